Source: an optimization exercise on an open RTL-to-GDS flow (aim: small area, a short achievable clock period and few clock cycles per item). Production flows keep margins and buffers that such runs may drop.
Where RTL was checked, it was by simulation tests only, not by an equivalence proof against the original.
Order is by start time. A run may have started before the one above it ended, and the first run may already hold edits.
Some runs may be left out. An edit can pass the tests and still lose a function that they never use.
The RTL of runs 2 to 4 and 8 was laid out without a check of its function.
No activity file was given, so power comes from the tool's default toggle rates.

### flow/config.mk
export PLATFORM = sky130hd
export DESIGN_NAME = rotation_matrix_to_quaternion
export DESIGN_NICKNAME = rotation_matrix_to_quaternion
export VERILOG_FILES = /design/flow/design.v
export SDC_FILE = /design/flow/constraint.sdc
export NUM_CORES = 4
export LEC_CHECK = 0
export CAP_MARGIN = 20
export CORE_MARGIN = 2
export CORE_UTILIZATION = 40
export SLEW_MARGIN = 20
### flow/constraint.sdc
create_clock -name core_clock -period 7.5 [get_ports {i_clk}]
set_input_delay 1.5000 -clock core_clock [delete_from_list [all_inputs] [get_ports {i_clk}]]
set_output_delay 1.5000 -clock core_clock [all_outputs]
set_load 0.01 [all_outputs]
### flow/design.v
`default_nettype none
package rmq_pkg;
    localparam int DW = 16;
    localparam int FB = 14;
    localparam int ONE = 1 << FB;
    localparam int AW = DW + 1;
    localparam int XW = AW + FB + 1;
    localparam int RW = (XW + 1) / 2;
    localparam int NW = DW + 1;
    localparam int QW = DW;
    localparam int DEN_W = RW + 1;
    localparam int LW = DEN_W + QW + 1;
    localparam int SQ_STAGES = RW;
    localparam int DIV_STAGES = QW + 2;
    localparam int VD = 2 + SQ_STAGES + DIV_STAGES + 1;
    localparam int LANES = 3;
    localparam int SIDE_W = 2 + 3 * NW;
    localparam int TAG_W = 2 + QW + 1;
    typedef enum logic [1:0] {
        BR_TRACE = 2'd0,
        BR_X     = 2'd1,
        BR_Y     = 2'd2,
        BR_Z     = 2'd3
    } t_branch;
    typedef struct packed {
        logic signed [DW-1:0] m00;
        logic signed [DW-1:0] m01;
        logic signed [DW-1:0] m02;
        logic signed [DW-1:0] m10;
        logic signed [DW-1:0] m11;
        logic signed [DW-1:0] m12;
        logic signed [DW-1:0] m20;
        logic signed [DW-1:0] m21;
        logic signed [DW-1:0] m22;
    } t_mat;
    typedef struct packed {
        t_branch              br;
        logic signed [NW-1:0] n0;
        logic signed [NW-1:0] n1;
        logic signed [NW-1:0] n2;
    } t_side;
    typedef struct packed {
        t_branch         br;
        logic [QW-1:0]   big;
        logic            fault;
    } t_tag;
    localparam logic [QW-1:0] POS_MAX = QW'((1 << (DW - 1)) - 1);
    localparam logic [QW-1:0] NEG_MAG = QW'(1 << (DW - 1));
    function automatic logic signed [DW-1:0] sat_q(input logic neg, input logic ovf,
                                                   input logic [QW-1:0] mag);
        logic signed [DW-1:0] res;
        if (!neg) begin
            res = (ovf || mag > POS_MAX) ? $signed(POS_MAX) : $signed(mag);
        end else if (ovf || mag > NEG_MAG) begin
            res = $signed(NEG_MAG);
        end else begin
            res = $signed(QW'(0) - mag);
        end
        sat_q = res;
    endfunction
endpackage
`default_nettype wire
`default_nettype none
import rmq_pkg::*;
module rmq_sqrt (
    input  wire logic                  i_clk,
    input  wire logic                  i_ce,
    input  wire logic [rmq_pkg::XW-1:0] i_x,
    input  rmq_pkg::t_side             i_side,
    output logic [rmq_pkg::RW-1:0]     o_root,
    output rmq_pkg::t_side             o_side
);
    logic [XW-1:0] w_rem  [0:RW];
    logic [RW-1:0] w_root [0:RW];
    logic [rmq_pkg::SIDE_W-1:0] w_side [0:RW];
    logic [XW-1:0] r_rem  [0:RW-1];
    logic [RW-1:0] r_root [0:RW-1];
    logic [rmq_pkg::SIDE_W-1:0] r_side [0:RW-1];
    assign w_rem[0]  = i_x;
    assign w_root[0] = '0;
    assign w_side[0] = i_side;
    for (genvar k = 0; k < RW; k++) begin : g_stage
        localparam int B = RW - 1 - k;
        logic [XW+1:0] w_trial;
        logic [XW-1:0] n_rem;
        logic [RW-1:0] n_root;
        always_comb begin
            w_trial = ((XW + 2)'(w_root[k]) << (B + 1)) + ((XW + 2)'(1) << (2 * B));
            if ((XW + 2)'(w_rem[k]) >= w_trial) begin
                n_rem  = XW'((XW + 2)'(w_rem[k]) - w_trial);
                n_root = w_root[k] | (RW'(1) << B);
            end else begin
                n_rem  = w_rem[k];
                n_root = w_root[k];
            end
        end
        always_ff @(posedge i_clk) begin
            if (i_ce) begin
                r_rem[k]  <= n_rem;
                r_root[k] <= n_root;
                r_side[k] <= w_side[k];
            end
        end
        assign w_rem[k+1]  = r_rem[k];
        assign w_root[k+1] = r_root[k];
        assign w_side[k+1] = r_side[k];
    end
    assign o_root = w_root[RW];
    assign o_side = w_side[RW];
endmodule
`default_nettype wire
`default_nettype none
import rmq_pkg::*;
module rmq_div_lane (
    input  wire logic                         i_clk,
    input  wire logic                         i_ce,
    input  wire logic signed [rmq_pkg::NW-1:0] i_num,
    input  wire logic [rmq_pkg::RW-1:0]       i_root,
    output logic [rmq_pkg::QW-1:0]            o_mag,
    output logic                              o_ovf,
    output logic                              o_neg
);
    logic [NW-1:0]    w_mag;
    logic             r_neg_p;
    logic [LW-1:0]    r_rem_p;
    logic [DEN_W-1:0] r_den_p;
    logic [LW-1:0]    w_rem [0:QW];
    logic [QW-1:0]    w_q   [0:QW];
    logic [DEN_W-1:0] w_den [0:QW];
    logic             w_neg [0:QW];
    logic             w_ovf [0:QW];
    logic [LW-1:0]    r_rem [0:QW];
    logic [QW-1:0]    r_q   [0:QW-1];
    logic [DEN_W-1:0] r_den [0:QW];
    logic             r_neg [0:QW];
    logic             r_ovf [0:QW];
    assign w_mag = i_num[NW-1] ? NW'(-i_num) : NW'(i_num);
    always_ff @(posedge i_clk) begin
        if (i_ce) begin
            r_neg_p <= i_num[NW-1];
            r_rem_p <= (LW'(w_mag) << FB) + LW'(i_root);
            r_den_p <= {i_root, 1'b0};
        end
    end
    always_ff @(posedge i_clk) begin
        if (i_ce) begin
            r_ovf[0] <= r_rem_p >= (LW'(r_den_p) << QW);
            r_rem[0] <= r_rem_p;
            r_den[0] <= r_den_p;
            r_neg[0] <= r_neg_p;
        end
    end
    assign w_rem[0] = r_rem[0];
    assign w_q[0]   = '0;
    assign w_den[0] = r_den[0];
    assign w_neg[0] = r_neg[0];
    assign w_ovf[0] = r_ovf[0];
    for (genvar j = 0; j < QW; j++) begin : g_bit
        localparam int B = QW - 1 - j;
        logic [LW-1:0] w_sub;
        logic [LW-1:0] n_rem;
        logic [QW-1:0] n_q;
        always_comb begin
            w_sub = LW'(w_den[j]) << B;
            if (w_rem[j] >= w_sub) begin
                n_rem = w_rem[j] - w_sub;
                n_q   = w_q[j] | (QW'(1) << B);
            end else begin
                n_rem = w_rem[j];
                n_q   = w_q[j];
            end
        end
        always_ff @(posedge i_clk) begin
            if (i_ce) begin
                r_rem[j+1] <= n_rem;
                r_q[j]     <= n_q;
                r_den[j+1] <= w_den[j];
                r_neg[j+1] <= w_neg[j];
                r_ovf[j+1] <= w_ovf[j];
            end
        end
        assign w_rem[j+1] = r_rem[j+1];
        assign w_q[j+1]   = r_q[j];
        assign w_den[j+1] = r_den[j+1];
        assign w_neg[j+1] = r_neg[j+1];
        assign w_ovf[j+1] = r_ovf[j+1];
    end
    assign o_mag = w_q[QW];
    assign o_ovf = w_ovf[QW];
    assign o_neg = w_neg[QW];
endmodule
`default_nettype wire
`default_nettype none
import rmq_pkg::*;
module rotation_matrix_to_quaternion (
    input  wire logic                         i_clk,
    input  wire logic                         i_rst_n,
    input  wire logic                         i_valid,
    output logic                              o_stall,
    input  wire logic signed [rmq_pkg::DW-1:0] i_m00,
    input  wire logic signed [rmq_pkg::DW-1:0] i_m01,
    input  wire logic signed [rmq_pkg::DW-1:0] i_m02,
    input  wire logic signed [rmq_pkg::DW-1:0] i_m10,
    input  wire logic signed [rmq_pkg::DW-1:0] i_m11,
    input  wire logic signed [rmq_pkg::DW-1:0] i_m12,
    input  wire logic signed [rmq_pkg::DW-1:0] i_m20,
    input  wire logic signed [rmq_pkg::DW-1:0] i_m21,
    input  wire logic signed [rmq_pkg::DW-1:0] i_m22,
    output logic                              o_valid,
    input  wire logic                         i_stall,
    output logic signed [rmq_pkg::DW-1:0]     o_quat_w,
    output logic signed [rmq_pkg::DW-1:0]     o_quat_x,
    output logic signed [rmq_pkg::DW-1:0]     o_quat_y,
    output logic signed [rmq_pkg::DW-1:0]     o_quat_z,
    output logic [1:0]                        o_branch_used,
    output logic                              o_div_fault
);
    logic ce;
    logic r_vld [0:VD-1];
    rmq_pkg::t_mat  r_mat;
    rmq_pkg::t_side r_side;
    logic [XW-1:0] r_x;
    logic signed [DW+1:0] w_trace;
    logic signed [DW+2:0] w_rad;
    logic [AW-1:0]        w_a;
    rmq_pkg::t_branch              w_br;
    rmq_pkg::t_side                w_side;
    logic [RW-1:0] w_root;
    rmq_pkg::t_side         w_sq_side;
    rmq_pkg::t_tag          w_tag;
    logic [rmq_pkg::TAG_W-1:0] r_tag [0:DIV_STAGES-1];
    logic signed [NW-1:0] w_num [0:LANES-1];
    logic [QW-1:0]        w_mag [0:LANES-1];
    logic                 w_ovf [0:LANES-1];
    logic                 w_neg [0:LANES-1];
    logic signed [DW-1:0] w_q   [0:LANES-1];
    rmq_pkg::t_tag                 w_fin;
    logic signed [DW-1:0] w_big;
    logic signed [DW-1:0] n_w, n_x, n_y, n_z;
    logic signed [DW-1:0] r_w, r_x_q, r_y, r_z;
    rmq_pkg::t_branch              r_br;
    logic                 r_fault;
    assign ce      = !(r_vld[VD-1] && i_stall);
    assign o_stall = !ce;
    always_ff @(posedge i_clk) begin
        if (!i_rst_n) begin
            for (int i = 0; i < VD; i++) r_vld[i] <= 1'b0;
        end else if (ce) begin
            r_vld[0] <= i_valid;
            for (int i = 1; i < VD; i++) r_vld[i] <= r_vld[i-1];
        end
    end
    always_ff @(posedge i_clk) begin
        if (ce) begin
            r_mat <= {i_m00, i_m01, i_m02, i_m10, i_m11, i_m12, i_m20, i_m21, i_m22};
        end
    end
    always_comb begin
        w_trace = (DW + 2)'(r_mat.m00) + (DW + 2)'(r_mat.m11) + (DW + 2)'(r_mat.m22);
        if (w_trace > 0) begin
            w_br = BR_TRACE;
        end else if (r_mat.m11 > r_mat.m00) begin
            w_br = (r_mat.m22 > r_mat.m11) ? BR_Z : BR_Y;
        end else begin
            w_br = (r_mat.m22 > r_mat.m00) ? BR_Z : BR_X;
        end
        w_side.br = w_br;
        unique case (w_br)
            BR_TRACE: begin
                w_rad = (DW + 3)'(w_trace) + (DW + 3)'(ONE);
                w_side.n0 = NW'(r_mat.m21) - NW'(r_mat.m12);
                w_side.n1 = NW'(r_mat.m02) - NW'(r_mat.m20);
                w_side.n2 = NW'(r_mat.m10) - NW'(r_mat.m01);
            end
            BR_X: begin
                w_rad = (DW + 3)'(ONE) + (DW + 3)'(r_mat.m00)
                      - (DW + 3)'(r_mat.m11) - (DW + 3)'(r_mat.m22);
                w_side.n0 = NW'(r_mat.m21) - NW'(r_mat.m12);
                w_side.n1 = NW'(r_mat.m01) + NW'(r_mat.m10);
                w_side.n2 = NW'(r_mat.m02) + NW'(r_mat.m20);
            end
            BR_Y: begin
                w_rad = (DW + 3)'(ONE) + (DW + 3)'(r_mat.m11)
                      - (DW + 3)'(r_mat.m00) - (DW + 3)'(r_mat.m22);
                w_side.n0 = NW'(r_mat.m02) - NW'(r_mat.m20);
                w_side.n1 = NW'(r_mat.m01) + NW'(r_mat.m10);
                w_side.n2 = NW'(r_mat.m12) + NW'(r_mat.m21);
            end
            default: begin
                w_rad = (DW + 3)'(ONE) + (DW + 3)'(r_mat.m22)
                      - (DW + 3)'(r_mat.m00) - (DW + 3)'(r_mat.m11);
                w_side.n0 = NW'(r_mat.m10) - NW'(r_mat.m01);
                w_side.n1 = NW'(r_mat.m02) + NW'(r_mat.m20);
                w_side.n2 = NW'(r_mat.m12) + NW'(r_mat.m21);
            end
        endcase
        w_a = w_rad[DW+2] ? '0 : w_rad[AW-1:0];
    end
    always_ff @(posedge i_clk) begin
        if (ce) begin
            r_x    <= XW'(w_a) << FB;
            r_side <= w_side;
        end
    end
    rmq_sqrt u_sqrt (
        .i_clk  (i_clk),
        .i_ce   (ce),
        .i_x    (r_x),
        .i_side (r_side),
        .o_root (w_root),
        .o_side (w_sq_side)
    );
    assign w_tag.br    = w_sq_side.br;
    assign w_tag.big   = QW'(((RW + 1)'(w_root) + (RW + 1)'(1)) >> 1);
    assign w_tag.fault = (w_root == '0);
    always_ff @(posedge i_clk) begin
        if (ce) begin
            r_tag[0] <= w_tag;
            for (int i = 1; i < DIV_STAGES; i++) r_tag[i] <= r_tag[i-1];
        end
    end
    assign w_num[0] = w_sq_side.n0;
    assign w_num[1] = w_sq_side.n1;
    assign w_num[2] = w_sq_side.n2;
    for (genvar l = 0; l < LANES; l++) begin : g_lane
        rmq_div_lane u_lane (
            .i_clk  (i_clk),
            .i_ce   (ce),
            .i_num  (w_num[l]),
            .i_root (w_root),
            .o_mag  (w_mag[l]),
            .o_ovf  (w_ovf[l]),
            .o_neg  (w_neg[l])
        );
        assign w_q[l] = rmq_pkg::sat_q(w_neg[l], w_ovf[l], w_mag[l]);
    end
    always_comb begin
        w_fin = r_tag[DIV_STAGES-1];
        w_big = $signed(w_fin.big);
        unique case (w_fin.br)
            BR_TRACE: begin n_w = w_big; n_x = w_q[0]; n_y = w_q[1]; n_z = w_q[2]; end
            BR_X:     begin n_w = w_q[0]; n_x = w_big; n_y = w_q[1]; n_z = w_q[2]; end
            BR_Y:     begin n_w = w_q[0]; n_x = w_q[1]; n_y = w_big; n_z = w_q[2]; end
            default:  begin n_w = w_q[0]; n_x = w_q[1]; n_y = w_q[2]; n_z = w_big; end
        endcase
        if (w_fin.fault) begin
            n_w = '0;
            n_x = '0;
            n_y = '0;
            n_z = '0;
        end
    end
    always_ff @(posedge i_clk) begin
        if (ce) begin
            r_w     <= n_w;
            r_x_q   <= n_x;
            r_y     <= n_y;
            r_z     <= n_z;
            r_br    <= w_fin.br;
            r_fault <= w_fin.fault;
        end
    end
    assign o_valid       = r_vld[VD-1];
    assign o_quat_w      = r_w;
    assign o_quat_x      = r_x_q;
    assign o_quat_y      = r_y;
    assign o_quat_z      = r_z;
    assign o_branch_used = r_br;
    assign o_div_fault   = r_fault;
endmodule
`default_nettype wire
### flow/run.sh
#!/bin/bash
# synth_recipe.tcl (not shown) runs the flow's synth.tcl, then flattens the netlist and writes it again
# the make line also repeats each setting of config.mk as NAME=value (left out here)
make -C /OpenROAD-flow-scripts/flow DESIGN_CONFIG=/design/flow/config.mk WORK_HOME=/design/flow/orfs CLKGATE_MAP_FILE= SYNTH_SCRIPT=/design/flow/synth_recipe.tcl finish
==> results of run 1 <==
==> power by group through the flow <==
stage | Sequential [mW] | Clock (mW) | Combinational (mW)
after floorplan | 38.6 | 0 | 18.1
after global placement | 41.4 | 0 | 24.2
after detailed placement | 41.5 | 0 | 24.3
after CTS | 41.1 | 21.5 | 24.5
after global routing | 42.0 | 22.3 | 27.4
final | 41.1 | 20.9 | 24.6
==> worst paths after layout <==
| kind | endpoint | slack (ns) | cells after the start |
|---|---|---|---|
| hold reg to reg | u_sqrt.r_side[14][16] | 0.34 | 0 |
| setup / recovery | r_x[14] | 0.62 | 24 |
| setup reg to reg | r_x[14] | 0.62 | 24 |
| hold / removal | u_sqrt.r_side[14][16] | 0.34 | 0 |
==> cells in the mapped netlist (all sizes together), types with 229 or more instances <==
| library cell | n |
|---|---|
| xor2 | 614 |
| nor3 | 411 |
| nand2 | 1107 |
| a21oi | 896 |
| o21ai | 934 |
| nor2 | 978 |
| edfxtp | 3940 |
| a21o | 316 |
| inv | 950 |
| clkbuf | 271 |
| ha | 1239 |
| nand2b | 229 |
| xnor2 | 657 |
==> metrics by stage <==
stage	cell area (µm²)	worst slack [ns]	hold WS [ns]	power (mW)
6_report	220000	0.6228	0.3421	86.54
5_1_grt	220000	0.05394	0.3452	91.68
3_3_place_gp	206000	0.5991	0.4004	65.54
2_1_floorplan	195700	-4.211	0.4003	56.67
4_1_cts	219900	0.5392	0.3463	87.14
3_5_place_dp	206000	0.5358	0.4045	65.82
==> sequential cells by signal, summed over array words and instances, names as in the netlist, 17 cells and up <==
signal	cells
g_lane.u_lane.r_rem_p	54
g_lane.u_lane.r_rem	1306
g_lane.u_lane.r_neg	51
r_side	53
u_sqrt.r_side	848
g_lane.u_lane.r_den	138
r_x	17
u_sqrt.r_root	136
u_sqrt.r_rem	306
r_vld	37
g_lane.u_lane.r_q	408
g_lane.u_lane.r_ovf	51
r_tag	342
r_mat	144
==> logic make-up (layout without fill, tap and decap cells) <==
family	after synthesis	count (layout)	synth area share, %
buffers and inverters	1256	2043	2.429
DFF	3977	3977	60.85
xor gates and xnor gates	1271	1271	5.690
muxes	169	169	0.9522
and+or+nand+nor	4101	4101	10.32
adders and majority gates	1367	1367	9.233
other	1	25	0.001917
AOI/OAI and AO/OA	3290	3290	10.52
==> routing by layer <==
metal / vias up / GRT usage [%]
li1: 58390 / -
met1: 56900 / 23.99
met2: 2797 / 29.97
met3: 711 / 2.085
met4: 2 / 7.178
met5: - / 0
==> area by class of cell <==
cell class,count,area [µm²]
repair buffers,325,3218
diodes,20,50.05
clock inverters,282,3274
flip-flops and latches,3977,119100
fillers,43510,266500
inverters,952,3573
clock buffers,484,10710
well taps,6450,8070
multi-input cells,10203,72070
==> load_flow_metrics.sql, run 1 <==
INSERT INTO impl_metrics (metric_group, metric, value, unit) VALUES
('outcome', 'status', 'no timing/DRC/antenna violations', ''),
('worst_hold_path', 'hp-class', 'flip-flop to flip-flop', ''),
('sta', 'finClkSkew', '0.1101', 'ns'),
('layout', 'most-common-layout-cells', 'sky130_fd_sc_hd__edfxtp_1 (3,940), sky130_fd_sc_hd__ha_1 (1,238), sky130_fd_sc_hd__nand2_1 (1,106), sky130_fd_sc_hd__nor2_1 (974), sky130_fd_sc_hd__inv_1 (950)', ''),
('clocking', 'clkLatencyLatePin', '1.05', 'ns'),
('synthesis', 'netlist.top_cell.by_area', 'sky130_fd_sc_hd__edfxtp_1', ''),
('routing', 'detailroute.wirelength.met2', '212900', 'µm'),
('routing', 'wl_met3', '21190', 'µm'),
('layout', 'final_common_cell', 'sky130_fd_sc_hd__edfxtp_1', ''),
('routing', 'route.layer.met1.wl', '201000', 'µm'),
('clocking', 'tritoncts_clock_tree', 'built', ''),
('clocking', 'htree_num_levels', '5', ''),
('die', 'die_height', '703.4', 'µm'),
('die', 'placeableCoreArea', '486500', 'µm²'),
('sta', 'setup-violations-final', '0', ''),
('synthesis', 'synth_top_area_share', '60.47', '%'),
('die', 'die_x', '703.4', 'µm'),
('placed_design', 'gp_congestion', '0.9331', ''),
('grt', 'vias_in_the_first_global_route', '114953', ''),
('routing', 'top_layer', 'met5', ''),
('clocking', 'post_cts.resized_instances', '0', ''),
('clocking', 'cts-buffers-inserted', '415', ''),
('power_and_ir_drop', 'internal_power', '58.19', 'mW'),
('clocking', 'post_cts_buffers', '0', ''),
('grt', 'grt_antenna_before_repair', '14', ''),
('synthesis', 'synthArstFlopShare', '0', '%'),
('setup_path', 'crit_reg_reg_startpoint', 'r_mat[5]', ''),
('setup_path', 'worst-path-buf-inv', '4', ''),
('clocking', 'clock_tree.root_cell', 'sky130_fd_sc_hd__clkbuf_16', ''),
('synthesis', 'post_synth.cell_area_avg', '12.68', 'µm²'),
('routing', 'detail_route.wl_per_cell', '20.04', 'µm'),
('clocking', 'cts.reportedPaths.clkPinSlew', '0.06', 'ns'),
('placed_design', 'hpwl_detailed', '344900', 'µm'),
('sta', 'rsz0062_at_grt', 'no', ''),
('setup_path', 'max_fanout_on_critical_path', '31', ''),
('synthesis', 'yosysSeqAreaShare', '60.85', '%'),
('setup_path', 'cpLargestDelayFamily', 'compound AO/OA/AOI/OAI gates', ''),
('grt', 'overflow', '0', ''),
('job', 'cap_viol_max_count', '0', ''),
('setup_path', 'cp_cell_sequence', 'inv_1, fa_1, inv_1, ha_1, a21oi_1, o211ai_1, a41oi_1, o21ai_0, o21a_1, nor2_1, xnor2_1, ha_1, nand2_1, or4_1, or4_1, nor4_1, nand4b_1, o31ai_2, and2_1, ha_2, buf_4, a22oi_1, buf_4, a311oi_1', ''),
('sta', 'fin_crit_sh', '91.70', '%'),
('power_and_ir_drop', 'power-per-cell-area', '393.3', 'nW/µm²'),
('sta', 'worst_rel_slew_slack', '22.90', '%'),
('routing', 'drt-total-wl', '454900', 'µm'),
('routing', 'detail_route.drc_violations', '0', ''),
('setup_path', 'required', '8.30', 'ns'),
('synthesis', 'post_synth_instance_area', '195700', 'µm²'),
('layout', 'utilization_after_layout', '45.22', '%'),
('routing', 'routed_via_count', '118800', ''),
('sta', 'timing_max_transition_violations_final', '0', ''),
('sta', 'final_hold_viol_count', '0', ''),
('synthesis', 'post_synth_main_area_contributors', 'sky130_fd_sc_hd__edfxtp_1 (60%), sky130_fd_sc_hd__ha_1 (7.9%), sky130_fd_sc_hd__xnor2_1 (2.9%)', ''),
('sta', 'fin_setup_tns', '0', 'ns'),
('clocking', 'clock_path_buffers', '4', ''),
('routing', 'number_of_detailed_routing_iterations_run_before_antenna_repair', '5', ''),
('layout', 'areaGrowthSynthToFinish', '12.45', '%'),
('power_and_ir_drop', 'pwr-share-seq', '47.5', '%'),
('layout', 'layout-drive-gt1-share', '6.158', '%'),
('setup_path', 'crit_arrival', '7.68', 'ns'),
('placed_design', 'numPlacedInstances', '21907', ''),
('layout', 'final_cell_count_no_fill', '22693', ''),
('clocking', 'post_cts_hold_buffer_count', '0', ''),
('setup_path', 'critPathKind', 'flip-flop to flip-flop', ''),
('synthesis', 'synth_flop_cell', 'sky130_fd_sc_hd__edfxtp_1', ''),
('placed_design', 'port-buffer-count', '216', ''),
('power_and_ir_drop', 'switching_power', '28.35', 'mW'),
('grt', 'global_route_wire_length_before_repair', '690200', 'µm'),
('sta', 'worst_pin_slew', '1.142', 'ns'),
('layout', 'finish.net_count', '17389', ''),
('routing', 'drt.antenna.violating_nets', '0', ''),
('synthesis', 'synth_enable_flop_cells', '3940', '');
Testbench counts, summed over its fixed seeds: cycles 4,296, items 4,000.
==> inputs of run 2 (changes only) <==
==> flow/design.v (replaced) <==
`default_nettype none
package rmq_pkg;
    localparam int DW = 16;
    localparam int FB = 14;
    localparam int ONE = 1 << FB;
    localparam int AW = 17;
    localparam int RW = 16;
    localparam int NW = 17;
    localparam int QB = 15;
    localparam int PW = 17;
    localparam int SIDE_W = 2 + 3 + 3 * NW;
    localparam logic [15:0] SQ_CUT  = 16'b1111_1111_1101_0100;
    localparam logic [13:0] DV_CUT  = 14'b11_1111_1111_1111;
    typedef enum logic [1:0] {
        BR_TRACE = 2'd0,
        BR_X     = 2'd1,
        BR_Y     = 2'd2,
        BR_Z     = 2'd3
    } t_branch;
endpackage
`default_nettype wire
`default_nettype none
import rmq_pkg::*;
module rmq_sqrt (
    input  wire logic                        i_clk,
    input  wire logic                        i_ce,
    input  wire logic [rmq_pkg::AW-1:0]      i_rad,
    input  wire logic [rmq_pkg::SIDE_W-1:0]  i_side,
    output logic [rmq_pkg::RW-1:0]           o_root,
    output logic [rmq_pkg::SIDE_W-1:0]       o_side
);
    logic [17:0]                w_x    [0:16];
    logic [17:0]                w_rem  [0:16];
    logic [15:0]                w_root [0:16];
    logic [rmq_pkg::SIDE_W-1:0] w_side [0:16];
    assign w_x[0]    = {1'b0, i_rad};
    assign w_rem[0]  = '0;
    assign w_root[0] = '0;
    assign w_side[0] = i_side;
    for (genvar k = 0; k < 16; k++) begin : g_it
        localparam logic [17:0] RMASK = 18'((19'd1 << (k + 2)) - 1);
        localparam logic [15:0] QMASK = 16'((17'd1 << (k + 1)) - 1);
        logic [17:0] w_cur;
        logic [17:0] w_trial;
        logic [18:0] w_diff;
        logic [17:0] n_x;
        logic [17:0] n_rem;
        logic [15:0] n_root;
        always_comb begin
            w_cur   = {w_rem[k][15:0], w_x[k][17:16]};
            w_trial = {w_root[k], 2'b01};
            w_diff  = {1'b0, w_cur} - {1'b0, w_trial};
            n_x     = {w_x[k][15:0], 2'b00};
            if (!w_diff[18]) begin
                n_rem  = w_diff[17:0] & RMASK;
                n_root = ({w_root[k][14:0], 1'b1}) & QMASK;
            end else begin
                n_rem  = w_cur & RMASK;
                n_root = ({w_root[k][14:0], 1'b0}) & QMASK;
            end
        end
        if (rmq_pkg::SQ_CUT[k]) begin : g_reg
            logic [17:0]                r_x;
            logic [17:0]                r_rem;
            logic [15:0]                r_root;
            logic [rmq_pkg::SIDE_W-1:0] r_side;
            always_ff @(posedge i_clk) begin
                if (i_ce) begin
                    r_x    <= n_x;
                    r_rem  <= n_rem;
                    r_root <= n_root;
                    r_side <= w_side[k];
                end
            end
            assign w_x[k+1]    = r_x;
            assign w_rem[k+1]  = r_rem;
            assign w_root[k+1] = r_root;
            assign w_side[k+1] = r_side;
        end else begin : g_pass
            assign w_x[k+1]    = n_x;
            assign w_rem[k+1]  = n_rem;
            assign w_root[k+1] = n_root;
            assign w_side[k+1] = w_side[k];
        end
    end
    assign o_root = w_root[16];
    assign o_side = w_side[16];
endmodule
`default_nettype wire
`default_nettype none
import rmq_pkg::*;
module rmq_div (
    input  wire logic                        i_clk,
    input  wire logic                        i_ce,
    input  wire logic [3*rmq_pkg::NW-1:0]    i_mag,
    input  wire logic [2:0]                  i_neg,
    input  wire logic [rmq_pkg::RW-1:0]      i_root,
    input  wire logic [1:0]                  i_br,
    output logic [3*rmq_pkg::QB-1:0]         o_q,
    output logic [3*rmq_pkg::PW-1:0]         o_p,
    output logic [2:0]                       o_ovf,
    output logic [2:0]                       o_neg,
    output logic [rmq_pkg::RW-1:0]           o_root,
    output logic [1:0]                       o_br
);
    logic [3*PW-1:0] w_p    [0:14];
    logic [3*QB-1:0] w_q    [0:14];
    logic [2:0]      w_ovf  [0:14];
    logic [2:0]      w_neg  [0:14];
    logic [RW-1:0]   w_root [0:14];
    logic [1:0]      w_br   [0:14];
    logic [3*PW-1:0] n0_p;
    logic [3*QB-1:0] n0_q;
    logic [2:0]      n0_ovf;
    for (genvar l = 0; l < 3; l++) begin : g_first
        logic [NW:0]   w_hi;
        logic [PW-1:0] w_p0;
        logic [PW:0]   w_d1;
        logic [PW:0]   w_d2;
        always_comb begin
            w_hi = {1'b0, i_mag[l*NW +: NW]} + {{(NW - 1){1'b0}}, i_root[15:14]};
            w_p0 = w_hi[NW:1];
            w_d1 = {1'b0, w_p0} - {2'b00, i_root};
            w_d2 = {1'b0, w_p0} - {1'b0, i_root, 1'b0};
            n0_ovf[l] = !w_d2[PW];
            n0_q[l*QB +: QB] = {!w_d1[PW], {(QB - 1){1'b0}}};
            n0_p[l*PW +: PW] = w_d1[PW] ? {w_p0[PW-2:0], w_hi[0]} : {w_d1[PW-2:0], w_hi[0]};
        end
    end
    for (genvar t = 0; t < 14; t++) begin : g_it
        logic [3*PW-1:0] n_p;
        logic [3*QB-1:0] n_q;
        logic [2:0]      n_ovf;
        if (t == 0) begin : g_first_bit
            assign n_p   = n0_p;
            assign n_q   = n0_q;
            assign n_ovf = n0_ovf;
        end else begin : g_bit
            localparam int J = 14 - t;
            for (genvar l = 0; l < 3; l++) begin : g_lane
                logic [PW-1:0] w_pc;
                logic [PW:0]   w_d;
                always_comb begin
                    w_pc = w_p[t][l*PW +: PW];
                    w_d  = {1'b0, w_pc} - {2'b00, w_root[t]};
                    n_q[l*QB +: QB] = w_q[t][l*QB +: QB] | (QB'(!w_d[PW]) << J);
                    if (w_d[PW]) begin
                        n_p[l*PW +: PW] = {w_pc[PW-2:0], w_root[t][J]};
                    end else begin
                        n_p[l*PW +: PW] = {w_d[PW-2:0], w_root[t][J]};
                    end
                end
            end
            assign n_ovf = w_ovf[t];
        end
        logic [2:0]    c_neg;
        logic [RW-1:0] c_root;
        logic [1:0]    c_br;
        if (t == 0) begin : g_src0
            assign c_neg  = i_neg;
            assign c_root = i_root;
            assign c_br   = i_br;
        end else begin : g_srcn
            assign c_neg  = w_neg[t];
            assign c_root = w_root[t];
            assign c_br   = w_br[t];
        end
        if (rmq_pkg::DV_CUT[t]) begin : g_reg
            logic [3*PW-1:0] r_p;
            logic [3*QB-1:0] r_q;
            logic [2:0]      r_ovf;
            logic [2:0]      r_neg;
            logic [RW-1:0]   r_root;
            logic [1:0]      r_br;
            always_ff @(posedge i_clk) begin
                if (i_ce) begin
                    r_p    <= n_p;
                    r_q    <= n_q;
                    r_ovf  <= n_ovf;
                    r_neg  <= c_neg;
                    r_root <= c_root;
                    r_br   <= c_br;
                end
            end
            assign w_p[t+1]    = r_p;
            assign w_q[t+1]    = r_q;
            assign w_ovf[t+1]  = r_ovf;
            assign w_neg[t+1]  = r_neg;
            assign w_root[t+1] = r_root;
            assign w_br[t+1]   = r_br;
        end else begin : g_pass
            assign w_p[t+1]    = n_p;
            assign w_q[t+1]    = n_q;
            assign w_ovf[t+1]  = n_ovf;
            assign w_neg[t+1]  = c_neg;
            assign w_root[t+1] = c_root;
            assign w_br[t+1]   = c_br;
        end
    end
    assign w_p[0]    = '0;
    assign w_q[0]    = '0;
    assign w_ovf[0]  = '0;
    assign w_neg[0]  = '0;
    assign w_root[0] = '0;
    assign w_br[0]   = '0;
    assign o_q    = w_q[14];
    assign o_p    = w_p[14];
    assign o_ovf  = w_ovf[14];
    assign o_neg  = w_neg[14];
    assign o_root = w_root[14];
    assign o_br   = w_br[14];
endmodule
`default_nettype wire
`default_nettype none
import rmq_pkg::*;
module rotation_matrix_to_quaternion (
    input  wire logic                         i_clk,
    input  wire logic                         i_rst_n,
    input  wire logic                         i_valid,
    output logic                              o_stall,
    input  wire logic signed [rmq_pkg::DW-1:0] i_m00,
    input  wire logic signed [rmq_pkg::DW-1:0] i_m01,
    input  wire logic signed [rmq_pkg::DW-1:0] i_m02,
    input  wire logic signed [rmq_pkg::DW-1:0] i_m10,
    input  wire logic signed [rmq_pkg::DW-1:0] i_m11,
    input  wire logic signed [rmq_pkg::DW-1:0] i_m12,
    input  wire logic signed [rmq_pkg::DW-1:0] i_m20,
    input  wire logic signed [rmq_pkg::DW-1:0] i_m21,
    input  wire logic signed [rmq_pkg::DW-1:0] i_m22,
    output logic                              o_valid,
    input  wire logic                         i_stall,
    output logic signed [rmq_pkg::DW-1:0]     o_quat_w,
    output logic signed [rmq_pkg::DW-1:0]     o_quat_x,
    output logic signed [rmq_pkg::DW-1:0]     o_quat_y,
    output logic signed [rmq_pkg::DW-1:0]     o_quat_z,
    output logic [1:0]                        o_branch_used,
    output logic                              o_div_fault
);
    localparam int NSQ = $countones(rmq_pkg::SQ_CUT);
    localparam int NDV = $countones(rmq_pkg::DV_CUT);
    localparam int VD  = 3 + NSQ + NDV;
    logic ce;
    logic [VD-1:0] r_vld;
    assign ce      = !(r_vld[VD-1] && i_stall);
    assign o_stall = !ce;
    always_ff @(posedge i_clk) begin
        if (!i_rst_n) begin
            r_vld <= '0;
        end else if (ce) begin
            r_vld <= {r_vld[VD-2:0], i_valid};
        end
    end
    logic signed [DW-1:0] m00, m01, m02, m10, m11, m12, m20, m21, m22;
    always_ff @(posedge i_clk) begin
        if (ce) begin
            {m00, m01, m02, m10, m11, m12, m20, m21, m22} <=
                {i_m00, i_m01, i_m02, i_m10, i_m11, i_m12, i_m20, i_m21, i_m22};
        end
    end
    logic signed [DW+1:0] w_tr;
    logic signed [DW+2:0] w_rx, w_ry, w_rz, w_rad;
    logic [1:0]           w_br;
    logic signed [NW-1:0] w_n0, w_n1, w_n2;
    logic [AW:0]          w_a;
    logic signed [DW+2:0] w_rt;
    logic                 w_tpos, w_c10, w_c21, w_c20;
    logic signed [NW-1:0] w_d0, w_d1, w_d2, w_s0, w_s1, w_s2;
    always_comb begin
        w_tr = (DW + 2)'(m00) + (DW + 2)'(m11) + (DW + 2)'(m22) - (DW + 2)'(1);
        w_rt = (DW + 3)'(ONE) + (DW + 3)'(m00) + (DW + 3)'(m11) + (DW + 3)'(m22);
        w_rx = (DW + 3)'(ONE) + (DW + 3)'(m00) - (DW + 3)'(m11) - (DW + 3)'(m22);
        w_ry = (DW + 3)'(ONE) + (DW + 3)'(m11) - (DW + 3)'(m00) - (DW + 3)'(m22);
        w_rz = (DW + 3)'(ONE) + (DW + 3)'(m22) - (DW + 3)'(m00) - (DW + 3)'(m11);
        w_tpos = !w_tr[DW+1];
        w_c10  = (m11 > m00);
        w_c21  = (m22 > m11);
        w_c20  = (m22 > m00);
        w_d0 = NW'(m21) - NW'(m12);
        w_d1 = NW'(m02) - NW'(m20);
        w_d2 = NW'(m10) - NW'(m01);
        w_s0 = NW'(m01) + NW'(m10);
        w_s1 = NW'(m02) + NW'(m20);
        w_s2 = NW'(m12) + NW'(m21);
        if (w_tpos) begin
            w_br = BR_TRACE;
        end else if (w_c10) begin
            w_br = w_c21 ? BR_Z : BR_Y;
        end else begin
            w_br = w_c20 ? BR_Z : BR_X;
        end
        unique case (w_br)
            BR_TRACE: begin w_rad = w_rt; w_n0 = w_d0; w_n1 = w_d1; w_n2 = w_d2; end
            BR_X:     begin w_rad = w_rx; w_n0 = w_d0; w_n1 = w_s0; w_n2 = w_s1; end
            BR_Y:     begin w_rad = w_ry; w_n0 = w_d1; w_n1 = w_s0; w_n2 = w_s2; end
            default:  begin w_rad = w_rz; w_n0 = w_d2; w_n1 = w_s1; w_n2 = w_s2; end
        endcase
        w_a = w_rad[AW:0];
    end
    logic [AW:0]          f_a;
    logic [1:0]           f_br;
    logic signed [NW-1:0] f_n0, f_n1, f_n2;
    always_ff @(posedge i_clk) begin
        if (ce) begin
            f_a  <= w_a;
            f_br <= w_br;
            f_n0 <= w_n0;
            f_n1 <= w_n1;
            f_n2 <= w_n2;
        end
    end
    function automatic logic [NW:0] mag_sign(input logic signed [NW-1:0] n);
        mag_sign = {n[NW-1], n[NW-1] ? NW'(-n) : NW'(n)};
    endfunction
    logic [NW:0] w_ms0, w_ms1, w_ms2;
    assign w_ms0 = mag_sign(f_n0);
    assign w_ms1 = mag_sign(f_n1);
    assign w_ms2 = mag_sign(f_n2);
    logic [RW-1:0]     w_root;
    logic [SIDE_W-1:0] w_sq_side;
    rmq_sqrt u_sqrt (
        .i_clk  (i_clk),
        .i_ce   (ce),
        .i_rad  (f_a[AW] ? AW'(0) : f_a[AW-1:0]),
        .i_side ({f_br, w_ms2[NW], w_ms1[NW], w_ms0[NW],
                  w_ms2[NW-1:0], w_ms1[NW-1:0], w_ms0[NW-1:0]}),
        .o_root (w_root),
        .o_side (w_sq_side)
    );
    logic [3*QB-1:0] w_q;
    logic [3*PW-1:0] w_p;
    logic [2:0]      w_ovf, w_neg;
    logic [RW-1:0]   w_rt_d;
    logic [1:0]      w_br_d;
    rmq_div u_div (
        .i_clk  (i_clk),
        .i_ce   (ce),
        .i_mag  (w_sq_side[3*NW-1:0]),
        .i_neg  (w_sq_side[3*NW +: 3]),
        .i_root (w_root),
        .i_br   (w_sq_side[SIDE_W-1 -: 2]),
        .o_q    (w_q),
        .o_p    (w_p),
        .o_ovf  (w_ovf),
        .o_neg  (w_neg),
        .o_root (w_rt_d),
        .o_br   (w_br_d)
    );
    function automatic logic signed [DW-1:0] lane_out(input logic neg, input logic ovf,
                                                      input logic [QB-1:0] q,
                                                      input logic [PW-1:0] p,
                                                      input logic [RW-1:0] r);
        logic [PW:0]   d;
        logic          q0;
        logic [DW-2:0] hi, nhi, nhi1;
        d    = {1'b0, p} - {2'b00, r};
        q0   = !d[PW];
        hi   = {1'b0, q[QB-1:1]};
        nhi  = ~hi;
        nhi1 = (DW - 1)'(0) - hi;
        if (ovf)       lane_out = neg ? 16'sh8000 : 16'sh7fff;
        else if (!neg) lane_out = $signed({hi, q0});
        else if (q0)   lane_out = $signed({nhi, 1'b1});
        else           lane_out = $signed({nhi1, 1'b0});
    endfunction
    logic signed [DW-1:0] w_c0, w_c1, w_c2, w_big;
    logic                 w_fault;
    logic signed [DW-1:0] n_w, n_x, n_y, n_z;
    always_comb begin
        w_c0    = lane_out(w_neg[0], w_ovf[0], w_q[0*QB +: QB], w_p[0*PW +: PW], w_rt_d);
        w_c1    = lane_out(w_neg[1], w_ovf[1], w_q[1*QB +: QB], w_p[1*PW +: PW], w_rt_d);
        w_c2    = lane_out(w_neg[2], w_ovf[2], w_q[2*QB +: QB], w_p[2*PW +: PW], w_rt_d);
        w_big   = $signed(DW'(({1'b0, w_rt_d} + 17'd1) >> 1));
        w_fault = (w_rt_d == '0);
        unique case (w_br_d)
            BR_TRACE: begin n_w = w_big; n_x = w_c0;  n_y = w_c1;  n_z = w_c2;  end
            BR_X:     begin n_w = w_c0;  n_x = w_big; n_y = w_c1;  n_z = w_c2;  end
            BR_Y:     begin n_w = w_c0;  n_x = w_c1;  n_y = w_big; n_z = w_c2;  end
            default:  begin n_w = w_c0;  n_x = w_c1;  n_y = w_c2;  n_z = w_big; end
        endcase
        if (w_fault) begin
            n_w = '0;
            n_x = '0;
            n_y = '0;
            n_z = '0;
        end
    end
    logic signed [DW-1:0] r_w, r_x, r_y, r_z;
    logic [1:0]           r_br;
    logic                 r_fault;
    always_ff @(posedge i_clk) begin
        if (ce) begin
            r_w     <= n_w;
            r_x     <= n_x;
            r_y     <= n_y;
            r_z     <= n_z;
            r_br    <= w_br_d;
            r_fault <= w_fault;
        end
    end
    assign o_valid       = r_vld[VD-1];
    assign o_quat_w      = r_w;
    assign o_quat_x      = r_x;
    assign o_quat_y      = r_y;
    assign o_quat_z      = r_z;
    assign o_branch_used = r_br;
    assign o_div_fault   = r_fault;
endmodule
`default_nettype wire
--- a/flow/config.mk
+++ b/flow/config.mk
@@ -7,2 +7,3 @@
 export LEC_CHECK = 0
+export ABC_CLOCK_PERIOD_IN_PS = 2500
 export CAP_MARGIN = 20
@@ -10,2 +11,3 @@
 export CORE_UTILIZATION = 40
+export SETUP_SLACK_MARGIN = 3.5
 export SLEW_MARGIN = 20
==> load_flow_metrics.sql, run 2 <==
INSERT INTO impl_metrics (metric_group, metric, value, unit) VALUES
('synthesis', 'synth_flop_cell', 'sky130_fd_sc_hd__edfxtp_1', ''),
('synthesis', 'netlist.top_cell.by_area', 'sky130_fd_sc_hd__edfxtp_1', ''),
('clocking', 'htree_num_levels', '5', ''),
('placed_design', 'port-buffer-count', '216', ''),
('layout', 'finish.net_count', '13075', ''),
('setup_path', 'max_fanout_on_critical_path', '4', ''),
('routing', 'drt.antenna.violating_nets', '0', ''),
('sta', 'worst_rel_slew_slack', '19.19', '%'),
('clocking', 'clock_path_buffers', '4', ''),
('setup_path', 'rr_endpoint', 'f_n0[15]', ''),
('die', 'design.die.area', '354400', 'µm²'),
('synthesis', 'post_synth.cell_area_avg', '12.78', 'µm²'),
('layout', 'most-common-layout-cells', 'sky130_fd_sc_hd__edfxtp_1 (2,541), sky130_fd_sc_hd__ha_1 (1,166), sky130_fd_sc_hd__inv_1 (770), sky130_fd_sc_hd__nor2_1 (703), sky130_fd_sc_hd__mux2_1 (569)', ''),
('setup_path', 'cpLargestDelayFamily', 'compound AO/OA/AOI/OAI gates', ''),
('grt', 'grt_antenna_before_repair', '3', ''),
('setup_path', 'crit_reg_reg_startpoint', 'm00[4]', ''),
('setup_path', 'critical-path-slowest-cell', 'sky130_fd_sc_hd__edfxtp_1', ''),
('clocking', 'cts-buffers-inserted', '288', ''),
('grt', 'maximum_number_of_pins_on_one_net_before_global_route_repair', '206', ''),
('worst_hold_path', 'hold_path.startpoint', 'u_div.g_it[9].g_reg.r_q[21]', ''),
('die', 'die_x', '595.3', 'µm'),
('synthesis', 'synth.yosys.warnings', '13', ''),
('clocking', 'cts_num_sinks', '2570', ''),
('setup_path', 'crit_arrival', '4.85', 'ns'),
('routing', 'routed_via_count', '88138', ''),
('setup_path', 'cp_cell_sequence', 'inv_4, ha_4, xor2_2, ha_2, o21bai_1, ha_1, o21a_1, o21ai_1, nand2b_1, a21oi_2, nor4_4, o22ai_2, xnor2_2, o21ai_2, buf_4, ha_4, clkinv_4, nand2_4, buf_12, buf_6, nand3b_1, mux2i_1, o32a_1', ''),
('setup_path', 'worst_setup_path_start_kind', 'flip-flop', ''),
('placed_design', 'numPlacedInstances', '15674', ''),
('job', 'cap_viol_max_count', '0', ''),
('sta', 'fin_setup_tns', '0', 'ns'),
('clocking', 'clkLatencyLatePin', '0.95', 'ns'),
('synthesis', 'synthTopCellsByCount', 'sky130_fd_sc_hd__edfxtp_1 (2,541), sky130_fd_sc_hd__ha_1 (1,209), sky130_fd_sc_hd__inv_1 (817)', ''),
('routing', 'drt-total-wl', '343800', 'µm'),
('clocking', 'tritoncts_clock_tree', 'built', ''),
('synthesis', 'netlist-cell-type-count', '101', ''),
('placed_design', 'gp_congestion', '0.8770', ''),
('grt', 'overflow', '0', ''),
('layout', 'areaGrowthSynthToFinish', '15.34', '%'),
('worst_hold_path', 'hold_crit_endpoint', 'u_div.g_it[10].g_reg.r_q[21]', ''),
('layout', 'num-fill-cells', '30798', ''),
('layout', 'layout-drive-gt1-share', '9.887', '%'),
('layout', 'max_reg_flops', '680', ''),
('synthesis', 'synth_top_area_share', '54.56', '%'),
('outcome', 'status', 'no timing/DRC/antenna violations', ''),
('sta', 'finClkSkew', '0.07957', 'ns'),
('setup_path', 'critPathKind', 'flip-flop to flip-flop', ''),
('setup_path', 'end_kind', 'flip-flop', ''),
('setup_path', 'worst-path-buf-inv', '5', ''),
('placed_design', 'hpwl_detailed', '254800', 'µm'),
('setup_path', 'critical_path.max_stage_delay', '0.43', 'ns'),
('sta', 'fmax', '0.2405', 'GHz'),
('grt', 'grt.total_usage', '18.87', '%'),
('routing', 'detail_route.drc_violations', '0', ''),
('grt', 'vias_in_the_first_global_route', '88444', ''),
('die', 'placeableCoreArea', '348600', 'µm²'),
('sta', 'rsz0062_at_grt', 'yes', ''),
('layout', 'top_register', 'u_div.g_it.g_reg.r_p', ''),
('placed_design', 'pre_cts_ws', '1.904', 'ns'),
('worst_hold_path', 'hp-class', 'flip-flop to flip-flop', ''),
('synthesis', 'yosysMostFrequentCell', 'sky130_fd_sc_hd__edfxtp_1', ''),
('routing', 'detail_route.wl_per_cell', '20.94', 'µm'),
('sta', 'setup-violations-final', '0', ''),
('sta', 'final_hold_viol_count', '0', ''),
('routing', 'detailed_route_iter0_violations', '6324', ''),
('die', 'die_height', '595.3', 'µm'),
('layout', 'finalInstanceArea', '161300', 'µm²'),
('placed_design', 'detailed_place.area', '147900', 'µm²'),
('setup_path', 'setup.reg_to_reg.worst_slack', '3.34', 'ns'),
('synthesis', 'netlist_instances', '10943', ''),
('die', 'boundaryPins', '217', ''),
('clocking', 'clock_tree.root_cell', 'sky130_fd_sc_hd__clkbuf_16', ''),
('sta', 'final_critical_path_setup_slack', '3.342', 'ns'),
('setup_path', 'required', '8.19', 'ns'),
('synthesis', 'yosysSeqAreaShare', '54.98', '%'),
('setup_path', 'reg2regPathDepth', '23', ''),
('die', 'starting_density', '40.11', '%'),
('synthesis', 'post_synth_instance_area', '139800', 'µm²'),
('layout', 'largestRegisters', 'u_div.g_it.g_reg.r_p x680, u_sqrt.g_it.g_reg.r_side x672, u_div.g_it.g_reg.r_q x315', ''),
('synthesis', 'post_synth_main_area_contributors', 'sky130_fd_sc_hd__edfxtp_1 (55%), sky130_fd_sc_hd__ha_1 (11%), sky130_fd_sc_hd__mux2_1 (4.9%)', ''),
('sta', 'worst_pin_slew', '1.212', 'ns'),
('routing', 'routed_via_density', '5.369', ''),
('layout', 'final_cell_count_no_fill', '16415', ''),
('sta', 'finalWorstPathRequiredPeriod', '4.158', 'ns'),
('synthesis', 'synthArstFlopShare', '0', '%'),
('layout', 'final_common_cell', 'sky130_fd_sc_hd__edfxtp_1', ''),
('worst_hold_path', 'hold_depth', '0', ''),
('clocking', 'cts.reportedPaths.clkPinSlew', '0.06', 'ns'),
('sta', 'timing_max_transition_violations_final', '0', ''),
('die', 'rows', '217', ''),
('sta', 'fin_crit_sh', '55.44', '%'),
('routing', 'number_of_detailed_routing_iterations_run_before_antenna_repair', '6', ''),
('grt', 'global_route_wire_length_before_repair', '524300', 'µm'),
('setup_path', 'critical_path.most_common_cell', 'sky130_fd_sc_hd__ha_4', ''),
('synthesis', 'yosys_register_bits', '2570', ''),
('synthesis', 'synth_enable_flop_cells', '2541', '');
run 2: kinds of logic (layout without fill, tap and decap cells):
family                   after synthesis  count (layout)  synth area share, %
AO/OA/AOI/OAI                       2393            2393                11.56
XOR/XNOR                             725             725                4.541
adder cells (fa/ha/maj)             1342            1342                12.72
buffers and inverters               1003            1869                2.738
flip-flops                          2570            2570                54.98
multiplexers                         740             740                5.858
other                                  0               3                    0
AND/OR/NAND/NOR                     2170            2174                7.608
run 2: worst max-delay path by stage:
stage | from | endpoint | slack [ns] | cells after the start
floorplan | i_stall | f_a[0] | -0.67 | 2
global placement | m00[6] | f_n0[15] | 2.00 | 19
detailed placement | m00[6] | f_n0[13] | 1.90 | 18
CTS | m00[6] | f_n0[13] | 3.27 | 21
global route | m11[4] | f_n1[15] | 3.17 | 22
finish | m00[4] | f_n0[15] | 3.34 | 23
run 2: layout make-up:
class / count / area (µm²) / area share [%]
well taps: 4599 / 5754 / 3.567
clock buffers: 346 / 7471 / 4.632
diodes: 3 / 7.507 / 0.004654
clock inverters: 172 / 2009 / 1.246
repair inverters: 1 / 5.005 / 0.003103
repair buffers: 510 / 4991 / 3.094
multi-input cells: 7374 / 60960 / 37.79
flip-flops and latches: 2570 / 76890 / 47.67
inverters: 840 / 3213 / 1.992
run 2: layer usage:
layer	routed length, µm	vias up	part of all wire, %	global-route usage (%)
li1	-	42456	-	-
met2	162400	1992	47	31.36
met4	10570	0	3.1	5.625
met3	13890	511	4.0	2.282
met1	156900	43179	46	25.85
met5	0	-	0	0
run 2: timing repair:
action,in CTS,in global routing
resized for setup,278,194
hold buffers,0,0
setup buffers,126,80
hold endpoints to repair,0,0
cloned,10,3
pin swaps,64,79
setup endpoints to repair,1147,224
run 2: per-stage QoR:
| stage | util (%) | hold WS [ns] |
|---|---|---|
| after floorplan | - | 0.4003 |
| after global placement | 42.41 | 0.4005 |
| final | 46.27 | 0.3939 |
| after detailed placement | 42.41 | 0.4045 |
| after CTS | 45.78 | 0.3851 |
| after global routing | 46.27 | 0.4019 |
Power of run 2 is not shown: the default activity estimate is doubtful for this run.
==> inputs of run 3 (changes only) <==
--- a/flow/design.v
+++ b/flow/design.v
@@ -11,3 +11,4 @@
     localparam int SIDE_W = 2 + 3 + 3 * NW;
-    localparam logic [15:0] SQ_CUT  = 16'b1111_1111_1101_0100;
+    localparam int HI_IT = 2;
+    localparam logic [15:0] SQ_CUT  = 16'b1111_1111_1111_0100;
     localparam logic [13:0] DV_CUT  = 14'b11_1111_1111_1111;
@@ -61,2 +62,18 @@
         end
+        logic [rmq_pkg::SIDE_W-1:0] n_side;
+        if (k == rmq_pkg::HI_IT) begin : g_hi
+            logic [1:0] w_r;
+            assign w_r = w_root[k][k-1:k-2];
+            for (genvar l = 0; l < 3; l++) begin : g_lane
+                logic [NW-1:0] w_n;
+                logic          w_neg;
+                assign w_n   = w_side[k][l*NW +: NW];
+                assign w_neg = w_n[NW-1];
+                assign n_side[l*NW +: NW] = (w_n ^ {NW{w_neg}}) + NW'(w_neg) + NW'(w_r);
+                assign n_side[3*NW + l]   = w_neg;
+            end
+            assign n_side[SIDE_W-1 -: 2] = w_side[k][SIDE_W-1 -: 2];
+        end else begin : g_side
+            assign n_side = w_side[k];
+        end
         if (rmq_pkg::SQ_CUT[k]) begin : g_reg
@@ -71,3 +88,3 @@
                     r_root <= n_root;
-                    r_side <= w_side[k];
+                    r_side <= n_side;
                 end
@@ -82,3 +99,3 @@
             assign w_root[k+1] = n_root;
-            assign w_side[k+1] = w_side[k];
+            assign w_side[k+1] = n_side;
         end
@@ -94,3 +111,3 @@
     input  wire logic                        i_ce,
-    input  wire logic [3*rmq_pkg::NW-1:0]    i_mag,
+    input  wire logic [3*rmq_pkg::NW-1:0]    i_hi,
     input  wire logic [2:0]                  i_neg,
@@ -115,3 +132,3 @@
     for (genvar l = 0; l < 3; l++) begin : g_first
-        logic [NW:0]   w_hi;
+        logic [NW-1:0] w_hi;
         logic [PW-1:0] w_p0;
@@ -120,4 +137,4 @@
         always_comb begin
-            w_hi = {1'b0, i_mag[l*NW +: NW]} + {{(NW - 1){1'b0}}, i_root[15:14]};
-            w_p0 = w_hi[NW:1];
+            w_hi = i_hi[l*NW +: NW];
+            w_p0 = PW'(w_hi[NW-1:1]);
             w_d1 = {1'b0, w_p0} - {2'b00, i_root};
@@ -252,3 +269,17 @@
     end
+    logic signed [DW+1:0] w_tm1;
+    logic [1:0]           w_br_in;
+    always_comb begin
+        w_tm1 = (DW + 2)'(i_m00) + (DW + 2)'(i_m11) + (DW + 2)'(i_m22) - (DW + 2)'(1);
+        if (!w_tm1[DW+1]) begin
+            w_br_in = BR_TRACE;
+        end else if (i_m11 > i_m00) begin
+            w_br_in = (i_m22 > i_m11) ? BR_Z : BR_Y;
+        end else begin
+            w_br_in = (i_m22 > i_m00) ? BR_Z : BR_X;
+        end
+    end
     logic signed [DW-1:0] m00, m01, m02, m10, m11, m12, m20, m21, m22;
+    logic [1:0]           m_br;
+    logic                 w_p0, w_p1, w_p2;
     always_ff @(posedge i_clk) begin
@@ -257,40 +288,44 @@
                 {i_m00, i_m01, i_m02, i_m10, i_m11, i_m12, i_m20, i_m21, i_m22};
+            m_br <= w_br_in;
+            w_p0 <= (w_br_in == BR_TRACE) || (w_br_in == BR_X);
+            w_p1 <= (w_br_in == BR_TRACE) || (w_br_in == BR_Y);
+            w_p2 <= (w_br_in == BR_TRACE) || (w_br_in == BR_Z);
         end
     end
-    logic signed [DW+1:0] w_tr;
-    logic signed [DW+2:0] w_rx, w_ry, w_rz, w_rad;
-    logic [1:0]           w_br;
+    logic signed [DW+2:0] w_t0, w_t1, w_t2, w_rad;
+    logic [DW+2:0]        w_k, w_s1, w_s2;
+    logic [DW+3:0]        w_cy1, w_cy2;
     logic signed [NW-1:0] w_n0, w_n1, w_n2;
     logic [AW:0]          w_a;
-    logic signed [DW+2:0] w_rt;
-    logic                 w_tpos, w_c10, w_c21, w_c20;
-    logic signed [NW-1:0] w_d0, w_d1, w_d2, w_s0, w_s1, w_s2;
     always_comb begin
-        w_tr = (DW + 2)'(m00) + (DW + 2)'(m11) + (DW + 2)'(m22) - (DW + 2)'(1);
-        w_rt = (DW + 3)'(ONE) + (DW + 3)'(m00) + (DW + 3)'(m11) + (DW + 3)'(m22);
-        w_rx = (DW + 3)'(ONE) + (DW + 3)'(m00) - (DW + 3)'(m11) - (DW + 3)'(m22);
-        w_ry = (DW + 3)'(ONE) + (DW + 3)'(m11) - (DW + 3)'(m00) - (DW + 3)'(m22);
-        w_rz = (DW + 3)'(ONE) + (DW + 3)'(m22) - (DW + 3)'(m00) - (DW + 3)'(m11);
-        w_tpos = !w_tr[DW+1];
-        w_c10  = (m11 > m00);
-        w_c21  = (m22 > m11);
-        w_c20  = (m22 > m00);
-        w_d0 = NW'(m21) - NW'(m12);
-        w_d1 = NW'(m02) - NW'(m20);
-        w_d2 = NW'(m10) - NW'(m01);
-        w_s0 = NW'(m01) + NW'(m10);
-        w_s1 = NW'(m02) + NW'(m20);
-        w_s2 = NW'(m12) + NW'(m21);
-        if (w_tpos) begin
-            w_br = BR_TRACE;
-        end else if (w_c10) begin
-            w_br = w_c21 ? BR_Z : BR_Y;
-        end else begin
-            w_br = w_c20 ? BR_Z : BR_X;
-        end
-        unique case (w_br)
-            BR_TRACE: begin w_rad = w_rt; w_n0 = w_d0; w_n1 = w_d1; w_n2 = w_d2; end
-            BR_X:     begin w_rad = w_rx; w_n0 = w_d0; w_n1 = w_s0; w_n2 = w_s1; end
-            BR_Y:     begin w_rad = w_ry; w_n0 = w_d1; w_n1 = w_s0; w_n2 = w_s2; end
-            default:  begin w_rad = w_rz; w_n0 = w_d2; w_n1 = w_s1; w_n2 = w_s2; end
+        w_t0 = (DW + 3)'(m00) ^ {(DW + 3){!w_p0}};
+        w_t1 = (DW + 3)'(m11) ^ {(DW + 3){!w_p1}};
+        w_t2 = (DW + 3)'(m22) ^ {(DW + 3){!w_p2}};
+        w_k  = (DW + 3)'(ONE + 3) - (DW + 3)'(w_p0) - (DW + 3)'(w_p1) - (DW + 3)'(w_p2);
+        w_s1 = w_t0 ^ w_t1 ^ w_t2;
+        w_cy1 = {((w_t0 & w_t1) | (w_t0 & w_t2) | (w_t1 & w_t2)), 1'b0};
+        w_s2 = w_s1 ^ w_cy1[DW+2:0] ^ w_k;
+        w_cy2 = {((w_s1 & w_cy1[DW+2:0]) | (w_s1 & w_k) | (w_cy1[DW+2:0] & w_k)), 1'b0};
+        w_rad = w_s2 + w_cy2[DW+2:0];
+        unique case (m_br)
+            BR_TRACE: begin
+                w_n0 = NW'(m21) - NW'(m12);
+                w_n1 = NW'(m02) - NW'(m20);
+                w_n2 = NW'(m10) - NW'(m01);
+            end
+            BR_X: begin
+                w_n0 = NW'(m21) - NW'(m12);
+                w_n1 = NW'(m01) + NW'(m10);
+                w_n2 = NW'(m02) + NW'(m20);
+            end
+            BR_Y: begin
+                w_n0 = NW'(m02) - NW'(m20);
+                w_n1 = NW'(m01) + NW'(m10);
+                w_n2 = NW'(m12) + NW'(m21);
+            end
+            default: begin
+                w_n0 = NW'(m10) - NW'(m01);
+                w_n1 = NW'(m02) + NW'(m20);
+                w_n2 = NW'(m12) + NW'(m21);
+            end
         endcase
@@ -304,3 +339,3 @@
             f_a  <= w_a;
-            f_br <= w_br;
+            f_br <= m_br;
             f_n0 <= w_n0;
@@ -310,9 +345,2 @@
     end
-    function automatic logic [NW:0] mag_sign(input logic signed [NW-1:0] n);
-        mag_sign = {n[NW-1], n[NW-1] ? NW'(-n) : NW'(n)};
-    endfunction
-    logic [NW:0] w_ms0, w_ms1, w_ms2;
-    assign w_ms0 = mag_sign(f_n0);
-    assign w_ms1 = mag_sign(f_n1);
-    assign w_ms2 = mag_sign(f_n2);
     logic [RW-1:0]     w_root;
@@ -323,4 +351,3 @@
         .i_rad  (f_a[AW] ? AW'(0) : f_a[AW-1:0]),
-        .i_side ({f_br, w_ms2[NW], w_ms1[NW], w_ms0[NW],
-                  w_ms2[NW-1:0], w_ms1[NW-1:0], w_ms0[NW-1:0]}),
+        .i_side ({f_br, 3'b000, f_n2, f_n1, f_n0}),
         .o_root (w_root),
@@ -336,3 +363,3 @@
         .i_ce   (ce),
-        .i_mag  (w_sq_side[3*NW-1:0]),
+        .i_hi   (w_sq_side[3*NW-1:0]),
         .i_neg  (w_sq_side[3*NW +: 3]),
--- a/flow/config.mk
+++ b/flow/config.mk
@@ -11,3 +11,3 @@
 export CORE_UTILIZATION = 40
-export SETUP_SLACK_MARGIN = 3.5
+export SETUP_SLACK_MARGIN = 4.0
 export SLEW_MARGIN = 20
==> load_flow_metrics.sql, run 3 <==
INSERT INTO impl_metrics (metric_group, metric, value, unit) VALUES
('worst_hold_path', 'hp-class', 'flip-flop to flip-flop', ''),
('grt', 'global_route_wire_length_before_repair', '509900', 'µm'),
('grt', 'maximum_number_of_pins_on_one_net_before_global_route_repair', '160', ''),
('setup_path', 'cpLargestDelayFamily', 'compound AO/OA/AOI/OAI gates', ''),
('synthesis', 'netlist-cell-type-count', '93', ''),
('grt', 'vias_in_the_first_global_route', '86644', ''),
('setup_path', 'cp_cell_sequence', 'xor2_2, fa_1, fa_1, inv_1, ha_2, fa_2, a21o_1, a21oi_4, nor2b_2, o41ai_4, o21ai_2, o41a_1, nand4_1, a21oi_2, a2111oi_2', ''),
('setup_path', 'path_depth', '15', ''),
('synthesis', 'yosysMostFrequentCell', 'sky130_fd_sc_hd__edfxtp_1', ''),
('layout', 'areaGrowthSynthToFinish', '17.38', '%'),
('synthesis', 'synth_enable_flop_cells', '2621', ''),
('setup_path', 'required', '8.21', 'ns'),
('synthesis', 'post_synth_instance_area', '137600', 'µm²'),
('clocking', 'cts_num_sinks', '2651', ''),
('synthesis', 'synth_flop_cell', 'sky130_fd_sc_hd__edfxtp_1', ''),
('placed_design', 'gp_congestion', '0.8714', ''),
('synthesis', 'synth.yosys.warnings', '13', ''),
('layout', 'final_common_cell', 'sky130_fd_sc_hd__edfxtp_1', ''),
('synthesis', 'synthTopCellsByCount', 'sky130_fd_sc_hd__edfxtp_1 (2,621), sky130_fd_sc_hd__ha_1 (1,085), sky130_fd_sc_hd__inv_1 (745)', ''),
('clocking', 'htree_num_levels', '5', ''),
('die', 'design.die.area', '348800', 'µm²'),
('sta', 'worst_pin_slew', '1.052', 'ns'),
('grt', 'grt_antenna_before_repair', '7', ''),
('grt', 'overflow', '0', ''),
('sta', 'fmax', '0.2387', 'GHz'),
('layout', 'layout-drive-gt1-share', '17.07', '%'),
('sta', 'fin_crit_sh', '55.85', '%'),
('clocking', 'clkLatencyLatePin', '0.93', 'ns'),
('job', 'cap_viol_max_count', '0', ''),
('synthesis', 'post_synth.cell_area_avg', '13.11', 'µm²'),
('clocking', 'clock_path_buffers', '4', ''),
('clocking', 'cts-buffers-inserted', '297', ''),
('outcome', 'status', 'no timing/DRC/antenna violations', ''),
('setup_path', 'critPathKind', 'flip-flop to flip-flop', ''),
('sta', 'finalWorstPathRequiredPeriod', '4.188', 'ns'),
('clocking', 'cts.reportedPaths.clkPinSlew', '0.06', 'ns'),
('die', 'boundaryPins', '217', ''),
('layout', 'largestRegisters', 'u_sqrt.g_it.g_reg.r_side x728, u_div.g_it.g_reg.r_p x680, u_div.g_it.g_reg.r_q x315', ''),
('die', 'rows', '215', ''),
('sta', 'rsz0062_at_grt', 'yes', ''),
('synthesis', 'netlist_instances', '10500', ''),
('routing', 'routed_via_density', '5.330', ''),
('routing', 'drt.antenna.violating_nets', '0', ''),
('setup_path', 'reg2regPathDepth', '15', ''),
('synthesis', 'yosys_register_bits', '2651', ''),
('layout', 'top_register', 'u_sqrt.g_it.g_reg.r_side', ''),
('routing', 'drt-total-wl', '336700', 'µm'),
('layout', 'final_cell_count_no_fill', '16044', ''),
('sta', 'setup-violations-final', '0', ''),
('die', 'placeableCoreArea', '342700', 'µm²'),
('worst_hold_path', 'hold_depth', '0', ''),
('setup_path', 'critical_path.most_common_cell', 'sky130_fd_sc_hd__fa_1', ''),
('die', 'die_x', '590.6', 'µm'),
('setup_path', 'critical-path-slowest-cell', 'sky130_fd_sc_hd__edfxtp_1', ''),
('sta', 'timing_max_transition_violations_final', '0', ''),
('routing', 'number_of_detailed_routing_iterations_run_before_antenna_repair', '5', ''),
('setup_path', 'max_fanout_on_critical_path', '3', ''),
('setup_path', 'end_kind', 'flip-flop', ''),
('die', 'die_height', '590.6', 'µm'),
('synthesis', 'post_synth_main_area_contributors', 'sky130_fd_sc_hd__edfxtp_1 (57%), sky130_fd_sc_hd__ha_1 (9.9%), sky130_fd_sc_hd__mux2_2 (4.8%)', ''),
('setup_path', 'worst_setup_path_start_kind', 'flip-flop', ''),
('sta', 'worst_rel_slew_slack', '29.88', '%'),
('clocking', 'clock_tree.root_cell', 'sky130_fd_sc_hd__clkbuf_16', ''),
('setup_path', 'critical_path.max_stage_delay', '0.53', 'ns'),
('synthesis', 'synth_top_area_share', '57.19', '%'),
('layout', 'finish.net_count', '12564', ''),
('sta', 'finClkSkew', '0.04948', 'ns'),
('synthesis', 'netlist.top_cell.by_area', 'sky130_fd_sc_hd__edfxtp_1', ''),
('clocking', 'tritoncts_clock_tree', 'built', ''),
('placed_design', 'numPlacedInstances', '15131', ''),
('sta', 'final_hold_viol_count', '0', ''),
('die', 'starting_density', '40.16', '%'),
('synthesis', 'synthArstFlopShare', '0', '%'),
('setup_path', 'worst-path-buf-inv', '1', ''),
('placed_design', 'port-buffer-count', '216', ''),
('routing', 'detail_route.wl_per_cell', '20.98', 'µm'),
('routing', 'routed_via_count', '85513', ''),
('routing', 'detail_route.drc_violations', '0', ''),
('synthesis', 'yosysSeqAreaShare', '57.63', '%'),
('setup_path', 'crit_arrival', '4.89', 'ns'),
('layout', 'max_reg_flops', '728', ''),
('placed_design', 'hpwl_detailed', '234300', 'µm'),
('routing', 'detailed_route_iter0_violations', '5566', ''),
('grt', 'grt.total_usage', '18.66', '%'),
('layout', 'most-common-layout-cells', 'sky130_fd_sc_hd__edfxtp_1 (2,621), sky130_fd_sc_hd__ha_1 (1,041), sky130_fd_sc_hd__inv_1 (684), sky130_fd_sc_hd__nor2_1 (619), sky130_fd_sc_hd__xnor2_1 (603)', '');
[run 3: cell types whose count changed in the layout (fill, tap and decap cells not counted), sizes merged, moves of 75 or more]
cell    before   now
nand3       92   251
edfxtp    2541  2621
nor2       712   622
buf        292   409
a21oi      471   656
a21o       137   212
inv        848   754
or3        154    64
a31oi      126    51
o21ai      564   314
ha        1209  1085
xnor2      466   606
[run 3: logic make-up (layout without fill, tap and decap cells)]
logic type,count (synthesis),after routing,synth area share [%]
AO/OA/AOI/OAI,2060,2060,9.915
adder cells (fa/ha/maj),1175,1175,11.17
XOR/XNOR,849,849,5.403
multiplexers,712,712,5.715
AND/OR/NAND/NOR,2097,2120,7.407
flip-flops,2651,2651,57.63
other,0,1,0
buffers and inverters,956,1919,2.758
[run 3: worst reg2reg max path, cell delays in order, from the launching register on]
cell and delay (ns):
sky130_fd_sc_hd__edfxtp_1 0.53, sky130_fd_sc_hd__xor2_2 0.21, sky130_fd_sc_hd__fa_1 0.48, sky130_fd_sc_hd__fa_1 0.49
sky130_fd_sc_hd__inv_1 0.04, sky130_fd_sc_hd__ha_2 0.18, sky130_fd_sc_hd__fa_2 0.34, sky130_fd_sc_hd__a21o_1 0.20
sky130_fd_sc_hd__a21oi_4 0.19, sky130_fd_sc_hd__nor2b_2 0.08, sky130_fd_sc_hd__o41ai_4 0.28, sky130_fd_sc_hd__o21ai_2 0.10
sky130_fd_sc_hd__o41a_1 0.37, sky130_fd_sc_hd__nand4_1 0.12, sky130_fd_sc_hd__a21oi_2 0.07, sky130_fd_sc_hd__a2111oi_2 0.29
[run 3: worst paths after layout]
| check | start | to | slack, ns |
|---|---|---|---|
| worst max-delay path | w_p1 | f_a[17] | 3.31 |
| worst min-delay path | u_sqrt.g_it[2].g_reg.r_side[9] | u_sqrt.g_it[4].g_reg.r_side[9] | 0.39 |
| worst max register to register | w_p1 | f_a[17] | 3.31 |
| worst min register to register | u_sqrt.g_it[2].g_reg.r_side[9] | u_sqrt.g_it[4].g_reg.r_side[9] | 0.39 |
[run 3: timing repair]
item	in CTS	in global routing
pin swaps	164	147
gates cloned	30	11
resized for setup	569	320
setup buffers	210	116
setup endpoints to repair	2004	1339
hold buffers	0	0
[run 3: through the flow]
| stage | TNS [ns] | worst slack (ns) | utilization, % | hold WS [ns] | area, µm² |
|---|---|---|---|---|---|
| after floorplan | -2288.98 | -0.8709 | - | 0.4003 | 137700 |
| after global placement | 0 | 1.752 | 42.35 | 0.4002 | 145200 |
| after detailed placement | 0 | 1.750 | 42.35 | 0.4045 | 145200 |
| after CTS | 0 | 3.061 | 46.44 | 0.3827 | 159200 |
| after global routing | 0 | 3.143 | 47.13 | 0.3876 | 161500 |
| final | 0 | 3.312 | 47.13 | 0.3889 | 161500 |
[run 3: layer usage]
layer / up-vias / track usage [%] / part of all wire (%)
li1: 40891 / - / -
met1: 42198 / 23.20 / 42
met2: 1803 / 33.64 / 51
met3: 615 / 2.146 / 3.8
met4: 6 / 6.023 / 3.5
met5: - / 0 / 0.0098
[run 3: cell type report]
| cell class | count | area, µm² |
|---|---|---|
| Timing Repair inverter | 1 | 5.005 |
| Timing Repair Buffer | 627 | 6402 |
| Sequential cell | 2651 | 79310 |
| Inverter | 747 | 2846 |
| Fill cell | 30099 | 181200 |
| Antenna cell | 1 | 2.502 |
| Multi-Input combinational cell | 6916 | 57510 |
| Clock buffer | 359 | 7731 |
| Clock inverter | 185 | 2023 |
| Tap cell | 4557 | 5702 |
Power of run 3 is not shown: the default activity estimate is doubtful for this run.
==> inputs of run 4 (changes only) <==
--- a/flow/design.v
+++ b/flow/design.v
@@ -11,5 +11,5 @@
     localparam int SIDE_W = 2 + 3 + 3 * NW;
-    localparam int HI_IT = 2;
-    localparam logic [15:0] SQ_CUT  = 16'b1111_1111_1111_0100;
-    localparam logic [13:0] DV_CUT  = 14'b11_1111_1111_1111;
+    localparam int HI_IT = 3;
+    localparam logic [15:0] SQ_CUT  = 16'b1010_1010_1010_1000;
+    localparam logic [13:0] DV_CUT  = 14'b10_1010_1010_1010;
     typedef enum logic [1:0] {
@@ -283,3 +283,3 @@
     logic [1:0]           m_br;
-    logic                 w_p0, w_p1, w_p2;
+    logic signed [DW+1:0] m_tm1;
     always_ff @(posedge i_clk) begin
@@ -288,11 +288,8 @@
                 {i_m00, i_m01, i_m02, i_m10, i_m11, i_m12, i_m20, i_m21, i_m22};
-            m_br <= w_br_in;
-            w_p0 <= (w_br_in == BR_TRACE) || (w_br_in == BR_X);
-            w_p1 <= (w_br_in == BR_TRACE) || (w_br_in == BR_Y);
-            w_p2 <= (w_br_in == BR_TRACE) || (w_br_in == BR_Z);
+            m_br  <= w_br_in;
+            m_tm1 <= w_tm1;
         end
     end
-    logic signed [DW+2:0] w_t0, w_t1, w_t2, w_rad;
-    logic [DW+2:0]        w_k, w_s1, w_s2;
-    logic [DW+3:0]        w_cy1, w_cy2;
+    logic signed [DW-1:0] w_msel;
+    logic signed [DW+2:0] w_rad_t, w_rad_o, w_rad;
     logic signed [NW-1:0] w_n0, w_n1, w_n2;
@@ -300,11 +297,10 @@
     always_comb begin
-        w_t0 = (DW + 3)'(m00) ^ {(DW + 3){!w_p0}};
-        w_t1 = (DW + 3)'(m11) ^ {(DW + 3){!w_p1}};
-        w_t2 = (DW + 3)'(m22) ^ {(DW + 3){!w_p2}};
-        w_k  = (DW + 3)'(ONE + 3) - (DW + 3)'(w_p0) - (DW + 3)'(w_p1) - (DW + 3)'(w_p2);
-        w_s1 = w_t0 ^ w_t1 ^ w_t2;
-        w_cy1 = {((w_t0 & w_t1) | (w_t0 & w_t2) | (w_t1 & w_t2)), 1'b0};
-        w_s2 = w_s1 ^ w_cy1[DW+2:0] ^ w_k;
-        w_cy2 = {((w_s1 & w_cy1[DW+2:0]) | (w_s1 & w_k) | (w_cy1[DW+2:0] & w_k)), 1'b0};
-        w_rad = w_s2 + w_cy2[DW+2:0];
+        unique case (m_br)
+            BR_X:    w_msel = m00;
+            BR_Y:    w_msel = m11;
+            default: w_msel = m22;
+        endcase
+        w_rad_t = (DW + 3)'(m_tm1) + (DW + 3)'(ONE + 1);
+        w_rad_o = ~((DW + 3)'(m_tm1)) + ((DW + 3)'(w_msel) <<< 1) + (DW + 3)'(ONE);
+        w_rad   = (m_br == BR_TRACE) ? w_rad_t : w_rad_o;
         unique case (m_br)
--- a/flow/config.mk
+++ b/flow/config.mk
@@ -7,3 +7,3 @@
 export LEC_CHECK = 0
-export ABC_CLOCK_PERIOD_IN_PS = 2500
+export ABC_AREA = 1
 export CAP_MARGIN = 20
@@ -11,3 +11,3 @@
 export CORE_UTILIZATION = 40
-export SETUP_SLACK_MARGIN = 4.0
+export SETUP_SLACK_MARGIN = 3.5
 export SLEW_MARGIN = 20
==> load_flow_metrics.sql, run 4 <==
INSERT INTO impl_metrics (metric_group, metric, value, unit) VALUES
('grt', 'gr-usage-met3', '2.403', '%'),
('setup_path', 'worst-path-buf-inv', '6', ''),
('routing', 'detail_route.drc_violations', '0', ''),
('placed_design', 'hpwl_detailed', '220000', 'µm'),
('grt', 'met1_usage', '29.32', '%'),
('setup_path', 'end_kind', 'flip-flop', ''),
('synthesis', 'netlist_instances', '12335', ''),
('clocking', 'htree_num_levels', '4', ''),
('sta', 'finalWorstPathRequiredPeriod', '4.280', 'ns'),
('setup_path', 'critical-path-slowest-cell', 'sky130_fd_sc_hd__edfxtp_1', ''),
('sta', 'fmax', '0.2337', 'GHz'),
('layout', 'utilization_after_layout', '54.57', '%'),
('grt', 'overflow', '0', ''),
('die', 'starting_density', '40.13', '%'),
('clocking', 'tritoncts_clock_tree', 'built', ''),
('setup_path', 'critical_path.max_stage_delay', '0.48', 'ns'),
('synthesis', 'post_synth.cell_area_avg', '8.693', 'µm²'),
('synthesis', 'yosysMostFrequentCell', 'sky130_fd_sc_hd__nand2_1', ''),
('synthesis', 'synthTopCellsByCount', 'sky130_fd_sc_hd__nand2_1 (3,006), sky130_fd_sc_hd__edfxtp_1 (1,511), sky130_fd_sc_hd__inv_1 (1,404)', ''),
('routing', 'number_of_detailed_routing_iterations_run_before_antenna_repair', '7', ''),
('layout', 'max_reg_flops', '392', ''),
('setup_path', 'required', '8.11', 'ns'),
('worst_hold_path', 'hp-class', 'flip-flop to flip-flop', ''),
('synthesis', 'synth_top_area_share', '42.31', '%'),
('synthesis', 'netlist-cell-type-count', '78', ''),
('die', 'die_height', '521.8', 'µm'),
('clocking', 'post_cts_hold_buffer_count', '0', ''),
('routing', 'routed_via_count', '94162', ''),
('sta', 'setup-violations-final', '0', ''),
('routing', 'detailed_route_iter0_violations', '8164', ''),
('sta', 'fin_crit_sh', '57.07', '%'),
('synthesis', 'yosys_register_bits', '1528', ''),
('sta', 'rsz0062_at_grt', 'yes', ''),
('clocking', 'cts_num_sinks', '1528', ''),
('synthesis', 'post_synth_instance_area', '107200', 'µm²'),
('setup_path', 'cpLargestDelayFamily', 'simple AND/OR/NAND/NOR gates', ''),
('layout', 'layout-drive-gt1-share', '28.73', '%'),
('synthesis', 'synth.yosys.warnings', '13', ''),
('layout', 'largestRegisters', 'u_sqrt.g_it.g_reg.r_side x392, u_div.g_it.g_reg.r_p x342, u_div.g_it.g_reg.r_q x168', ''),
('clocking', 'cts-buffers-inserted', '177', ''),
('placed_design', 'gp_congestion', '0.9372', ''),
('grt', 'globalRouteMet2Util', '37.13', '%'),
('sta', 'worst_pin_slew', '1.136', 'ns'),
('setup_path', 'critical_path.most_common_cell', 'sky130_fd_sc_hd__nand2_2', ''),
('die', 'boundaryPins', '217', ''),
('placed_design', 'numPlacedInstances', '15937', ''),
('routing', 'drt.antenna.violating_nets', '0', ''),
('synthesis', 'synth_enable_flop_cells', '1511', ''),
('grt', 'global_route_wire_length_before_repair', '479400', 'µm'),
('die', 'rows', '190', ''),
('synthesis', 'post_synth_main_area_contributors', 'sky130_fd_sc_hd__edfxtp_1 (42%), sky130_fd_sc_hd__ha_1 (13%), sky130_fd_sc_hd__nand2_1 (11%)', ''),
('grt', 'grt_antenna_before_repair', '7', ''),
('grt', 'maximum_number_of_pins_on_one_net_before_global_route_repair', '150', ''),
('setup_path', 'crit_reg_reg_startpoint', 'u_div.g_it[5].g_reg.r_p[34]', ''),
('layout', 'areaGrowthSynthToFinish', '35.99', '%'),
('grt', 'busiest_layer_in_global_routing', 'met2', ''),
('die', 'die_x', '521.8', 'µm'),
('layout', 'most-common-layout-cells', 'sky130_fd_sc_hd__nand2_1 (2,370), sky130_fd_sc_hd__edfxtp_1 (1,511), sky130_fd_sc_hd__inv_1 (1,205), sky130_fd_sc_hd__buf_4 (1,035), sky130_fd_sc_hd__a21oi_1 (725)', ''),
('placed_design', 'port-buffer-count', '216', ''),
('die', 'design.die.area', '272200', 'µm²'),
('grt', 'vias_in_the_first_global_route', '86693', ''),
('grt', 'grt.total_usage', '22.09', '%'),
('sta', 'finClkSkew', '0.09754', 'ns'),
('routing', 'detail_route.wl_per_cell', '18.95', 'µm'),
('clocking', 'clock_path_buffers', '4', ''),
('routing', 'drt-total-wl', '333900', 'µm'),
('sta', 'worst_hold_slack', '0.4036', 'ns'),
('synthesis', 'synth_flop_cell', 'sky130_fd_sc_hd__edfxtp_1', ''),
('worst_hold_path', 'hold_path.startpoint', 'u_div.g_it[11].g_reg.r_q[12]', ''),
('synthesis', 'yosysSeqAreaShare', '42.63', '%'),
('routing', 'routed_via_density', '5.345', ''),
('setup_path', 'crit_arrival', '4.89', 'ns'),
('setup_path', 'worst_setup_path_start_kind', 'flip-flop', ''),
('layout', 'top_register', 'u_sqrt.g_it.g_reg.r_side', ''),
('clocking', 'clock_tree.root_cell', 'sky130_fd_sc_hd__clkbuf_16', ''),
('layout', 'final_cell_count_no_fill', '17616', ''),
('outcome', 'status', 'no timing/DRC/antenna violations', ''),
('sta', 'worst_rel_slew_slack', '24.26', '%'),
('synthesis', 'synthArstFlopShare', '0', '%'),
('setup_path', 'critPathKind', 'flip-flop to flip-flop', ''),
('setup_path', 'max_fanout_on_critical_path', '9', ''),
('sta', 'final_hold_viol_count', '0', ''),
('clocking', 'cts.reportedPaths.clkPinSlew', '0.06', 'ns'),
('layout', 'final_common_cell', 'sky130_fd_sc_hd__nand2_1', ''),
('sta', 'fin_setup_tns', '0', 'ns'),
('die', 'placeableCoreArea', '267200', 'µm²'),
('clocking', 'clkLatencyLatePin', '0.89', 'ns'),
('synthesis', 'netlist.top_cell.by_area', 'sky130_fd_sc_hd__edfxtp_1', ''),
('setup_path', 'worst_setup_sp', 'u_div.g_it[5].g_reg.r_p[34]', ''),
('sta', 'timing_max_transition_violations_final', '0', ''),
('job', 'cap_viol_max_count', '0', ''),
('layout', 'finish.net_count', '15224', '');
## run 4: cell types whose count changed in the layout (fill, tap and decap cells not counted), sizes merged, moves of 542 or more
cell and delta:
o21ai +643, edfxtp -1110, buf +910, mux2 -589
nand3 +542, inv +608, nand2 +2582
## run 4: layout make-up
type / count / area, µm²
diodes: 1 / 2.502
clock buffers: 204 / 4573
inverters: 1448 / 6055
well taps: 3552 / 4444
clock inverters: 117 / 1328
repair inverters: 36 / 344.1
fillers: 22579 / 121400
multi-input cells: 9187 / 69010
repair buffers: 1543 / 14350
flip-flops and latches: 1528 / 45720
## run 4: final timing paths
check,to,slack [ns],cells past startpoint
setup / recovery,u_div.g_it[7].g_reg.r_p[13],3.22,25
hold / removal,u_div.g_it[13].g_reg.r_q[12],0.40,0
setup reg to reg,u_div.g_it[7].g_reg.r_p[13],3.22,25
hold reg to reg,u_div.g_it[13].g_reg.r_q[12],0.40,0
## run 4: metal layers
metal | part of all wire, % | vias up
met5 | 0.0054 | -
li1 | - | 45630
met3 | 6.2 | 879
met1 | 42 | 44356
met4 | 4.8 | 2
met2 | 47 | 3295
## run 4: cells by family (layout without fill, tap and decap cells)
logic type / count (synthesis) / in the layout / synth area share (%)
muxes: 1 / 1 / 0.01050
other: 0 / 1 / 0
AOI/OAI and AO/OA: 2343 / 2345 / 12.10
DFF: 1528 / 1528 / 42.63
adders and majority gates: 1155 / 1155 / 13.99
and+or+nand+nor: 4909 / 4960 / 19.21
xor gates and xnor gates: 726 / 726 / 5.958
buffers and inverters: 1673 / 3348 / 6.100
## run 4: what timing repair did
| action | CTS | global route |
|---|---|---|
| gates cloned | 81 | 29 |
| pin swaps | 382 | 786 |
| hold endpoints to repair | 0 | 0 |
| endpoints found under the setup margin | 707 | 421 |
| gates resized for setup | 1323 | 2154 |
| setup buffers | 714 | 533 |
## run 4: stage by stage
stage          cell area, µm²  setup WS (ns)
6_report               145800          3.220
5_1_grt                145800          3.101
4_1_cts                131800          3.363
3_5_place_dp           113200          1.820
3_3_place_gp           113200          1.765
2_1_floorplan          107300          1.616
Power of run 4 is not shown: default switching activity piles up to over one toggle a cycle in this logic, so the estimate is an artifact.
==> inputs of run 5 (changes only) <==
--- a/flow/design.v
+++ b/flow/design.v
@@ -14,2 +14,8 @@
     localparam logic [13:0] DV_CUT  = 14'b10_1010_1010_1010;
+    function automatic int n_cuts(input logic [15:0] m);
+        int c;
+        c = 0;
+        for (int i = 0; i < 16; i++) c = c + int'(m[i]);
+        n_cuts = c;
+    endfunction
     typedef enum logic [1:0] {
@@ -255,4 +261,4 @@
 );
-    localparam int NSQ = $countones(rmq_pkg::SQ_CUT);
-    localparam int NDV = $countones(rmq_pkg::DV_CUT);
+    localparam int NSQ = rmq_pkg::n_cuts(rmq_pkg::SQ_CUT);
+    localparam int NDV = rmq_pkg::n_cuts(16'(rmq_pkg::DV_CUT));
     localparam int VD  = 3 + NSQ + NDV;
--- a/flow/config.mk
+++ b/flow/config.mk
@@ -10,3 +10,4 @@
 export CORE_MARGIN = 2
-export CORE_UTILIZATION = 40
+export CORE_UTILIZATION = 55
+export CTS_BUF_LIST = sky130_fd_sc_hd__clkbuf_8
 export SETUP_SLACK_MARGIN = 3.5
==> load_flow_metrics.sql, run 5 <==
INSERT INTO impl_metrics (metric_group, metric, value, unit) VALUES
('outcome', 'status', 'no timing/DRC/antenna violations', ''),
('setup_path', 'reg2regPathDepth', '20', ''),
('grt', 'vias_in_the_first_global_route', '92129', ''),
('setup_path', 'required', '8.27', 'ns'),
('grt', 'grt.total_usage', '33.76', '%'),
('setup_path', 'setup.reg_to_reg.worst_slack', '2.89', 'ns'),
('worst_hold_path', 'hp-class', 'flip-flop to flip-flop', ''),
('synthesis', 'yosysSeqAreaShare', '42.63', '%'),
('sta', 'fmax', '0.2168', 'GHz'),
('layout', 'most-common-layout-cells', 'sky130_fd_sc_hd__nand2_1 (2,429), sky130_fd_sc_hd__edfxtp_1 (1,511), sky130_fd_sc_hd__inv_1 (1,299), sky130_fd_sc_hd__buf_4 (926), sky130_fd_sc_hd__a21oi_1 (717)', ''),
('routing', 'drt-total-wl', '371900', 'µm'),
('die', 'placeableCoreArea', '194400', 'µm²'),
('die', 'starting_density', '55.16', '%'),
('clocking', 'clock_tree.root_cell', 'sky130_fd_sc_hd__clkbuf_8', ''),
('sta', 'timing_max_transition_violations_final', '0', ''),
('grt', 'grt_antenna_before_repair', '16', ''),
('layout', 'top_register', 'u_sqrt.g_it.g_reg.r_side', ''),
('synthesis', 'netlist-cell-type-count', '78', ''),
('sta', 'fin_setup_tns', '0', 'ns'),
('synthesis', 'synthTopCellsByCount', 'sky130_fd_sc_hd__nand2_1 (3,006), sky130_fd_sc_hd__edfxtp_1 (1,511), sky130_fd_sc_hd__inv_1 (1,404)', ''),
('synthesis', 'post_synth_main_area_contributors', 'sky130_fd_sc_hd__edfxtp_1 (42%), sky130_fd_sc_hd__ha_1 (13%), sky130_fd_sc_hd__nand2_1 (11%)', ''),
('clocking', 'htree_num_levels', '5', ''),
('synthesis', 'netlist.top_cell.by_area', 'sky130_fd_sc_hd__edfxtp_1', ''),
('placed_design', 'numPlacedInstances', '14936', ''),
('clocking', 'tritoncts_clock_tree', 'built', ''),
('job', 'cap_viol_max_count', '0', ''),
('synthesis', 'synthArstFlopShare', '0', '%'),
('layout', 'max_reg_flops', '392', ''),
('sta', 'worst_pin_slew', '1.239', 'ns'),
('setup_path', 'worst-path-buf-inv', '5', ''),
('routing', 'routed_via_count', '99526', ''),
('routing', 'detail_route.wl_per_cell', '22.28', 'µm'),
('die', 'die_x', '445.6', 'µm'),
('die', 'die_height', '445.6', 'µm'),
('setup_path', 'cp_cell_sequence', 'clkinvlp_4, ha_1, a21oi_1, o21ai_0, nand2_1, nand2_1, nand2_1, nand3_4, clkinvlp_4, buf_6, buf_4, nand2_1, nand2_1, ha_4, nand2_1, o211ai_1, nand2_4, buf_12, nand3_1, nand2_1', ''),
('clocking', 'cts_num_sinks', '1528', ''),
('setup_path', 'critical_path.max_stage_delay', '0.47', 'ns'),
('sta', 'finClkSkew', '0.09501', 'ns'),
('synthesis', 'netlist_instances', '12335', ''),
('clocking', 'cts.reportedPaths.clkPinSlew', '0.08', 'ns'),
('die', 'design.die.area', '198500', 'µm²'),
('sta', 'fin_crit_sh', '61.51', '%'),
('setup_path', 'critical_path.most_common_cell', 'sky130_fd_sc_hd__nand2_1', ''),
('routing', 'detail_route.drc_violations', '0', ''),
('setup_path', 'cp-endpoint', 'u_div.g_it[9].g_reg.r_p[43]', ''),
('layout', 'layout-drive-gt1-share', '27.32', '%'),
('grt', 'global_route_wire_length_before_repair', '520500', 'µm'),
('layout', 'largestRegisters', 'u_sqrt.g_it.g_reg.r_side x392, u_div.g_it.g_reg.r_p x342, u_div.g_it.g_reg.r_q x168', ''),
('setup_path', 'crit_reg_reg_startpoint', 'u_div.g_it[7].g_reg.r_root[2]', ''),
('synthesis', 'post_synth_instance_area', '107200', 'µm²'),
('synthesis', 'synth_top_area_share', '42.31', '%'),
('synthesis', 'post_synth.cell_area_avg', '8.693', 'µm²'),
('setup_path', 'path_depth', '20', ''),
('layout', 'finish.net_count', '15255', ''),
('setup_path', 'max_fanout_on_critical_path', '8', ''),
('synthesis', 'synth_flop_cell', 'sky130_fd_sc_hd__edfxtp_1', ''),
('routing', 'routed_via_density', '5.964', ''),
('clocking', 'cts-buffers-inserted', '283', ''),
('setup_path', 'crit_arrival', '5.39', 'ns'),
('setup_path', 'worst_setup_path_start_kind', 'flip-flop', ''),
('sta', 'setup-violations-final', '0', ''),
('placed_design', 'detailed_place.area', '112100', 'µm²'),
('routing', 'number_of_detailed_routing_iterations_run_before_antenna_repair', '10', ''),
('sta', 'final_hold_viol_count', '0', ''),
('setup_path', 'critical-path-slowest-cell', 'sky130_fd_sc_hd__ha_1', ''),
('sta', 'finalWorstPathRequiredPeriod', '4.613', 'ns'),
('die', 'boundaryPins', '217', ''),
('clocking', 'clock_path_buffers', '4', ''),
('layout', 'final_common_cell', 'sky130_fd_sc_hd__nand2_1', ''),
('clocking', 'post_cts_hold_buffer_count', '0', ''),
('layout', 'finalInstanceArea', '142300', 'µm²'),
('synthesis', 'synth.yosys.warnings', '13', ''),
('setup_path', 'worst_setup_sp', 'u_div.g_it[7].g_reg.r_root[2]', ''),
('placed_design', 'port-buffer-count', '216', ''),
('clocking', 'clkLatencyLatePin', '1.07', 'ns'),
('layout', 'areaGrowthSynthToFinish', '32.75', '%'),
('sta', 'rsz0062_at_grt', 'yes', ''),
('synthesis', 'yosys_register_bits', '1528', ''),
('setup_path', 'rr_endpoint', 'u_div.g_it[9].g_reg.r_p[43]', ''),
('synthesis', 'synth_enable_flop_cells', '1511', ''),
('placed_design', 'gp_congestion', '1.001', ''),
('setup_path', 'critPathKind', 'flip-flop to flip-flop', ''),
('routing', 'drt.antenna.violating_nets', '0', ''),
('grt', 'maximum_number_of_pins_on_one_net_before_global_route_repair', '188', ''),
('die', 'rows', '162', ''),
('layout', 'utilization_after_layout', '73.23', '%'),
('routing', 'detailed_route_iter0_violations', '9934', ''),
('layout', 'final_cell_count_no_fill', '16689', ''),
('placed_design', 'hpwl_detailed', '243100', 'µm'),
('setup_path', 'end_kind', 'flip-flop', ''),
('setup_path', 'cpLargestDelayFamily', 'simple AND/OR/NAND/NOR gates', ''),
('sta', 'worst_rel_slew_slack', '17.30', '%'),
('layout', 'num-fill-cells', '13508', ''),
('grt', 'overflow', '0', ''),
('synthesis', 'yosysMostFrequentCell', 'sky130_fd_sc_hd__nand2_1', '');
## run 5: final cells by class
type / instances / area, µm² / share of cell area, %
well taps: 2542 / 3181 / 2.234
multi-input cells: 9183 / 67720 / 47.57
flip-flops and latches: 1528 / 45720 / 32.12
diodes: 12 / 30.03 / 0.02110
inverters: 1448 / 6015 / 4.225
clock buffers: 289 / 3978 / 2.794
clock inverters: 179 / 1170 / 0.8218
repair inverters: 41 / 416.7 / 0.2927
repair buffers: 1467 / 14120 / 9.921
## run 5: routing by layer
layer | up-vias | track usage, % | wire length, µm
met5 | - | 0 | 252
met2 | 5211 | 53.25 | 166500
met3 | 1510 | 5.747 | 33710
li1 | 45671 | - | -
met1 | 47128 | 44.91 | 147400
met4 | 6 | 17.05 | 23970
## run 5: how the worst min path moves through the flow
| stage | from | to | slack, ns | cells after the start |
|---|---|---|---|---|
| 5_1_grt | u_sqrt.g_it[11].g_reg.r_side[18] | u_sqrt.g_it[13].g_reg.r_side[18] | 0.36 | 0 |
| 2_1_floorplan | u_div.g_it[9].g_reg.r_br[0] | u_div.g_it[11].g_reg.r_br[0] | 0.40 | 0 |
| 3_3_place_gp | u_sqrt.g_it[11].g_reg.r_side[51] | u_sqrt.g_it[13].g_reg.r_side[51] | 0.40 | 0 |
| 4_1_cts | u_sqrt.g_it[11].g_reg.r_side[18] | u_sqrt.g_it[13].g_reg.r_side[18] | 0.34 | 0 |
| 3_5_place_dp | u_div.g_it[9].g_reg.r_br[0] | u_div.g_it[11].g_reg.r_br[0] | 0.40 | 0 |
| 6_report | u_sqrt.g_it[11].g_reg.r_side[18] | u_sqrt.g_it[13].g_reg.r_side[18] | 0.35 | 0 |
## run 5: repair_timing
item / CTS / global route
gates cloned: 86 / 30
setup buffers: 714 / 440
pin swaps: 355 / 651
gates resized for setup: 1444 / 1868
setup endpoints to repair: 429 / 422
## run 5: metrics by stage
step,setup slack (ns),hold slack (ns)
2_1_floorplan,1.616,0.4003
3_3_place_gp,1.402,0.4003
3_5_place_dp,1.568,0.4045
4_1_cts,3.299,0.3429
5_1_grt,2.855,0.3583
6_report,2.887,0.3509
## run 5: kinds of logic after synthesis
family,share of synthesized area (%)
adder cells (fa/ha/maj),13.99
AND/OR/NAND/NOR,19.21
multiplexers,0.01050
buffers and inverters,6.100
flip-flops,42.63
AO/OA/AOI/OAI,12.10
XOR/XNOR,5.958
Testbench counts for the RTL of run 5, summed over its fixed seeds: cycles 4,136, items 4,000.
Power of run 5 is left out for the same reason.
==> inputs of run 6 (changes only) <==
--- a/flow/config.mk
+++ b/flow/config.mk
@@ -8,7 +8,8 @@
 export ABC_AREA = 1
+export ABC_CLOCK_PERIOD_IN_PS = 4000
 export CAP_MARGIN = 20
 export CORE_MARGIN = 2
-export CORE_UTILIZATION = 55
-export CTS_BUF_LIST = sky130_fd_sc_hd__clkbuf_8
-export SETUP_SLACK_MARGIN = 3.5
+export CORE_UTILIZATION = 40
+export SETUP_SLACK_MARGIN = 2.8
 export SLEW_MARGIN = 20
+export TNS_END_PERCENT = 10
==> load_flow_metrics.sql, run 6 <==
INSERT INTO impl_metrics (metric_group, metric, value, unit) VALUES
('outcome', 'status', 'no timing/DRC/antenna violations', ''),
('setup_path', 'worst-path-buf-inv', '3', ''),
('synthesis', 'synthArstFlopShare', '0', '%'),
('clocking', 'tritoncts_clock_tree', 'built', ''),
('synthesis', 'synth_top_area_share', '42.31', '%'),
('sta', 'timing_max_transition_violations_final', '0', ''),
('synthesis', 'yosysSeqAreaShare', '42.63', '%'),
('sta', 'fin_setup_tns', '0', 'ns'),
('setup_path', 'crit_arrival', '5.28', 'ns'),
('synthesis', 'synth_flop_cell', 'sky130_fd_sc_hd__edfxtp_1', ''),
('die', 'placeableCoreArea', '267200', 'µm²'),
('layout', 'most-common-layout-cells', 'sky130_fd_sc_hd__nand2_1 (2,986), sky130_fd_sc_hd__edfxtp_1 (1,511), sky130_fd_sc_hd__inv_1 (1,337), sky130_fd_sc_hd__ha_1 (1,066), sky130_fd_sc_hd__a21oi_1 (912)', ''),
('layout', 'final_common_cell', 'sky130_fd_sc_hd__nand2_1', ''),
('synthesis', 'synth_simple_gate_area_share', '19.21', '%'),
('routing', 'drt.antenna.violating_nets', '0', ''),
('layout', 'largestRegisters', 'u_sqrt.g_it.g_reg.r_side x392, u_div.g_it.g_reg.r_p x342, u_div.g_it.g_reg.r_q x168', ''),
('synthesis', 'yosys_register_bits', '1528', ''),
('placed_design', 'pre_cts_ws', '1.820', 'ns'),
('synthesis', 'yosys.area_share.adder', '13.99', '%'),
('die', 'rows', '190', ''),
('layout', 'areaGrowthSynthToFinish', '14.44', '%'),
('setup_path', 'required', '8.05', 'ns'),
('sta', 'finalWorstPathRequiredPeriod', '4.733', 'ns'),
('synthesis', 'synthTopCellsByCount', 'sky130_fd_sc_hd__nand2_1 (3,006), sky130_fd_sc_hd__edfxtp_1 (1,511), sky130_fd_sc_hd__inv_1 (1,404)', ''),
('clocking', 'clock_path_buffers', '4', ''),
('die', 'starting_density', '40.13', '%'),
('setup_path', 'max_fanout_on_critical_path', '24', ''),
('setup_path', 'path_depth', '22', ''),
('synthesis', 'synth_compound_area_share', '12.10', '%'),
('sta', 'fmax', '0.2113', 'GHz'),
('die', 'boundaryPins', '217', ''),
('sta', 'finClkSkew', '0.09843', 'ns'),
('synthesis', 'netlist_instances', '12335', ''),
('setup_path', 'cp_cell_sequence', 'inv_1, ha_1, nand2_1, o21ai_0, nand2_1, nand2_1, nand2_1, nand3_4, inv_8, o21ai_0, ha_1, a21oi_1, o21ai_0, a21oi_1, nand2_1, nand3_1, o21bai_1, nand2_1, nand2_2, nor2_4, buf_4, o21ai_1', ''),
('routing', 'detail_route.wl_per_cell', '17.50', 'µm'),
('setup_path', 'end_kind', 'flip-flop', ''),
('synthesis', 'main_combinational_cell_family_by_area_after_synthesis', 'simple AND/OR/NAND/NOR gates', ''),
('setup_path', 'critical-path-slowest-cell', 'sky130_fd_sc_hd__edfxtp_1', ''),
('setup_path', 'critical_path.most_common_cell', 'sky130_fd_sc_hd__nand2_1', ''),
('job', 'cap_viol_max_count', '0', ''),
('sta', 'fin_crit_sh', '63.11', '%'),
('sta', 'setup-violations-final', '0', ''),
('clocking', 'cts-buffers-inserted', '177', ''),
('synthesis', 'yosysMostFrequentCell', 'sky130_fd_sc_hd__nand2_1', ''),
('clocking', 'clkLatencyLatePin', '0.89', 'ns'),
('grt', 'maximum_number_of_pins_on_one_net_before_global_route_repair', '150', ''),
('synthesis', 'netlist.top_cell.by_area', 'sky130_fd_sc_hd__edfxtp_1', ''),
('die', 'die_height', '521.8', 'µm'),
('setup_path', 'critical_path.max_stage_delay', '0.60', 'ns'),
('clocking', 'clock_tree.root_cell', 'sky130_fd_sc_hd__clkbuf_16', ''),
('synthesis', 'post_synth_main_area_contributors', 'sky130_fd_sc_hd__edfxtp_1 (42%), sky130_fd_sc_hd__ha_1 (13%), sky130_fd_sc_hd__nand2_1 (11%)', ''),
('synthesis', 'post_synth.cell_area_avg', '8.693', 'µm²'),
('worst_hold_path', 'hp-class', 'flip-flop to flip-flop', ''),
('grt', 'grt.total_usage', '20.54', '%'),
('routing', 'detailed_route_iter0_violations', '6435', ''),
('layout', 'top_register', 'u_sqrt.g_it.g_reg.r_side', ''),
('placed_design', 'gp_congestion', '0.9372', ''),
('sta', 'final_hold_viol_count', '0', ''),
('layout', 'finish.net_count', '14160', ''),
('placed_design', 'port-buffer-count', '216', ''),
('sta', 'worst_pin_slew', '1.120', 'ns'),
('setup_path', 'reg2regPathDepth', '22', ''),
('setup_path', 'worst_setup_path_start_kind', 'flip-flop', ''),
('layout', 'num-fill-cells', '25894', ''),
('routing', 'drt-total-wl', '289600', 'µm'),
('die', 'die_x', '521.8', 'µm'),
('die', 'design.die.area', '272200', 'µm²'),
('sta', 'rsz0062_at_grt', 'yes', ''),
('grt', 'grt_antenna_before_repair', '7', ''),
('synthesis', 'synth_enable_flop_cells', '1511', ''),
('grt', 'overflow', '0', ''),
('grt', 'vias_in_the_first_global_route', '80296', ''),
('routing', 'routed_via_count', '85294', ''),
('synthesis', 'netlist-cell-type-count', '78', ''),
('grt', 'global_route_wire_length_before_repair', '445200', 'µm'),
('synthesis', 'post_synth_instance_area', '107200', 'µm²'),
('synthesis', 'synth_mux_area_share', '0.01050', '%'),
('layout', 'utilization_after_layout', '45.93', '%'),
('placed_design', 'hpwl_detailed', '220000', 'µm'),
('routing', 'number_of_detailed_routing_iterations_run_before_antenna_repair', '8', ''),
('routing', 'routed_via_density', '5.153', ''),
('clocking', 'post_cts_hold_buffer_count', '0', ''),
('layout', 'final-seq-area', '45710', 'µm²'),
('layout', 'max_reg_flops', '392', ''),
('setup_path', 'cpLargestDelayFamily', 'simple AND/OR/NAND/NOR gates', ''),
('sta', 'final_critical_path_setup_slack', '2.767', 'ns'),
('setup_path', 'critPathKind', 'flip-flop to flip-flop', ''),
('routing', 'detail_route.drc_violations', '0', ''),
('layout', 'multiInputGateArea', '55960', 'µm²'),
('clocking', 'cts.reportedPaths.clkPinSlew', '0.06', 'ns'),
('synthesis', 'synth.yosys.warnings', '13', ''),
('clocking', 'htree_num_levels', '4', ''),
('sta', 'worst_rel_slew_slack', '25.34', '%'),
('synthesis', 'synth_xor_area_share', '5.958', '%'),
('worst_hold_path', 'hold_depth', '0', ''),
('clocking', 'cts_num_sinks', '1528', ''),
('layout', 'layout-drive-gt1-share', '7.616', '%');
-- run 6: cell counts after synthesis --
No cell type changed its count.
-- run 6: final cells by class --
class	instances	share of cell area, %
Timing Repair inverter	10	0.05914
Clock inverter	117	1.082
Multi-Input combinational cell	9159	45.60
Inverter	1448	4.698
Antenna cell	2	0.004078
Tap cell	3552	3.622
Clock buffer	204	3.727
Sequential cell	1528	37.25
Timing Repair Buffer	533	3.954
-- run 6: metrics by stage --
step | hold slack [ns] | area, µm² | std cells
after floorplan | 0.4003 | 107300 | 12335
after global placement | 0.4003 | 113200 | 15937
after detailed placement | 0.4045 | 113200 | 15937
after CTS | 0.3866 | 120200 | 16343
after global routing | 0.4077 | 122700 | 16553
final | 0.4001 | 122700 | 16553
-- run 6: final timing paths --
path                                 startpoint                      endpoint  slack [ns]
setup / recovery  u_div.g_it[5].g_reg.r_root[3]    u_div.g_it[7].g_reg.r_p[1]        2.77
hold / removal     u_div.g_it[11].g_reg.r_br[1]  u_div.g_it[13].g_reg.r_br[1]        0.40
setup reg to reg  u_div.g_it[5].g_reg.r_root[3]    u_div.g_it[7].g_reg.r_p[1]        2.77
hold reg to reg    u_div.g_it[11].g_reg.r_br[1]  u_div.g_it[13].g_reg.r_br[1]        0.40
-- run 6: worst register-to-register path, cell delays in order, from the launching register on --
cell,delay [ns]
sky130_fd_sc_hd__edfxtp_1,0.60
sky130_fd_sc_hd__inv_1,0.33
sky130_fd_sc_hd__ha_1,0.46
sky130_fd_sc_hd__nand2_1,0.09
sky130_fd_sc_hd__o21ai_0,0.20
sky130_fd_sc_hd__nand2_1,0.08
sky130_fd_sc_hd__nand2_1,0.06
sky130_fd_sc_hd__nand2_1,0.08
sky130_fd_sc_hd__nand3_4,0.22
sky130_fd_sc_hd__inv_8,0.10
sky130_fd_sc_hd__o21ai_0,0.35
sky130_fd_sc_hd__ha_1,0.34
sky130_fd_sc_hd__a21oi_1,0.17
sky130_fd_sc_hd__o21ai_0,0.11
sky130_fd_sc_hd__a21oi_1,0.12
sky130_fd_sc_hd__nand2_1,0.11
sky130_fd_sc_hd__nand3_1,0.11
sky130_fd_sc_hd__o21bai_1,0.11
sky130_fd_sc_hd__nand2_1,0.09
sky130_fd_sc_hd__nand2_2,0.15
sky130_fd_sc_hd__nor2_4,0.28
sky130_fd_sc_hd__buf_4,0.18
sky130_fd_sc_hd__o21ai_1,0.09
-- run 6: routing by layer --
metal / routed length [µm] / global-route usage [%] / vias to the layer above / share of wire [%]
met5: 0 / 0 / - / 0
met4: 9275 / 6.331 / 0 / 3.2
met3: 13900 / 2.013 / 421 / 4.8
met2: 134500 / 34.42 / 2090 / 46
met1: 131900 / 27.97 / 39434 / 46
li1: - / - / 43349 / -
-- run 6: timing repair --
action	CTS	global route
setup buffers	72	185
setup endpoints to repair	378	397
gates cloned	13	23
gates resized for setup	114	246
pin swaps	13	38
-- run 6: cells by family (layout without fill, tap and decap cells) --
kind of cell               Yosys count  count (layout)
other                                0               2
muxes                                1               1
buffers and inverters             1673            2312
xor gates and xnor gates           726             726
DFF                               1528            1528
adders and majority gates         1155            1155
and+or+nand+nor                   4909            4934
AOI/OAI and AO/OA                 2343            2343
Power of run 6 is left out for the same reason.
==> inputs of run 7 (changes only) <==
--- a/flow/config.mk
+++ b/flow/config.mk
@@ -8,3 +8,3 @@
 export ABC_AREA = 1
-export ABC_CLOCK_PERIOD_IN_PS = 4000
+export ABC_CLOCK_PERIOD_IN_PS = 4500
 export CAP_MARGIN = 20
@@ -12,4 +12,3 @@
 export CORE_UTILIZATION = 40
-export SETUP_SLACK_MARGIN = 2.8
+export SETUP_SLACK_MARGIN = 2.5
 export SLEW_MARGIN = 20
-export TNS_END_PERCENT = 10
==> load_flow_metrics.sql, run 7 <==
INSERT INTO impl_metrics (metric_group, metric, value, unit) VALUES
('setup_path', 'cpLargestDelayFamily', 'simple AND/OR/NAND/NOR gates', ''),
('routing', 'drt.antenna.violating_nets', '0', ''),
('sta', 'finalWorstPathRequiredPeriod', '4.835', 'ns'),
('clocking', 'cts-buffers-inserted', '177', ''),
('setup_path', 'worst_setup_sp', 'u_div.g_it[5].g_reg.r_root[7]', ''),
('synthesis', 'netlist-cell-type-count', '78', ''),
('setup_path', 'max_fanout_on_critical_path', '24', ''),
('sta', 'worst_rel_slew_slack', '23.33', '%'),
('clocking', 'cts_num_sinks', '1528', ''),
('clocking', 'htree_num_levels', '4', ''),
('routing', 'number_of_detailed_routing_iterations_run_before_antenna_repair', '6', ''),
('die', 'die_height', '521.8', 'µm'),
('grt', 'grt.total_usage', '20.47', '%'),
('setup_path', 'critical_path.most_common_cell', 'sky130_fd_sc_hd__nand2_1', ''),
('clocking', 'cts.reportedPaths.clkPinSlew', '0.06', 'ns'),
('grt', 'global_route_wire_length_before_repair', '443800', 'µm'),
('die', 'rows', '190', ''),
('grt', 'grt_antenna_before_repair', '7', ''),
('synthesis', 'yosysSeqAreaShare', '42.63', '%'),
('die', 'die_x', '521.8', 'µm'),
('synthesis', 'post_synth_main_area_contributors', 'sky130_fd_sc_hd__edfxtp_1 (42%), sky130_fd_sc_hd__ha_1 (13%), sky130_fd_sc_hd__nand2_1 (11%)', ''),
('routing', 'detail_route.wl_per_cell', '17.50', 'µm'),
('layout', 'largestRegisters', 'u_sqrt.g_it.g_reg.r_side x392, u_div.g_it.g_reg.r_p x342, u_div.g_it.g_reg.r_q x168', ''),
('worst_hold_path', 'hold_path.startpoint', 'u_div.g_it[11].g_reg.r_q[12]', ''),
('clocking', 'post_cts_hold_buffer_count', '0', ''),
('synthesis', 'synth_top_area_share', '42.31', '%'),
('worst_hold_path', 'hold_depth', '0', ''),
('layout', 'areaGrowthSynthToFinish', '13.21', '%'),
('synthesis', 'netlist_instances', '12335', ''),
('sta', 'setup-violations-final', '0', ''),
('synthesis', 'post_synth.cell_area_avg', '8.693', 'µm²'),
('sta', 'fin_crit_sh', '64.46', '%'),
('layout', 'final_common_cell', 'sky130_fd_sc_hd__nand2_1', ''),
('synthesis', 'yosysMostFrequentCell', 'sky130_fd_sc_hd__nand2_1', ''),
('layout', 'max_reg_flops', '392', ''),
('setup_path', 'end_kind', 'flip-flop', ''),
('setup_path', 'crit_reg_reg_startpoint', 'u_div.g_it[5].g_reg.r_root[7]', ''),
('setup_path', 'required', '8.08', 'ns'),
('routing', 'routed_via_count', '84715', ''),
('die', 'placeableCoreArea', '267200', 'µm²'),
('layout', 'top_register', 'u_sqrt.g_it.g_reg.r_side', ''),
('clocking', 'tritoncts_clock_tree', 'built', ''),
('synthesis', 'yosys_register_bits', '1528', ''),
('die', 'boundaryPins', '217', ''),
('synthesis', 'post_synth_instance_area', '107200', 'µm²'),
('worst_hold_path', 'hp-class', 'flip-flop to flip-flop', ''),
('setup_path', 'critPathKind', 'flip-flop to flip-flop', ''),
('synthesis', 'netlist.top_cell.by_area', 'sky130_fd_sc_hd__edfxtp_1', ''),
('synthesis', 'synthTopCellsByCount', 'sky130_fd_sc_hd__nand2_1 (3,006), sky130_fd_sc_hd__edfxtp_1 (1,511), sky130_fd_sc_hd__inv_1 (1,404)', ''),
('job', 'cap_viol_max_count', '0', ''),
('setup_path', 'critical-path-slowest-cell', 'sky130_fd_sc_hd__edfxtp_1', ''),
('routing', 'drt-total-wl', '287500', 'µm'),
('placed_design', 'port-buffer-count', '216', ''),
('setup_path', 'crit_arrival', '5.41', 'ns'),
('grt', 'overflow', '0', ''),
('synthesis', 'synthArstFlopShare', '0', '%'),
('outcome', 'status', 'no timing/DRC/antenna violations', ''),
('clocking', 'clock_tree.root_cell', 'sky130_fd_sc_hd__clkbuf_16', ''),
('synthesis', 'synth_flop_cell', 'sky130_fd_sc_hd__edfxtp_1', ''),
('layout', 'finish.net_count', '14038', ''),
('clocking', 'clkLatencyLatePin', '0.88', 'ns'),
('grt', 'vias_in_the_first_global_route', '79997', ''),
('synthesis', 'synth.yosys.warnings', '13', ''),
('routing', 'routed_via_density', '5.156', ''),
('setup_path', 'worst_setup_path_start_kind', 'flip-flop', ''),
('sta', 'rsz0062_at_grt', 'no', ''),
('setup_path', 'path_depth', '22', ''),
('layout', 'layout-drive-gt1-share', '6.251', '%'),
('sta', 'finClkSkew', '0.09631', 'ns'),
('layout', 'most-common-layout-cells', 'sky130_fd_sc_hd__nand2_1 (2,990), sky130_fd_sc_hd__edfxtp_1 (1,511), sky130_fd_sc_hd__inv_1 (1,358), sky130_fd_sc_hd__ha_1 (1,078), sky130_fd_sc_hd__a21oi_1 (918)', ''),
('setup_path', 'reg2regPathDepth', '22', ''),
('synthesis', 'synth_enable_flop_cells', '1511', ''),
('placed_design', 'hpwl_detailed', '220000', 'µm'),
('setup_path', 'worst-path-buf-inv', '2', ''),
('setup_path', 'cp_cell_sequence', 'inv_1, ha_1, nand2_1, nor2_1, nand2_1, nand2_1, nand2_1, nand3_4, inv_6, o21ai_0, ha_1, a21oi_1, o21ai_0, a21oi_1, nand2_1, nand3_1, o21bai_1, nand2_1, nand2_2, nor2_2, nand2_1, o21ai_1', ''),
('sta', 'final_hold_viol_count', '0', ''),
('sta', 'timing_max_transition_violations_final', '0', ''),
('sta', 'fin_setup_tns', '0', 'ns'),
('sta', 'worst_pin_slew', '1.150', 'ns'),
('routing', 'detail_route.drc_violations', '0', ''),
('placed_design', 'pre_cts_ws', '1.820', 'ns'),
('sta', 'final_critical_path_setup_slack', '2.665', 'ns'),
('die', 'starting_density', '40.13', '%'),
('placed_design', 'gp_congestion', '0.9372', ''),
('die', 'design.die.area', '272200', 'µm²'),
('grt', 'maximum_number_of_pins_on_one_net_before_global_route_repair', '150', ''),
('clocking', 'clock_path_buffers', '4', ''),
('sta', 'fmax', '0.2068', 'GHz'),
('setup_path', 'critical_path.max_stage_delay', '0.51', 'ns'),
('routing', 'detailed_route_iter0_violations', '6180', '');
run 7: cell types whose count changed in the layout (fill, tap and decap cells not counted), moves of 6 or more:
cell	delta
sky130_fd_sc_hd__a21oi_1	+6
sky130_fd_sc_hd__buf_4	-110
sky130_fd_sc_hd__clkinvlp_4	-22
sky130_fd_sc_hd__o21ai_0	+21
sky130_fd_sc_hd__ha_1	+12
sky130_fd_sc_hd__a21oi_2	-6
sky130_fd_sc_hd__inv_1	+21
sky130_fd_sc_hd__o21ai_1	-10
sky130_fd_sc_hd__o21ai_2	-11
sky130_fd_sc_hd__ha_2	-7
run 7: final cells by class:
cell class | instances | area [µm²]
diodes | 1 | 2.502
clock buffers | 204 | 4573
clock inverters | 117 | 1328
fillers | 25964 | 145800
inverters | 1448 | 5665
multi-input cells | 9154 | 55680
flip-flops and latches | 1528 | 45710
well taps | 3552 | 4444
repair buffers | 417 | 3924
repair inverters | 9 | 65.06
run 7: through the flow:
step                util, %  hold WS (ns)  cell area (µm²)  instances
detailed placement    42.38        0.4045           113200      15937
finish                45.43        0.4002           121400      16430
CTS                   44.84        0.3866           119800      16304
global route          45.43        0.4077           121400      16430
global placement      42.38        0.4003           113200      15937
floorplan                 -        0.4003           107300      12335
run 7: cell families (layout without fill, tap and decap cells):
kind of cell	count (synthesis)	in the layout	synth area share, %
other	0	1	0
AO/OA/AOI/OAI	2343	2343	12.10
AND/OR/NAND/NOR	4909	4929	19.21
buffers and inverters	1673	2195	6.100
adder cells (fa/ha/maj)	1155	1155	13.99
XOR/XNOR	726	726	5.958
flip-flops	1528	1528	42.63
multiplexers	1	1	0.01050
run 7: final timing paths:
| kind | to | slack, ns |
|---|---|---|
| setup reg to reg | u_div.g_it[7].g_reg.r_p[2] | 2.67 |
| hold / removal | u_div.g_it[13].g_reg.r_q[12] | 0.40 |
| hold reg to reg | u_div.g_it[13].g_reg.r_q[12] | 0.40 |
| setup / recovery | u_div.g_it[7].g_reg.r_p[2] | 2.67 |
run 7: what timing repair did:
action	4_1_cts	5_1_grt
hold endpoints to repair	0	0
pin swaps	10	19
gates resized for setup	84	168
setup buffers	35	107
gates cloned	11	18
endpoints found under the setup margin	341	377
run 7: metal layers:
layer | wire length, µm | vias to the layer above | global-route usage, %
li1 | - | 43081 | -
met1 | 131900 | 39158 | 27.82
met2 | 132400 | 2033 | 34.28
met3 | 13180 | 443 | 2.039
met4 | 10090 | 0 | 6.422
met5 | 0 | - | 0
Power of run 7 is left out for the same reason.
==> inputs of run 8 (changes only) <==
--- a/flow/design.v
+++ b/flow/design.v
@@ -11,5 +11,5 @@
     localparam int SIDE_W = 2 + 3 + 3 * NW;
-    localparam int HI_IT = 3;
-    localparam logic [15:0] SQ_CUT  = 16'b1010_1010_1010_1000;
-    localparam logic [13:0] DV_CUT  = 14'b10_1010_1010_1010;
+    localparam int HI_IT = 5;
+    localparam logic [15:0] SQ_CUT  = 16'b1111_1111_1111_0100;
+    localparam logic [13:0] DV_CUT  = 14'b11_1111_1111_1111;
     function automatic int n_cuts(input logic [15:0] m);
@@ -277,2 +277,3 @@
     logic [1:0]           w_br_in;
+    logic signed [AW:0]   w_rt_in, w_rx_in, w_ry_in, w_rz_in;
     always_comb begin
@@ -286,16 +287,20 @@
         end
+        w_rt_in = (AW + 1)'(ONE) + (AW + 1)'(i_m00) + (AW + 1)'(i_m11) + (AW + 1)'(i_m22);
+        w_rx_in = (AW + 1)'(ONE) + (AW + 1)'(i_m00) - (AW + 1)'(i_m11) - (AW + 1)'(i_m22);
+        w_ry_in = (AW + 1)'(ONE) - (AW + 1)'(i_m00) + (AW + 1)'(i_m11) - (AW + 1)'(i_m22);
+        w_rz_in = (AW + 1)'(ONE) - (AW + 1)'(i_m00) - (AW + 1)'(i_m11) + (AW + 1)'(i_m22);
     end
-    logic signed [DW-1:0] m00, m01, m02, m10, m11, m12, m20, m21, m22;
+    logic signed [DW-1:0] m01, m02, m10, m12, m20, m21;
     logic [1:0]           m_br;
-    logic signed [DW+1:0] m_tm1;
+    logic signed [AW:0]   m_rt, m_rx, m_ry, m_rz;
     always_ff @(posedge i_clk) begin
         if (ce) begin
-            {m00, m01, m02, m10, m11, m12, m20, m21, m22} <=
-                {i_m00, i_m01, i_m02, i_m10, i_m11, i_m12, i_m20, i_m21, i_m22};
-            m_br  <= w_br_in;
-            m_tm1 <= w_tm1;
+            {m01, m02, m10, m12, m20, m21} <= {i_m01, i_m02, i_m10, i_m12, i_m20, i_m21};
+            m_br <= w_br_in;
+            m_rt <= w_rt_in;
+            m_rx <= w_rx_in;
+            m_ry <= w_ry_in;
+            m_rz <= w_rz_in;
         end
     end
-    logic signed [DW-1:0] w_msel;
-    logic signed [DW+2:0] w_rad_t, w_rad_o, w_rad;
     logic signed [NW-1:0] w_n0, w_n1, w_n2;
@@ -304,11 +309,4 @@
         unique case (m_br)
-            BR_X:    w_msel = m00;
-            BR_Y:    w_msel = m11;
-            default: w_msel = m22;
-        endcase
-        w_rad_t = (DW + 3)'(m_tm1) + (DW + 3)'(ONE + 1);
-        w_rad_o = ~((DW + 3)'(m_tm1)) + ((DW + 3)'(w_msel) <<< 1) + (DW + 3)'(ONE);
-        w_rad   = (m_br == BR_TRACE) ? w_rad_t : w_rad_o;
-        unique case (m_br)
             BR_TRACE: begin
+                w_a  = m_rt;
                 w_n0 = NW'(m21) - NW'(m12);
@@ -318,2 +316,3 @@
             BR_X: begin
+                w_a  = m_rx;
                 w_n0 = NW'(m21) - NW'(m12);
@@ -323,2 +322,3 @@
             BR_Y: begin
+                w_a  = m_ry;
                 w_n0 = NW'(m02) - NW'(m20);
@@ -328,2 +328,3 @@
             default: begin
+                w_a  = m_rz;
                 w_n0 = NW'(m10) - NW'(m01);
@@ -333,3 +334,2 @@
         endcase
-        w_a = w_rad[AW:0];
     end
--- a/flow/config.mk
+++ b/flow/config.mk
@@ -8,3 +8,2 @@
 export ABC_AREA = 1
-export ABC_CLOCK_PERIOD_IN_PS = 4500
 export CAP_MARGIN = 20
@@ -12,3 +11,4 @@
 export CORE_UTILIZATION = 40
-export SETUP_SLACK_MARGIN = 2.5
+export SETUP_SLACK_MARGIN = 4.2
 export SLEW_MARGIN = 20
+export TNS_END_PERCENT = 10
==> load_flow_metrics.sql, run 8 <==
INSERT INTO impl_metrics (metric_group, metric, value, unit) VALUES
('placed_design', 'hpwl_detailed', '283400', 'µm'),
('synthesis', 'yosys_register_bits', '2664', ''),
('job', 'cap_viol_max_count', '0', ''),
('layout', 'most-common-layout-cells', 'sky130_fd_sc_hd__edfxtp_1 (2,634), sky130_fd_sc_hd__nand2_1 (2,111), sky130_fd_sc_hd__a21oi_1 (1,555), sky130_fd_sc_hd__inv_1 (1,473), sky130_fd_sc_hd__nor2_1 (1,367)', ''),
('outcome', 'status', 'no timing/DRC/antenna violations', ''),
('setup_path', 'critical-path-slowest-cell', 'sky130_fd_sc_hd__fa_1', ''),
('setup_path', 'cp_cell_sequence', 'buf_8, inv_6, ha_4, nand3_4, nor3_4, nand3_2, nor2_2, nand4_1, buf_4, xor2_1, inv_1, fa_1, inv_2, ha_4, nand2_2, nor2_1, inv_1, nor4_4, nand4_1, nand3_2, xor2_1', ''),
('setup_path', 'end_kind', 'flip-flop', ''),
('die', 'boundaryPins', '217', ''),
('sta', 'setup-violations-final', '0', ''),
('grt', 'overflow', '0', ''),
('synthesis', 'post_synth.cell_area_avg', '10.35', 'µm²'),
('synthesis', 'netlist-cell-type-count', '60', ''),
('routing', 'detailroute.wirelength.met2', '179400', 'µm'),
('clocking', 'clock_tree.root_cell', 'sky130_fd_sc_hd__clkbuf_16', ''),
('routing', 'detail_route.wl_per_cell', '18.98', 'µm'),
('routing', 'detail_route.drc_violations', '0', ''),
('clocking', 'clock_path_buffers', '4', ''),
('die', 'design.die.area', '369100', 'µm²'),
('sta', 'worst_rel_slew_slack', '26.34', '%'),
('sta', 'worst_pin_slew', '1.105', 'ns'),
('sta', 'fin_setup_tns', '0', 'ns'),
('sta', 'fmax', '0.2528', 'GHz'),
('synthesis', 'synth_flop_cell', 'sky130_fd_sc_hd__edfxtp_1', ''),
('synthesis', 'synth_top_area_share', '54.28', '%'),
('synthesis', 'synthTopCellsByCount', 'sky130_fd_sc_hd__edfxtp_1 (2,634), sky130_fd_sc_hd__nand2_1 (2,125), sky130_fd_sc_hd__a21oi_1 (1,582)', ''),
('synthesis', 'post_synth_main_area_contributors', 'sky130_fd_sc_hd__edfxtp_1 (54%), sky130_fd_sc_hd__ha_1 (9.8%), sky130_fd_sc_hd__nand2_1 (5.5%)', ''),
('setup_path', 'worst-path-buf-inv', '6', ''),
('routing', 'wl_met3', '16170', 'µm'),
('sta', 'finalWorstPathRequiredPeriod', '3.955', 'ns'),
('die', 'die_x', '607.6', 'µm'),
('sta', 'fin_crit_sh', '52.73', '%'),
('clocking', 'post_cts_hold_buffer_count', '0', ''),
('setup_path', 'crit_arrival', '4.63', 'ns'),
('routing', 'detailed_route_iter0_violations', '7704', ''),
('synthesis', 'yosysSeqAreaShare', '54.70', '%'),
('layout', 'finish.net_count', '15957', ''),
('clocking', 'cts_num_sinks', '2664', ''),
('routing', 'top_layer', 'met4', ''),
('sta', 'final_hold_viol_count', '0', ''),
('setup_path', 'critPathKind', 'input port to flip-flop', ''),
('synthesis', 'yosysMostFrequentCell', 'sky130_fd_sc_hd__edfxtp_1', ''),
('routing', 'drt.antenna.violating_nets', '0', ''),
('setup_path', 'critical_path.max_stage_delay', '0.50', 'ns'),
('clocking', 'clkLatencyLatePin', '0.95', 'ns'),
('layout', 'final-seq-area', '79700', 'µm²'),
('synthesis', 'netlist_instances', '14076', ''),
('placed_design', 'port-buffer-count', '216', ''),
('clocking', 'cts.reportedPaths.clkPinSlew', '0.06', 'ns'),
('worst_hold_path', 'hold_depth', '0', ''),
('grt', 'grt_antenna_before_repair', '4', ''),
('clocking', 'cts-buffers-inserted', '296', ''),
('synthesis', 'synth.yosys.warnings', '13', ''),
('setup_path', 'worst_setup_path_start_kind', 'input port', ''),
('die', 'starting_density', '40.19', '%'),
('die', 'placeableCoreArea', '362500', 'µm²'),
('grt', 'global_route_wire_length_before_repair', '565900', 'µm'),
('routing', 'route.layer.met1.wl', '160800', 'µm'),
('placed_design', 'gp_congestion', '0.9407', ''),
('layout', 'areaGrowthSynthToFinish', '13.27', '%'),
('die', 'die_height', '607.6', 'µm'),
('routing', 'number_of_detailed_routing_iterations_run_before_antenna_repair', '9', ''),
('sta', 'timing_max_transition_violations_final', '0', ''),
('clocking', 'tritoncts_clock_tree', 'built', ''),
('layout', 'max_reg_flops', '722', ''),
('grt', 'maximum_number_of_pins_on_one_net_before_global_route_repair', '188', ''),
('layout', 'num-fill-cells', '33800', ''),
('setup_path', 'required', '8.17', 'ns'),
('die', 'rows', '221', ''),
('setup_path', 'max_fanout_on_critical_path', '4', ''),
('worst_hold_path', 'hp-class', 'flip-flop to flip-flop', ''),
('placed_design', 'detailed_place.area', '153700', 'µm²'),
('grt', 'grt.total_usage', '19.53', '%'),
('layout', 'top_register', 'u_sqrt.g_it.g_reg.r_side', ''),
('setup_path', 'reg2regPathDepth', '8', ''),
('layout', 'utilization_after_layout', '45.53', '%'),
('layout', 'largestRegisters', 'u_sqrt.g_it.g_reg.r_side x722, u_div.g_it.g_reg.r_p x680, u_div.g_it.g_reg.r_q x315', ''),
('clocking', 'htree_num_levels', '5', ''),
('layout', 'final_common_cell', 'sky130_fd_sc_hd__edfxtp_1', ''),
('setup_path', 'path_depth', '21', ''),
('sta', 'rsz0062_at_grt', 'yes', ''),
('layout', 'finalInstanceArea', '165000', 'µm²'),
('synthesis', 'post_synth_instance_area', '145700', 'µm²'),
('routing', 'routed_via_density', '5.193', ''),
('synthesis', 'synth_enable_flop_cells', '2634', ''),
('layout', 'multiInputGateArea', '60290', 'µm²'),
('routing', 'drt-total-wl', '371200', 'µm'),
('setup_path', 'cpLargestDelayFamily', 'simple AND/OR/NAND/NOR gates', ''),
('layout', 'layout-drive-gt1-share', '6.124', '%'),
('sta', 'finClkSkew', '0.09676', 'ns'),
('synthesis', 'synthArstFlopShare', '0', '%'),
('grt', 'vias_in_the_first_global_route', '97913', ''),
('synthesis', 'netlist.top_cell.by_area', 'sky130_fd_sc_hd__edfxtp_1', ''),
('routing', 'routed_via_count', '101565', '');
[run 8: routing by layer]
| metal | up-vias | track usage, % |
|---|---|---|
| met5 | - | 0 |
| met4 | 0 | 7.531 |
| met3 | 598 | 2.083 |
| met2 | 2445 | 33.65 |
| met1 | 47998 | 25.21 |
| li1 | 50524 | - |
[run 8: cell families after synthesis]
logic type	count (synthesis)	synth area share [%]
compound gates	2862	10.69
fa+ha+maj	1280	11.72
xor+xnor	730	4.445
flops	2664	54.70
mux	3	0.02318
buf+inv	1772	4.610
simple gates	4765	13.82
[run 8: final cells by class]
cell class              count  area share, %
repair buffers            390          2.183
multi-input cells        9642          36.53
inverters                1534          3.511
diodes                      1       0.001516
well taps                4794          3.634
flip-flops and latches   2664          48.29
clock buffers             348          4.658
repair inverters            1       0.003032
clock inverters           183          1.193
[run 8: metrics by stage]
| stage | setup WS (ns) | cells | hold WS [ns] |
|---|---|---|---|
| 5_1_grt | 3.400 | 19557 | 0.3564 |
| 6_report | 3.545 | 19557 | 0.3475 |
| 3_3_place_gp | 1.004 | 18932 | 0.4003 |
| 2_1_floorplan | -1.229 | 14076 | 0.4003 |
| 3_5_place_dp | 1.040 | 18932 | 0.4045 |
| 4_1_cts | 3.477 | 19530 | 0.3473 |
[run 8: worst paths after layout]
kind | from | to | slack [ns]
min | u_sqrt.g_it[2].g_reg.r_side[37] | u_sqrt.g_it[4].g_reg.r_side[37] | 0.35
max | i_m00[0] | m_ry[17] | 3.54
max reg2reg | u_div.g_it[4].g_reg.r_p[34] | u_div.g_it[5].g_reg.r_p[32] | 3.88
min reg2reg | u_sqrt.g_it[2].g_reg.r_side[37] | u_sqrt.g_it[4].g_reg.r_side[37] | 0.35
[run 8: repair_timing]
item	in CTS	in global routing
setup buffers	64	24
cloned	3	2
resized for setup	283	134
pin swaps	47	48
endpoints found under the setup margin	1605	1477
Power of run 8 is not shown: the default activity estimate is doubtful for this run.
==> inputs of run 9 (changes only) <==
==> flow/design.v: back to that of run 5 <==
--- a/flow/config.mk
+++ b/flow/config.mk
@@ -11,4 +11,4 @@
 export CORE_UTILIZATION = 40
-export SETUP_SLACK_MARGIN = 4.2
+export SETUP_SLACK_MARGIN = 3.6
 export SLEW_MARGIN = 20
-export TNS_END_PERCENT = 10
+export TNS_END_PERCENT = 5
==> load_flow_metrics.sql, run 9 <==
INSERT INTO impl_metrics (metric_group, metric, value, unit) VALUES
('setup_path', 'worst_setup_path_start_kind', 'flip-flop', ''),
('synthesis', 'synth_flop_cell', 'sky130_fd_sc_hd__edfxtp_1', ''),
('outcome', 'status', 'no timing/DRC/antenna violations', ''),
('synthesis', 'yosysSeqAreaShare', '42.63', '%'),
('setup_path', 'worst-path-buf-inv', '5', ''),
('job', 'cap_viol_max_count', '0', ''),
('sta', 'fin_setup_tns', '0', 'ns'),
('grt', 'maximum_number_of_pins_on_one_net_before_global_route_repair', '150', ''),
('synthesis', 'yosysMostFrequentCell', 'sky130_fd_sc_hd__nand2_1', ''),
('grt', 'grt_antenna_before_repair', '6', ''),
('sta', 'setup-violations-final', '0', ''),
('routing', 'drt-total-wl', '312100', 'µm'),
('clocking', 'cts_num_sinks', '1528', ''),
('layout', 'multiInputGateArea', '62240', 'µm²'),
('synthesis', 'synth_enable_flop_cells', '1511', ''),
('sta', 'fin_crit_sh', '57.37', '%'),
('die', 'starting_density', '40.13', '%'),
('layout', 'most-common-layout-cells', 'sky130_fd_sc_hd__nand2_1 (2,813), sky130_fd_sc_hd__edfxtp_1 (1,511), sky130_fd_sc_hd__inv_1 (1,265), sky130_fd_sc_hd__ha_1 (794), sky130_fd_sc_hd__a21oi_1 (792)', ''),
('clocking', 'clock_path_buffers', '4', ''),
('setup_path', 'critPathKind', 'flip-flop to flip-flop', ''),
('synthesis', 'synth_top_area_share', '42.31', '%'),
('setup_path', 'max_fanout_on_critical_path', '7', ''),
('setup_path', 'critical_path.most_common_cell', 'sky130_fd_sc_hd__nand2_1', ''),
('layout', 'final_common_cell', 'sky130_fd_sc_hd__nand2_1', ''),
('routing', 'detail_route.wl_per_cell', '18.13', 'µm'),
('sta', 'final_hold_viol_count', '0', ''),
('clocking', 'tritoncts_clock_tree', 'built', ''),
('synthesis', 'post_synth_instance_area', '107200', 'µm²'),
('setup_path', 'critical-path-slowest-cell', 'sky130_fd_sc_hd__edfxtp_1', ''),
('layout', 'num-fill-cells', '24376', ''),
('routing', 'number_of_detailed_routing_iterations_run_before_antenna_repair', '8', ''),
('clocking', 'clkLatencyLatePin', '0.89', 'ns'),
('synthesis', 'synthArstFlopShare', '0', '%'),
('layout', 'top_register', 'u_sqrt.g_it.g_reg.r_side', ''),
('sta', 'fmax', '0.2324', 'GHz'),
('die', 'rows', '190', ''),
('grt', 'overflow', '0', ''),
('clocking', 'htree_num_levels', '4', ''),
('sta', 'worst_pin_slew', '1.139', 'ns'),
('die', 'design.die.area', '272200', 'µm²'),
('placed_design', 'hpwl_detailed', '220000', 'µm'),
('sta', 'finalWorstPathRequiredPeriod', '4.303', 'ns'),
('layout', 'finish.net_count', '14821', ''),
('setup_path', 'required', '8.05', 'ns'),
('clocking', 'post_cts_hold_buffer_count', '0', ''),
('setup_path', 'end_kind', 'flip-flop', ''),
('routing', 'detail_route.drc_violations', '0', ''),
('die', 'die_height', '521.8', 'µm'),
('layout', 'areaGrowthSynthToFinish', '25.92', '%'),
('layout', 'max_reg_flops', '392', ''),
('synthesis', 'netlist.top_cell.by_area', 'sky130_fd_sc_hd__edfxtp_1', ''),
('sta', 'worst_hold_slack', '0.4036', 'ns'),
('layout', 'final-seq-area', '45720', 'µm²'),
('placed_design', 'port-buffer-count', '216', ''),
('grt', 'global_route_wire_length_before_repair', '471900', 'µm'),
('routing', 'detailed_route_iter0_violations', '6888', ''),
('die', 'die_x', '521.8', 'µm'),
('synthesis', 'yosys_register_bits', '1528', ''),
('routing', 'routed_via_count', '90221', ''),
('clocking', 'cts-buffers-inserted', '177', ''),
('sta', 'timing_max_transition_violations_final', '0', ''),
('die', 'placeableCoreArea', '267200', 'µm²'),
('setup_path', 'crit_arrival', '4.85', 'ns'),
('routing', 'drt.antenna.violating_nets', '0', ''),
('sta', 'finClkSkew', '0.09517', 'ns'),
('die', 'boundaryPins', '217', ''),
('clocking', 'cts.reportedPaths.clkPinSlew', '0.06', 'ns'),
('sta', 'rsz0062_at_grt', 'yes', ''),
('synthesis', 'post_synth_main_area_contributors', 'sky130_fd_sc_hd__edfxtp_1 (42%), sky130_fd_sc_hd__ha_1 (13%), sky130_fd_sc_hd__nand2_1 (11%)', ''),
('routing', 'routed_via_density', '5.241', ''),
('synthesis', 'post_synth.cell_area_avg', '8.693', 'µm²'),
('layout', 'layout-drive-gt1-share', '18.92', '%'),
('synthesis', 'netlist-cell-type-count', '78', ''),
('worst_hold_path', 'hp-class', 'flip-flop to flip-flop', ''),
('layout', 'largestRegisters', 'u_sqrt.g_it.g_reg.r_side x392, u_div.g_it.g_reg.r_p x342, u_div.g_it.g_reg.r_q x168', ''),
('grt', 'grt.total_usage', '21.75', '%'),
('placed_design', 'gp_congestion', '0.9372', ''),
('setup_path', 'critical_path.max_stage_delay', '0.47', 'ns'),
('sta', 'worst_rel_slew_slack', '24.04', '%'),
('setup_path', 'cpLargestDelayFamily', 'simple AND/OR/NAND/NOR gates', ''),
('grt', 'vias_in_the_first_global_route', '85068', ''),
('synthesis', 'synth.yosys.warnings', '13', ''),
('clocking', 'clock_tree.root_cell', 'sky130_fd_sc_hd__clkbuf_16', ''),
('synthesis', 'netlist_instances', '12335', ''),
('synthesis', 'synthTopCellsByCount', 'sky130_fd_sc_hd__nand2_1 (3,006), sky130_fd_sc_hd__edfxtp_1 (1,511), sky130_fd_sc_hd__inv_1 (1,404)', '');
## run 9: cell types whose count changed after synthesis, sizes merged, moves of 123 or more
cell,previous run,this run
a31oi,218,72
nand3,613,778
edfxtp,2634,1511
nor3,226,103
o21ai,708,955
nand2,2133,3014
a21oi,1583,931
nor2,1390,730
## run 9: metrics by stage
step / instances / setup WS, ns / cell area (µm²) / util (%)
floorplan: 12335 / 1.616 / 107300 / -
global placement: 15937 / 1.765 / 113200 / 42.38
detailed placement: 15937 / 1.820 / 113200 / 42.38
CTS: 16925 / 3.354 / 129100 / 48.33
global route: 17213 / 3.034 / 135000 / 50.53
finish: 17214 / 3.197 / 135000 / 50.53
## run 9: cells by family (layout without fill, tap and decap cells)
| kind of cell | Yosys count | in the layout | share of synthesized area, % |
|---|---|---|---|
| AND/OR/NAND/NOR | 4909 | 4950 | 19.21 |
| AO/OA/AOI/OAI | 2343 | 2345 | 12.10 |
| buffers and inverters | 1673 | 2955 | 6.100 |
| flip-flops | 1528 | 1528 | 42.63 |
| adder cells (fa/ha/maj) | 1155 | 1155 | 13.99 |
| XOR/XNOR | 726 | 726 | 5.958 |
| multiplexers | 1 | 1 | 0.01050 |
| other | 0 | 2 | 0 |
## run 9: what timing repair did
action / in CTS / in global routing
endpoints found under the setup margin: 718 / 549
cloned: 66 / 21
pin swaps: 256 / 285
gates resized for setup: 1000 / 784
setup buffers: 601 / 266
## run 9: layer usage
layer | track usage [%] | vias to the layer above | wire length, µm
met2 | 36.39 | 2691 | 145500
met5 | 0 | - | 0
met4 | 7.805 | 0 | 13070
met1 | 29.18 | 42125 | 136000
met3 | 2.226 | 644 | 17510
li1 | - | 44761 | -
## run 9: cell type report
type,count,area share (%)
multi-input combinational,9177,46.09
sequential,1528,33.86
timing repair buffer,1152,7.757
inverter,1448,4.418
clock buffer,204,3.387
tap,3552,3.291
clock inverter,117,0.9831
timing repair inverter,34,0.2113
antenna,2,0.003706
## run 9: worst paths after layout
path / from / endpoint / slack [ns] / depth (start not counted)
setup / recovery: u_div.g_it[5].g_reg.r_root[6] / u_div.g_it[7].g_reg.r_p[43] / 3.20 / 25
hold / removal: u_div.g_it[11].g_reg.r_q[12] / u_div.g_it[13].g_reg.r_q[12] / 0.40 / 0
setup reg to reg: u_div.g_it[5].g_reg.r_root[6] / u_div.g_it[7].g_reg.r_p[43] / 3.20 / 25
hold reg to reg: u_div.g_it[11].g_reg.r_q[12] / u_div.g_it[13].g_reg.r_q[12] / 0.40 / 0
Testbench counts for the RTL of run 9, summed over its fixed seeds: cycles 4,136, items 4,000.
Power of run 9 is not shown: default switching activity piles up to over one toggle a cycle in this logic, so the estimate is an artifact.
==> inputs of run 10 (changes only) <==
--- a/flow/config.mk
+++ b/flow/config.mk
@@ -11,4 +11,4 @@
 export CORE_UTILIZATION = 40
-export SETUP_SLACK_MARGIN = 3.6
+export SETUP_SLACK_MARGIN = 3.0
 export SLEW_MARGIN = 20
-export TNS_END_PERCENT = 5
+export TNS_END_PERCENT = 10
==> load_flow_metrics.sql, run 10 <==
INSERT INTO impl_metrics (metric_group, metric, value, unit) VALUES
('grt', 'grt_antenna_before_repair', '5', ''),
('layout', 'max_reg_flops', '392', ''),
('job', 'cap_viol_max_count', '0', ''),
('worst_hold_path', 'hp-class', 'flip-flop to flip-flop', ''),
('sta', 'worst_rel_slew_slack', '24.79', '%'),
('synthesis', 'synthArstFlopShare', '0', '%'),
('setup_path', 'worst-path-buf-inv', '3', ''),
('setup_path', 'reg2regPathDepth', '23', ''),
('clocking', 'cts_num_sinks', '1528', ''),
('setup_path', 'cp_cell_sequence', 'clkdlybuf4s15_2, nand2_8, clkinv_2, clkdlybuf4s50_1', ''),
('clocking', 'htree_num_levels', '4', ''),
('setup_path', 'max_fanout_on_critical_path', '18', ''),
('sta', 'setup-violations-final', '0', ''),
('grt', 'vias_in_the_first_global_route', '80948', ''),
('setup_path', 'critical_path.max_stage_delay', '0.59', 'ns'),
('synthesis', 'synth_enable_flop_cells', '1511', ''),
('layout', 'final_common_cell', 'sky130_fd_sc_hd__nand2_1', ''),
('placed_design', 'gp_congestion', '0.9372', ''),
('synthesis', 'post_synth_instance_area', '107200', 'µm²'),
('setup_path', 'path_depth', '4', ''),
('die', 'die_height', '521.8', 'µm'),
('routing', 'drt-total-wl', '294600', 'µm'),
('sta', 'worst_pin_slew', '1.128', 'ns'),
('placed_design', 'port-buffer-count', '216', ''),
('die', 'starting_density', '40.13', '%'),
('layout', 'num-fill-cells', '25642', ''),
('setup_path', 'cpLargestDelayFamily', 'buffers and inverters', ''),
('synthesis', 'post_synth_main_area_contributors', 'sky130_fd_sc_hd__edfxtp_1 (42%), sky130_fd_sc_hd__ha_1 (13%), sky130_fd_sc_hd__nand2_1 (11%)', ''),
('sta', 'fin_setup_tns', '0', 'ns'),
('worst_hold_path', 'hold_depth', '0', ''),
('clocking', 'clkLatencyLatePin', '0.89', 'ns'),
('setup_path', 'crit_arrival', '3.08', 'ns'),
('routing', 'detail_route.wl_per_cell', '17.59', 'µm'),
('grt', 'grt.total_usage', '20.76', '%'),
('layout', 'layout-drive-gt1-share', '10.06', '%'),
('layout', 'most-common-layout-cells', 'sky130_fd_sc_hd__nand2_1 (2,973), sky130_fd_sc_hd__edfxtp_1 (1,511), sky130_fd_sc_hd__inv_1 (1,316), sky130_fd_sc_hd__ha_1 (1,032), sky130_fd_sc_hd__a21oi_1 (885)', ''),
('layout', 'largestRegisters', 'u_sqrt.g_it.g_reg.r_side x392, u_div.g_it.g_reg.r_p x342, u_div.g_it.g_reg.r_q x168', ''),
('sta', 'finClkSkew', '0.09592', 'ns'),
('setup_path', 'critPathKind', 'input port to primary output', ''),
('clocking', 'cts-buffers-inserted', '177', ''),
('synthesis', 'synth_flop_cell', 'sky130_fd_sc_hd__edfxtp_1', ''),
('layout', 'finalInstanceArea', '125300', 'µm²'),
('grt', 'overflow', '0', ''),
('die', 'die_x', '521.8', 'µm'),
('synthesis', 'netlist-cell-type-count', '78', ''),
('outcome', 'status', 'no timing/DRC/antenna violations', ''),
('synthesis', 'yosysMostFrequentCell', 'sky130_fd_sc_hd__nand2_1', ''),
('synthesis', 'yosysSeqAreaShare', '42.63', '%'),
('sta', 'fin_crit_sh', '61.05', '%'),
('grt', 'global_route_wire_length_before_repair', '449800', 'µm'),
('sta', 'fmax', '0.2184', 'GHz'),
('sta', 'finalWorstPathRequiredPeriod', '4.579', 'ns'),
('grt', 'maximum_number_of_pins_on_one_net_before_global_route_repair', '150', ''),
('die', 'design.die.area', '272200', 'µm²'),
('die', 'placeableCoreArea', '267200', 'µm²'),
('clocking', 'clock_path_buffers', '4', ''),
('sta', 'rsz0062_at_grt', 'yes', ''),
('synthesis', 'synthTopCellsByCount', 'sky130_fd_sc_hd__nand2_1 (3,006), sky130_fd_sc_hd__edfxtp_1 (1,511), sky130_fd_sc_hd__inv_1 (1,404)', ''),
('clocking', 'post_cts_hold_buffer_count', '0', ''),
('routing', 'drt.antenna.violating_nets', '0', ''),
('synthesis', 'synth.yosys.warnings', '13', ''),
('routing', 'number_of_detailed_routing_iterations_run_before_antenna_repair', '6', ''),
('layout', 'top_register', 'u_sqrt.g_it.g_reg.r_side', ''),
('sta', 'final_hold_viol_count', '0', ''),
('setup_path', 'end_kind', 'primary output', ''),
('synthesis', 'netlist_instances', '12335', ''),
('synthesis', 'synth_top_area_share', '42.31', '%'),
('setup_path', 'critical-path-slowest-cell', 'sky130_fd_sc_hd__clkdlybuf4s50_1', ''),
('layout', 'finish.net_count', '14357', ''),
('placed_design', 'hpwl_detailed', '220000', 'µm'),
('die', 'rows', '190', ''),
('placed_design', 'detailed_place.area', '113200', 'µm²'),
('setup_path', 'worst_setup_path_start_kind', 'input port', ''),
('synthesis', 'netlist.top_cell.by_area', 'sky130_fd_sc_hd__edfxtp_1', ''),
('routing', 'detailed_route_iter0_violations', '6361', ''),
('clocking', 'cts.reportedPaths.clkPinSlew', '0.06', 'ns'),
('synthesis', 'post_synth.cell_area_avg', '8.693', 'µm²'),
('die', 'boundaryPins', '217', ''),
('routing', 'routed_via_density', '5.162', ''),
('clocking', 'tritoncts_clock_tree', 'built', ''),
('layout', 'areaGrowthSynthToFinish', '16.84', '%'),
('synthesis', 'yosys_register_bits', '1528', ''),
('layout', 'multiInputGateArea', '56860', 'µm²'),
('setup_path', 'required', '6.00', 'ns'),
('layout', 'final-seq-area', '45710', 'µm²'),
('sta', 'timing_max_transition_violations_final', '0', ''),
('clocking', 'clock_tree.root_cell', 'sky130_fd_sc_hd__clkbuf_16', ''),
('routing', 'detail_route.drc_violations', '0', ''),
('routing', 'routed_via_count', '86459', '');
-- run 10: cell counts after synthesis --
Identical to the previous run, type by type.
-- run 10: logic make-up (layout without fill, tap and decap cells) --
logic type / Yosys count / count (layout) / share of synthesized area (%)
buf+inv: 1673 / 2496 / 6.100
compound gates: 2343 / 2344 / 12.10
xor+xnor: 726 / 726 / 5.958
simple gates: 4909 / 4946 / 19.21
flops: 1528 / 1528 / 42.63
fa+ha+maj: 1155 / 1155 / 13.99
mux: 1 / 1 / 0.01050
other cells: 0 / 2 / 0
-- run 10: final timing paths --
kind | end | slack, ns | from
worst max-delay path | o_stall | 2.92 | i_stall
worst min-delay path | u_div.g_it[13].g_reg.r_br[1] | 0.40 | u_div.g_it[11].g_reg.r_br[1]
worst max register to register | u_div.g_it[7].g_reg.r_p[36] | 2.94 | u_div.g_it[5].g_reg.r_root[3]
worst min register to register | u_div.g_it[13].g_reg.r_br[1] | 0.40 | u_div.g_it[11].g_reg.r_br[1]
-- run 10: per-layer routing --
| layer | vias up | routed length, µm | global-route usage, % |
|---|---|---|---|
| met3 | 436 | 13840 | 2.021 |
| met4 | 0 | 9754 | 6.371 |
| met5 | - | 0 | 0 |
| met2 | 2141 | 137200 | 34.79 |
| li1 | 43757 | - | - |
| met1 | 40125 | 133800 | 28.26 |
-- run 10: layout make-up --
| class | count | share of cell area [%] |
|---|---|---|
| repair buffers | 715 | 5.123 |
| flip-flops and latches | 1528 | 36.49 |
| multi-input cells | 9172 | 45.38 |
| diodes | 2 | 0.003995 |
| clock inverters | 117 | 1.060 |
| well taps | 3552 | 3.547 |
| clock buffers | 204 | 3.650 |
| inverters | 1448 | 4.679 |
| repair inverters | 12 | 0.06491 |
-- run 10: metrics by stage --
stage          util [%]  hold WS, ns  instances  setup WS [ns]
3_3_place_gp      42.38       0.4003      15937          1.765
3_5_place_dp      42.38       0.4045      15937          1.820
5_1_grt           46.89       0.4077      16750          2.789
2_1_floorplan         -       0.4003      12335          1.616
4_1_cts           45.37       0.3866      16427          2.810
6_report          46.89       0.4038      16750          2.921
-- run 10: what timing repair did --
item                                    4_1_cts  5_1_grt
gates cloned                                 27       25
pin swaps                                    24       88
setup buffers                               142      296
gates resized for setup                     216      367
endpoints found under the setup margin      429      406
Power of run 10 is left out for the same reason.
==> inputs of run 11 (changes only) <==
--- a/flow/design.v
+++ b/flow/design.v
@@ -263,7 +263,8 @@
     localparam int NDV = rmq_pkg::n_cuts(16'(rmq_pkg::DV_CUT));
-    localparam int VD  = 3 + NSQ + NDV;
+    localparam int VD  = 2 + NSQ + NDV;
     logic ce;
     logic [VD-1:0] r_vld;
-    assign ce      = !(r_vld[VD-1] && i_stall);
-    assign o_stall = !ce;
+    logic          r_ov, r_skv;
+    assign ce      = !r_skv;
+    assign o_stall = r_skv;
     always_ff @(posedge i_clk) begin
@@ -418,13 +419,34 @@
     logic                 r_fault;
+    logic [4*DW+2:0]      r_sk;
+    logic                 w_take, w_consume;
+    assign w_take    = ce && r_vld[VD-1];
+    assign w_consume = r_ov && !i_stall;
     always_ff @(posedge i_clk) begin
-        if (ce) begin
-            r_w     <= n_w;
-            r_x     <= n_x;
-            r_y     <= n_y;
-            r_z     <= n_z;
-            r_br    <= w_br_d;
-            r_fault <= w_fault;
+        if (!i_rst_n) begin
+            r_ov  <= 1'b0;
+            r_skv <= 1'b0;
+        end else if (r_skv) begin
+            if (w_consume) begin
+                r_ov  <= 1'b1;
+                r_skv <= 1'b0;
+            end
+        end else if (!r_ov || w_consume) begin
+            r_ov <= w_take;
+        end else if (w_take) begin
+            r_skv <= 1'b1;
+        end
+    end
+    always_ff @(posedge i_clk) begin
+        if (r_skv) begin
+            if (w_consume) {r_w, r_x, r_y, r_z, r_br, r_fault} <= r_sk;
+        end else if (!r_ov || w_consume) begin
+            {r_w, r_x, r_y, r_z, r_br, r_fault} <= {n_w, n_x, n_y, n_z, w_br_d, w_fault};
+        end
+    end
+    always_ff @(posedge i_clk) begin
+        if (!r_skv && r_ov && !w_consume) begin
+            r_sk <= {n_w, n_x, n_y, n_z, w_br_d, w_fault};
         end
     end
-    assign o_valid       = r_vld[VD-1];
+    assign o_valid       = r_ov;
     assign o_quat_w      = r_w;
==> load_flow_metrics.sql, run 11 <==
INSERT INTO impl_metrics (metric_group, metric, value, unit) VALUES
('outcome', 'status', 'no timing/DRC/antenna violations', ''),
('layout', 'most-common-layout-cells', 'sky130_fd_sc_hd__nand2_1 (2,887), sky130_fd_sc_hd__edfxtp_1 (1,578), sky130_fd_sc_hd__inv_1 (1,228), sky130_fd_sc_hd__ha_1 (1,018), sky130_fd_sc_hd__a21oi_1 (988)', ''),
('die', 'starting_density', '40.26', '%'),
('die', 'design.die.area', '280100', 'µm²'),
('sta', 'fmax', '0.2229', 'GHz'),
('synthesis', 'netlist-cell-type-count', '78', ''),
('synthesis', 'post_synth_main_area_contributors', 'sky130_fd_sc_hd__edfxtp_1 (43%), sky130_fd_sc_hd__ha_1 (12%), sky130_fd_sc_hd__nand2_1 (9.9%)', ''),
('worst_hold_path', 'hold_path.startpoint', 'u_sqrt.g_it[5].g_reg.r_side[26]', ''),
('clocking', 'tritoncts_clock_tree', 'built', ''),
('layout', 'largestRegisters', 'u_sqrt.g_it.g_reg.r_side x392, u_div.g_it.g_reg.r_p x342, u_div.g_it.g_reg.r_q x168', ''),
('synthesis', 'netlist.top_cell.by_area', 'sky130_fd_sc_hd__edfxtp_1', ''),
('sta', 'timing_max_transition_violations_final', '0', ''),
('routing', 'routed_via_density', '5.223', ''),
('synthesis', 'synthArstFlopShare', '0', '%'),
('placed_design', 'hpwl_detailed', '237100', 'µm'),
('grt', 'overflow', '0', ''),
('layout', 'num-fill-cells', '26189', ''),
('sta', 'fin_crit_sh', '59.81', '%'),
('sta', 'worst_rel_slew_slack', '29.13', '%'),
('setup_path', 'crit_arrival', '5.14', 'ns'),
('grt', 'maximum_number_of_pins_on_one_net_before_global_route_repair', '181', ''),
('layout', 'max_reg_flops', '392', ''),
('sta', 'final_hold_viol_count', '0', ''),
('layout', 'areaGrowthSynthToFinish', '16.05', '%'),
('die', 'die_x', '529.3', 'µm'),
('grt', 'global_route_wire_length_before_repair', '473300', 'µm'),
('setup_path', 'critical_path.most_common_cell', 'sky130_fd_sc_hd__nand2_1', ''),
('sta', 'finalWorstPathRequiredPeriod', '4.486', 'ns'),
('synthesis', 'synth.yosys.warnings', '13', ''),
('routing', 'routed_via_count', '88582', ''),
('synthesis', 'synthTopCellsByCount', 'sky130_fd_sc_hd__nand2_1 (2,914), sky130_fd_sc_hd__edfxtp_1 (1,578), sky130_fd_sc_hd__inv_1 (1,293)', ''),
('sta', 'setup-violations-final', '0', ''),
('grt', 'grt.total_usage', '21.43', '%'),
('setup_path', 'cpLargestDelayFamily', 'simple AND/OR/NAND/NOR gates', ''),
('routing', 'detailed_route_iter0_violations', '6532', ''),
('synthesis', 'yosys_register_bits', '1596', ''),
('clocking', 'htree_num_levels', '4', ''),
('die', 'rows', '192', ''),
('synthesis', 'post_synth_instance_area', '110400', 'µm²'),
('placed_design', 'port-buffer-count', '216', ''),
('clocking', 'cts.reportedPaths.clkPinSlew', '0.06', 'ns'),
('routing', 'drt.antenna.violating_nets', '0', ''),
('clocking', 'clock_path_buffers', '4', ''),
('routing', 'drt-total-wl', '311600', 'µm'),
('synthesis', 'yosysSeqAreaShare', '43.26', '%'),
('routing', 'number_of_detailed_routing_iterations_run_before_antenna_repair', '6', ''),
('clocking', 'cts_num_sinks', '1596', ''),
('layout', 'top_register', 'u_sqrt.g_it.g_reg.r_side', ''),
('setup_path', 'critPathKind', 'flip-flop to flip-flop', ''),
('setup_path', 'max_fanout_on_critical_path', '11', ''),
('synthesis', 'yosysMostFrequentCell', 'sky130_fd_sc_hd__nand2_1', ''),
('setup_path', 'required', '8.16', 'ns'),
('setup_path', 'crit_reg_reg_startpoint', 'u_div.g_it[1].g_reg.r_root[15]', ''),
('clocking', 'clock_tree.root_cell', 'sky130_fd_sc_hd__clkbuf_16', ''),
('synthesis', 'synth_flop_cell', 'sky130_fd_sc_hd__edfxtp_1', ''),
('setup_path', 'critical_path.max_stage_delay', '0.46', 'ns'),
('setup_path', 'worst_setup_sp', 'u_div.g_it[1].g_reg.r_root[15]', ''),
('sta', 'fin_setup_tns', '0', 'ns'),
('synthesis', 'post_synth.cell_area_avg', '8.808', 'µm²'),
('setup_path', 'worst-path-buf-inv', '7', ''),
('job', 'cap_viol_max_count', '0', ''),
('die', 'placeableCoreArea', '274100', 'µm²'),
('routing', 'detail_route.wl_per_cell', '18.37', 'µm'),
('grt', 'grt_antenna_before_repair', '11', ''),
('layout', 'finish.net_count', '14435', ''),
('setup_path', 'worst_setup_path_start_kind', 'flip-flop', ''),
('clocking', 'clkLatencyLatePin', '0.90', 'ns'),
('sta', 'rsz0062_at_grt', 'yes', ''),
('grt', 'vias_in_the_first_global_route', '83344', ''),
('placed_design', 'gp_congestion', '0.9682', ''),
('synthesis', 'synth_top_area_share', '42.94', '%'),
('clocking', 'cts-buffers-inserted', '183', ''),
('layout', 'multiInputGateArea', '58420', 'µm²'),
('die', 'boundaryPins', '217', ''),
('layout', 'final_common_cell', 'sky130_fd_sc_hd__nand2_1', ''),
('die', 'die_height', '529.3', 'µm'),
('setup_path', 'critical-path-slowest-cell', 'sky130_fd_sc_hd__edfxtp_1', ''),
('layout', 'final-seq-area', '47750', 'µm²'),
('clocking', 'post_cts_hold_buffer_count', '0', ''),
('routing', 'detail_route.drc_violations', '0', ''),
('worst_hold_path', 'hp-class', 'flip-flop to flip-flop', ''),
('synthesis', 'netlist_instances', '12530', ''),
('synthesis', 'synth_enable_flop_cells', '1578', ''),
('setup_path', 'end_kind', 'flip-flop', ''),
('sta', 'finClkSkew', '0.08561', 'ns'),
('sta', 'worst_pin_slew', '1.063', 'ns'),
('layout', 'layout-drive-gt1-share', '9.796', '%');
[run 11: cell types whose count changed in the layout (fill, tap and decap cells not counted), sizes merged, moves of 27 or more]
cell	delta
edfxtp	+67
o21ai	-51
a21oi	+183
nor3	+37
nand3	+33
nor2	+84
nand3b	+27
inv	-95
clkinvlp	-31
buf	-83
nand2	-73
[run 11: final cells by class]
type	count	share of cell area, %
Multi-Input combinational cell	9390	45.62
Inverter	1314	4.080
Timing Repair inverter	13	0.07620
Clock buffer	211	3.707
Tap cell	3686	3.601
Clock inverter	113	0.9349
Sequential cell	1596	37.28
Antenna cell	4	0.007816
Timing Repair Buffer	634	4.692
[run 11: final timing paths]
kind                                          end  slack [ns]  cells after the start
setup / recovery      u_div.g_it[3].g_reg.r_p[31]        3.01                     25
hold / removal    u_sqrt.g_it[7].g_reg.r_side[26]        0.38                      0
setup reg to reg      u_div.g_it[3].g_reg.r_p[31]        3.01                     25
hold reg to reg   u_sqrt.g_it[7].g_reg.r_side[26]        0.38                      0
[run 11: per-layer routing]
| metal | vias to the layer above | global-route usage, % | share of wire, % |
|---|---|---|---|
| li1 | 44584 | - | - |
| met1 | 41210 | 28.37 | 44 |
| met2 | 2301 | 36.06 | 47 |
| met3 | 485 | 2.177 | 4.6 |
| met4 | 2 | 8.088 | 4.2 |
| met5 | - | 0 | 0.0029 |
[run 11: through the flow]
step                util (%)  instances  worst slack (ns)  hold WS, ns  cell area, µm²
floorplan                  -      12530             2.969       0.4003          110400
global placement       42.55      16272             1.603       0.4002          116600
detailed placement     42.55      16272             1.641       0.4045          116600
CTS                    45.35      16726             2.789       0.3590          124300
global route           46.72      16960             2.809       0.3924          128100
finish                 46.72      16961             3.014       0.3761          128100
[run 11: logic make-up after synthesis]
family | synth area share (%)
buffers and inverters | 5.627
AOI/OAI and AO/OA | 12.21
adders and majority gates | 13.59
and+or+nand+nor | 19.42
xor gates and xnor gates | 5.861
DFF | 43.26
muxes | 0.02948
[run 11: repair_timing]
action / in CTS / in global routing
setup buffers: 117 / 208
pin swaps: 23 / 70
endpoints found under the setup margin: 375 / 412
gates cloned: 13 / 23
resized for setup: 171 / 449
Testbench counts for the RTL of run 11, summed over its fixed seeds: cycles 4,136, items 4,000.
Power of run 11 is left out for the same reason.
==> inputs of run 12 (changes only) <==
--- a/flow/design.v
+++ b/flow/design.v
@@ -263,8 +263,7 @@
     localparam int NDV = rmq_pkg::n_cuts(16'(rmq_pkg::DV_CUT));
-    localparam int VD  = 2 + NSQ + NDV;
+    localparam int VD  = 3 + NSQ + NDV;
     logic ce;
     logic [VD-1:0] r_vld;
-    logic          r_ov, r_skv;
-    assign ce      = !r_skv;
-    assign o_stall = r_skv;
+    assign ce      = !(r_vld[VD-1] && i_stall);
+    assign o_stall = !ce;
     always_ff @(posedge i_clk) begin
@@ -419,34 +418,13 @@
     logic                 r_fault;
-    logic [4*DW+2:0]      r_sk;
-    logic                 w_take, w_consume;
-    assign w_take    = ce && r_vld[VD-1];
-    assign w_consume = r_ov && !i_stall;
     always_ff @(posedge i_clk) begin
-        if (!i_rst_n) begin
-            r_ov  <= 1'b0;
-            r_skv <= 1'b0;
-        end else if (r_skv) begin
-            if (w_consume) begin
-                r_ov  <= 1'b1;
-                r_skv <= 1'b0;
-            end
-        end else if (!r_ov || w_consume) begin
-            r_ov <= w_take;
-        end else if (w_take) begin
-            r_skv <= 1'b1;
-        end
-    end
-    always_ff @(posedge i_clk) begin
-        if (r_skv) begin
-            if (w_consume) {r_w, r_x, r_y, r_z, r_br, r_fault} <= r_sk;
-        end else if (!r_ov || w_consume) begin
-            {r_w, r_x, r_y, r_z, r_br, r_fault} <= {n_w, n_x, n_y, n_z, w_br_d, w_fault};
-        end
-    end
-    always_ff @(posedge i_clk) begin
-        if (!r_skv && r_ov && !w_consume) begin
-            r_sk <= {n_w, n_x, n_y, n_z, w_br_d, w_fault};
+        if (ce) begin
+            r_w     <= n_w;
+            r_x     <= n_x;
+            r_y     <= n_y;
+            r_z     <= n_z;
+            r_br    <= w_br_d;
+            r_fault <= w_fault;
         end
     end
-    assign o_valid       = r_ov;
+    assign o_valid       = r_vld[VD-1];
     assign o_quat_w      = r_w;
--- a/flow/config.mk
+++ b/flow/config.mk
@@ -11,2 +11,3 @@
 export CORE_UTILIZATION = 40
+export CTS_BUF_LIST = sky130_fd_sc_hd__clkbuf_8
 export SETUP_SLACK_MARGIN = 3.0
==> load_flow_metrics.sql, run 12 <==
INSERT INTO impl_metrics (metric_group, metric, value, unit) VALUES
('layout', 'areaGrowthSynthToFinish', '16.64', '%'),
('synthesis', 'post_synth_instance_area', '107200', 'µm²'),
('layout', 'most-common-layout-cells', 'sky130_fd_sc_hd__nand2_1 (2,975), sky130_fd_sc_hd__edfxtp_1 (1,511), sky130_fd_sc_hd__inv_1 (1,383), sky130_fd_sc_hd__ha_1 (1,022), sky130_fd_sc_hd__a21oi_1 (881)', ''),
('grt', 'global_route_wire_length_before_repair', '452000', 'µm'),
('placed_design', 'port-buffer-count', '216', ''),
('sta', 'fin_setup_tns', '0', 'ns'),
('grt', 'grt.total_usage', '20.85', '%'),
('sta', 'finalWorstPathRequiredPeriod', '4.506', 'ns'),
('die', 'rows', '190', ''),
('synthesis', 'yosys_register_bits', '1528', ''),
('die', 'die_height', '521.8', 'µm'),
('routing', 'drt.antenna.violating_nets', '0', ''),
('die', 'starting_density', '40.13', '%'),
('sta', 'rsz0062_at_grt', 'yes', ''),
('layout', 'max_reg_flops', '392', ''),
('sta', 'worst_hold_slack', '0.3883', 'ns'),
('grt', 'grt_antenna_before_repair', '9', ''),
('synthesis', 'post_synth.cell_area_avg', '8.693', 'µm²'),
('sta', 'worst_rel_slew_slack', '23.37', '%'),
('setup_path', 'crit_reg_reg_startpoint', 'u_div.g_it[5].g_reg.r_root[5]', ''),
('routing', 'routed_via_density', '5.146', ''),
('setup_path', 'setup.reg_to_reg.worst_slack', '3.03', 'ns'),
('synthesis', 'synthArstFlopShare', '0', '%'),
('clocking', 'clock_tree.root_cell', 'sky130_fd_sc_hd__clkbuf_8', ''),
('synthesis', 'synthTopCellsByCount', 'sky130_fd_sc_hd__nand2_1 (3,006), sky130_fd_sc_hd__edfxtp_1 (1,511), sky130_fd_sc_hd__inv_1 (1,404)', ''),
('clocking', 'cts.reportedPaths.clkPinSlew', '0.06', 'ns'),
('routing', 'detail_route.drc_violations', '0', ''),
('die', 'boundaryPins', '217', ''),
('setup_path', 'crit_arrival', '3.01', 'ns'),
('sta', 'final_hold_viol_count', '0', ''),
('sta', 'fin_crit_sh', '60.08', '%'),
('routing', 'drt-total-wl', '295900', 'µm'),
('clocking', 'cts-buffers-inserted', '276', ''),
('sta', 'timing_max_transition_violations_final', '0', ''),
('setup_path', 'worst_setup_sp', 'i_stall', ''),
('setup_path', 'cp-endpoint', 'o_stall', ''),
('layout', 'final_cell_count_no_fill', '16919', ''),
('setup_path', 'max_fanout_on_critical_path', '18', ''),
('layout', 'finish.net_count', '14462', ''),
('layout', 'top_register', 'u_sqrt.g_it.g_reg.r_side', ''),
('grt', 'overflow', '0', ''),
('setup_path', 'required', '6.00', 'ns'),
('grt', 'vias_in_the_first_global_route', '82067', ''),
('outcome', 'status', 'no timing/DRC/antenna violations', ''),
('synthesis', 'netlist.top_cell.by_area', 'sky130_fd_sc_hd__edfxtp_1', ''),
('synthesis', 'synth.yosys.warnings', '13', ''),
('die', 'design.die.area', '272200', 'µm²'),
('worst_hold_path', 'hp-class', 'flip-flop to flip-flop', ''),
('sta', 'setup-violations-final', '0', ''),
('synthesis', 'netlist-cell-type-count', '78', ''),
('synthesis', 'synth_enable_flop_cells', '1511', ''),
('clocking', 'clkLatencyLatePin', '1.02', 'ns'),
('synthesis', 'yosysSeqAreaShare', '42.63', '%'),
('setup_path', 'reg2regPathDepth', '24', ''),
('placed_design', 'hpwl_detailed', '220000', 'µm'),
('routing', 'routed_via_count', '87068', ''),
('sta', 'finClkSkew', '0.1200', 'ns'),
('synthesis', 'netlist_instances', '12335', ''),
('layout', 'largestRegisters', 'u_sqrt.g_it.g_reg.r_side x392, u_div.g_it.g_reg.r_p x342, u_div.g_it.g_reg.r_q x168', ''),
('synthesis', 'yosysMostFrequentCell', 'sky130_fd_sc_hd__nand2_1', ''),
('sta', 'worst_pin_slew', '1.149', 'ns'),
('setup_path', 'worst_setup_path_start_kind', 'input port', ''),
('sta', 'fmax', '0.2219', 'GHz'),
('setup_path', 'rr_endpoint', 'u_div.g_it[7].g_reg.r_p[36]', ''),
('synthesis', 'synth_flop_cell', 'sky130_fd_sc_hd__edfxtp_1', ''),
('setup_path', 'end_kind', 'primary output', ''),
('layout', 'layout-drive-gt1-share', '10.84', '%'),
('layout', 'final_common_cell', 'sky130_fd_sc_hd__nand2_1', ''),
('routing', 'detailed_route_iter0_violations', '6380', ''),
('placed_design', 'gp_congestion', '0.9372', ''),
('grt', 'maximum_number_of_pins_on_one_net_before_global_route_repair', '150', ''),
('job', 'cap_viol_max_count', '0', ''),
('setup_path', 'critPathKind', 'input port to primary output', ''),
('clocking', 'clock_path_buffers', '4', ''),
('die', 'die_x', '521.8', 'µm'),
('routing', 'number_of_detailed_routing_iterations_run_before_antenna_repair', '7', ''),
('die', 'placeableCoreArea', '267200', 'µm²'),
('routing', 'detail_route.wl_per_cell', '17.49', 'µm'),
('clocking', 'tritoncts_clock_tree', 'built', ''),
('placed_design', 'numPlacedInstances', '15937', ''),
('synthesis', 'post_synth_main_area_contributors', 'sky130_fd_sc_hd__edfxtp_1 (42%), sky130_fd_sc_hd__ha_1 (13%), sky130_fd_sc_hd__nand2_1 (11%)', ''),
('clocking', 'cts_num_sinks', '1528', ''),
('synthesis', 'synth_top_area_share', '42.31', '%'),
('clocking', 'htree_num_levels', '5', '');
[run 12: cell types whose count changed after synthesis, moves of 20 or more]
| cell | change |
|---|---|
| sky130_fd_sc_hd__nand2_1 | +92 |
| sky130_fd_sc_hd__a31oi_1 | +20 |
| sky130_fd_sc_hd__buf_2 | -25 |
| sky130_fd_sc_hd__o21ai_1 | +93 |
| sky130_fd_sc_hd__nor3_1 | -38 |
| sky130_fd_sc_hd__o21ai_0 | -44 |
| sky130_fd_sc_hd__nand3b_1 | -28 |
| sky130_fd_sc_hd__a21o_1 | +22 |
| sky130_fd_sc_hd__nand3_1 | -37 |
| sky130_fd_sc_hd__o21bai_1 | +26 |
| sky130_fd_sc_hd__nor2_1 | -93 |
| sky130_fd_sc_hd__a21oi_1 | -160 |
| sky130_fd_sc_hd__edfxtp_1 | -67 |
| sky130_fd_sc_hd__inv_1 | +111 |
[run 12: worst max-delay path, cell delays in order]
cell                              delay, ns
sky130_fd_sc_hd__clkdlybuf4s15_2       0.45
sky130_fd_sc_hd__nand2_8               0.19
sky130_fd_sc_hd__clkinv_2              0.28
sky130_fd_sc_hd__clkdlybuf4s50_1       0.59
[run 12: per-stage QoR]
stage | instance area [µm²] | util (%) | setup slack (ns)
after floorplan | 107300 | - | 1.616
after global placement | 113200 | 42.38 | 1.765
after detailed placement | 113200 | 42.38 | 1.820
after CTS | 120900 | 45.26 | 2.804
after global routing | 125100 | 46.81 | 2.803
final | 125100 | 46.81 | 2.994
[run 12: cell type report]
class / instances / area [µm²]
Fill cell: 25789 / 142100
Multi-Input combinational cell: 9172 / 57040
Sequential cell: 1528 / 45710
Timing Repair Buffer: 722 / 6636
Inverter: 1448 / 5834
Tap cell: 3552 / 4444
Clock buffer: 282 / 3881
Clock inverter: 201 / 1435
Timing Repair inverter: 11 / 77.57
Antenna cell: 3 / 7.507
[run 12: worst min-delay path by stage]
stage                                          from                               to  cells after the start
finish               u_sqrt.g_it[9].g_reg.r_root[5]  u_sqrt.g_it[11].g_reg.r_root[7]                      0
floorplan               u_div.g_it[9].g_reg.r_br[0]     u_div.g_it[11].g_reg.r_br[0]                      0
global route         u_sqrt.g_it[9].g_reg.r_root[5]  u_sqrt.g_it[11].g_reg.r_root[7]                      0
CTS                  u_sqrt.g_it[9].g_reg.r_root[5]  u_sqrt.g_it[11].g_reg.r_root[7]                      0
global placement    u_sqrt.g_it[7].g_reg.r_side[24]  u_sqrt.g_it[9].g_reg.r_side[24]                      0
detailed placement     u_div.g_it[9].g_reg.r_neg[1]    u_div.g_it[11].g_reg.r_neg[1]                      0
[run 12: routing by layer]
layer / up-vias / GRT usage, % / wire length [µm]
met5: - / 0 / 32
met4: 4 / 6.512 / 9647
met3: 479 / 2.521 / 16110
met2: 2307 / 34.84 / 137800
met1: 40257 / 28.12 / 132300
li1: 44021 / - / -
[run 12: cell families after synthesis]
kind of cell | Yosys count | share of synthesized area (%)
fa+ha+maj | 1155 | 13.99
compound gates | 2343 | 12.10
buf+inv | 1673 | 6.100
flops | 1528 | 42.63
simple gates | 4909 | 19.21
mux | 1 | 0.01050
xor+xnor | 726 | 5.958
[run 12: repair_timing]
item,4_1_cts,5_1_grt
gates resized for setup,221,381
setup endpoints to repair,379,403
setup buffers,170,275
hold buffers,0,0
pin swaps,26,98
gates cloned,27,24
Testbench counts for the RTL of run 12, summed over its fixed seeds: cycles 4,136, items 4,000.
Power of run 12 is left out for the same reason.
==> inputs of run 13 (changes only) <==
--- a/flow/config.mk
+++ b/flow/config.mk
@@ -10,4 +10,3 @@
 export CORE_MARGIN = 2
-export CORE_UTILIZATION = 40
-export CTS_BUF_LIST = sky130_fd_sc_hd__clkbuf_8
+export CORE_UTILIZATION = 48
 export SETUP_SLACK_MARGIN = 3.0
==> load_flow_metrics.sql, run 13 <==
INSERT INTO impl_metrics (metric_group, metric, value, unit) VALUES
('sta', 'worst_pin_slew', '1.114', 'ns'),
('setup_path', 'required', '6.00', 'ns'),
('grt', 'global_route_wire_length_before_repair', '487500', 'µm'),
('die', 'boundaryPins', '217', ''),
('setup_path', 'worst-path-buf-inv', '3', ''),
('sta', 'worst_rel_slew_slack', '25.56', '%'),
('die', 'die_height', '476.7', 'µm'),
('sta', 'timing_max_transition_violations_final', '0', ''),
('layout', 'finish.net_count', '14300', ''),
('job', 'cap_viol_max_count', '0', ''),
('synthesis', 'post_synth_main_area_contributors', 'sky130_fd_sc_hd__edfxtp_1 (42%), sky130_fd_sc_hd__ha_1 (13%), sky130_fd_sc_hd__nand2_1 (11%)', ''),
('sta', 'finClkSkew', '0.03620', 'ns'),
('layout', 'most-common-layout-cells', 'sky130_fd_sc_hd__nand2_1 (2,969), sky130_fd_sc_hd__edfxtp_1 (1,511), sky130_fd_sc_hd__inv_1 (1,318), sky130_fd_sc_hd__ha_1 (1,033), sky130_fd_sc_hd__a21oi_1 (879)', ''),
('clocking', 'tritoncts_clock_tree', 'built', ''),
('clocking', 'cts.reportedPaths.clkPinSlew', '0.06', 'ns'),
('clocking', 'htree_num_levels', '4', ''),
('die', 'die_x', '476.7', 'µm'),
('setup_path', 'cp-endpoint', 'o_stall', ''),
('layout', 'final-seq-area', '45710', 'µm²'),
('layout', 'finalInstanceArea', '124700', 'µm²'),
('synthesis', 'netlist-cell-type-count', '78', ''),
('sta', 'finalWorstPathRequiredPeriod', '4.563', 'ns'),
('synthesis', 'yosys_register_bits', '1528', ''),
('layout', 'final_common_cell', 'sky130_fd_sc_hd__nand2_1', ''),
('clocking', 'clkLatencyLatePin', '0.83', 'ns'),
('synthesis', 'synth_enable_flop_cells', '1511', ''),
('sta', 'worst_hold_slack', '0.3938', 'ns'),
('synthesis', 'synth_flop_cell', 'sky130_fd_sc_hd__edfxtp_1', ''),
('setup_path', 'setup.reg_to_reg.worst_slack', '2.97', 'ns'),
('sta', 'fin_setup_tns', '0', 'ns'),
('routing', 'routed_via_density', '5.502', ''),
('grt', 'grt_antenna_before_repair', '24', ''),
('setup_path', 'cpLargestDelayFamily', 'buffers and inverters', ''),
('sta', 'setup-violations-final', '0', ''),
('grt', 'vias_in_the_first_global_route', '83774', ''),
('sta', 'fmax', '0.2192', 'GHz'),
('placed_design', 'port-buffer-count', '216', ''),
('placed_design', 'hpwl_detailed', '244700', 'µm'),
('layout', 'multiInputGateArea', '56980', 'µm²'),
('synthesis', 'yosysMostFrequentCell', 'sky130_fd_sc_hd__nand2_1', ''),
('setup_path', 'crit_arrival', '3.06', 'ns'),
('setup_path', 'max_fanout_on_critical_path', '18', ''),
('synthesis', 'post_synth.cell_area_avg', '8.693', 'µm²'),
('synthesis', 'post_synth_instance_area', '107200', 'µm²'),
('clocking', 'cts_num_sinks', '1528', ''),
('die', 'design.die.area', '227200', 'µm²'),
('routing', 'detail_route.drc_violations', '0', ''),
('synthesis', 'synthTopCellsByCount', 'sky130_fd_sc_hd__nand2_1 (3,006), sky130_fd_sc_hd__edfxtp_1 (1,511), sky130_fd_sc_hd__inv_1 (1,404)', ''),
('synthesis', 'netlist.top_cell.by_area', 'sky130_fd_sc_hd__edfxtp_1', ''),
('outcome', 'status', 'no timing/DRC/antenna violations', ''),
('synthesis', 'synth_top_area_share', '42.31', '%'),
('routing', 'drt-total-wl', '323600', 'µm'),
('setup_path', 'end_kind', 'primary output', ''),
('layout', 'max_reg_flops', '392', ''),
('clocking', 'cts-buffers-inserted', '174', ''),
('synthesis', 'synthArstFlopShare', '0', '%'),
('routing', 'detailed_route_iter0_violations', '7567', ''),
('sta', 'rsz0062_at_grt', 'yes', ''),
('die', 'rows', '173', ''),
('setup_path', 'critPathKind', 'input port to primary output', ''),
('setup_path', 'critical_path.max_stage_delay', '0.59', 'ns'),
('routing', 'number_of_detailed_routing_iterations_run_before_antenna_repair', '8', ''),
('layout', 'top_register', 'u_sqrt.g_it.g_reg.r_side', ''),
('setup_path', 'crit_reg_reg_startpoint', 'u_div.g_it[3].g_reg.r_root[6]', ''),
('grt', 'overflow', '0', ''),
('routing', 'detail_route.wl_per_cell', '20.08', 'µm'),
('clocking', 'clock_path_buffers', '3', ''),
('grt', 'grt.total_usage', '27.41', '%'),
('worst_hold_path', 'hp-class', 'flip-flop to flip-flop', ''),
('synthesis', 'synth.yosys.warnings', '13', ''),
('sta', 'final_hold_viol_count', '0', ''),
('placed_design', 'gp_congestion', '0.9693', ''),
('sta', 'final_critical_path_setup_slack', '2.937', 'ns'),
('synthesis', 'yosysSeqAreaShare', '42.63', '%'),
('setup_path', 'worst_setup_path_start_kind', 'input port', ''),
('placed_design', 'detailed_place.area', '112700', 'µm²'),
('setup_path', 'reg2regPathDepth', '23', ''),
('layout', 'num-fill-cells', '20190', ''),
('setup_path', 'critical-path-slowest-cell', 'sky130_fd_sc_hd__clkdlybuf4s50_1', ''),
('grt', 'maximum_number_of_pins_on_one_net_before_global_route_repair', '167', ''),
('placed_design', 'pre_cts_ws', '1.721', 'ns'),
('clocking', 'clock_tree.root_cell', 'sky130_fd_sc_hd__clkbuf_16', ''),
('sta', 'fin_crit_sh', '60.84', '%'),
('die', 'placeableCoreArea', '222100', 'µm²'),
('clocking', 'post_cts_hold_buffer_count', '0', ''),
('layout', 'areaGrowthSynthToFinish', '16.25', '%'),
('layout', 'largestRegisters', 'u_sqrt.g_it.g_reg.r_side x392, u_div.g_it.g_reg.r_p x342, u_div.g_it.g_reg.r_q x168', ''),
('routing', 'drt.antenna.violating_nets', '0', ''),
('routing', 'routed_via_count', '88690', ''),
('die', 'starting_density', '48.28', '%'),
('setup_path', 'worst_setup_sp', 'i_stall', ''),
('setup_path', 'rr_endpoint', 'u_div.g_it[5].g_reg.r_p[18]', ''),
('synthesis', 'netlist_instances', '12335', ''),
('setup_path', 'cp_cell_sequence', 'clkdlybuf4s15_2, nand2_8, clkinv_2, clkdlybuf4s50_1', ''),
('setup_path', 'path_depth', '4', ''),
('layout', 'layout-drive-gt1-share', '9.872', '%');
[run 13: cell counts after synthesis]
Identical to the previous run, type by type.
[run 13: final cells by class]
type,count,share of cell area [%]
diodes,7,0.01405
clock buffers,205,3.638
clock inverters,112,1.049
inverters,1448,4.685
multi-input cells,9163,45.71
flip-flops and latches,1528,36.67
well taps,2975,2.986
repair buffers,669,5.170
repair inverters,13,0.07428
[run 13: layer usage]
metal	vias to the layer above	routed length, µm	track usage (%)
li1	43696	-	-
met1	41755	148600	38.90
met2	2753	142600	43.10
met3	476	22120	4.308
met4	10	10240	8.198
met5	-	68	0
[run 13: kinds of logic after synthesis]
logic type	synth area share, %
AND/OR/NAND/NOR	19.21
AO/OA/AOI/OAI	12.10
buffers and inverters	6.100
flip-flops	42.63
adder cells (fa/ha/maj)	13.99
XOR/XNOR	5.958
multiplexers	0.01050
[run 13: through the flow]
step                      util (%)  std cells
final                        56.13      16120
after global routing         56.13      16117
after CTS                    54.36      15854
after detailed placement     50.73      15372
after global placement       50.72      15372
after floorplan                  -      12335
[run 13: worst min-delay path by stage]
stage	start	endpoint	slack [ns]	cells after the start
CTS	u_div.g_it[9].g_reg.r_q[10]	u_div.g_it[11].g_reg.r_q[10]	0.39	0
global route	u_sqrt.g_it[3].g_reg.r_side[22]	u_sqrt.g_it[5].g_reg.r_side[22]	0.41	0
finish	u_div.g_it[9].g_reg.r_q[10]	u_div.g_it[11].g_reg.r_q[10]	0.39	0
detailed placement	u_div.g_it[9].g_reg.r_q[10]	u_div.g_it[11].g_reg.r_q[10]	0.40	0
global placement	u_sqrt.g_it[7].g_reg.r_side[14]	u_sqrt.g_it[9].g_reg.r_side[14]	0.40	0
floorplan	u_div.g_it[9].g_reg.r_br[0]	u_div.g_it[11].g_reg.r_br[0]	0.40	0
[run 13: timing repair]
action                                  4_1_cts  5_1_grt
endpoints found under the setup margin      443      406
resized for setup                           199      462
pin swaps                                    26       90
hold endpoints to repair                      0        0
setup buffers                               145      231
cloned                                       20       27
Power of run 13 is left out for the same reason.
==> inputs of run 14 (changes only) <==
--- a/flow/config.mk
+++ b/flow/config.mk
@@ -10,3 +10,4 @@
 export CORE_MARGIN = 2
-export CORE_UTILIZATION = 48
+export CORE_UTILIZATION = 40
+export CTS_BUF_LIST = sky130_fd_sc_hd__clkbuf_4 sky130_fd_sc_hd__clkbuf_8
 export SETUP_SLACK_MARGIN = 3.0
==> load_flow_metrics.sql, run 14 <==
INSERT INTO impl_metrics (metric_group, metric, value, unit) VALUES
('job', 'cap_viol_max_count', '0', ''),
('synthesis', 'synth_top_area_share', '42.31', '%'),
('layout', 'most-common-layout-cells', 'sky130_fd_sc_hd__nand2_1 (2,970), sky130_fd_sc_hd__edfxtp_1 (1,511), sky130_fd_sc_hd__inv_1 (1,321), sky130_fd_sc_hd__ha_1 (1,024), sky130_fd_sc_hd__a21oi_1 (881)', ''),
('sta', 'fmax', '0.2214', 'GHz'),
('synthesis', 'yosys_register_bits', '1528', ''),
('clocking', 'post_cts_hold_buffer_count', '0', ''),
('clocking', 'clkLatencyLatePin', '1.02', 'ns'),
('die', 'die_height', '521.8', 'µm'),
('setup_path', 'required', '8.17', 'ns'),
('placed_design', 'hpwl_detailed', '220000', 'µm'),
('die', 'boundaryPins', '217', ''),
('clocking', 'cts.reportedPaths.clkPinSlew', '0.06', 'ns'),
('sta', 'setup-violations-final', '0', ''),
('synthesis', 'post_synth.cell_area_avg', '8.693', 'µm²'),
('synthesis', 'netlist-cell-type-count', '78', ''),
('synthesis', 'post_synth_main_area_contributors', 'sky130_fd_sc_hd__edfxtp_1 (42%), sky130_fd_sc_hd__ha_1 (13%), sky130_fd_sc_hd__nand2_1 (11%)', ''),
('setup_path', 'end_kind', 'flip-flop', ''),
('sta', 'fin_crit_sh', '60.24', '%'),
('routing', 'routed_via_density', '5.153', ''),
('routing', 'drt.antenna.violating_nets', '0', ''),
('worst_hold_path', 'hp-class', 'flip-flop to flip-flop', ''),
('synthesis', 'netlist_instances', '12335', ''),
('clocking', 'clock_path_buffers', '4', ''),
('setup_path', 'crit_arrival', '5.18', 'ns'),
('setup_path', 'max_fanout_on_critical_path', '12', ''),
('layout', 'max_reg_flops', '392', ''),
('sta', 'timing_max_transition_violations_final', '0', ''),
('setup_path', 'setup.reg_to_reg.worst_slack', '2.98', 'ns'),
('layout', 'areaGrowthSynthToFinish', '16.82', '%'),
('placed_design', 'port-buffer-count', '216', ''),
('die', 'design.die.area', '272200', 'µm²'),
('setup_path', 'worst_setup_path_start_kind', 'flip-flop', ''),
('clocking', 'htree_num_levels', '5', ''),
('layout', 'finish.net_count', '14462', ''),
('synthesis', 'netlist.top_cell.by_area', 'sky130_fd_sc_hd__edfxtp_1', ''),
('sta', 'finalWorstPathRequiredPeriod', '4.518', 'ns'),
('routing', 'detail_route.drc_violations', '0', ''),
('grt', 'grt.total_usage', '20.88', '%'),
('sta', 'final_hold_viol_count', '0', ''),
('routing', 'routed_via_count', '87179', ''),
('sta', 'finClkSkew', '0.1217', 'ns'),
('layout', 'top_register', 'u_sqrt.g_it.g_reg.r_side', ''),
('layout', 'layout-drive-gt1-share', '11.33', '%'),
('clocking', 'cts_num_sinks', '1528', ''),
('grt', 'global_route_wire_length_before_repair', '452400', 'µm'),
('grt', 'vias_in_the_first_global_route', '82077', ''),
('grt', 'maximum_number_of_pins_on_one_net_before_global_route_repair', '150', ''),
('routing', 'detail_route.wl_per_cell', '17.52', 'µm'),
('die', 'die_x', '521.8', 'µm'),
('clocking', 'tritoncts_clock_tree', 'built', ''),
('die', 'starting_density', '40.13', '%'),
('synthesis', 'yosysSeqAreaShare', '42.63', '%'),
('setup_path', 'critPathKind', 'flip-flop to flip-flop', ''),
('sta', 'worst_pin_slew', '1.138', 'ns'),
('routing', 'detailed_route_iter0_violations', '6509', ''),
('placed_design', 'gp_congestion', '0.9372', ''),
('layout', 'final_common_cell', 'sky130_fd_sc_hd__nand2_1', ''),
('grt', 'overflow', '0', ''),
('clocking', 'clock_tree.root_cell', 'sky130_fd_sc_hd__clkbuf_8', ''),
('die', 'placeableCoreArea', '267200', 'µm²'),
('outcome', 'status', 'no timing/DRC/antenna violations', ''),
('grt', 'grt_antenna_before_repair', '8', ''),
('sta', 'fin_setup_tns', '0', 'ns'),
('layout', 'largestRegisters', 'u_sqrt.g_it.g_reg.r_side x392, u_div.g_it.g_reg.r_p x342, u_div.g_it.g_reg.r_q x168', ''),
('synthesis', 'post_synth_instance_area', '107200', 'µm²'),
('synthesis', 'synthTopCellsByCount', 'sky130_fd_sc_hd__nand2_1 (3,006), sky130_fd_sc_hd__edfxtp_1 (1,511), sky130_fd_sc_hd__inv_1 (1,404)', ''),
('routing', 'number_of_detailed_routing_iterations_run_before_antenna_repair', '7', ''),
('clocking', 'cts-buffers-inserted', '276', ''),
('synthesis', 'synthArstFlopShare', '0', '%'),
('synthesis', 'synth_flop_cell', 'sky130_fd_sc_hd__edfxtp_1', ''),
('die', 'rows', '190', ''),
('synthesis', 'yosysMostFrequentCell', 'sky130_fd_sc_hd__nand2_1', ''),
('synthesis', 'synth.yosys.warnings', '13', ''),
('sta', 'worst_rel_slew_slack', '24.12', '%'),
('routing', 'drt-total-wl', '296400', 'µm'),
('synthesis', 'synth_enable_flop_cells', '1511', ''),
('sta', 'rsz0062_at_grt', 'yes', '');
-- run 14: cell count changes in the layout (fill, tap and decap cells not counted), moves of 16 or more --
cell	change
sky130_fd_sc_hd__clkbuf_4	+63
sky130_fd_sc_hd__clkbuf_8	+282
sky130_fd_sc_hd__o21ai_0	+16
sky130_fd_sc_hd__clkbuf_16	-177
sky130_fd_sc_hd__buf_12	-20
sky130_fd_sc_hd__buf_4	+80
sky130_fd_sc_hd__clkinv_1	+30
sky130_fd_sc_hd__clkbuf_1	-28
-- run 14: path summary, 6_finish.rpt --
path	startpoint	cells past startpoint	end
setup / recovery	u_div.g_it[5].g_reg.r_root[5]	23	u_div.g_it[7].g_reg.r_p[36]
hold / removal	u_sqrt.g_it[9].g_reg.r_root[5]	0	u_sqrt.g_it[11].g_reg.r_root[7]
setup reg to reg	u_div.g_it[5].g_reg.r_root[5]	23	u_div.g_it[7].g_reg.r_p[36]
hold reg to reg	u_sqrt.g_it[9].g_reg.r_root[5]	0	u_sqrt.g_it[11].g_reg.r_root[7]
-- run 14: metal layers --
| layer | GRT usage, % | wire, µm |
|---|---|---|
| met5 | 0 | 13 |
| met4 | 6.540 | 9426 |
| met3 | 2.559 | 15350 |
| met2 | 34.85 | 138300 |
| met1 | 28.16 | 133200 |
-- run 14: cell type report --
type	instances	area (µm²)
Fill cell	25770	141900
Multi-Input combinational cell	9172	57080
Sequential cell	1528	45710
Timing Repair Buffer	722	6559
Inverter	1448	5833
Tap cell	3552	4444
Clock buffer	345	4354
Clock inverter	138	1199
Timing Repair inverter	11	77.57
Antenna cell	3	7.507
-- run 14: metrics by stage --
step                util (%)  area (µm²)  worst slack [ns]  hold slack (ns)  std cells
finish                 46.88      125300             2.982           0.3844      16919
detailed placement     42.38      113200             1.820           0.4045      15937
global route           46.88      125300             2.806           0.3782      16919
CTS                    45.36      121200             2.804           0.3675      16620
global placement       42.38      113200             1.765           0.4003      15937
floorplan                  -      107300             1.616           0.4003      12335
-- run 14: critical path: stages (launching register included) --
cell	delay [ns]
sky130_fd_sc_hd__edfxtp_1	0.47
sky130_fd_sc_hd__inv_1	0.44
sky130_fd_sc_hd__ha_1	0.31
sky130_fd_sc_hd__nand2_1	0.10
sky130_fd_sc_hd__nor2_1	0.21
sky130_fd_sc_hd__nand4_1	0.19
sky130_fd_sc_hd__nand3_4	0.15
sky130_fd_sc_hd__buf_4	0.16
sky130_fd_sc_hd__inv_4	0.09
sky130_fd_sc_hd__nand2_1	0.06
sky130_fd_sc_hd__o21ai_0	0.12
sky130_fd_sc_hd__ha_1	0.38
sky130_fd_sc_hd__nand2_1	0.09
sky130_fd_sc_hd__nor2_1	0.15
sky130_fd_sc_hd__nand4_1	0.11
sky130_fd_sc_hd__nand2_1	0.13
sky130_fd_sc_hd__nand3_1	0.12
sky130_fd_sc_hd__o21bai_2	0.25
sky130_fd_sc_hd__nand2_2	0.10
sky130_fd_sc_hd__nand2_4	0.13
sky130_fd_sc_hd__nor2_4	0.08
sky130_fd_sc_hd__buf_12	0.17
sky130_fd_sc_hd__nand2_1	0.06
sky130_fd_sc_hd__o21ai_2	0.10
-- run 14: timing repair --
item                                    in CTS  in global routing
gates cloned                                28                 23
endpoints found under the setup margin     379                403
pin swaps                                   28                100
setup buffers                              172                273
resized for setup                          222                389
-- run 14: cell families (layout without fill, tap and decap cells) --
family	Yosys count	after routing	synth area share [%]
fa+ha+maj	1155	1155	13.99
mux	1	1	0.01050
other cells	0	3	0
compound gates	2343	2345	12.10
flops	1528	1528	42.63
xor+xnor	726	726	5.958
simple gates	4909	4945	19.21
buf+inv	1673	2664	6.100
Power of run 14 is left out for the same reason.

==> afterwards: timing with drivers on the ports <==
No port has a modelled driver above. Below, the same layouts with a new extraction and two added sets of constraints.
Step 1: set_driving_cell puts a clkbuf_16 on i_clk and a buf_2 on each other input, an assumption about the parent block.
Step 2 moves the port delays by t, midway between the first and last clock arrival at a register: inputs arrive t later, outputs are due t later. That takes back most of the time a late clock gives input paths.
Slacks: ideal / step 1 / step 2; pairs: ideal / step 1.
run | t, ns | setup slack, ns | worst slew at a driven data input, ns
run 1 | 1.121 | 0.623 / 0.623 / 0.623 | 0.06
run 2 | 1.000 | 3.342 / 3.342 / 2.781 | 0.05
run 3 | 1.012 | 3.312 / 3.312 / 2.830 | 0.08
run 4 | 0.940 | 3.220 / 3.220 / 2.752 | 0.05
run 5 | 1.097 | 2.887 / 2.887 / 2.581 | 0.05
run 6 | 0.927 | 2.767 / 2.767 / 2.163 | 0.04
run 7 | 0.927 | 2.665 / 2.665 / 2.161 | 0.04
run 8 | 1.012 | 3.545 / 3.612 / 2.600 | 0.06
run 9 | 0.938 | 3.197 / 3.197 / 2.493 | 0.04
run 10 | 0.930 | 2.921 / 2.890 / 2.271 | 0.04
run 11 | 0.954 | 3.014 / 3.014 / 2.369 | 0.05
run 12 | 1.044 | 2.994 / 2.962 / 2.184 | 0.04
run 13 | 0.908 | 2.937 / 2.911 / 2.201 | 0.07
run 14 | 1.044 | 2.982 / 2.960 / 2.191 | 0.04
After both steps every run listed still meets setup and hold. The setup slack of run 8, which loses most, moves by +0.067 ns with the drivers and by -0.945 ns with both steps.
